Source: an optimization exercise on an open RTL-to-GDS flow (aim: small area). Production flows keep margins and buffers that such runs may drop. RTL that was checked went through simulation tests only; none was proved equivalent to the original. Order is by start time. A run may have started before the one above it ended, and the first run may already hold edits. The series may have gaps, and a smaller design here may also do less where the tests do not look. Function not checked in run 6: the RTL went through the layout flow alone. No activity file was given, so power comes from the tool's default toggle rates.

===== design/flow/design.v =====
package inst_fetch_queue_pkg;
  localparam int unsigned DATA_WIDTH = 32;
  localparam logic [6:0]  OPC_JAL    = 7'h6f;
  function automatic logic [31:0] predict_npc(input logic [31:0]           pc,
                                              input logic [DATA_WIDTH-1:0] inst);
    if (inst[6:0] == OPC_JAL) begin
      predict_npc = pc + {{11{inst[31]}}, inst[31], inst[19:12], inst[20], inst[30:21], 1'b0};
    end else begin
      predict_npc = pc + 32'd4;
    end
  endfunction
endpackage
module fetch_fifo
#(
  parameter int unsigned Depth = 16
) (
  input  logic                                    clk_in,
  input  logic                                    enq_i,
  input  logic [inst_fetch_queue_pkg::DATA_WIDTH-1:0] enq_data_i,
  input  logic [$clog2(Depth)-1:0]                head_i,
  output logic [inst_fetch_queue_pkg::DATA_WIDTH-1:0] head_o
);
  localparam int unsigned W = inst_fetch_queue_pkg::DATA_WIDTH;
  logic [Depth*W-1:0] mem_q;
  always_ff @(posedge clk_in) begin
    if (enq_i) begin
      mem_q <= {mem_q[(Depth-1)*W-1:0], enq_data_i};
    end
  end
  assign head_o = mem_q[head_i*W +: W];
endmodule
module inst_fetch_queue
#(
  parameter int unsigned QUEUE_DEPTH = 16,
  parameter logic [31:0] RESET_PC    = 32'h0
) (
  input  logic                  clk_in,
  input  logic                  rst_in,
  input  logic                  rdy_in,
  output logic                  mem_req_valid,
  output logic [31:0]           mem_req_addr,
  input  logic                  mem_resp_valid,
  input  logic [inst_fetch_queue_pkg::DATA_WIDTH-1:0] mem_resp_data,
  output logic                  inst_valid,
  output logic [inst_fetch_queue_pkg::DATA_WIDTH-1:0] inst_out,
  output logic [31:0]           inst_pc_out,
  output logic [31:0]           inst_pred_pc_out,
  input  logic                  inst_deq,
  input  logic                  flush_in,
  input  logic [31:0]           flush_pc_in
);
  localparam int unsigned PtrW = $clog2(QUEUE_DEPTH);
  logic            wait_q;    
  logic            drop_q;    
  logic [31:0]     pc_q;      
  logic [31:0]     head_pc_q;
  logic            valid_q;   
  logic [PtrW-1:0] ptr_q;     
  logic            full;
  logic            enq, deq;
  logic [31:0]     npc, head_npc;
  logic [inst_fetch_queue_pkg::DATA_WIDTH-1:0] head;
  assign full     = valid_q & (ptr_q == PtrW'(QUEUE_DEPTH - 1));
  assign enq      = rdy_in & wait_q & mem_resp_valid & ~flush_in;
  assign deq      = rdy_in & inst_deq & valid_q & ~flush_in;
  assign npc      = inst_fetch_queue_pkg::predict_npc(pc_q, mem_resp_data);
  assign head_npc = inst_fetch_queue_pkg::predict_npc(head_pc_q, head);
  always_ff @(posedge clk_in or negedge rst_in) begin
    if (!rst_in) begin
      wait_q <= 1'b0;
      drop_q <= 1'b0;
    end else if (rdy_in) begin
      if (wait_q) begin
        wait_q <= ~flush_in & ~mem_resp_valid;
        drop_q <= flush_in & ~mem_resp_valid;
      end else if (drop_q) begin
        drop_q <= ~mem_resp_valid;
      end else begin
        wait_q <= ~flush_in & ~full;
      end
    end
  end
  always_ff @(posedge clk_in or negedge rst_in) begin
    if (!rst_in) begin
      pc_q <= RESET_PC;
    end else if (rdy_in & flush_in) begin
      pc_q <= flush_pc_in;
    end else if (enq) begin
      pc_q <= npc;
    end
  end
  always_ff @(posedge clk_in or negedge rst_in) begin
    if (!rst_in) begin
      head_pc_q <= RESET_PC;
    end else if (rdy_in & flush_in) begin
      head_pc_q <= flush_pc_in;
    end else if (deq) begin
      head_pc_q <= head_npc;
    end
  end
  always_ff @(posedge clk_in or negedge rst_in) begin
    if (!rst_in) begin
      valid_q <= 1'b0;
      ptr_q   <= '0;
    end else if (rdy_in & flush_in) begin
      valid_q <= 1'b0;
      ptr_q   <= '0;
    end else if (enq & ~deq) begin
      valid_q <= 1'b1;
      ptr_q   <= valid_q ? ptr_q + PtrW'(1) : '0;
    end else if (deq & ~enq) begin
      valid_q <= ptr_q != '0;
      ptr_q   <= ptr_q - PtrW'(1);
    end
  end
  fetch_fifo #(
    .Depth(QUEUE_DEPTH)
  ) u_fetch_fifo (
    .clk_in    (clk_in),
    .enq_i     (enq),
    .enq_data_i(mem_resp_data),
    .head_i    (ptr_q),
    .head_o    (head)
  );
  assign mem_req_valid    = wait_q;
  assign mem_req_addr     = pc_q;
  assign inst_valid       = valid_q;
  assign inst_out         = head;
  assign inst_pc_out      = head_pc_q;
  assign inst_pred_pc_out = head_npc;
endmodule

===== design/flow/run.sh =====
#!/bin/bash
# synth_recipe.tcl (not shown) runs the flow's synth.tcl, then flattens the netlist and writes it again
# the make line also repeats each setting of config.mk as NAME=value (left out here)
make -C /OpenROAD-flow-scripts/flow DESIGN_CONFIG=/design/flow/config.mk WORK_HOME=/design/flow/orfs CLKGATE_MAP_FILE= SYNTH_SCRIPT=/design/flow/synth_recipe.tcl finish

===== design/flow/constraint.sdc =====
create_clock -name core_clock -period 5.5 [get_ports {clk_in}]
set_input_delay 1.1000 -clock core_clock [delete_from_list [all_inputs] [get_ports {clk_in}]]
set_output_delay 1.1000 -clock core_clock [all_outputs]
set_load 0.01 [all_outputs]

===== design/flow/config.mk =====
export PLATFORM = sky130hd
export DESIGN_NAME = inst_fetch_queue
export DESIGN_NICKNAME = inst_fetch_queue
export VERILOG_FILES = /design/flow/design.v
export SDC_FILE = /design/flow/constraint.sdc
export NUM_CORES = 4
export LEC_CHECK = 0
export CAP_MARGIN = 20
export CORE_MARGIN = 2
export CORE_UTILIZATION = 40
export SLEW_MARGIN = 20

==> flow_metrics.py, run 1 <==
metrics = {
    "run_status": {
        "status": "complete, but fails checks",
        "so_faults": "negative setup slack",
    },
    "worst_setup_path": {
        "worstSetupStartpoint": "ptr_q[0]",
        "r2r_setup_slack_ns": 0.88,
        "critical_path_buf_inv_count": 6,
        "required_ns": 4.40,
        "critical_path.cell_chain": "buf_8 > buf_6 > buf_6 > mux4_2 > mux4_2 > ha_4 > o211ai_1 > a21o_1 > a2111oi_2 > buf_4 > nor3_4 > o31ai_4 > buf_4 > a21oi_2 > o21bai_1 > xnor2_1 > mux2i_1 > buf_2",
        "r2r-start": "ptr_q[0]",
        "type_of_the_setup_path_with_the_least_slack": "flop to output pin",
        "cp_slowest_stage_delay_ns": 0.54,
        "worst_setup_path_end_kind": "output pin",
        "cp-start-kind": "flop",
        "timing.critical_path.arrival_ns": 4.89,
        "crit_family": "multiplexers",
        "critical_path.max_fanout": 4,
        "crit_slowest_cell": "sky130_fd_sc_hd__mux4_2",
    },
    "synthesis": {
        "synth_top_area_share_pct": 56.7,
        "share_of_flip_flops_with_an_asynchronous_set_or_reset_pct": 12.0,
        "seq_area_frac_synth_pct": 63.1,
        "synth_flop_cell": "sky130_fd_sc_hd__edfxtp_1",
        "synth_edf_count": 512,
        "post_synth.cell_area_avg_sq_um": 15.2,
        "synth.lib_cells_used.distinct": 68,
        "yosys-top-cells-count": "sky130_fd_sc_hd__edfxtp_1, sky130_fd_sc_hd__mux4_2, sky130_fd_sc_hd__nand2_1",
        "post_synth_instance_area_sq_um": 27100,
        "synth.most_common_cell": "sky130_fd_sc_hd__edfxtp_1",
        "ys_seq_elements": 582,
        "netlist_instances": 1785,
        "synthesis_warnings": 2,
        "ys_top_cells_by_area": "sky130_fd_sc_hd__edfxtp_1, sky130_fd_sc_hd__mux4_2, sky130_fd_sc_hd__dfrtp_1, sky130_fd_sc_hd__ha_1, sky130_fd_sc_hd__a21oi_1",
        "synth.largest_area_cell": "sky130_fd_sc_hd__edfxtp_1",
    },
    "drt": {
        "detail-route-antenna-nets": 0,
        "routed_via_density": 5.76,
        "routed_wirelength_microns": 75000,
        "drc": 0,
        "drt_first_iter_violations": 1600,
        "avgRoutedWirePerCell_microns": 23.6,
        "total_via_count_in_the_routed_design": 18300,
        "detail_route.first_pass.iterations": 5,
    },
    "cells_and_area": {
        "fillCellCount": 5411,
        "fin_nets": 2381,
        "syn_to_final_growth_pct": 30.2,
        "drive_gt1_share_pct": 29.0,
    },
    "clock_network": {
        "clock_path_buffers": 3,
        "post_cts_hold_buffer_count": 0,
        "cts_sinks": 582,
        "cts_max_level": 3,
        "tritoncts": "built",
        "clk_latency_ns": 0.60,
        "root_buffer": "sky130_fd_sc_hd__clkbuf_16",
        "cts-buffers-inserted": 66,
        "clk_transition_reported_paths_ns": 0.06,
    },
    "pwr": {
        "total_design_power_mw": 16.9,
        "pwr_density_cell_nw_per_um2": 478,
        "power.static_leakage_nw": 12.5,
        "vdd_ir_drop_max_uv": 239,
    },
    "sta": {
        "timing.final.setup_violations": 15,
        "clock-skew-final_ns": 0.0185,
        "drv_slew": 0,
        "worstMarginPinSlew_ns": 1.01,
        "timing_hold_violations_final": 0,
        "finalCriticalPeriod_ns": 5.99,
        "maximum_operating_frequency_ghz": 0.167,
        "postLayoutSetupSlackWorst_ns": -0.488,
        "final.period_utilization_pct": 109,
        "timing.slew.headroom_pct": 32.1,
        "rsz_0062_raised_after_global_routing": "yes",
        "tns_ns": -5.18,
    },
    "floorplanning": {
        "die_y_microns": 264,
        "ios": 200,
        "std_cell_rows": 95,
        "floorplan.initialDensity_pct": 40.4,
        "placeableCoreArea_sq_um": 67200,
        "die_x_extent_microns": 264,
        "die_area_sq_um": 69900,
    },
    "global_route": {
        "antenna_found_initial": 2,
        "grt_overflow_total": 0,
        "groute.usage.overall_pct": 20.8,
        "grt_start_max_net_pins": 128,
        "first_global_vias": 17800,
        "grt_pass1_wl_microns": 111000,
    },
    "placement": {
        "io_buffers": 199,
        "place_hpwl_microns": 51600,
        "routabilityCongestion": 0.921,
        "dp_slack_ns": -0.389,
    },
    "min_path": {
        "hold_class": "flop to flop",
        "launch_point_of_the_worst_hold_path": "u_fetch_fifo.mem_q[76]",
    },
    "run": {
        "drv.max_cap_violation_count": 0,
    },
}
==> cells by family (layout without fill, tap and decap cells) <==
family | count (synthesis) | after routing | synth area share [%]
DFF | 582 | 582 | 63.1
AOI/OAI and AO/OA | 378 | 378 | 8.65
and+or+nand+nor | 378 | 378 | 6.61
muxes | 183 | 183 | 13.9
buffers and inverters | 112 | 624 | 1.88
xor gates and xnor gates | 85 | 85 | 2.74
adders and majority gates | 67 | 67 | 3.14
other | 0 | 3 | 0
==> flip-flops by register name, indices dropped and copies added, names as in the netlist <==
signal,cells
u_fetch_fifo.mem_q,512
drop_q,1
pc_q,32
head_pc_q,31
wait_q,1
ptr_q,4
valid_q,1
==> final timing paths <==
| check | end | cells after the start |
|---|---|---|
| max | inst_pred_pc_out[27] | 18 |
| min | u_fetch_fifo.mem_q[108] | 0 |
| max reg2reg | head_pc_q[25] | 23 |
| min reg2reg | u_fetch_fifo.mem_q[108] | 0 |
| max in group asynchronous | pc_q[10] | 2 |
| min in group asynchronous | head_pc_q[27] | 1 |
==> layer usage <==
metal	track usage (%)	wire length (microns)	vias up
li1	-	-	8066
met1	31.0	33700	9310
met2	31.8	34300	788
met3	3.60	5470	110
met4	5.30	1540	2
met5	0	13	-
==> worst register-to-register path, stage by stage, from the launching register on <==
cell and delay [ns]:
sky130_fd_sc_hd__dfrtp_4 0.51, sky130_fd_sc_hd__buf_8 0.16, sky130_fd_sc_hd__buf_6 0.12, sky130_fd_sc_hd__buf_6 0.12, sky130_fd_sc_hd__mux4_2 0.42, sky130_fd_sc_hd__mux4_2 0.54, sky130_fd_sc_hd__ha_4 0.30, sky130_fd_sc_hd__o211ai_1 0.09
sky130_fd_sc_hd__a21o_1 0.20, sky130_fd_sc_hd__a2111oi_2 0.35, sky130_fd_sc_hd__buf_4 0.20, sky130_fd_sc_hd__nor3_4 0.06, sky130_fd_sc_hd__o31ai_4 0.28, sky130_fd_sc_hd__buf_4 0.15, sky130_fd_sc_hd__buf_4 0.10, sky130_fd_sc_hd__buf_4 0.09
sky130_fd_sc_hd__buf_4 0.10, sky130_fd_sc_hd__xnor2_2 0.11, sky130_fd_sc_hd__mux2i_2 0.11, sky130_fd_sc_hd__buf_4 0.14, sky130_fd_sc_hd__buf_4 0.12, sky130_fd_sc_hd__buf_4 0.12, sky130_fd_sc_hd__nand2_1 0.05, sky130_fd_sc_hd__nand3_1 0.08
==> timing repair <==
item                       in CTS  in global routing
pin swaps                      20                 54
setup endpoints to repair      31                 27
setup buffers                  30                 37
gates cloned                    1                  3
gates resized for setup       158                105
==> cell usage in the layout (no fill, tap or decap), types with 19 or more instances in the layout <==
| master | instances |
|---|---|
| sky130_fd_sc_hd__edfxtp_1 | 512 |
| sky130_fd_sc_hd__buf_4 | 233 |
| sky130_fd_sc_hd__clkdlybuf4s50_1 | 168 |
| sky130_fd_sc_hd__mux4_2 | 150 |
| sky130_fd_sc_hd__nand2_1 | 113 |
| sky130_fd_sc_hd__nor2_1 | 90 |
| sky130_fd_sc_hd__a21oi_1 | 90 |
| sky130_fd_sc_hd__o21ai_0 | 77 |
| sky130_fd_sc_hd__clkbuf_16 | 71 |
| sky130_fd_sc_hd__dfrtp_1 | 66 |
| sky130_fd_sc_hd__nand3_1 | 46 |
| sky130_fd_sc_hd__a21o_1 | 46 |
| sky130_fd_sc_hd__ha_1 | 45 |
| sky130_fd_sc_hd__xor2_1 | 40 |
| sky130_fd_sc_hd__xnor2_1 | 34 |
| sky130_fd_sc_hd__and3_1 | 26 |
| sky130_fd_sc_hd__nand4_1 | 26 |
| sky130_fd_sc_hd__mux2i_1 | 25 |
| sky130_fd_sc_hd__a21oi_2 | 23 |
| sky130_fd_sc_hd__buf_6 | 22 |
| sky130_fd_sc_hd__inv_1 | 21 |
| sky130_fd_sc_hd__buf_12 | 20 |
| sky130_fd_sc_hd__ha_4 | 19 |
==> stage by stage <==
step,util [%],std cells,hold WS (ns),instance area [sq um]
3_3_place_gp,47.1,2982,0.425,31600
2_1_floorplan,-,1785,0.417,27200
3_5_place_dp,47.1,2982,0.428,31600
5_1_grt,52.6,3170,0.434,35300
6_report,52.6,3173,0.428,35300
4_1_cts,51.6,3134,0.421,34700
==> where the power goes <==
group / internal [mW] / total (mW) / switching [mW]
registers: 4.99 / 5.24 / 0.253
logic: 3.77 / 6.97 / 3.20
clock network: 2.85 / 4.66 / 1.81
total: 11.6 / 16.9 / 5.26
==> final cells by class <==
cell class,count,area (sq um),share of cell area (%)
multi-input combinational,1091,10200,28.9
inverter,25,106,0.301
timing repair buffer,478,4460,12.6
clock inverter,45,566,1.60
tap,873,1090,3.09
antenna,3,7.51,0.0213
clock buffer,76,1740,4.93
sequential,582,17100,48.5
==> run 2: changes to the inputs <==
--- a/design/flow/design.v
+++ b/design/flow/design.v
@@ -3,8 +3,7 @@
   localparam logic [6:0]  OPC_JAL    = 7'h6f;
-  function automatic logic [31:0] predict_npc(input logic [31:0]           pc,
-                                              input logic [DATA_WIDTH-1:0] inst);
+  function automatic logic [31:0] npc_offset(input logic [DATA_WIDTH-1:0] inst);
     if (inst[6:0] == OPC_JAL) begin
-      predict_npc = pc + {{11{inst[31]}}, inst[31], inst[19:12], inst[20], inst[30:21], 1'b0};
+      npc_offset = {{11{inst[31]}}, inst[31], inst[19:12], inst[20], inst[30:21], 1'b0};
     end else begin
-      predict_npc = pc + 32'd4;
+      npc_offset = 32'd4;
     end
@@ -16,6 +15,10 @@
 ) (
-  input  logic                                    clk_in,
-  input  logic                                    enq_i,
+  input  logic                                        clk_in,
+  input  logic                                        rst_in,
+  input  logic                                        clear_i,
+  input  logic                                        enq_i,
+  input  logic                                        deq_i,
   input  logic [inst_fetch_queue_pkg::DATA_WIDTH-1:0] enq_data_i,
-  input  logic [$clog2(Depth)-1:0]                head_i,
+  output logic                                        valid_o,
+  output logic                                        full_o,
   output logic [inst_fetch_queue_pkg::DATA_WIDTH-1:0] head_o
@@ -24,2 +27,4 @@
   logic [Depth*W-1:0] mem_q;
+  logic [Depth-1:0]   head_q;    
+  logic               valid_q;
   always_ff @(posedge clk_in) begin
@@ -29,3 +34,25 @@
   end
-  assign head_o = mem_q[head_i*W +: W];
+  always_ff @(posedge clk_in or negedge rst_in) begin
+    if (!rst_in) begin
+      head_q  <= '0;
+      valid_q <= 1'b0;
+    end else if (clear_i) begin
+      head_q  <= '0;
+      valid_q <= 1'b0;
+    end else if (enq_i & ~deq_i) begin
+      head_q  <= {head_q[Depth-2:0], ~valid_q};
+      valid_q <= 1'b1;
+    end else if (deq_i & ~enq_i) begin
+      head_q  <= {1'b0, head_q[Depth-1:1]};
+      valid_q <= ~head_q[0];
+    end
+  end
+  always_comb begin
+    head_o = '0;
+    for (int i = 0; i < Depth; i++) begin
+      head_o = head_o | (mem_q[i*W +: W] & {W{head_q[i]}});
+    end
+  end
+  assign valid_o = valid_q;
+  assign full_o  = head_q[Depth-1];
 endmodule
@@ -51,3 +78,2 @@
 );
-  localparam int unsigned PtrW = $clog2(QUEUE_DEPTH);
   logic            wait_q;    
@@ -56,13 +82,11 @@
   logic [31:0]     head_pc_q;
-  logic            valid_q;   
-  logic [PtrW-1:0] ptr_q;     
-  logic            full;
-  logic            enq, deq;
+  logic            valid, full;
+  logic            clear, enq, deq;
   logic [31:0]     npc, head_npc;
   logic [inst_fetch_queue_pkg::DATA_WIDTH-1:0] head;
-  assign full     = valid_q & (ptr_q == PtrW'(QUEUE_DEPTH - 1));
+  assign clear    = rdy_in & flush_in;
   assign enq      = rdy_in & wait_q & mem_resp_valid & ~flush_in;
-  assign deq      = rdy_in & inst_deq & valid_q & ~flush_in;
-  assign npc      = inst_fetch_queue_pkg::predict_npc(pc_q, mem_resp_data);
-  assign head_npc = inst_fetch_queue_pkg::predict_npc(head_pc_q, head);
+  assign deq      = rdy_in & inst_deq & valid & ~flush_in;
+  assign npc      = pc_q + inst_fetch_queue_pkg::npc_offset(mem_resp_data);
+  assign head_npc = head_pc_q + inst_fetch_queue_pkg::npc_offset(head);
   always_ff @(posedge clk_in or negedge rst_in) begin
@@ -85,3 +109,3 @@
       pc_q <= RESET_PC;
-    end else if (rdy_in & flush_in) begin
+    end else if (clear) begin
       pc_q <= flush_pc_in;
@@ -94,3 +118,3 @@
       head_pc_q <= RESET_PC;
-    end else if (rdy_in & flush_in) begin
+    end else if (clear) begin
       head_pc_q <= flush_pc_in;
@@ -98,17 +122,2 @@
       head_pc_q <= head_npc;
-    end
-  end
-  always_ff @(posedge clk_in or negedge rst_in) begin
-    if (!rst_in) begin
-      valid_q <= 1'b0;
-      ptr_q   <= '0;
-    end else if (rdy_in & flush_in) begin
-      valid_q <= 1'b0;
-      ptr_q   <= '0;
-    end else if (enq & ~deq) begin
-      valid_q <= 1'b1;
-      ptr_q   <= valid_q ? ptr_q + PtrW'(1) : '0;
-    end else if (deq & ~enq) begin
-      valid_q <= ptr_q != '0;
-      ptr_q   <= ptr_q - PtrW'(1);
     end
@@ -119,5 +128,9 @@
     .clk_in    (clk_in),
+    .rst_in    (rst_in),
+    .clear_i   (clear),
     .enq_i     (enq),
+    .deq_i     (deq),
     .enq_data_i(mem_resp_data),
-    .head_i    (ptr_q),
+    .valid_o   (valid),
+    .full_o    (full),
     .head_o    (head)
@@ -126,3 +139,3 @@
   assign mem_req_addr     = pc_q;
-  assign inst_valid       = valid_q;
+  assign inst_valid       = valid;
   assign inst_out         = head;
==> flow_metrics.py, run 2 <==
metrics = {
    "run_status": {
        "status": "complete, but fails checks",
        "so_faults": "negative setup slack",
    },
    "clock_network": {
        "root_buffer": "sky130_fd_sc_hd__clkbuf_16",
        "clk_latency_ns": 0.61,
        "tritoncts": "built",
        "cts-buffers-inserted": 66,
        "clk_transition_reported_paths_ns": 0.06,
        "clock_path_buffers": 3,
        "cts_sinks": 594,
        "cts_max_level": 3,
    },
    "worst_setup_path": {
        "r2r-start": "u_fetch_fifo.head_q[4]",
        "required_ns": 4.40,
        "cp-start-kind": "flop",
        "timing.critical_path.arrival_ns": 4.73,
        "r2r_end": "head_pc_q[22]",
        "r2r_setup_slack_ns": 1.00,
        "type_of_the_setup_path_with_the_least_slack": "flop to output pin",
        "r2r_cells": 21,
        "worst_setup_path_end_kind": "output pin",
        "critical_path.max_fanout": 6,
    },
    "placement": {
        "place_area_sq_um": 29400,
        "place_hpwl_microns": 52800,
        "io_buffers": 199,
        "routabilityCongestion": 0.905,
    },
    "sta": {
        "tns_ns": -2.98,
        "timing.slew.headroom_pct": 25.9,
        "maximum_operating_frequency_ghz": 0.172,
        "postLayoutSetupSlackWorst_ns": -0.326,
        "finalCriticalPeriod_ns": 5.83,
        "drv_slew": 0,
        "clock-skew-final_ns": 0.0258,
        "timing_hold_violations_final": 0,
        "worstMarginPinSlew_ns": 1.11,
        "rsz_0062_raised_after_global_routing": "yes",
        "timing.final.setup_violations": 15,
        "final.period_utilization_pct": 106,
    },
    "synthesis": {
        "synth.largest_area_cell": "sky130_fd_sc_hd__edfxtp_1",
        "synth_top_area_share_pct": 62.0,
        "netlist_instances": 1703,
        "post_synth.cell_area_avg_sq_um": 14.6,
        "synth.most_common_cell": "sky130_fd_sc_hd__edfxtp_1",
        "synth_edf_count": 512,
        "synth_flop_cell": "sky130_fd_sc_hd__edfxtp_1",
        "post_synth_instance_area_sq_um": 24800,
        "seq_area_frac_synth_pct": 70.3,
        "ys_seq_elements": 594,
        "ys_top_cells_by_area": "sky130_fd_sc_hd__edfxtp_1, sky130_fd_sc_hd__dfrtp_1, sky130_fd_sc_hd__a22oi_1, sky130_fd_sc_hd__ha_1, sky130_fd_sc_hd__a221oi_1",
        "yosys-top-cells-count": "sky130_fd_sc_hd__edfxtp_1, sky130_fd_sc_hd__a22oi_1, sky130_fd_sc_hd__nand2_1",
        "share_of_flip_flops_with_an_asynchronous_set_or_reset_pct": 13.8,
        "synth.lib_cells_used.distinct": 58,
        "synthesis_warnings": 2,
    },
    "cells_and_area": {
        "leading_cell_type_in_the_layout_fill_and_taps_excluded": "sky130_fd_sc_hd__edfxtp_1",
        "fin_nets": 2322,
        "layout.area.seq_sq_um": 17400,
        "register_containing_the_most_flip_flops_in_the_final_layout": "u_fetch_fifo.mem_q",
        "area_taken_by_multi_input_logic_gates_sq_um": 7770,
        "syn_to_final_growth_pct": 33.4,
        "drive_gt1_share_pct": 26.2,
        "largest_register_ff_count": 512,
        "finalInstanceArea_sq_um": 33100,
        "top_regs": "u_fetch_fifo.mem_q: 512 flops, head_pc_q: 32 flops, pc_q: 31 flops",
        "layout.cells.most_common_list": "sky130_fd_sc_hd__edfxtp_1, sky130_fd_sc_hd__buf_4, sky130_fd_sc_hd__clkdlybuf4s50_1",
        "antennaDiodeCount": 0,
        "fillCellCount": 5018,
    },
    "global_route": {
        "grt_overflow_total": 0,
        "grt_pass1_wl_microns": 114000,
        "first_global_vias": 17500,
        "groute.usage.overall_pct": 24.0,
        "antenna_found_initial": 2,
        "grt_start_max_net_pins": 184,
    },
    "drt": {
        "routed_wirelength_microns": 78700,
        "routed_via_density": 5.94,
        "detail_route.first_pass.iterations": 8,
        "total_via_count_in_the_routed_design": 18000,
        "drc": 0,
        "drt_first_iter_violations": 2144,
        "avgRoutedWirePerCell_microns": 25.9,
        "detail-route-antenna-nets": 0,
    },
    "floorplanning": {
        "floorplan.initialDensity_pct": 40.3,
        "die_area_sq_um": 64000,
        "ios": 200,
        "placeableCoreArea_sq_um": 61500,
        "die_x_extent_microns": 253,
        "die_y_microns": 253,
        "std_cell_rows": 91,
    },
    "pwr": {
        "power.static_leakage_nw": 12.4,
        "pwr_density_cell_nw_per_um2": 333,
        "vdd_ir_drop_max_uv": 183,
    },
    "run": {
        "drv.max_cap_violation_count": 0,
    },
    "min_path": {
        "hold_class": "input port to async pin",
    },
}
-- run 2: how the worst max path moves through the flow --
stage | slack [ns] | from | depth (start not counted) | to
floorplan | 0.40 | u_fetch_fifo.head_q[3] | 20 | inst_pred_pc_out[30]
global placement | -0.49 | u_fetch_fifo.head_q[2] | 19 | inst_pred_pc_out[21]
detailed placement | -0.50 | u_fetch_fifo.head_q[2] | 19 | inst_pred_pc_out[21]
CTS | -0.20 | u_fetch_fifo.head_q[0] | 20 | inst_pred_pc_out[30]
global route | -0.59 | u_fetch_fifo.head_q[13] | 19 | inst_pred_pc_out[21]
finish | -0.33 | u_fetch_fifo.head_q[4] | 19 | inst_pred_pc_out[28]
-- run 2: layout make-up --
class                           count  share of cell area, %
Tap cell                          790                   2.99
Clock inverter                     36                   1.04
Multi-Input combinational cell    993                   23.5
Timing Repair Buffer              517                   14.1
Clock buffer                       86                   5.41
Inverter                           18                  0.242
Sequential cell                   594                   52.8
-- run 2: stage by stage --
stage	total power [mW]	instances	util, %	hold WS, ns	worst slack [ns]
after CTS	11.0	3010	52.9	0.428	-0.204
after floorplan	5.81	1703	-	0.426	0.396
after global placement	6.54	2835	47.8	0.430	-0.492
after global routing	11.3	3034	53.8	0.445	-0.594
after detailed placement	6.56	2835	47.8	0.433	-0.503
final	11.0	3034	53.8	0.435	-0.326
-- run 2: per-layer routing --
metal  vias up  global-route usage [%]  wire length, microns
met5         -                       0                    11
met4         2                    7.27                  2290
met3       154                    5.20                  6990
met2       957                    37.7                 36400
met1      9098                    33.4                 33000
li1       7803                       -                     -
-- run 2: cells by family after synthesis --
logic type                 synth area share [%]
DFF                                        70.3
AOI/OAI and AO/OA                          14.9
and+or+nand+nor                            7.29
buffers and inverters                      1.79
adders and majority gates                  3.19
xor gates and xnor gates                   1.80
muxes                                     0.687
-- run 2: report_power, final --
part	internal (mW)	leakage (nW)	switching (mW)	total, mW
logic	0.663	5.73	0.674	1.34
registers	5.08	5.65	0.188	5.26
clock network	2.55	1.04	1.85	4.41
total	8.29	12.4	2.72	11.0
-- run 2: critical path: stages, from the launching register on --
cell                       delay, ns
sky130_fd_sc_hd__dfrtp_2        0.46
sky130_fd_sc_hd__buf_4          0.18
sky130_fd_sc_hd__a221oi_1       0.31
sky130_fd_sc_hd__and3_1         0.22
sky130_fd_sc_hd__nand4_1        0.15
sky130_fd_sc_hd__and4_4         0.31
sky130_fd_sc_hd__buf_8          0.15
sky130_fd_sc_hd__and3_4         0.15
sky130_fd_sc_hd__ha_4           0.21
sky130_fd_sc_hd__a21o_1         0.15
sky130_fd_sc_hd__a21o_1         0.19
sky130_fd_sc_hd__a21oi_2        0.17
sky130_fd_sc_hd__o21ai_2        0.07
sky130_fd_sc_hd__or3b_1         0.39
sky130_fd_sc_hd__o211ai_1       0.28
sky130_fd_sc_hd__buf_4          0.18
sky130_fd_sc_hd__nand2b_4       0.06
sky130_fd_sc_hd__a211oi_4       0.26
sky130_fd_sc_hd__nor2_2         0.08
sky130_fd_sc_hd__buf_2          0.14
-- run 2: repair_timing --
item                       CTS  global route
gates resized for setup    193           110
setup buffers               50            25
cloned                       3             0
setup endpoints to repair   27            28
hold buffers                 0             0
pin swaps                   70            69
==> run 3: changes to the inputs <==
--- a/design/flow/design.v
+++ b/design/flow/design.v
@@ -26,8 +26,26 @@
   localparam int unsigned W = inst_fetch_queue_pkg::DATA_WIDTH;
-  logic [Depth*W-1:0] mem_q;
-  logic [Depth-1:0]   head_q;    
-  logic               valid_q;
+  logic [(Depth-1)*W-1:0] mem_q;     
+  logic [W-1:0]           head_q;    
+  logic [Depth-1:0]       pos_q;     
+  logic                   valid_q;
+  logic                   one_or_less;
+  logic                   mem_enq;
+  logic [W-1:0]           mem_out, head_d;
+  assign one_or_less = ~|pos_q[Depth-1:1];
+  assign mem_enq     = enq_i & valid_q & ~(deq_i & pos_q[0]);
   always_ff @(posedge clk_in) begin
-    if (enq_i) begin
-      mem_q <= {mem_q[(Depth-1)*W-1:0], enq_data_i};
+    if (mem_enq) begin
+      mem_q <= {mem_q[(Depth-2)*W-1:0], enq_data_i};
+    end
+  end
+  always_comb begin
+    mem_out = '0;
+    for (int i = 0; i < Depth - 1; i++) begin
+      mem_out = mem_out | (mem_q[i*W +: W] & {W{pos_q[i+1]}});
+    end
+  end
+  assign head_d = mem_out | (enq_data_i & {W{one_or_less}});
+  always_ff @(posedge clk_in) begin
+    if (deq_i | (enq_i & ~valid_q)) begin
+      head_q <= head_d;
     end
@@ -36,23 +54,18 @@
     if (!rst_in) begin
-      head_q  <= '0;
+      pos_q   <= '0;
       valid_q <= 1'b0;
     end else if (clear_i) begin
-      head_q  <= '0;
+      pos_q   <= '0;
       valid_q <= 1'b0;
     end else if (enq_i & ~deq_i) begin
-      head_q  <= {head_q[Depth-2:0], ~valid_q};
+      pos_q   <= {pos_q[Depth-2:0], ~valid_q};
       valid_q <= 1'b1;
     end else if (deq_i & ~enq_i) begin
-      head_q  <= {1'b0, head_q[Depth-1:1]};
-      valid_q <= ~head_q[0];
+      pos_q   <= {1'b0, pos_q[Depth-1:1]};
+      valid_q <= ~pos_q[0];
     end
   end
-  always_comb begin
-    head_o = '0;
-    for (int i = 0; i < Depth; i++) begin
-      head_o = head_o | (mem_q[i*W +: W] & {W{head_q[i]}});
-    end
-  end
+  assign head_o  = head_q;
   assign valid_o = valid_q;
-  assign full_o  = head_q[Depth-1];
+  assign full_o  = pos_q[Depth-1];
 endmodule
==> flow_metrics.py, run 3 <==
metrics = {
    "drt": {
        "detail-route-antenna-nets": 0,
        "drt_first_iter_violations": 2420,
        "routed_via_density": 6.00,
        "drc": 0,
        "avgRoutedWirePerCell_microns": 26.2,
        "detail_route.first_pass.iterations": 7,
        "routed_wirelength_microns": 75400,
        "total_via_count_in_the_routed_design": 17300,
    },
    "synthesis": {
        "synth_top_area_share_pct": 61.4,
        "yosys-top-cells-count": "sky130_fd_sc_hd__edfxtp_1, sky130_fd_sc_hd__a22oi_1, sky130_fd_sc_hd__nand2_1",
        "ys_seq_elements": 594,
        "synth_edf_count": 512,
        "synth.lib_cells_used.distinct": 68,
        "share_of_flip_flops_with_an_asynchronous_set_or_reset_pct": 13.8,
        "seq_area_frac_synth_pct": 69.6,
        "synthesis_warnings": 2,
        "synth.most_common_cell": "sky130_fd_sc_hd__edfxtp_1",
        "synth.largest_area_cell": "sky130_fd_sc_hd__edfxtp_1",
        "ys_top_cells_by_area": "sky130_fd_sc_hd__edfxtp_1, sky130_fd_sc_hd__dfrtp_1, sky130_fd_sc_hd__a22oi_1, sky130_fd_sc_hd__ha_1, sky130_fd_sc_hd__nand2_1",
        "post_synth_instance_area_sq_um": 25000,
        "post_synth.cell_area_avg_sq_um": 14.1,
        "netlist_instances": 1777,
        "synth_flop_cell": "sky130_fd_sc_hd__edfxtp_1",
    },
    "clock_network": {
        "post_cts_hold_buffer_count": 0,
        "clk_transition_reported_paths_ns": 0.06,
        "cts_sinks": 594,
        "clk_latency_ns": 0.64,
        "cts-buffers-inserted": 59,
        "clock_path_buffers": 3,
        "root_buffer": "sky130_fd_sc_hd__clkbuf_16",
        "tritoncts": "built",
        "cts_max_level": 2,
    },
    "worst_setup_path": {
        "critical_path_buf_inv_count": 4,
        "r2r_setup_slack_ns": 1.66,
        "cp_slowest_stage_delay_ns": 0.38,
        "cp-start-kind": "flop",
        "worst_setup_path_end_kind": "output pin",
        "crit_family": "simple AND/OR/NAND/NOR gates",
        "crit_slowest_cell": "sky130_fd_sc_hd__edfxtp_1",
        "type_of_the_setup_path_with_the_least_slack": "flop to output pin",
        "r2r_cells": 18,
        "critical_path.max_fanout": 7,
        "r2r_end": "head_pc_q[23]",
        "worstSetupStartpoint": "u_fetch_fifo.head_q[1]",
        "crit_cells": 14,
        "required_ns": 4.40,
        "critPathCapture": "inst_pred_pc_out[29]",
        "critical-path-top-cell-by-count": "sky130_fd_sc_hd__buf_4",
        "timing.critical_path.arrival_ns": 4.31,
        "r2r-start": "u_fetch_fifo.head_q[1]",
        "critical_path.cell_chain": "nand4_1 > nor3_4 > buf_12 > and2_1 > ha_2 > a211o_1 > buf_4 > nor3_2 > a21oi_2 > a31oi_4 > buf_4 > mux2_2 > xnor2_1 > dlygate4sd2_1",
    },
    "cells_and_area": {
        "area_taken_by_multi_input_logic_gates_sq_um": 7390,
        "drive_gt1_share_pct": 10.5,
        "layout.area.seq_sq_um": 17400,
        "post_layout_nonfiller_instances": 2878,
        "leading_cell_type_in_the_layout_fill_and_taps_excluded": "sky130_fd_sc_hd__edfxtp_1",
        "largest_register_ff_count": 480,
        "register_containing_the_most_flip_flops_in_the_final_layout": "u_fetch_fifo.mem_q",
        "layout.cells.most_common_list": "sky130_fd_sc_hd__edfxtp_1, sky130_fd_sc_hd__a22oi_1, sky130_fd_sc_hd__clkdlybuf4s50_1",
        "syn_to_final_growth_pct": 21.4,
        "top_regs": "u_fetch_fifo.mem_q: 480 flops, head_pc_q: 32 flops, u_fetch_fifo.head_q: 32 flops",
        "fillCellCount": 5314,
        "fin_nets": 2098,
    },
    "sta": {
        "hold-worst-slack_ns": 0.425,
        "maximum_operating_frequency_ghz": 0.185,
        "timing.slew.headroom_pct": 47.4,
        "drv_slew": 0,
        "tns_ns": 0,
        "worstMarginPinSlew_ns": 0.787,
        "clock-skew-final_ns": 0.0401,
        "timing_hold_violations_final": 0,
        "finalCriticalPeriod_ns": 5.41,
        "timing.final.setup_violations": 0,
        "final.period_utilization_pct": 98.3,
    },
    "pwr": {
        "switching_power_mw": 2.46,
        "pwr_density_cell_nw_per_um2": 335,
        "vdd_ir_drop_max_uv": 237,
        "share_clk_of_total_power_pct": 39.0,
        "switching_share_pct": 24.1,
        "register_share_of_total_power_pct": 51.3,
        "power.static_leakage_nw": 10.8,
        "combinationalPowerShare_pct": 9.7,
        "cell_internal_pwr_mw": 7.72,
    },
    "floorplanning": {
        "ios": 200,
        "placeableCoreArea_sq_um": 61800,
        "die_area_sq_um": 64600,
        "floorplan.initialDensity_pct": 40.5,
        "std_cell_rows": 91,
        "die_y_microns": 254,
        "die_x_extent_microns": 254,
    },
    "placement": {
        "place_hpwl_microns": 46300,
        "routabilityCongestion": 0.949,
        "io_buffers": 199,
        "numPlacedInstances": 2750,
    },
    "run_status": {
        "status": "no timing/DRC/antenna violations",
    },
    "global_route": {
        "grt_start_max_net_pins": 95,
        "grt_pass1_wl_microns": 110000,
        "groute.usage.overall_pct": 23.0,
        "antenna_found_initial": 10,
        "grt_overflow_total": 0,
        "first_global_vias": 16800,
    },
    "min_path": {
        "hold_class": "input port to async pin",
    },
    "run": {
        "drv.max_cap_violation_count": 0,
    },
}
[run 3: cell count changes after synthesis, moves of 11 or more]
| cell | change |
|---|---|
| sky130_fd_sc_hd__clkbuf_1 | +25 |
| sky130_fd_sc_hd__o21ai_1 | +13 |
| sky130_fd_sc_hd__a222oi_1 | +32 |
| sky130_fd_sc_hd__a22o_1 | -74 |
| sky130_fd_sc_hd__ha_1 | -22 |
| sky130_fd_sc_hd__a21o_1 | -16 |
| sky130_fd_sc_hd__nand3_1 | +34 |
| sky130_fd_sc_hd__nand2_1 | +15 |
| sky130_fd_sc_hd__buf_1 | -11 |
| sky130_fd_sc_hd__and3_1 | -18 |
| sky130_fd_sc_hd__a211o_1 | +33 |
| sky130_fd_sc_hd__a22oi_1 | +81 |
| sky130_fd_sc_hd__a221oi_1 | -75 |
[run 3: worst register-to-register path: cells and delay by family, from the launching register on]
family / cells / cell delay (ns)
AOI/OAI and AO/OA: 6 / 1.20
adders and majority gates: 2 / 0.51
buffers and inverters: 5 / 0.68
DFF: 1 / 0.38
and+or+nand+nor: 5 / 0.91
[run 3: cells by family after synthesis]
kind of cell | count (synthesis) | share of synthesized area, %
XOR/XNOR | 49 | 1.71
flip-flops | 594 | 69.6
AND/OR/NAND/NOR | 440 | 8.94
AO/OA/AOI/OAI | 495 | 14.5
multiplexers | 28 | 1.14
buffers and inverters | 131 | 2.00
adder cells (fa/ha/maj) | 40 | 2.06
[run 3: area by class of cell]
type,count,area share (%)
Antenna cell,6,0.0494
Clock buffer,85,5.41
Clock inverter,23,0.816
Inverter,18,0.222
Multi-Input combinational cell,1052,24.3
Sequential cell,594,57.4
Tap cell,837,3.45
Timing Repair Buffer,263,8.36
[run 3: worst min-delay path by stage]
stage                                  startpoint                      end  slack [ns]  cells after the start
final                                      rst_in            head_pc_q[15]        0.42                      1
after global routing                       rst_in            head_pc_q[15]        0.42                      1
after CTS                                  rst_in            head_pc_q[15]        0.40                      1
after global placement    u_fetch_fifo.mem_q[137]  u_fetch_fifo.mem_q[169]        0.43                      0
after detailed placement  u_fetch_fifo.mem_q[399]  u_fetch_fifo.mem_q[431]        0.43                      0
after floorplan           u_fetch_fifo.mem_q[126]  u_fetch_fifo.mem_q[158]        0.43                      0
[run 3: metrics by stage]
| stage | utilization [%] | power, mW | worst slack, ns | area, sq um |
|---|---|---|---|---|
| floorplan | - | 5.73 | -0.165 | 25100 |
| global placement | 45.5 | 6.28 | 0.0895 | 28100 |
| detailed placement | 45.5 | 6.29 | 0.105 | 28100 |
| CTS | 48.9 | 10.3 | -0.0650 | 30200 |
| global route | 49.1 | 10.5 | -0.0416 | 30400 |
| finish | 49.1 | 10.2 | 0.0945 | 30400 |
[run 3: layer usage]
layer	vias up	wire length (microns)	share of wire [%]	GRT usage [%]
met4	6	3440	4.6	11.0
met1	8695	31100	41	32.6
met3	171	6240	8.3	4.09
met2	885	34500	46	34.6
li1	7510	-	-	-
met5	-	36	0.048	0
[run 3: power by group through the flow]
stage	Combinational, mW	Sequential [mW]	Clock, mW
floorplan	0.450	5.28	0
global placement	0.978	5.31	0
detailed placement	0.985	5.31	0
CTS	0.986	5.22	4.05
global route	1.07	5.24	4.22
finish	0.989	5.23	3.97
[run 3: repair_timing]
action	in CTS	in global routing
pin swaps	13	17
endpoints found under the setup margin	16	16
setup buffers	11	3
resized for setup	56	30
==> run 4: changes to the inputs <==
--- a/design/flow/config.mk
+++ b/design/flow/config.mk
@@ -9,3 +9,5 @@
 export CORE_MARGIN = 2
-export CORE_UTILIZATION = 40
+export CORE_UTILIZATION = 65
+export CTS_CLUSTER_DIAMETER = 60
+export CTS_CLUSTER_SIZE = 30
 export SLEW_MARGIN = 20
==> flow_metrics.py, run 4 <==
metrics = {
    "drt": {
        "routed_wirelength_microns": 69600,
        "routed_via_density": 6.99,
        "drc": 0,
        "total_via_count_in_the_routed_design": 17600,
        "detail-route-antenna-nets": 0,
        "drt_first_iter_violations": 2579,
        "detail_route.first_pass.iterations": 6,
        "avgRoutedWirePerCell_microns": 27.7,
    },
    "pwr": {
        "power.static_leakage_nw": 10.6,
        "vdd_ir_drop_max_uv": 353,
        "pwr_density_cell_nw_per_um2": 320,
    },
    "global_route": {
        "grt_start_max_net_pins": 89,
        "first_global_vias": 16800,
        "grt_pass1_wl_microns": 104000,
        "grt_overflow_total": 0,
        "antenna_found_initial": 1,
        "groute.usage.overall_pct": 34.2,
    },
    "placement": {
        "place_hpwl_microns": 43100,
        "io_buffers": 199,
        "numPlacedInstances": 2416,
        "routabilityCongestion": 0.957,
    },
    "run": {
        "drv.max_cap_violation_count": 0,
    },
    "synthesis": {
        "share_of_flip_flops_with_an_asynchronous_set_or_reset_pct": 13.8,
        "ys_seq_elements": 594,
        "synth_edf_count": 512,
        "synthesis_warnings": 2,
        "ys_top_cells_by_area": "sky130_fd_sc_hd__edfxtp_1, sky130_fd_sc_hd__dfrtp_1, sky130_fd_sc_hd__a22oi_1, sky130_fd_sc_hd__ha_1, sky130_fd_sc_hd__nand2_1",
        "synth_top_area_share_pct": 61.4,
        "netlist_instances": 1777,
        "yosys-top-cells-count": "sky130_fd_sc_hd__edfxtp_1, sky130_fd_sc_hd__a22oi_1, sky130_fd_sc_hd__nand2_1",
        "post_synth_instance_area_sq_um": 25000,
        "synth.most_common_cell": "sky130_fd_sc_hd__edfxtp_1",
        "synth_flop_cell": "sky130_fd_sc_hd__edfxtp_1",
        "post_synth.cell_area_avg_sq_um": 14.1,
        "synth.largest_area_cell": "sky130_fd_sc_hd__edfxtp_1",
        "synth.lib_cells_used.distinct": 68,
        "seq_area_frac_synth_pct": 69.6,
    },
    "cells_and_area": {
        "register_containing_the_most_flip_flops_in_the_final_layout": "u_fetch_fifo.mem_q",
        "antennaDiodeCount": 0,
        "largest_register_ff_count": 480,
        "post_layout_nonfiller_instances": 2513,
        "top_regs": "u_fetch_fifo.mem_q: 480 flops, head_pc_q: 32 flops, u_fetch_fifo.head_q: 32 flops",
        "layout.cells.most_common_list": "sky130_fd_sc_hd__edfxtp_1, sky130_fd_sc_hd__a22oi_1, sky130_fd_sc_hd__clkdlybuf4s50_1",
        "leading_cell_type_in_the_layout_fill_and_taps_excluded": "sky130_fd_sc_hd__edfxtp_1",
        "syn_to_final_growth_pct": 17.6,
        "fin_nets": 2084,
        "drive_gt1_share_pct": 9.84,
    },
    "clock_network": {
        "cts-buffers-inserted": 37,
        "clk_transition_reported_paths_ns": 0.10,
        "root_buffer": "sky130_fd_sc_hd__clkbuf_16",
        "post_cts_hold_buffer_count": 0,
        "tritoncts": "built",
        "clk_latency_ns": 0.60,
        "clock_path_buffers": 3,
        "cts_max_level": 2,
        "cts_sinks": 594,
    },
    "worst_setup_path": {
        "crit_slowest_cell": "sky130_fd_sc_hd__edfxtp_1",
        "type_of_the_setup_path_with_the_least_slack": "flop to output pin",
        "worst_setup_path_end_kind": "output pin",
        "cp_slowest_stage_delay_ns": 0.40,
        "critical_path.cell_chain": "nand4_1 > nor3_4 > buf_6 > buf_4 > and2_1 > ha_1 > a211o_1 > o221a_1 > o21ai_2 > a21o_1 > buf_4 > a221oi_4 > a21oi_2 > mux2i_1 > xor2_1 > buf_2",
        "critical_path.max_fanout": 7,
        "timing.critical_path.arrival_ns": 4.29,
        "r2r-start": "u_fetch_fifo.head_q[0]",
        "r2r_cells": 18,
        "r2r_end": "head_pc_q[23]",
        "critical-path-top-cell-by-count": "sky130_fd_sc_hd__buf_4",
        "cp-start-kind": "flop",
        "r2r_setup_slack_ns": 1.61,
        "worstSetupStartpoint": "u_fetch_fifo.head_q[5]",
        "required_ns": 4.40,
    },
    "sta": {
        "maximum_operating_frequency_ghz": 0.186,
        "rsz_0062_raised_after_global_routing": "yes",
        "finalCriticalPeriod_ns": 5.39,
        "drv_slew": 0,
        "hold-worst-slack_ns": 0.406,
        "timing.final.setup_violations": 0,
        "timing_hold_violations_final": 0,
        "clock-skew-final_ns": 0.0476,
        "worstMarginPinSlew_ns": 1.05,
        "final.period_utilization_pct": 98.0,
        "timing.slew.headroom_pct": 30.0,
    },
    "min_path": {
        "hold_class": "flop to flop",
        "whs_path_depth": 0,
        "launch_point_of_the_worst_hold_path": "u_fetch_fifo.mem_q[115]",
        "min_delay_worst_endpoint": "u_fetch_fifo.mem_q[147]",
    },
    "floorplanning": {
        "die_y_microns": 200,
        "floorplan.initialDensity_pct": 66.3,
        "placeableCoreArea_sq_um": 37800,
        "die_x_extent_microns": 200,
        "ios": 200,
        "die_area_sq_um": 40100,
        "std_cell_rows": 71,
    },
    "run_status": {
        "status": "no timing/DRC/antenna violations",
    },
}
-- run 4: cell counts after synthesis --
No cell type changed its count.
-- run 4: per-layer routing --
| metal | global-route usage, % | vias up | wire length (microns) |
|---|---|---|---|
| met5 | 0 | - | 7 |
| met2 | 52.3 | 1182 | 31800 |
| met3 | 5.19 | 189 | 7230 |
| li1 | - | 7465 | - |
| met4 | 15.2 | 2 | 3200 |
| met1 | 49.6 | 8738 | 27400 |
-- run 4: final cells by class --
type                            count  area (sq um)
Clock buffer                       40           980
Fill cell                        2209          8310
Clock inverter                     27           380
Tap cell                          511           639
Timing Repair Buffer              271          2610
Multi-Input combinational cell   1052          7340
Sequential cell                   594         17400
Inverter                           18          67.6
-- run 4: logic make-up after synthesis --
kind of cell / Yosys count / share of synthesized area, %
AOI/OAI and AO/OA: 495 / 14.5
xor gates and xnor gates: 49 / 1.71
DFF: 594 / 69.6
and+or+nand+nor: 440 / 8.94
buffers and inverters: 131 / 2.00
muxes: 28 / 1.14
adders and majority gates: 40 / 2.06
-- run 4: how the worst max path moves through the flow --
stage                            endpoint  slack (ns)  cells after the start
global route         inst_pred_pc_out[27]       -0.12                     16
CTS                  inst_pred_pc_out[30]      -0.002                     15
finish               inst_pred_pc_out[27]        0.11                     16
floorplan           u_fetch_fifo.mem_q[0]       -0.17                      6
detailed placement               pc_q[27]        0.25                     15
global placement                 pc_q[27]        0.33                     15
-- run 4: what timing repair did --
action | in CTS | in global routing
endpoints found under the setup margin | 14 | 18
resized for setup | 27 | 40
endpoints found under the hold margin | 0 | 0
setup buffers | 16 | 14
pin swaps | 10 | 13
gates cloned | 0 | 0
-- run 4: through the flow --
stage	setup slack (ns)	total power, mW	TNS (ns)	area [sq um]	util [%]
after floorplan	-0.165	5.73	-79.41	25100	-
after global placement	0.329	6.26	0	27700	73.3
after detailed placement	0.251	6.28	0	27700	73.3
after CTS	-0.00159	9.44	-0.00159	29200	77.5
after global routing	-0.119	9.68	-0.320	29400	78.0
final	0.112	9.43	0	29400	78.0
-- run 4: power breakdown --
group / internal, mW / switching [mW] / leakage (nW)
Combinational: 0.468 / 0.532 / 4.31
Clock: 1.58 / 1.64 / 0.657
Sequential: 5.03 / 0.183 / 5.64
Total: 7.07 / 2.36 / 10.6
-- run 4: critical path: cells and delay by family (launching register included) --
kind | cells | cell delay, ns
AOI/OAI and AO/OA | 6 | 1.30
buffers and inverters | 4 | 0.65
and+or+nand+nor | 3 | 0.58
DFF | 1 | 0.40
adders and majority gates | 1 | 0.30
muxes | 1 | 0.23
xor gates and xnor gates | 1 | 0.23
==> run 5: changes to the inputs <==
--- a/design/flow/config.mk
+++ b/design/flow/config.mk
@@ -10,4 +10,5 @@
 export CORE_UTILIZATION = 65
-export CTS_CLUSTER_DIAMETER = 60
-export CTS_CLUSTER_SIZE = 30
+export CTS_BUF_LIST = sky130_fd_sc_hd__clkbuf_8
+export CTS_CLUSTER_DIAMETER = 50
+export CTS_CLUSTER_SIZE = 20
 export SLEW_MARGIN = 20
==> flow_metrics.py, run 5 <==
metrics = {
    "clock_network": {
        "post_cts_hold_buffer_count": 0,
        "tritoncts": "built",
        "cts_max_level": 2,
        "clk_latency_ns": 0.68,
        "clock_path_buffers": 3,
        "cts-buffers-inserted": 46,
        "cts_sinks": 594,
        "clk_transition_reported_paths_ns": 0.11,
        "root_buffer": "sky130_fd_sc_hd__clkbuf_8",
    },
    "floorplanning": {
        "floorplan.initialDensity_pct": 66.3,
        "placeableCoreArea_sq_um": 37800,
        "die_y_microns": 200,
        "ios": 200,
        "die_x_extent_microns": 200,
        "die_area_sq_um": 40100,
        "std_cell_rows": 71,
    },
    "worst_setup_path": {
        "cp_slowest_stage_delay_ns": 0.40,
        "required_ns": 4.40,
        "r2r_setup_slack_ns": 1.77,
        "type_of_the_setup_path_with_the_least_slack": "flop to output pin",
        "worst_setup_path_end_kind": "output pin",
        "timing.critical_path.arrival_ns": 4.26,
        "crit_slowest_cell": "sky130_fd_sc_hd__edfxtp_1",
        "critical_path.max_fanout": 6,
        "critical_path.cell_chain": "nand4_1 > nor3_4 > buf_6 > buf_12 > and2_1 > ha_1 > nor2b_2 > o31a_1 > o21ai_2 > a21oi_2 > a31oi_4 > mux2i_1 > xor2_1 > dlygate4sd2_1",
        "cp-start-kind": "flop",
    },
    "pwr": {
        "switching_power_mw": 2.29,
        "register_share_of_total_power_pct": 59.2,
        "share_clk_of_total_power_pct": 29.5,
        "combinationalPowerShare_pct": 11.3,
        "cell_internal_pwr_mw": 6.51,
        "switching_share_pct": 26.0,
        "power.static_leakage_nw": 10.4,
        "pwr_density_cell_nw_per_um2": 303,
        "vdd_ir_drop_max_uv": 246,
    },
    "global_route": {
        "grt_pass1_wl_microns": 104000,
        "grt_start_max_net_pins": 89,
        "first_global_vias": 16900,
        "grt_overflow_total": 0,
        "antenna_found_initial": 1,
        "groute.usage.overall_pct": 34.2,
    },
    "cells_and_area": {
        "syn_to_final_growth_pct": 16.0,
        "fin_nets": 2086,
        "antennaDiodeCount": 0,
        "register_containing_the_most_flip_flops_in_the_final_layout": "u_fetch_fifo.mem_q",
        "drive_gt1_share_pct": 10.1,
        "top_regs": "u_fetch_fifo.mem_q: 480 flops, head_pc_q: 32 flops, u_fetch_fifo.head_q: 32 flops",
        "area_taken_by_multi_input_logic_gates_sq_um": 7330,
        "finish.utilization_pct": 76.9,
        "fillCellCount": 2241,
        "largest_register_ff_count": 480,
        "layout.cells.most_common_list": "sky130_fd_sc_hd__edfxtp_1, sky130_fd_sc_hd__a22oi_1, sky130_fd_sc_hd__clkdlybuf4s50_1",
        "layout.area.seq_sq_um": 17400,
        "leading_cell_type_in_the_layout_fill_and_taps_excluded": "sky130_fd_sc_hd__edfxtp_1",
    },
    "sta": {
        "finalCriticalPeriod_ns": 5.36,
        "tns_ns": 0,
        "drv_slew": 0,
        "rsz_0062_raised_after_global_routing": "yes",
        "maximum_operating_frequency_ghz": 0.186,
        "final.period_utilization_pct": 97.5,
        "clock-skew-final_ns": 0.0383,
        "timing.final.setup_violations": 0,
        "worstMarginPinSlew_ns": 1.11,
        "timing_hold_violations_final": 0,
        "timing.slew.headroom_pct": 25.6,
    },
    "drt": {
        "drt_first_iter_violations": 2407,
        "routed_via_density": 6.94,
        "detail_route.first_pass.iterations": 10,
        "avgRoutedWirePerCell_microns": 27.6,
        "drc": 0,
        "routed_wirelength_microns": 69500,
        "total_via_count_in_the_routed_design": 17500,
        "detail-route-antenna-nets": 0,
    },
    "synthesis": {
        "post_synth_instance_area_sq_um": 25000,
        "synth.largest_area_cell": "sky130_fd_sc_hd__edfxtp_1",
        "ys_top_cells_by_area": "sky130_fd_sc_hd__edfxtp_1, sky130_fd_sc_hd__dfrtp_1, sky130_fd_sc_hd__a22oi_1, sky130_fd_sc_hd__ha_1, sky130_fd_sc_hd__nand2_1",
        "synth.lib_cells_used.distinct": 68,
        "ys_seq_elements": 594,
        "synth.most_common_cell": "sky130_fd_sc_hd__edfxtp_1",
        "synthesis_warnings": 2,
        "share_of_flip_flops_with_an_asynchronous_set_or_reset_pct": 13.8,
        "seq_area_frac_synth_pct": 69.6,
        "synth_top_area_share_pct": 61.4,
        "synth_flop_cell": "sky130_fd_sc_hd__edfxtp_1",
        "synth_edf_count": 512,
        "yosys-top-cells-count": "sky130_fd_sc_hd__edfxtp_1, sky130_fd_sc_hd__a22oi_1, sky130_fd_sc_hd__nand2_1",
        "post_synth.cell_area_avg_sq_um": 14.1,
        "netlist_instances": 1777,
    },
    "placement": {
        "place_hpwl_microns": 43100,
        "routabilityCongestion": 0.957,
        "io_buffers": 199,
    },
    "run": {
        "drv.max_cap_violation_count": 0,
    },
    "min_path": {
        "hold_class": "input port to async pin",
    },
    "run_status": {
        "status": "no timing/DRC/antenna violations",
    },
}
run 5: worst max-delay path, delay by kind of cell, from the launching register on:
| kind | cells | cell delay, ns |
|---|---|---|
| compound gates | 4 | 0.99 |
| simple gates | 4 | 0.77 |
| buf+inv | 3 | 0.60 |
| flops | 1 | 0.40 |
| xor+xnor | 1 | 0.30 |
| fa+ha+maj | 1 | 0.27 |
| mux | 1 | 0.25 |
run 5: cells by family after synthesis:
group	share of synthesized area (%)
XOR/XNOR	1.71
buffers and inverters	2.00
AO/OA/AOI/OAI	14.5
flip-flops	69.6
multiplexers	1.14
adder cells (fa/ha/maj)	2.06
AND/OR/NAND/NOR	8.94
run 5: path summary, 6_finish.rpt:
check                      depth (start not counted)                 endpoint                     from
min in group core_clock                            0  u_fetch_fifo.mem_q[147]  u_fetch_fifo.mem_q[115]
hold / removal                                     1   u_fetch_fifo.pos_q[12]                   rst_in
setup / recovery                                  14     inst_pred_pc_out[21]   u_fetch_fifo.head_q[1]
setup reg to reg                                  16            head_pc_q[27]   u_fetch_fifo.head_q[1]
max in group asynchronous                          2                  pc_q[9]                   rst_in
hold reg to reg                                    0  u_fetch_fifo.mem_q[147]  u_fetch_fifo.mem_q[115]
run 5: layout make-up:
type	count	area share (%)
tap	511	2.20
timing repair buffer	264	8.81
sequential	594	60.0
clock inverter	37	1.24
inverter	18	0.233
clock buffer	47	2.23
multi-input combinational	1052	25.2
run 5: power groups by stage:
stage | logic, mW | clock network [mW] | registers [mW]
floorplan | 0.450 | 0 | 5.28
global placement | 0.964 | 0 | 5.30
detailed placement | 0.980 | 0 | 5.30
CTS | 0.988 | 2.62 | 5.21
global route | 1.06 | 2.78 | 5.23
finish | 0.995 | 2.60 | 5.21
run 5: repair_timing:
action | CTS | global route
gates resized for setup | 36 | 28
endpoints found under the setup margin | 16 | 17
setup buffers | 18 | 5
pin swaps | 11 | 10
run 5: per-layer routing:
metal,GRT usage (%),share of wire [%],vias to the layer above,wire length (microns)
li1,-,-,7469,-
met1,49.3,39,8673,27100
met2,52.4,46,1177,32200
met3,5.82,11,182,7380
met4,14.2,4.1,2,2830
met5,0,0.010,-,7
run 5: per-stage QoR:
step,hold WS (ns),cells,setup WS [ns],instance area [sq um],power (mW)
after CTS,0.323,2518,0.00742,28900,8.82
after global placement,0.428,2416,0.329,27700,6.26
after global routing,0.346,2523,-0.0723,29000,9.07
after floorplan,0.425,1777,-0.165,25100,5.73
after detailed placement,0.434,2416,0.251,27700,6.28
final,0.359,2523,0.138,29000,8.81
==> run 6: changes to the inputs <==
--- a/design/flow/design.v
+++ b/design/flow/design.v
@@ -3,7 +3,18 @@
   localparam logic [6:0]  OPC_JAL    = 7'h6f;
-  function automatic logic [31:0] npc_offset(input logic [DATA_WIDTH-1:0] inst);
-    if (inst[6:0] == OPC_JAL) begin
-      npc_offset = {{11{inst[31]}}, inst[31], inst[19:12], inst[20], inst[30:21], 1'b0};
+  function automatic logic [31:0] predict_npc(input logic [31:0]           pc,
+                                              input logic [DATA_WIDTH-1:0] inst);
+    logic        jal, neg, cy;
+    logic [20:0] off;
+    logic [21:0] lo;
+    jal = inst[6:0] == OPC_JAL;
+    neg = jal & inst[31];
+    off = jal ? {inst[31], inst[19:12], inst[20], inst[30:21], 1'b0} : 21'd4;
+    lo  = {1'b0, pc[20:0]} + {1'b0, off};
+    cy  = lo[21];
+    if (cy & ~neg) begin
+      predict_npc = {pc[31:21] + 11'd1, lo[20:0]};
+    end else if (neg & ~cy) begin
+      predict_npc = {pc[31:21] - 11'd1, lo[20:0]};
     end else begin
-      npc_offset = 32'd4;
+      predict_npc = {pc[31:21], lo[20:0]};
     end
@@ -102,4 +113,4 @@
   assign deq      = rdy_in & inst_deq & valid & ~flush_in;
-  assign npc      = pc_q + inst_fetch_queue_pkg::npc_offset(mem_resp_data);
-  assign head_npc = head_pc_q + inst_fetch_queue_pkg::npc_offset(head);
+  assign npc      = inst_fetch_queue_pkg::predict_npc(pc_q, mem_resp_data);
+  assign head_npc = inst_fetch_queue_pkg::predict_npc(head_pc_q, head);
   always_ff @(posedge clk_in or negedge rst_in) begin
==> design/flow/flow/run.sh (new file) <==
#!/bin/bash
# The standard layout (standard.sh, standard synthesis unchanged), with two changes:
# the port buffers are the smallest buffer cell, and clock tree synthesis adds no dummy loads.
set -euo pipefail
bash standard.sh finish \
  "BUFFER_PORTS_ARGS=-buffer_cell sky130_fd_sc_hd__buf_1" \
  "CTS_ARGS=-sink_clustering_enable -repair_clock_nets -sink_clustering_size 30 -sink_clustering_max_diameter 60 -dont_use_dummy_load" \
  > standard.log 2>&1
==> design/flow/standard.sh (new file) <==
#!/bin/bash
# synth_recipe.tcl (not shown) runs the flow's synth.tcl, then flattens the netlist and writes it again
# the make line also repeats each setting of config.mk as NAME=value (left out here)
make -C /OpenROAD-flow-scripts/flow DESIGN_CONFIG=/design/flow/config.mk WORK_HOME=/design/flow/orfs CLKGATE_MAP_FILE= SYNTH_SCRIPT=/design/flow/synth_recipe.tcl "${@:-finish}"
--- a/design/flow/config.mk
+++ b/design/flow/config.mk
@@ -10,5 +10,4 @@
 export CORE_UTILIZATION = 65
-export CTS_BUF_LIST = sky130_fd_sc_hd__clkbuf_8
-export CTS_CLUSTER_DIAMETER = 50
-export CTS_CLUSTER_SIZE = 20
+export CTS_CLUSTER_DIAMETER = 60
+export CTS_CLUSTER_SIZE = 30
 export SLEW_MARGIN = 20
removed: design/flow/run.sh
==> flow_metrics.py, run 6 <==
metrics = {
    "run_status": {
        "status": "no timing/DRC/antenna violations",
    },
    "pwr": {
        "share_clk_of_total_power_pct": 29.2,
        "switching_power_mw": 2.11,
        "pwr_density_cell_nw_per_um2": 319,
        "register_share_of_total_power_pct": 59.5,
        "vdd_ir_drop_max_uv": 261,
        "switching_share_pct": 24.1,
        "cell_internal_pwr_mw": 6.65,
        "combinationalPowerShare_pct": 11.3,
        "power.static_leakage_nw": 9.70,
    },
    "synthesis": {
        "synth_edf_count": 512,
        "post_synth.cell_area_avg_sq_um": 14.5,
        "post_synth_instance_area_sq_um": 24600,
        "ys_seq_elements": 594,
        "synth.lib_cells_used.distinct": 67,
        "yosys-top-cells-count": "sky130_fd_sc_hd__edfxtp_1, sky130_fd_sc_hd__a22oi_1, sky130_fd_sc_hd__nand2_1",
        "ys_top_cells_by_area": "sky130_fd_sc_hd__edfxtp_1, sky130_fd_sc_hd__dfrtp_1, sky130_fd_sc_hd__a22oi_1, sky130_fd_sc_hd__ha_1, sky130_fd_sc_hd__nand2_1",
        "synth.most_common_cell": "sky130_fd_sc_hd__edfxtp_1",
        "seq_area_frac_synth_pct": 70.8,
        "synth.largest_area_cell": "sky130_fd_sc_hd__edfxtp_1",
        "synth_flop_cell": "sky130_fd_sc_hd__edfxtp_1",
        "synthesis_warnings": 2,
        "netlist_instances": 1695,
        "synth_top_area_share_pct": 62.5,
        "share_of_flip_flops_with_an_asynchronous_set_or_reset_pct": 13.8,
    },
    "sta": {
        "worstMarginPinSlew_ns": 1.06,
        "finalCriticalPeriod_ns": 5.33,
        "maximum_operating_frequency_ghz": 0.188,
        "drv_slew": 0,
        "tns_ns": 0,
        "final.period_utilization_pct": 96.9,
        "hold-worst-slack_ns": 0.409,
        "timing_hold_violations_final": 0,
        "timing.slew.headroom_pct": 29.0,
        "timing.final.setup_violations": 0,
        "clock-skew-final_ns": 0.0630,
        "rsz_0062_raised_after_global_routing": "yes",
    },
    "cells_and_area": {
        "post_layout_nonfiller_instances": 2438,
        "finish.utilization_pct": 73.3,
        "leading_cell_type_in_the_layout_fill_and_taps_excluded": "sky130_fd_sc_hd__edfxtp_1",
        "area_taken_by_multi_input_logic_gates_sq_um": 6790,
        "layout.area.seq_sq_um": 17400,
        "layout.cells.most_common_list": "sky130_fd_sc_hd__edfxtp_1, sky130_fd_sc_hd__a22oi_1, sky130_fd_sc_hd__buf_1",
        "syn_to_final_growth_pct": 11.7,
        "finalInstanceArea_sq_um": 27500,
        "largest_register_ff_count": 480,
        "antennaDiodeCount": 0,
        "register_containing_the_most_flip_flops_in_the_final_layout": "u_fetch_fifo.mem_q",
        "fillCellCount": 2474,
        "fin_nets": 2053,
        "top_regs": "u_fetch_fifo.mem_q: 480 flops, head_pc_q: 32 flops, u_fetch_fifo.head_q: 32 flops",
        "drive_gt1_share_pct": 8.82,
    },
    "worst_setup_path": {
        "cp-start-kind": "flop",
        "critical_path.max_fanout": 6,
        "required_ns": 4.40,
        "timing.critical_path.arrival_ns": 4.23,
        "worst_setup_path_end_kind": "output pin",
        "type_of_the_setup_path_with_the_least_slack": "flop to output pin",
    },
    "drt": {
        "detail_route.first_pass.iterations": 8,
        "routed_wirelength_microns": 63300,
        "detail-route-antenna-nets": 0,
        "avgRoutedWirePerCell_microns": 25.9,
        "drc": 0,
        "total_via_count_in_the_routed_design": 16300,
        "routed_via_density": 6.70,
        "drt_first_iter_violations": 1917,
    },
    "clock_network": {
        "cts_max_level": 2,
        "clock_path_buffers": 3,
        "clk_transition_reported_paths_ns": 0.11,
        "root_buffer": "sky130_fd_sc_hd__clkbuf_16",
        "tritoncts": "built",
        "clk_latency_ns": 0.57,
        "cts_sinks": 594,
        "cts-buffers-inserted": 37,
        "post_cts_hold_buffer_count": 0,
    },
    "floorplanning": {
        "die_area_sq_um": 39400,
        "std_cell_rows": 71,
        "floorplan.initialDensity_pct": 65.6,
        "placeableCoreArea_sq_um": 37500,
        "die_x_extent_microns": 199,
        "ios": 200,
        "die_y_microns": 199,
    },
    "global_route": {
        "first_global_vias": 15300,
        "grt_pass1_wl_microns": 91300,
        "groute.usage.overall_pct": 31.4,
        "grt_start_max_net_pins": 115,
        "grt_overflow_total": 0,
        "antenna_found_initial": 3,
    },
    "run": {
        "drv.max_cap_violation_count": 0,
    },
    "placement": {
        "numPlacedInstances": 2391,
        "place_hpwl_microns": 38200,
        "routabilityCongestion": 0.887,
        "place_area_sq_um": 26400,
        "io_buffers": 199,
    },
    "min_path": {
        "hold_class": "flop to flop",
    },
}
## run 6: area by class of cell
type,instances,share of cell area (%)
Tap cell,511,2.33
Timing Repair Buffer,298,5.86
Inverter,26,0.355
Multi-Input combinational cell,972,24.7
Clock buffer,37,3.37
Sequential cell,594,63.4
## run 6: power groups by stage
stage	logic [mW]	registers [mW]	clock network, mW
floorplan	0.562	5.30	0
global placement	0.955	5.30	0
detailed placement	0.979	5.30	0
CTS	0.986	5.21	2.59
global route	1.10	5.23	2.73
finish	0.990	5.21	2.56
## run 6: kinds of logic after synthesis
group | count (synthesis) | synth area share, %
flip-flops | 594 | 70.8
AO/OA/AOI/OAI | 485 | 14.3
AND/OR/NAND/NOR | 362 | 7.36
buffers and inverters | 129 | 2.00
XOR/XNOR | 54 | 1.92
adder cells (fa/ha/maj) | 54 | 2.84
multiplexers | 17 | 0.692
## run 6: critical path, cell delays in order, from the launching register on
cell                       delay, ns
sky130_fd_sc_hd__edfxtp_1       0.43
sky130_fd_sc_hd__nand4b_1       0.14
sky130_fd_sc_hd__buf_6          0.14
sky130_fd_sc_hd__nor2_4         0.06
sky130_fd_sc_hd__buf_12         0.15
sky130_fd_sc_hd__and2_4         0.16
sky130_fd_sc_hd__ha_4           0.16
sky130_fd_sc_hd__fa_2           0.35
sky130_fd_sc_hd__a211oi_2       0.27
sky130_fd_sc_hd__o211ai_1       0.13
sky130_fd_sc_hd__a31o_1         0.25
sky130_fd_sc_hd__o211a_1        0.29
sky130_fd_sc_hd__a211o_4        0.41
sky130_fd_sc_hd__nor3_4         0.24
sky130_fd_sc_hd__a22o_1         0.20
sky130_fd_sc_hd__xor2_1         0.14
sky130_fd_sc_hd__buf_1          0.16
## run 6: worst paths after layout
path | slack (ns) | to | cells past startpoint | startpoint
worst min register to register | 0.41 | u_fetch_fifo.mem_q[124] | 0 | u_fetch_fifo.mem_q[92]
worst max register to register | 1.22 | pc_q[30] | 21 | pc_q[1]
worst max-delay path | 0.17 | inst_pred_pc_out[25] | 16 | u_fetch_fifo.head_q[3]
worst min-delay path | 0.41 | u_fetch_fifo.mem_q[124] | 0 | u_fetch_fifo.mem_q[92]
min in group asynchronous | 0.52 | pc_q[27] | 1 | rst_in
max in group asynchronous | 3.85 | pc_q[5] | 2 | rst_in
## run 6: stage by stage
step                power, mW  setup WS (ns)
finish                   8.76          0.173
global route             9.06        -0.0358
global placement         6.25         -0.146
detailed placement       6.28         -0.296
floorplan                5.86        -0.0460
CTS                      8.78         0.0149
## run 6: timing repair
item | CTS | global route
gates cloned | 0 | 2
gates resized for setup | 8 | 13
setup buffers | 4 | 4
setup endpoints to repair | 8 | 10
pin swaps | 9 | 6
## run 6: per-layer routing
| layer | routed length, microns | vias to the layer above | GRT usage [%] |
|---|---|---|---|
| met1 | 25600 | 8129 | 45.9 |
| met4 | 2540 | 4 | 12.2 |
| met2 | 29000 | 901 | 47.9 |
| li1 | - | 7164 | - |
| met3 | 6030 | 138 | 5.31 |
| met5 | 24 | - | 0 |
==> run 7: changes to the inputs <==
--- a/design/flow/design.v
+++ b/design/flow/design.v
@@ -3,8 +3,11 @@
   localparam logic [6:0]  OPC_JAL    = 7'h6f;
+  function automatic logic is_jal(input logic [DATA_WIDTH-1:0] inst);
+    is_jal = inst[6:0] == OPC_JAL;
+  endfunction
   function automatic logic [31:0] predict_npc(input logic [31:0]           pc,
-                                              input logic [DATA_WIDTH-1:0] inst);
-    logic        jal, neg, cy;
+                                              input logic [DATA_WIDTH-1:0] inst,
+                                              input logic                  jal);
+    logic        neg, step, run;
     logic [20:0] off;
     logic [21:0] lo;
-    jal = inst[6:0] == OPC_JAL;
     neg = jal & inst[31];
@@ -12,9 +15,8 @@
     lo  = {1'b0, pc[20:0]} + {1'b0, off};
-    cy  = lo[21];
-    if (cy & ~neg) begin
-      predict_npc = {pc[31:21] + 11'd1, lo[20:0]};
-    end else if (neg & ~cy) begin
-      predict_npc = {pc[31:21] - 11'd1, lo[20:0]};
-    end else begin
-      predict_npc = {pc[31:21], lo[20:0]};
+    step = lo[21] ^ neg;
+    run  = step;
+    predict_npc[20:0] = lo[20:0];
+    for (int i = 21; i < 32; i++) begin
+      predict_npc[i] = pc[i] ^ run;
+      run = run & (pc[i] ^ neg);
     end
@@ -34,9 +36,13 @@
   output logic                                        full_o,
-  output logic [inst_fetch_queue_pkg::DATA_WIDTH-1:0] head_o
+  output logic [inst_fetch_queue_pkg::DATA_WIDTH-1:0] head_o,
+  output logic                                        head_jal_o
 );
   localparam int unsigned W = inst_fetch_queue_pkg::DATA_WIDTH;
+  localparam int unsigned PtrW = $clog2(Depth);
   logic [(Depth-1)*W-1:0] mem_q;     
   logic [W-1:0]           head_q;    
-  logic [Depth-1:0]       pos_q;     
+  logic                   head_jal_q;  
+  logic [PtrW-1:0]        last_q;    
   logic                   valid_q;
+  logic [Depth-1:0]       pos;       
   logic                   one_or_less;
@@ -44,4 +50,9 @@
   logic [W-1:0]           mem_out, head_d;
-  assign one_or_less = ~|pos_q[Depth-1:1];
-  assign mem_enq     = enq_i & valid_q & ~(deq_i & pos_q[0]);
+  always_comb begin
+    for (int i = 0; i < Depth; i++) begin
+      pos[i] = valid_q & (last_q == PtrW'(i));
+    end
+  end
+  assign one_or_less = ~valid_q | (last_q == '0);
+  assign mem_enq     = enq_i & valid_q & ~(deq_i & pos[0]);
   always_ff @(posedge clk_in) begin
@@ -54,3 +65,3 @@
     for (int i = 0; i < Depth - 1; i++) begin
-      mem_out = mem_out | (mem_q[i*W +: W] & {W{pos_q[i+1]}});
+      mem_out = mem_out | (mem_q[i*W +: W] & {W{pos[i+1]}});
     end
@@ -60,3 +71,4 @@
     if (deq_i | (enq_i & ~valid_q)) begin
-      head_q <= head_d;
+      head_q     <= head_d;
+      head_jal_q <= inst_fetch_queue_pkg::is_jal(head_d);
     end
@@ -65,18 +77,19 @@
     if (!rst_in) begin
-      pos_q   <= '0;
+      last_q  <= '0;
       valid_q <= 1'b0;
     end else if (clear_i) begin
-      pos_q   <= '0;
+      last_q  <= '0;
       valid_q <= 1'b0;
     end else if (enq_i & ~deq_i) begin
-      pos_q   <= {pos_q[Depth-2:0], ~valid_q};
+      last_q  <= valid_q ? last_q + PtrW'(1) : '0;
       valid_q <= 1'b1;
     end else if (deq_i & ~enq_i) begin
-      pos_q   <= {1'b0, pos_q[Depth-1:1]};
-      valid_q <= ~pos_q[0];
+      last_q  <= last_q - PtrW'(1);
+      valid_q <= last_q != '0;
     end
   end
-  assign head_o  = head_q;
+  assign head_o     = head_q;
+  assign head_jal_o = head_jal_q;
   assign valid_o = valid_q;
-  assign full_o  = pos_q[Depth-1];
+  assign full_o  = pos[Depth-1];
 endmodule
@@ -110,2 +123,3 @@
   logic [inst_fetch_queue_pkg::DATA_WIDTH-1:0] head;
+  logic            head_jal;
   assign clear    = rdy_in & flush_in;
@@ -113,4 +127,5 @@
   assign deq      = rdy_in & inst_deq & valid & ~flush_in;
-  assign npc      = inst_fetch_queue_pkg::predict_npc(pc_q, mem_resp_data);
-  assign head_npc = inst_fetch_queue_pkg::predict_npc(head_pc_q, head);
+  assign npc      = inst_fetch_queue_pkg::predict_npc(pc_q, mem_resp_data,
+                                                    inst_fetch_queue_pkg::is_jal(mem_resp_data));
+  assign head_npc = inst_fetch_queue_pkg::predict_npc(head_pc_q, head, head_jal);
   always_ff @(posedge clk_in or negedge rst_in) begin
@@ -159,3 +174,4 @@
     .full_o    (full),
-    .head_o    (head)
+    .head_o    (head),
+    .head_jal_o(head_jal)
   );
==> design/flow/flow/run.sh (replaced) <==
#!/bin/bash
# The standard layout (standard.sh, standard synthesis unchanged), with two changes:
# the port buffers are the smallest buffer cell, and clock tree synthesis builds the tree from
# clkbuf_8 cells in small clusters and adds no dummy loads.
set -euo pipefail
bash standard.sh finish \
  "BUFFER_PORTS_ARGS=-buffer_cell sky130_fd_sc_hd__buf_1" \
  "CTS_ARGS=-sink_clustering_enable -repair_clock_nets -buf_list sky130_fd_sc_hd__clkbuf_8 -sink_clustering_size 20 -sink_clustering_max_diameter 50 -dont_use_dummy_load" \
  > standard.log 2>&1
--- a/design/flow/config.mk
+++ b/design/flow/config.mk
@@ -10,4 +10,2 @@
 export CORE_UTILIZATION = 65
-export CTS_CLUSTER_DIAMETER = 60
-export CTS_CLUSTER_SIZE = 30
 export SLEW_MARGIN = 20
==> flow_metrics.py, run 7 <==
metrics = {
    "worst_setup_path": {
        "type_of_the_setup_path_with_the_least_slack": "flop to output pin",
        "cp-start-kind": "flop",
        "worst_setup_path_end_kind": "output pin",
        "r2r-start": "u_fetch_fifo.head_q[21]",
        "r2r_end": "head_pc_q[29]",
        "r2r_cells": 11,
        "r2r_setup_slack_ns": 1.92,
        "required_ns": 4.40,
        "timing.critical_path.arrival_ns": 4.03,
        "critical_path.max_fanout": 9,
    },
    "floorplanning": {
        "placeableCoreArea_sq_um": 37400,
        "die_x_extent_microns": 198,
        "ios": 200,
        "std_cell_rows": 71,
        "floorplan.initialDensity_pct": 65.6,
        "die_area_sq_um": 39300,
        "die_y_microns": 198,
    },
    "cells_and_area": {
        "syn_to_final_growth_pct": 8.18,
        "finish.utilization_pct": 70.9,
        "layout.area.seq_sq_um": 17200,
        "fin_nets": 2002,
        "post_layout_nonfiller_instances": 2395,
        "top_regs": "u_fetch_fifo.mem_q: 480 flops, head_pc_q: 32 flops, u_fetch_fifo.head_q: 32 flops",
        "leading_cell_type_in_the_layout_fill_and_taps_excluded": "sky130_fd_sc_hd__edfxtp_1",
        "largest_register_ff_count": 480,
        "area_taken_by_multi_input_logic_gates_sq_um": 7010,
        "register_containing_the_most_flip_flops_in_the_final_layout": "u_fetch_fifo.mem_q",
        "drive_gt1_share_pct": 5.74,
        "finalInstanceArea_sq_um": 26500,
        "layout.cells.most_common_list": "sky130_fd_sc_hd__edfxtp_1, sky130_fd_sc_hd__buf_1, sky130_fd_sc_hd__nand2_1",
        "fillCellCount": 2573,
    },
    "clock_network": {
        "cts-buffers-inserted": 46,
        "clk_transition_reported_paths_ns": 0.12,
        "clk_latency_ns": 0.68,
        "cts_max_level": 2,
        "tritoncts": "built",
        "postCtsSetupBuffers": 0,
        "root_buffer": "sky130_fd_sc_hd__clkbuf_8",
        "clock_path_buffers": 3,
        "cts_sinks": 583,
        "post_cts_hold_buffer_count": 0,
        "post_cts.resized_instances": 0,
    },
    "synthesis": {
        "synth_edf_count": 513,
        "synth_top_area_share_pct": 62.8,
        "share_of_flip_flops_with_an_asynchronous_set_or_reset_pct": 12.0,
        "netlist_instances": 1699,
        "ys_seq_elements": 583,
        "synth.lib_cells_used.distinct": 76,
        "synth.largest_area_cell": "sky130_fd_sc_hd__edfxtp_1",
        "synth.most_common_cell": "sky130_fd_sc_hd__edfxtp_1",
        "seq_area_frac_synth_pct": 70.0,
        "ys_top_cells_by_area": "sky130_fd_sc_hd__edfxtp_1, sky130_fd_sc_hd__dfrtp_1, sky130_fd_sc_hd__a22oi_1, sky130_fd_sc_hd__a221oi_1, sky130_fd_sc_hd__ha_1",
        "synth_flop_cell": "sky130_fd_sc_hd__edfxtp_1",
        "post_synth_instance_area_sq_um": 24500,
        "post_synth.cell_area_avg_sq_um": 14.4,
        "synthesis_warnings": 2,
        "yosys-top-cells-count": "sky130_fd_sc_hd__edfxtp_1, sky130_fd_sc_hd__nand2_1, sky130_fd_sc_hd__a22oi_1",
    },
    "pwr": {
        "vdd_ir_drop_max_uv": 306,
        "power.static_leakage_nw": 9.01,
        "pwr_density_cell_nw_per_um2": 365,
    },
    "global_route": {
        "antenna_found_initial": 2,
        "grt_overflow_total": 0,
        "first_global_vias": 15300,
        "grt_start_max_net_pins": 188,
        "grt_pass1_wl_microns": 93100,
        "groute.usage.overall_pct": 32.3,
    },
    "sta": {
        "clock-skew-final_ns": 0.0914,
        "worstMarginPinSlew_ns": 1.05,
        "timing_hold_violations_final": 0,
        "timing.slew.headroom_pct": 29.7,
        "final.period_utilization_pct": 93.3,
        "rsz_0062_raised_after_global_routing": "no",
        "timing.final.setup_violations": 0,
        "maximum_operating_frequency_ghz": 0.195,
        "finalCriticalPeriod_ns": 5.13,
        "hold-worst-slack_ns": 0.396,
        "drv_slew": 0,
    },
    "min_path": {
        "launch_point_of_the_worst_hold_path": "u_fetch_fifo.mem_q[221]",
        "whs_path_depth": 0,
        "min_delay_worst_endpoint": "u_fetch_fifo.mem_q[253]",
        "hold_class": "flop to flop",
    },
    "drt": {
        "total_via_count_in_the_routed_design": 16200,
        "detail-route-antenna-nets": 0,
        "drc": 0,
        "routed_via_density": 6.78,
        "avgRoutedWirePerCell_microns": 26.4,
        "routed_wirelength_microns": 63300,
        "drt_first_iter_violations": 2022,
        "detail_route.first_pass.iterations": 7,
    },
    "run_status": {
        "status": "no timing/DRC/antenna violations",
    },
    "placement": {
        "routabilityCongestion": 0.975,
        "place_area_sq_um": 25900,
        "io_buffers": 199,
        "numPlacedInstances": 2348,
        "place_hpwl_microns": 40100,
    },
    "run": {
        "drv.max_cap_violation_count": 0,
    },
}
[run 7: cell count changes after synthesis, sizes merged, moves of 15 or more]
cell / change
a211o: -31
nor2: +40
a221oi: +86
nand3: -26
and3: +24
clkbuf: -17
a222oi: -30
a22oi: -97
a22o: +31
o31ai: -15
mux2i: +33
[run 7: logic make-up (layout without fill, tap and decap cells)]
logic type	count (synthesis)	count (layout)	synth area share (%)
muxes	55	55	2.34
adders and majority gates	47	47	2.46
DFF	583	583	70.0
other	0	1	0
buffers and inverters	110	294	1.82
and+or+nand+nor	432	432	8.83
xor gates and xnor gates	54	54	1.93
AOI/OAI and AO/OA	418	418	12.7
[run 7: worst max path at each step]
stage | start | cells after the start | endpoint
2_1_floorplan | rdy_in | 6 | u_fetch_fifo.mem_q[0]
3_3_place_gp | mem_resp_data[0] | 14 | pc_q[27]
3_5_place_dp | mem_resp_data[1] | 14 | pc_q[27]
4_1_cts | u_fetch_fifo.head_q[21] | 12 | inst_pred_pc_out[30]
5_1_grt | u_fetch_fifo.head_q[21] | 12 | inst_pred_pc_out[30]
6_report | u_fetch_fifo.head_q[21] | 12 | inst_pred_pc_out[30]
[run 7: metal layers]
layer	wire length (microns)	GRT usage, %
met1	25800	47.9
met2	28600	48.6
met3	6780	5.94
met4	2120	11.6
met5	13	0
[run 7: stage by stage]
step           power, mW  setup WS, ns   TNS, ns
2_1_floorplan       6.87         -4.97  -2383.47
3_3_place_gp        7.65         0.991         0
3_5_place_dp        7.69         0.934         0
4_1_cts             9.70         0.330         0
5_1_grt             10.1         0.108         0
6_report            9.68         0.371         0
[run 7: layout make-up]
type,instances,area share [%]
Timing Repair Buffer,230,3.85
Clock buffer,46,2.39
Inverter,18,0.255
Sequential cell,583,64.7
Tap cell,511,2.41
Antenna cell,1,0.00943
Multi-Input combinational cell,1006,26.4
[run 7: critical path, cell delays in order (launching register included)]
cell and delay (ns):
sky130_fd_sc_hd__edfxtp_1 0.39, sky130_fd_sc_hd__and2_1 0.19, sky130_fd_sc_hd__ha_1 0.22, sky130_fd_sc_hd__fa_1 0.45, sky130_fd_sc_hd__a21oi_2 0.18, sky130_fd_sc_hd__o211ai_2 0.16
sky130_fd_sc_hd__o221ai_2 0.22, sky130_fd_sc_hd__nand3_2 0.16, sky130_fd_sc_hd__a221oi_4 0.53, sky130_fd_sc_hd__mux2_4 0.39, sky130_fd_sc_hd__or2_1 0.25, sky130_fd_sc_hd__xnor2_1 0.13
sky130_fd_sc_hd__buf_1 0.16
[run 7: power breakdown]
group          switching [mW]  internal [mW]  leakage (nW)
registers               0.293           5.08          5.44
logic                    1.43          0.823          3.24
clock network            1.32          0.749         0.331
==> run 8: changes to the inputs <==
--- a/design/flow/config.mk
+++ b/design/flow/config.mk
@@ -9,3 +9,3 @@
 export CORE_MARGIN = 2
-export CORE_UTILIZATION = 65
+export CORE_UTILIZATION = 80
 export SLEW_MARGIN = 20
==> flow_metrics.py, run 8 <==
metrics = {
    "run_status": {
        "status": "no timing/DRC/antenna violations",
    },
    "cells_and_area": {
        "leading_cell_type_in_the_layout_fill_and_taps_excluded": "sky130_fd_sc_hd__edfxtp_1",
        "layout.area.seq_sq_um": 17200,
        "area_taken_by_multi_input_logic_gates_sq_um": 7000,
        "top_regs": "u_fetch_fifo.mem_q: 480 flops, head_pc_q: 32 flops, u_fetch_fifo.head_q: 32 flops",
        "layout.cells.most_common_list": "sky130_fd_sc_hd__edfxtp_1, sky130_fd_sc_hd__buf_1, sky130_fd_sc_hd__nand2_1",
        "drive_gt1_share_pct": 5.89,
        "syn_to_final_growth_pct": 7.50,
        "largest_register_ff_count": 480,
        "fillCellCount": 1335,
        "register_containing_the_most_flip_flops_in_the_final_layout": "u_fetch_fifo.mem_q",
        "fin_nets": 2004,
    },
    "worst_setup_path": {
        "cp_slowest_stage_delay_ns": 0.47,
        "crit_slowest_cell": "sky130_fd_sc_hd__fa_1",
        "r2r_cells": 13,
        "critical_path.max_fanout": 20,
        "type_of_the_setup_path_with_the_least_slack": "flop to output pin",
        "worstSetupStartpoint": "u_fetch_fifo.head_jal_q",
        "worst_setup_path_end_kind": "output pin",
        "r2r_setup_slack_ns": 1.74,
        "r2r_end": "head_pc_q[25]",
        "critical_path.cell_chain": "buf_4 > and2_1 > ha_1 > fa_1 > a21oi_2 > o211ai_2 > o221ai_2 > nand3_2 > a221oi_4 > mux2_2 > nor2_1 > xor2_1 > buf_1",
        "cp-start-kind": "flop",
        "timing.critical_path.arrival_ns": 4.16,
        "critical_path_buf_inv_count": 2,
        "crit_family": "compound AO/OA/AOI/OAI gates",
        "required_ns": 4.40,
        "r2r-start": "u_fetch_fifo.head_jal_q",
    },
    "sta": {
        "timing.slew.headroom_pct": 25.5,
        "finalCriticalPeriod_ns": 5.26,
        "timing_hold_violations_final": 0,
        "timing.final.setup_violations": 0,
        "maximum_operating_frequency_ghz": 0.190,
        "rsz_0062_raised_after_global_routing": "no",
        "worstMarginPinSlew_ns": 1.12,
        "tns_ns": 0,
        "final.period_utilization_pct": 95.7,
        "clock-skew-final_ns": 0.0655,
        "drv_slew": 0,
        "hold-worst-slack_ns": 0.382,
    },
    "clock_network": {
        "root_buffer": "sky130_fd_sc_hd__clkbuf_8",
        "clk_latency_ns": 0.61,
        "cts-buffers-inserted": 43,
        "tritoncts": "built",
        "post_cts_hold_buffer_count": 0,
        "clock_path_buffers": 3,
        "clk_transition_reported_paths_ns": 0.12,
        "cts_sinks": 583,
        "cts_max_level": 2,
    },
    "global_route": {
        "grt_start_max_net_pins": 206,
        "groute.usage.overall_pct": 40.7,
        "antenna_found_initial": 3,
        "first_global_vias": 16100,
        "grt_overflow_total": 0,
        "grt_pass1_wl_microns": 95600,
    },
    "synthesis": {
        "synth.lib_cells_used.distinct": 76,
        "yosys-top-cells-count": "sky130_fd_sc_hd__edfxtp_1, sky130_fd_sc_hd__nand2_1, sky130_fd_sc_hd__a22oi_1",
        "synthesis_warnings": 2,
        "synth_top_area_share_pct": 62.8,
        "synth.most_common_cell": "sky130_fd_sc_hd__edfxtp_1",
        "synth_flop_cell": "sky130_fd_sc_hd__edfxtp_1",
        "synth_edf_count": 513,
        "seq_area_frac_synth_pct": 70.0,
        "ys_seq_elements": 583,
        "ys_top_cells_by_area": "sky130_fd_sc_hd__edfxtp_1, sky130_fd_sc_hd__dfrtp_1, sky130_fd_sc_hd__a22oi_1, sky130_fd_sc_hd__a221oi_1, sky130_fd_sc_hd__ha_1",
        "synth.largest_area_cell": "sky130_fd_sc_hd__edfxtp_1",
        "share_of_flip_flops_with_an_asynchronous_set_or_reset_pct": 12.0,
        "post_synth_instance_area_sq_um": 24500,
        "netlist_instances": 1699,
        "post_synth.cell_area_avg_sq_um": 14.4,
    },
    "pwr": {
        "total_design_power_mw": 9.73,
        "vdd_ir_drop_max_uv": 331,
        "pwr_density_cell_nw_per_um2": 369,
        "power.static_leakage_nw": 9.01,
    },
    "floorplanning": {
        "die_x_extent_microns": 179,
        "placeableCoreArea_sq_um": 30300,
        "floorplan.initialDensity_pct": 80.8,
        "die_y_microns": 179,
        "ios": 200,
        "std_cell_rows": 64,
        "die_area_sq_um": 32100,
    },
    "min_path": {
        "min_delay_worst_endpoint": "u_fetch_fifo.mem_q[99]",
        "launch_point_of_the_worst_hold_path": "u_fetch_fifo.mem_q[67]",
        "whs_path_depth": 0,
        "hold_class": "flop to flop",
    },
    "run": {
        "drv.max_cap_violation_count": 0,
    },
    "placement": {
        "io_buffers": 199,
        "place_hpwl_microns": 41200,
        "routabilityCongestion": 1.04,
    },
    "drt": {
        "detail-route-antenna-nets": 0,
        "detail_route.first_pass.iterations": 5,
        "avgRoutedWirePerCell_microns": 28.7,
        "drc": 0,
        "total_via_count_in_the_routed_design": 17100,
        "drt_first_iter_violations": 2590,
        "routed_via_density": 7.51,
        "routed_wirelength_microns": 65600,
    },
}
-- run 8: worst max-delay path by stage --
stage / end / depth (start not counted) / slack, ns
after global placement: inst_pred_pc_out[30] / 13 / 0.84
after CTS: inst_pred_pc_out[30] / 13 / 0.12
after global routing: inst_pred_pc_out[27] / 13 / 0.06
final: inst_pred_pc_out[27] / 13 / 0.24
after detailed placement: inst_pred_pc_out[30] / 13 / 0.78
after floorplan: u_fetch_fifo.mem_q[0] / 6 / -4.97
-- run 8: through the flow --
step | area, sq um | util, % | setup WS (ns) | std cells
after floorplan | 24600 | - | -4.97 | 1699
after global placement | 25700 | 84.8 | 0.840 | 2234
after detailed placement | 25700 | 84.8 | 0.781 | 2234
after CTS | 26300 | 86.7 | 0.117 | 2277
after global routing | 26400 | 86.9 | 0.0591 | 2282
final | 26400 | 86.9 | 0.237 | 2284
-- run 8: layout make-up --
class	instances	share of cell area [%]
flip-flops and latches	583	65.1
multi-input cells	1006	26.5
repair buffers	235	3.97
clock buffers	43	2.24
well taps	396	1.88
inverters	18	0.256
diodes	3	0.0285
-- run 8: logic make-up (layout without fill, tap and decap cells) --
group | Yosys count | in the layout | share of synthesized area, %
xor gates and xnor gates | 54 | 54 | 1.93
and+or+nand+nor | 432 | 432 | 8.83
adders and majority gates | 47 | 47 | 2.46
DFF | 583 | 583 | 70.0
buffers and inverters | 110 | 296 | 1.82
muxes | 55 | 55 | 2.34
other | 0 | 3 | 0
AOI/OAI and AO/OA | 418 | 418 | 12.7
-- run 8: power by group --
part	leakage, nW	total [mW]	switching (mW)	internal [mW]
Clock	0.309	1.99	1.29	0.704
Sequential	5.44	5.36	0.286	5.08
Combinational	3.25	2.38	1.55	0.831
Total	9.01	9.73	3.12	6.61
-- run 8: repair_timing --
item                                    in CTS  in global routing
endpoints found under the setup margin       0                  3
gates resized for setup                      0                  0
setup buffers                                0                  4
-- run 8: layer usage --
layer	track usage [%]	vias up	part of all wire [%]
met2	64.3	1633	47
met1	57.2	8222	35
met3	8.42	221	14
li1	-	7066	-
met5	0	-	0.020
met4	15.3	2	4.0
==> run 9: changes to the inputs <==
==> design/flow/flow/run.sh (replaced) <==
#!/bin/bash
# The standard layout (standard.sh, standard synthesis unchanged), with these changes:
# the port buffers are the smallest buffer cell; clock tree synthesis builds the tree from
# clkbuf_8 cells in small clusters and adds no dummy loads; after global routing, gates off the
# critical paths are sized down.
set -euo pipefail
bash standard.sh finish \
  "BUFFER_PORTS_ARGS=-buffer_cell sky130_fd_sc_hd__buf_1" \
  "CTS_ARGS=-sink_clustering_enable -repair_clock_nets -buf_list sky130_fd_sc_hd__clkbuf_8 -sink_clustering_size 20 -sink_clustering_max_diameter 50 -dont_use_dummy_load" \
  "RECOVER_POWER=100" \
  > standard.log 2>&1
--- a/design/flow/config.mk
+++ b/design/flow/config.mk
@@ -9,3 +9,3 @@
 export CORE_MARGIN = 2
-export CORE_UTILIZATION = 80
+export CORE_UTILIZATION = 65
 export SLEW_MARGIN = 20
==> flow_metrics.py, run 9 <==
metrics = {
    "synthesis": {
        "netlist_instances": 1699,
        "synth_flop_cell": "sky130_fd_sc_hd__edfxtp_1",
        "synth_top_area_share_pct": 62.8,
        "synthesis_warnings": 2,
        "share_of_flip_flops_with_an_asynchronous_set_or_reset_pct": 12.0,
        "ys_top_cells_by_area": "sky130_fd_sc_hd__edfxtp_1, sky130_fd_sc_hd__dfrtp_1, sky130_fd_sc_hd__a22oi_1, sky130_fd_sc_hd__a221oi_1, sky130_fd_sc_hd__ha_1",
        "synth.most_common_cell": "sky130_fd_sc_hd__edfxtp_1",
        "synth_edf_count": 513,
        "seq_area_frac_synth_pct": 70.0,
        "post_synth.cell_area_avg_sq_um": 14.4,
        "ys_seq_elements": 583,
        "synth.largest_area_cell": "sky130_fd_sc_hd__edfxtp_1",
        "yosys-top-cells-count": "sky130_fd_sc_hd__edfxtp_1, sky130_fd_sc_hd__nand2_1, sky130_fd_sc_hd__a22oi_1",
        "post_synth_instance_area_sq_um": 24500,
        "synth.lib_cells_used.distinct": 76,
    },
    "drt": {
        "detail_route.first_pass.iterations": 6,
        "drt_first_iter_violations": 1975,
        "routed_wirelength_microns": 63400,
        "avgRoutedWirePerCell_microns": 26.5,
        "detail-route-antenna-nets": 0,
        "drc": 0,
        "routed_via_density": 6.75,
        "total_via_count_in_the_routed_design": 16200,
    },
    "worst_setup_path": {
        "worst_setup_path_end_kind": "flop",
        "cp-start-kind": "flop",
        "critical_path.max_fanout": 30,
        "type_of_the_setup_path_with_the_least_slack": "flop to flop",
        "required_ns": 5.93,
        "timing.critical_path.arrival_ns": 5.59,
    },
    "floorplanning": {
        "die_x_extent_microns": 198,
        "die_area_sq_um": 39300,
        "floorplan.initialDensity_pct": 65.6,
        "die_y_microns": 198,
        "placeableCoreArea_sq_um": 37400,
        "std_cell_rows": 71,
        "ios": 200,
    },
    "cells_and_area": {
        "syn_to_final_growth_pct": 7.69,
        "layout.cells.most_common_list": "sky130_fd_sc_hd__edfxtp_1, sky130_fd_sc_hd__buf_1, sky130_fd_sc_hd__nand2_1",
        "finalInstanceArea_sq_um": 26400,
        "fillCellCount": 2590,
        "leading_cell_type_in_the_layout_fill_and_taps_excluded": "sky130_fd_sc_hd__edfxtp_1",
        "top_regs": "u_fetch_fifo.mem_q: 480 flops, head_pc_q: 32 flops, u_fetch_fifo.head_q: 32 flops",
        "layout.area.seq_sq_um": 17200,
        "largest_register_ff_count": 480,
        "drive_gt1_share_pct": 4.78,
        "area_taken_by_multi_input_logic_gates_sq_um": 6960,
        "register_containing_the_most_flip_flops_in_the_final_layout": "u_fetch_fifo.mem_q",
        "fin_nets": 2002,
    },
    "placement": {
        "dp_slack_ns": 0.934,
        "place_hpwl_microns": 40100,
        "routabilityCongestion": 0.975,
        "io_buffers": 199,
        "place_area_sq_um": 25900,
    },
    "pwr": {
        "power.static_leakage_nw": 8.96,
        "vdd_ir_drop_max_uv": 304,
        "total_design_power_mw": 9.69,
        "pwr_density_cell_nw_per_um2": 367,
    },
    "sta": {
        "clock-skew-final_ns": 0.0883,
        "maximum_operating_frequency_ghz": 0.194,
        "drv_slew": 685,
        "final.period_utilization_pct": 93.8,
        "worstMarginPinSlew_ns": 4.02,
        "rsz_0062_raised_after_global_routing": "no",
        "finalCriticalPeriod_ns": 5.16,
        "postLayoutSetupSlackWorst_ns": 0.339,
        "timing_hold_violations_final": 0,
        "timing.final.setup_violations": 0,
        "tns_ns": 0,
        "timing.slew.headroom_pct": -168,
    },
    "clock_network": {
        "tritoncts": "built",
        "cts-buffers-inserted": 46,
        "cts_max_level": 2,
        "post_cts.resized_instances": 0,
        "clock_path_buffers": 3,
        "post_cts_hold_buffer_count": 0,
        "cts_sinks": 583,
        "clk_latency_ns": 0.68,
        "postCtsSetupBuffers": 0,
        "clk_transition_reported_paths_ns": 0.11,
        "root_buffer": "sky130_fd_sc_hd__clkbuf_8",
    },
    "global_route": {
        "antenna_found_initial": 2,
        "grt_overflow_total": 0,
        "grt_start_max_net_pins": 188,
        "first_global_vias": 15300,
        "grt_pass1_wl_microns": 93100,
        "groute.usage.overall_pct": 32.3,
    },
    "run_status": {
        "so_faults": "max-capacitance violations, max-slew violations",
        "status": "complete, but fails checks",
    },
    "run": {
        "drv.max_cap_violation_count": 9,
    },
    "min_path": {
        "hold_class": "flop to flop",
    },
}
-- run 9: cell count changes in the layout (fill, tap and decap cells not counted), sizes merged --
| cell | delta |
|---|---|
| buf | -34 |
| clkbuf | +32 |
| diode | -2 |
-- run 9: worst max-delay path, cell delays in order (launching register included) --
cell	delay [ns]
sky130_fd_sc_hd__dfrtp_1	1.66
sky130_fd_sc_hd__clkbuf_1	1.48
sky130_fd_sc_hd__and3_1	0.72
sky130_fd_sc_hd__a22o_1	0.23
sky130_fd_sc_hd__a221oi_1	0.05
sky130_fd_sc_hd__and3_1	0.20
sky130_fd_sc_hd__nand4_1	0.11
sky130_fd_sc_hd__and3b_1	0.20
sky130_fd_sc_hd__and4b_1	0.32
-- run 9: logic make-up after synthesis --
logic type,share of synthesized area (%)
DFF,70.0
and+or+nand+nor,8.83
AOI/OAI and AO/OA,12.7
buffers and inverters,1.82
muxes,2.34
xor gates and xnor gates,1.93
adders and majority gates,2.46
-- run 9: stage by stage --
step,utilization (%),hold WS [ns],cells
3_3_place_gp,69.2,0.427,2348
6_report,70.6,0.395,2395
2_1_floorplan,-,0.425,1699
3_5_place_dp,69.2,0.434,2348
4_1_cts,70.9,0.392,2394
5_1_grt,70.6,0.397,2394
-- run 9: area by class of cell --
class | instances | area share, %
antenna | 1 | 0.00948
timing repair buffer | 230 | 3.59
tap | 511 | 2.42
clock buffer | 46 | 2.40
multi-input combinational | 1006 | 26.4
inverter | 18 | 0.256
sequential | 583 | 65.0
-- run 9: final timing paths --
path / startpoint / to / slack [ns] / cells after the start
worst max-delay path: u_fetch_fifo.last_q[2] / u_fetch_fifo.head_jal_q / 0.34 / 8
worst max register to register: u_fetch_fifo.last_q[2] / u_fetch_fifo.head_jal_q / 0.34 / 8
worst min register to register: u_fetch_fifo.mem_q[221] / u_fetch_fifo.mem_q[253] / 0.40 / 0
min in group asynchronous: rst_in / head_pc_q[7] / 1.83 / 1
max in group asynchronous: rst_in / head_pc_q[19] / 1.35 / 1
worst min-delay path: u_fetch_fifo.mem_q[221] / u_fetch_fifo.mem_q[253] / 0.40 / 0
-- run 9: power by group --
| part | switching [mW] | internal (mW) | total, mW |
|---|---|---|---|
| Combinational | 1.42 | 0.823 | 2.24 |
| Sequential | 0.294 | 5.08 | 5.38 |
| Clock | 1.32 | 0.749 | 2.07 |
-- run 9: metal layers --
metal | part of all wire (%) | track usage [%] | wire, microns | vias to the layer above
li1 | - | - | - | 7059
met1 | 41 | 47.9 | 26000 | 8103
met2 | 46 | 48.6 | 28900 | 874
met3 | 10 | 5.94 | 6600 | 123
met4 | 3.0 | 11.6 | 1900 | 2
met5 | 0.020 | 0 | 13 | -
==> run 10: changes to the inputs <==
--- a/design/flow/design.v
+++ b/design/flow/design.v
@@ -154,7 +154,5 @@
   end
-  always_ff @(posedge clk_in or negedge rst_in) begin
-    if (!rst_in) begin
-      head_pc_q <= RESET_PC;
-    end else if (clear) begin
-      head_pc_q <= flush_pc_in;
+  always_ff @(posedge clk_in) begin
+    if (!valid) begin
+      head_pc_q <= pc_q;
     end else if (deq) begin
==> design/flow/flow/run.sh (replaced) <==
#!/bin/bash
# The standard layout (standard.sh, standard synthesis unchanged), with two changes:
# the port buffers are the smallest buffer cell, and clock tree synthesis builds the tree from
# clkbuf_8 cells in small clusters and adds no dummy loads.
set -euo pipefail
bash standard.sh finish \
  "BUFFER_PORTS_ARGS=-buffer_cell sky130_fd_sc_hd__buf_1" \
  "CTS_ARGS=-sink_clustering_enable -repair_clock_nets -buf_list sky130_fd_sc_hd__clkbuf_8 -sink_clustering_size 20 -sink_clustering_max_diameter 50 -dont_use_dummy_load" \
  > standard.log 2>&1
==> flow_metrics.py, run 10 <==
metrics = {
    "placement": {
        "place_area_sq_um": 25400,
        "numPlacedInstances": 2184,
        "routabilityCongestion": 0.942,
        "place_hpwl_microns": 37500,
        "io_buffers": 199,
        "dp_slack_ns": 0.648,
    },
    "global_route": {
        "groute.usage.overall_pct": 31.1,
        "antenna_found_initial": 0,
        "grt_start_max_net_pins": 186,
        "grt_overflow_total": 0,
        "first_global_vias": 14700,
        "grt_pass1_wl_microns": 88800,
    },
    "clock_network": {
        "clk_latency_ns": 0.68,
        "clk_transition_reported_paths_ns": 0.11,
        "clock_path_buffers": 3,
        "cts_sinks": 584,
        "root_buffer": "sky130_fd_sc_hd__clkbuf_8",
        "postCtsSetupBuffers": 0,
        "cts-buffers-inserted": 46,
        "tritoncts": "built",
        "post_cts_hold_buffer_count": 0,
        "post_cts.resized_instances": 0,
        "cts_max_level": 2,
    },
    "sta": {
        "postLayoutSetupSlackWorst_ns": 0.261,
        "rsz_0062_raised_after_global_routing": "no",
        "timing.slew.headroom_pct": 28.1,
        "worstMarginPinSlew_ns": 1.08,
        "timing_hold_violations_final": 0,
        "finalCriticalPeriod_ns": 5.24,
        "final.period_utilization_pct": 95.3,
        "clock-skew-final_ns": 0.129,
        "maximum_operating_frequency_ghz": 0.191,
        "timing.final.setup_violations": 0,
        "drv_slew": 0,
    },
    "worst_setup_path": {
        "crit_family": "compound AO/OA/AOI/OAI gates",
        "critPathCapture": "inst_pred_pc_out[29]",
        "crit_cells": 12,
        "critical_path.max_fanout": 5,
        "r2r-start": "u_fetch_fifo.head_q[21]",
        "cp_slowest_stage_delay_ns": 0.46,
        "r2r_end": "head_pc_q[30]",
        "crit_slowest_cell": "sky130_fd_sc_hd__edfxtp_1",
        "critical_path_buf_inv_count": 1,
        "type_of_the_setup_path_with_the_least_slack": "flop to output pin",
        "r2r_setup_slack_ns": 1.64,
        "r2r_cells": 12,
        "critical_path.cell_chain": "and2_1 > ha_1 > fa_1 > a211oi_1 > o21ai_0 > nand4_1 > a21oi_1 > o31ai_4 > mux2i_1 > nand2_1 > xnor2_1 > buf_1",
        "timing.critical_path.arrival_ns": 4.14,
        "required_ns": 4.40,
        "worst_setup_path_end_kind": "output pin",
        "cp-start-kind": "flop",
        "worstSetupStartpoint": "u_fetch_fifo.head_q[21]",
    },
    "drt": {
        "total_via_count_in_the_routed_design": 15300,
        "routed_wirelength_microns": 59900,
        "routed_via_density": 6.87,
        "avgRoutedWirePerCell_microns": 26.9,
        "detail-route-antenna-nets": 0,
        "drt_first_iter_violations": 1830,
        "detail_route.first_pass.iterations": 7,
        "drc": 0,
    },
    "synthesis": {
        "ys_top_cells_by_area": "sky130_fd_sc_hd__edfxtp_1, sky130_fd_sc_hd__dfrtp_1, sky130_fd_sc_hd__a222oi_1, sky130_fd_sc_hd__ha_1, sky130_fd_sc_hd__a221oi_1",
        "synthesis_warnings": 2,
        "yosys-top-cells-count": "sky130_fd_sc_hd__edfxtp_1, sky130_fd_sc_hd__nand2_1, sky130_fd_sc_hd__nand3_1",
        "synth.lib_cells_used.distinct": 68,
        "seq_area_frac_synth_pct": 72.3,
        "netlist_instances": 1567,
        "synth.most_common_cell": "sky130_fd_sc_hd__edfxtp_1",
        "synth_top_area_share_pct": 68.2,
        "ys_seq_elements": 584,
        "synth.largest_area_cell": "sky130_fd_sc_hd__edfxtp_1",
        "synth_flop_cell": "sky130_fd_sc_hd__edfxtp_1",
        "synth_edf_count": 545,
        "post_synth_instance_area_sq_um": 24000,
        "post_synth.cell_area_avg_sq_um": 15.3,
        "share_of_flip_flops_with_an_asynchronous_set_or_reset_pct": 6.68,
    },
    "cells_and_area": {
        "register_containing_the_most_flip_flops_in_the_final_layout": "u_fetch_fifo.mem_q",
        "area_taken_by_multi_input_logic_gates_sq_um": 6370,
        "syn_to_final_growth_pct": 8.40,
        "layout.cells.most_common_list": "sky130_fd_sc_hd__edfxtp_1, sky130_fd_sc_hd__buf_1, sky130_fd_sc_hd__nand2_1",
        "fillCellCount": 2463,
        "antennaDiodeCount": 0,
        "layout.area.seq_sq_um": 17300,
        "finalInstanceArea_sq_um": 26000,
        "leading_cell_type_in_the_layout_fill_and_taps_excluded": "sky130_fd_sc_hd__edfxtp_1",
        "drive_gt1_share_pct": 8.00,
        "fin_nets": 1881,
        "post_layout_nonfiller_instances": 2230,
        "largest_register_ff_count": 480,
        "finish.utilization_pct": 71.2,
    },
    "floorplanning": {
        "die_area_sq_um": 38500,
        "floorplan.initialDensity_pct": 65.7,
        "die_y_microns": 196,
        "die_x_extent_microns": 196,
        "placeableCoreArea_sq_um": 36500,
        "std_cell_rows": 70,
        "ios": 200,
    },
    "pwr": {
        "pwr_density_cell_nw_per_um2": 357,
        "total_design_power_mw": 9.28,
        "power.static_leakage_nw": 8.61,
        "vdd_ir_drop_max_uv": 298,
    },
    "run_status": {
        "status": "no timing/DRC/antenna violations",
    },
    "run": {
        "drv.max_cap_violation_count": 0,
    },
    "min_path": {
        "hold_class": "flop to flop",
    },
}
==> run 10: final cells by class <==
cell class / count / share of cell area, %
Sequential cell: 584 / 66.7
Multi-Input combinational cell: 884 / 24.5
Timing Repair Buffer: 230 / 3.91
Clock buffer: 46 / 2.43
Tap cell: 468 / 2.25
Inverter: 18 / 0.260
==> run 10: metrics by stage <==
stage	setup TNS (ns)	hold WS [ns]
floorplan	-2164.12	0.425
global route	0	0.406
detailed placement	0	0.434
CTS	0	0.401
finish	0	0.405
global placement	0	0.427
==> run 10: metal layers <==
| metal | global-route usage (%) | part of all wire (%) |
|---|---|---|
| met4 | 11.2 | 2.9 |
| met5 | 0 | 0 |
| met2 | 48.5 | 47 |
| met1 | 45.4 | 40 |
| met3 | 4.80 | 10 |
==> run 10: kinds of logic after synthesis <==
group / synth area share, %
AO/OA/AOI/OAI: 13.0
flip-flops: 72.3
buffers and inverters: 1.57
multiplexers: 1.64
adder cells (fa/ha/maj): 2.51
XOR/XNOR: 1.90
AND/OR/NAND/NOR: 7.09
==> run 10: power breakdown <==
part	leakage, nW	internal (mW)	switching (mW)
Clock	0.331	0.749	1.28
Sequential	5.41	5.13	0.244
Combinational	2.87	0.709	1.18
==> run 10: worst min path at each step <==
stage	from	to	slack (ns)	cells after the start
global route	u_fetch_fifo.mem_q[337]	u_fetch_fifo.mem_q[369]	0.41	0
finish	u_fetch_fifo.mem_q[337]	u_fetch_fifo.mem_q[369]	0.40	0
CTS	u_fetch_fifo.mem_q[337]	u_fetch_fifo.mem_q[369]	0.40	0
detailed placement	u_fetch_fifo.mem_q[365]	u_fetch_fifo.mem_q[397]	0.43	0
global placement	u_fetch_fifo.mem_q[136]	u_fetch_fifo.mem_q[168]	0.43	0
floorplan	u_fetch_fifo.mem_q[69]	u_fetch_fifo.mem_q[101]	0.43	0
==> run 11: changes to the inputs <==
--- a/design/flow/config.mk
+++ b/design/flow/config.mk
@@ -7,5 +7,5 @@
 export LEC_CHECK = 0
-export CAP_MARGIN = 20
+export CAP_MARGIN = 5
 export CORE_MARGIN = 2
 export CORE_UTILIZATION = 65
-export SLEW_MARGIN = 20
+export SLEW_MARGIN = 5
==> flow_metrics.py, run 11 <==
metrics = {
    "run_status": {
        "status": "no timing/DRC/antenna violations",
    },
    "cells_and_area": {
        "drive_gt1_share_pct": 8.00,
        "layout.cells.most_common_list": "sky130_fd_sc_hd__edfxtp_1, sky130_fd_sc_hd__buf_1, sky130_fd_sc_hd__nand2_1",
        "syn_to_final_growth_pct": 8.40,
        "register_containing_the_most_flip_flops_in_the_final_layout": "u_fetch_fifo.mem_q",
        "leading_cell_type_in_the_layout_fill_and_taps_excluded": "sky130_fd_sc_hd__edfxtp_1",
        "antennaDiodeCount": 0,
        "finish.utilization_pct": 71.2,
        "fillCellCount": 2463,
        "largest_register_ff_count": 480,
        "finalInstanceArea_sq_um": 26000,
        "fin_nets": 1881,
    },
    "global_route": {
        "antenna_found_initial": 0,
        "grt_pass1_wl_microns": 88800,
        "grt_start_max_net_pins": 186,
        "grt_overflow_total": 0,
        "groute.usage.overall_pct": 31.1,
        "first_global_vias": 14700,
    },
    "placement": {
        "dp_slack_ns": 0.648,
        "io_buffers": 199,
        "routabilityCongestion": 0.942,
        "place_hpwl_microns": 37500,
        "place_area_sq_um": 25400,
    },
    "sta": {
        "postLayoutSetupSlackWorst_ns": 0.255,
        "maximum_operating_frequency_ghz": 0.191,
        "timing.final.setup_violations": 0,
        "rsz_0062_raised_after_global_routing": "no",
        "finalCriticalPeriod_ns": 5.25,
        "drv_slew": 0,
        "final.period_utilization_pct": 95.4,
        "worstMarginPinSlew_ns": 1.09,
        "timing.slew.headroom_pct": 27.5,
        "timing_hold_violations_final": 0,
        "clock-skew-final_ns": 0.128,
    },
    "worst_setup_path": {
        "required_ns": 4.40,
        "r2r-start": "u_fetch_fifo.head_q[21]",
        "cp-start-kind": "flop",
        "critical_path.cell_chain": "and2_1 > ha_1 > fa_1 > a211oi_1 > o21ai_0 > nand4_1 > a21oi_1 > o31ai_4 > mux2i_1 > nand2_1 > xnor2_1 > buf_1",
        "worstSetupStartpoint": "u_fetch_fifo.head_q[21]",
        "critPathCapture": "inst_pred_pc_out[29]",
        "critical_path.max_fanout": 5,
        "cp_slowest_stage_delay_ns": 0.46,
        "r2r_setup_slack_ns": 1.63,
        "timing.critical_path.arrival_ns": 4.15,
        "crit_slowest_cell": "sky130_fd_sc_hd__edfxtp_1",
        "type_of_the_setup_path_with_the_least_slack": "flop to output pin",
        "worst_setup_path_end_kind": "output pin",
        "r2r_end": "head_pc_q[29]",
        "r2r_cells": 12,
    },
    "drt": {
        "drc": 0,
        "avgRoutedWirePerCell_microns": 26.8,
        "detail-route-antenna-nets": 0,
        "drt_first_iter_violations": 1828,
        "detail_route.first_pass.iterations": 8,
        "routed_via_density": 6.87,
        "routed_wirelength_microns": 59900,
        "total_via_count_in_the_routed_design": 15300,
    },
    "min_path": {
        "hold_class": "flop to flop",
    },
    "floorplanning": {
        "floorplan.initialDensity_pct": 65.7,
        "ios": 200,
        "die_x_extent_microns": 196,
        "die_y_microns": 196,
        "placeableCoreArea_sq_um": 36500,
        "std_cell_rows": 70,
        "die_area_sq_um": 38500,
    },
    "synthesis": {
        "yosys-top-cells-count": "sky130_fd_sc_hd__edfxtp_1, sky130_fd_sc_hd__nand2_1, sky130_fd_sc_hd__nand3_1",
        "post_synth.cell_area_avg_sq_um": 15.3,
        "synthesis_warnings": 2,
        "synth_top_area_share_pct": 68.2,
        "largest_family_of_logic_cells_by_synthesized_area": "compound AO/OA/AOI/OAI gates",
        "netlist_instances": 1567,
        "ys_seq_elements": 584,
        "synth-compound-area-share_pct": 13.0,
        "synth_edf_count": 545,
        "ys_top_cells_by_area": "sky130_fd_sc_hd__edfxtp_1, sky130_fd_sc_hd__dfrtp_1, sky130_fd_sc_hd__a222oi_1, sky130_fd_sc_hd__ha_1, sky130_fd_sc_hd__a221oi_1",
        "seq_area_frac_synth_pct": 72.3,
        "synth_flop_cell": "sky130_fd_sc_hd__edfxtp_1",
        "synth.lib_cells_used.distinct": 68,
        "synth.largest_area_cell": "sky130_fd_sc_hd__edfxtp_1",
        "post_synth_instance_area_sq_um": 24000,
        "yosys-mux-area-fraction_pct": 1.64,
        "share_of_flip_flops_with_an_asynchronous_set_or_reset_pct": 6.68,
        "post_synth_xor_area_fraction_pct": 1.90,
        "synth_simple_gate_area_share_pct": 7.09,
        "synth.most_common_cell": "sky130_fd_sc_hd__edfxtp_1",
        "synthAdderAreaFrac_pct": 2.51,
    },
    "clock_network": {
        "cts_max_level": 2,
        "cts-buffers-inserted": 46,
        "cts_sinks": 584,
        "post_cts.resized_instances": 0,
        "clock_path_buffers": 3,
        "root_buffer": "sky130_fd_sc_hd__clkbuf_8",
        "clk_latency_ns": 0.68,
        "post_cts_hold_buffer_count": 0,
        "clk_transition_reported_paths_ns": 0.11,
        "tritoncts": "built",
        "postCtsSetupBuffers": 0,
    },
    "pwr": {
        "power.static_leakage_nw": 8.61,
        "pwr_density_cell_nw_per_um2": 357,
        "vdd_ir_drop_max_uv": 299,
    },
    "run": {
        "drv.max_cap_violation_count": 0,
    },
}
[run 11: cell families after synthesis]
kind of cell | Yosys count
adders and majority gates | 47
xor gates and xnor gates | 52
AOI/OAI and AO/OA | 400
DFF | 584
and+or+nand+nor | 349
muxes | 36
buffers and inverters | 99
[run 11: per-stage QoR]
stage	total power [mW]	hold slack (ns)	setup TNS (ns)	instances
final	9.28	0.400	0	2230
after global routing	9.66	0.406	0	2230
after floorplan	6.66	0.425	-2164.12	1567
after global placement	7.29	0.427	0	2184
after CTS	9.31	0.401	0	2230
after detailed placement	7.33	0.434	0	2184
[run 11: power by group]
part	switching (mW)	internal [mW]	total, mW
combinational	1.18	0.709	1.89
clock	1.28	0.749	2.03
sequential	0.243	5.13	5.37
[run 11: worst max-delay path: cells and delay by family, from the launching register on]
kind / cells / cell delay [ns]
compound gates: 4 / 1.04
xor+xnor: 1 / 0.19
flops: 1 / 0.46
mux: 1 / 0.46
fa+ha+maj: 2 / 0.69
buf+inv: 1 / 0.18
simple gates: 3 / 0.45
[run 11: final cells by class]
cell class,instances,area [sq um],share of cell area (%)
multi-input combinational,884,6370,24.5
inverter,18,67.6,0.260
timing repair buffer,230,1020,3.91
sequential,584,17300,66.7
clock buffer,46,633,2.43
tap,468,586,2.25
[run 11: layer usage]
layer,part of all wire (%),track usage [%],vias up
met2,46,48.5,935
met5,0,0,-
li1,-,-,6687
met4,3.0,11.2,0
met1,40,45.4,7582
met3,10,4.80,115
[run 11: worst min path at each step]
stage,cells past startpoint,startpoint,end,slack (ns)
after floorplan,0,u_fetch_fifo.mem_q[69],u_fetch_fifo.mem_q[101],0.43
after global placement,0,u_fetch_fifo.mem_q[136],u_fetch_fifo.mem_q[168],0.43
after detailed placement,0,u_fetch_fifo.mem_q[365],u_fetch_fifo.mem_q[397],0.43
after CTS,0,u_fetch_fifo.mem_q[337],u_fetch_fifo.mem_q[369],0.40
after global routing,0,u_fetch_fifo.mem_q[337],u_fetch_fifo.mem_q[369],0.41
final,0,u_fetch_fifo.mem_q[337],u_fetch_fifo.mem_q[369],0.40
==> run 12: changes to the inputs <==
==> design/flow/flow/run.sh (replaced) <==
#!/bin/bash
# The standard layout (standard.sh, standard synthesis unchanged), with these changes:
# the port buffers are the smallest buffer cell; clock tree synthesis builds the tree from
# clkbuf_8 cells in small clusters and adds no dummy loads; before the floorplan, the logic
# between the flip-flops is remapped for area (flow/restructure.tcl).
set -euo pipefail
bash standard.sh finish \
  "BUFFER_PORTS_ARGS=-buffer_cell sky130_fd_sc_hd__buf_1" \
  "CTS_ARGS=-sink_clustering_enable -repair_clock_nets -buf_list sky130_fd_sc_hd__clkbuf_8 -sink_clustering_size 20 -sink_clustering_max_diameter 50 -dont_use_dummy_load" \
  "PRE_FLOORPLAN_TCL=$PWD/flow/restructure.tcl" \
  > standard.log 2>&1
==> design/flow/flow/restructure.tcl (new file) <==
set_dont_use $::env(DONT_USE_CELLS)
set rmp_dir $::env(OBJECTS_DIR)/rmp
file mkdir $rmp_dir
report_design_area
restructure -target area \
  -liberty_file [lindex $::env(LIB_FILES) 0] \
  -tielo_port sky130_fd_sc_hd__conb_1/LO -tiehi_port sky130_fd_sc_hd__conb_1/HI \
  -work_dir $rmp_dir -abc_logfile $rmp_dir/abc.log
report_design_area
--- a/design/flow/config.mk
+++ b/design/flow/config.mk
@@ -7,5 +7,5 @@
 export LEC_CHECK = 0
-export CAP_MARGIN = 5
+export CAP_MARGIN = 20
 export CORE_MARGIN = 2
 export CORE_UTILIZATION = 65
-export SLEW_MARGIN = 5
+export SLEW_MARGIN = 20
==> flow_metrics.py, run 12 <==
metrics = {
    "run_status": {
        "failed_stage": "floorplan",
        "status": "aborted with a tool error",
        "run.stop_error": "[ERROR EST-0104] inconsistent parasitics state",
    },
    "floorplanning": {
        "die_x_extent_microns": 192,
        "die_y_microns": 192,
        "floorplan.initialDensity_pct": 66.2,
        "std_cell_rows": 68,
    },
    "synthesis": {
        "post_synth.cell_area_avg_sq_um": 15.9,
        "netlist_instances": 1437,
        "post_synth_instance_area_sq_um": 22900,
        "synthesis_warnings": 2,
    },
}
==> run 13: changes to the inputs <==
--- a/design/flow/flow/run.sh
+++ b/design/flow/flow/run.sh
@@ -9,3 +9,3 @@
   "CTS_ARGS=-sink_clustering_enable -repair_clock_nets -buf_list sky130_fd_sc_hd__clkbuf_8 -sink_clustering_size 20 -sink_clustering_max_diameter 50 -dont_use_dummy_load" \
-  "PRE_FLOORPLAN_TCL=$PWD/flow/restructure.tcl" \
+  "PRE_FLOORPLAN_TCL=$PWD/flow/restructure.tcl" "REMOVE_ABC_BUFFERS=1" \
   > standard.log 2>&1
==> flow_metrics.py, run 13 <==
metrics = {
    "run_status": {
        "status": "aborted with a tool error",
        "failed_stage": "floorplan",
        "run.stop_error": "[ERROR EST-0104] inconsistent parasitics state",
    },
    "floorplanning": {
        "die_x_extent_microns": 192,
        "std_cell_rows": 68,
        "die_y_microns": 192,
        "floorplan.initialDensity_pct": 66.2,
    },
    "synthesis": {
        "post_synth.cell_area_avg_sq_um": 15.9,
        "synthesis_warnings": 2,
        "post_synth_instance_area_sq_um": 22900,
        "netlist_instances": 1437,
    },
}
==> run 14: changes to the inputs <==
==> design/flow/flow/run.sh (replaced) <==
#!/bin/bash
# The standard layout (standard.sh, standard synthesis unchanged), with two changes:
# the port buffers are the smallest buffer cell, and clock tree synthesis builds the tree from
# clkbuf_8 cells in small clusters and adds no dummy loads; the buffers that synthesis added are
# removed before the floorplan (the later repair steps buffer as needed).
set -euo pipefail
bash standard.sh finish \
  "BUFFER_PORTS_ARGS=-buffer_cell sky130_fd_sc_hd__buf_1" \
  "CTS_ARGS=-sink_clustering_enable -repair_clock_nets -buf_list sky130_fd_sc_hd__clkbuf_8 -sink_clustering_size 20 -sink_clustering_max_diameter 50 -dont_use_dummy_load" \
  "REMOVE_ABC_BUFFERS=1" \
  > standard.log 2>&1
removed: design/flow/flow/restructure.tcl
==> flow_metrics.py, run 14 <==
metrics = {
    "sta": {
        "timing.slew.headroom_pct": 32.6,
        "maximum_operating_frequency_ghz": 0.191,
        "tns_ns": 0,
        "clock-skew-final_ns": 0.0901,
        "timing_hold_violations_final": 0,
        "postLayoutSetupSlackWorst_ns": 0.261,
        "finalCriticalPeriod_ns": 5.24,
        "final.period_utilization_pct": 95.3,
        "hold-worst-slack_ns": 0.412,
        "drv_slew": 0,
        "worstMarginPinSlew_ns": 1.01,
        "rsz_0062_raised_after_global_routing": "no",
        "timing.final.setup_violations": 0,
    },
    "synthesis": {
        "yosys-top-cells-count": "sky130_fd_sc_hd__edfxtp_1, sky130_fd_sc_hd__nand2_1, sky130_fd_sc_hd__nand3_1",
        "seq_area_frac_synth_pct": 72.3,
        "post_synth.cell_area_avg_sq_um": 15.3,
        "synth.most_common_cell": "sky130_fd_sc_hd__edfxtp_1",
        "synth_edf_count": 545,
        "post_synth_instance_area_sq_um": 24000,
        "ys_seq_elements": 584,
        "synthesis_warnings": 2,
        "synth.lib_cells_used.distinct": 68,
        "synth.largest_area_cell": "sky130_fd_sc_hd__edfxtp_1",
        "synth_flop_cell": "sky130_fd_sc_hd__edfxtp_1",
        "share_of_flip_flops_with_an_asynchronous_set_or_reset_pct": 6.68,
        "synth_top_area_share_pct": 68.2,
        "ys_top_cells_by_area": "sky130_fd_sc_hd__edfxtp_1, sky130_fd_sc_hd__dfrtp_1, sky130_fd_sc_hd__a222oi_1, sky130_fd_sc_hd__ha_1, sky130_fd_sc_hd__a221oi_1",
        "netlist_instances": 1567,
    },
    "pwr": {
        "power.static_leakage_nw": 8.63,
        "cell_internal_pwr_mw": 6.56,
        "share_clk_of_total_power_pct": 21.5,
        "pwr_density_cell_nw_per_um2": 359,
        "total_design_power_mw": 9.34,
        "vdd_ir_drop_max_uv": 274,
        "switching_power_mw": 2.79,
        "switching_share_pct": 29.8,
        "register_share_of_total_power_pct": 57.5,
        "combinationalPowerShare_pct": 21.0,
    },
    "clock_network": {
        "clk_latency_ns": 0.65,
        "clk_transition_reported_paths_ns": 0.12,
        "cts_sinks": 584,
        "cts-buffers-inserted": 44,
        "post_cts_hold_buffer_count": 0,
        "root_buffer": "sky130_fd_sc_hd__clkbuf_8",
        "postCtsSetupBuffers": 0,
        "clock_path_buffers": 3,
        "cts_max_level": 2,
        "tritoncts": "built",
    },
    "floorplanning": {
        "die_x_extent_microns": 196,
        "ios": 200,
        "floorplan.initialDensity_pct": 65.7,
        "placeableCoreArea_sq_um": 36500,
        "die_area_sq_um": 38500,
        "std_cell_rows": 70,
        "die_y_microns": 196,
    },
    "min_path": {
        "whs_path_depth": 0,
        "hold_class": "flop to flop",
        "launch_point_of_the_worst_hold_path": "u_fetch_fifo.mem_q[312]",
        "min_delay_worst_endpoint": "u_fetch_fifo.mem_q[344]",
    },
    "global_route": {
        "grt_pass1_wl_microns": 92600,
        "grt_start_max_net_pins": 95,
        "antenna_found_initial": 2,
        "first_global_vias": 15000,
        "groute.usage.overall_pct": 32.9,
        "grt_overflow_total": 0,
    },
    "placement": {
        "dp_slack_ns": 0.568,
        "routabilityCongestion": 0.893,
        "io_buffers": 199,
        "place_hpwl_microns": 40900,
        "numPlacedInstances": 2195,
    },
    "worst_setup_path": {
        "critical_path.cell_chain": "and2_1 > ha_1 > fa_1 > a211oi_1 > o21ai_1 > nand4_1 > a21oi_1 > o31ai_4 > mux2i_2 > nand2_1 > xnor2_1 > buf_1",
        "crit_slowest_cell": "sky130_fd_sc_hd__fa_1",
        "timing.critical_path.arrival_ns": 4.14,
        "cp_slowest_stage_delay_ns": 0.48,
        "r2r-start": "u_fetch_fifo.head_q[21]",
        "r2r_setup_slack_ns": 1.69,
        "r2r_cells": 12,
        "critical_path.max_fanout": 5,
        "worst_setup_path_end_kind": "output pin",
        "r2r_end": "head_pc_q[30]",
        "type_of_the_setup_path_with_the_least_slack": "flop to output pin",
        "required_ns": 4.40,
        "cp-start-kind": "flop",
    },
    "drt": {
        "total_via_count_in_the_routed_design": 15600,
        "routed_wirelength_microns": 63100,
        "detail-route-antenna-nets": 0,
        "routed-wl-met2_microns": 29300,
        "drt_first_iter_violations": 2077,
        "routed_via_density": 6.98,
        "dr_top_layer": "met4",
        "met3WireLength_microns": 6210,
        "detail_route.first_pass.iterations": 9,
        "drc": 0,
        "avgRoutedWirePerCell_microns": 28.2,
        "met1_length_microns": 25300,
    },
    "cells_and_area": {
        "post_layout_nonfiller_instances": 2240,
        "largest_register_ff_count": 480,
        "register_containing_the_most_flip_flops_in_the_final_layout": "u_fetch_fifo.mem_q",
        "syn_to_final_growth_pct": 8.60,
        "fin_nets": 1890,
        "drive_gt1_share_pct": 8.47,
        "fillCellCount": 2458,
        "leading_cell_type_in_the_layout_fill_and_taps_excluded": "sky130_fd_sc_hd__edfxtp_1",
        "layout.cells.most_common_list": "sky130_fd_sc_hd__edfxtp_1, sky130_fd_sc_hd__buf_1, sky130_fd_sc_hd__nand2_1",
    },
    "run_status": {
        "status": "no timing/DRC/antenna violations",
    },
    "run": {
        "drv.max_cap_violation_count": 0,
    },
}
run 14: critical path, delay by kind of cell, from the launching register on:
family,cells,cell delay [ns]
flops,1,0.37
fa+ha+maj,2,0.71
compound gates,4,1.22
xor+xnor,1,0.21
buf+inv,1,0.17
simple gates,3,0.45
mux,1,0.40
run 14: cells by family (layout without fill, tap and decap cells):
kind of cell,after synthesis,in the layout,synth area share (%)
AOI/OAI and AO/OA,400,400,13.0
xor gates and xnor gates,52,52,1.90
adders and majority gates,47,47,2.51
buffers and inverters,99,303,1.57
DFF,584,584,72.3
muxes,36,36,1.64
other,0,1,0
and+or+nand+nor,349,349,7.09
run 14: final cells by class:
class | instances | area [sq um] | share of cell area (%)
antenna | 1 | 2.50 | 0.00960
clock buffer | 44 | 606 | 2.32
inverter | 18 | 67.6 | 0.259
multi-input combinational | 884 | 6350 | 24.3
sequential | 584 | 17300 | 66.5
tap | 468 | 586 | 2.25
timing repair buffer | 241 | 1110 | 4.27
run 14: how the worst max path moves through the flow:
stage                                 start                    end  slack (ns)
floorplan              u_fetch_fifo.valid_q  u_fetch_fifo.mem_q[0]      -21.47
global placement           mem_resp_data[0]               pc_q[29]        0.60
detailed placement         mem_resp_data[0]               pc_q[29]        0.57
CTS                 u_fetch_fifo.head_q[21]   inst_pred_pc_out[31]        0.06
global route        u_fetch_fifo.head_q[21]   inst_pred_pc_out[31]        0.10
finish              u_fetch_fifo.head_q[21]   inst_pred_pc_out[31]        0.26
run 14: per-layer routing:
layer	GRT usage (%)	up-vias
met4	14.1	0
met1	46.9	7829
met5	0	-
li1	-	6711
met2	51.2	944
met3	5.48	140
run 14: power by group through the flow:
stage	registers, mW	logic [mW]	clock network, mW
floorplan	5.55	1.12	0
global placement	5.45	1.91	0
detailed placement	5.47	1.93	0
CTS	5.37	1.94	2.05
global route	5.40	2.12	2.18
finish	5.37	1.96	2.01
run 14: through the flow:
step / cell area (sq um) / utilization [%]
floorplan: 23700 / -
global placement: 25500 / 69.7
detailed placement: 25500 / 69.7
CTS: 26100 / 71.3
global route: 26100 / 71.4
finish: 26100 / 71.4
run 14: what timing repair did:
item                                   in CTS  in global routing
endpoints found under the hold margin       0                  0
resized for setup                           0                  2
setup endpoints to repair                   0                  3
==> run 15: changes to the inputs <==
==> design/flow/flow/run.sh (replaced) <==
#!/bin/bash
# The standard layout (standard.sh, standard synthesis unchanged), with these changes:
# the port buffers are the smallest buffer cell; clock tree synthesis builds the tree from
# clkbuf_8 cells in small clusters and adds no dummy loads; before the floorplan, the logic
# between the flip-flops is remapped for area (flow/restructure.tcl).
set -euo pipefail
bash standard.sh finish \
  "BUFFER_PORTS_ARGS=-buffer_cell sky130_fd_sc_hd__buf_1" \
  "CTS_ARGS=-sink_clustering_enable -repair_clock_nets -buf_list sky130_fd_sc_hd__clkbuf_8 -sink_clustering_size 20 -sink_clustering_max_diameter 50 -dont_use_dummy_load" \
  "PRE_FLOORPLAN_TCL=$PWD/flow/restructure.tcl" \
  > standard.log 2>&1
==> design/flow/flow/restructure.tcl (new file) <==
set_dont_use $::env(DONT_USE_CELLS)
set rmp_dir $::env(OBJECTS_DIR)/rmp
file mkdir $rmp_dir
report_design_area
restructure -target area \
  -liberty_file [lindex $::env(LIB_FILES) 0] \
  -tielo_port sky130_fd_sc_hd__conb_1/LO -tiehi_port sky130_fd_sc_hd__conb_1/HI \
  -work_dir $rmp_dir -abc_logfile $rmp_dir/abc.log
report_design_area
# restructure leaves the parasitics estimate stale; refresh it for the floorplan's timing repair.
estimate_parasitics -placement
==> flow_metrics.py, run 15 <==
metrics = {
    "run_status": {
        "status": "aborted with a tool error",
        "failed_stage": "floorplan",
        "run.stop_error": "[ERROR EST-0104] inconsistent parasitics state",
    },
    "synthesis": {
        "synthesis_warnings": 2,
        "post_synth.cell_area_avg_sq_um": 15.9,
        "post_synth_instance_area_sq_um": 22900,
        "netlist_instances": 1437,
    },
    "floorplanning": {
        "die_x_extent_microns": 192,
        "die_y_microns": 192,
        "floorplan.initialDensity_pct": 66.2,
        "std_cell_rows": 68,
    },
}
==> run 16: changes to the inputs <==
--- a/design/flow/design.v
+++ b/design/flow/design.v
@@ -39,10 +39,10 @@
 );
-  localparam int unsigned W = inst_fetch_queue_pkg::DATA_WIDTH;
+  localparam int unsigned W    = inst_fetch_queue_pkg::DATA_WIDTH;
   localparam int unsigned PtrW = $clog2(Depth);
-  logic [(Depth-1)*W-1:0] mem_q;     
-  logic [W-1:0]           head_q;    
-  logic                   head_jal_q;  
-  logic [PtrW-1:0]        last_q;    
+  logic [(Depth-1)*W-1:0] mem_q;        
+  logic [W-1:0]           head_q;       
+  logic                   head_jal_q;   
+  logic [PtrW-1:0]        last_q;       
   logic                   valid_q;
-  logic [Depth-1:0]       pos;       
+  logic [Depth-1:0]       pos;          
   logic                   one_or_less;
@@ -92,4 +92,4 @@
   assign head_jal_o = head_jal_q;
-  assign valid_o = valid_q;
-  assign full_o  = pos[Depth-1];
+  assign valid_o    = valid_q;
+  assign full_o     = pos[Depth-1];
 endmodule
==> design/flow/flow/run.sh (replaced) <==
#!/bin/bash
# The standard layout (standard.sh, standard synthesis unchanged), with two changes:
# the port buffers are the smallest buffer cell, and clock tree synthesis builds the tree from
# clkbuf_8 cells in small clusters and adds no dummy loads.
set -euo pipefail
bash standard.sh finish \
  "BUFFER_PORTS_ARGS=-buffer_cell sky130_fd_sc_hd__buf_1" \
  "CTS_ARGS=-sink_clustering_enable -repair_clock_nets -buf_list sky130_fd_sc_hd__clkbuf_8 -sink_clustering_size 20 -sink_clustering_max_diameter 50 -dont_use_dummy_load" \
  > standard.log 2>&1
removed: design/flow/flow/restructure.tcl
==> flow_metrics.py, run 16 <==
metrics = {
    "run_status": {
        "status": "no timing/DRC/antenna violations",
    },
    "worst_setup_path": {
        "worstSetupStartpoint": "u_fetch_fifo.head_q[21]",
        "r2r-start": "u_fetch_fifo.head_q[21]",
        "critical_path.cell_chain": "and2_1 > ha_1 > fa_1 > a211oi_1 > o21ai_0 > nand4_1 > a21oi_1 > o31ai_4 > mux2i_1 > nand2_1 > xnor2_1 > buf_1",
        "timing.critical_path.arrival_ns": 4.14,
        "crit_slowest_cell": "sky130_fd_sc_hd__edfxtp_1",
        "crit_family": "compound AO/OA/AOI/OAI gates",
        "critical_path.max_fanout": 5,
        "type_of_the_setup_path_with_the_least_slack": "flop to output pin",
        "cp-start-kind": "flop",
        "worst_setup_path_end_kind": "output pin",
        "cp_slowest_stage_delay_ns": 0.46,
        "required_ns": 4.40,
        "critical_path_buf_inv_count": 1,
    },
    "placement": {
        "numPlacedInstances": 2184,
        "routabilityCongestion": 0.942,
        "place_hpwl_microns": 37500,
        "io_buffers": 199,
        "place_area_sq_um": 25400,
    },
    "clock_network": {
        "cts-buffers-inserted": 46,
        "tritoncts": "built",
        "post_cts.resized_instances": 0,
        "root_buffer": "sky130_fd_sc_hd__clkbuf_8",
        "post_cts_hold_buffer_count": 0,
        "cts_sinks": 584,
        "clk_latency_ns": 0.68,
        "cts_max_level": 2,
        "clk_transition_reported_paths_ns": 0.11,
        "postCtsSetupBuffers": 0,
        "clock_path_buffers": 3,
    },
    "synthesis": {
        "synth.largest_area_cell": "sky130_fd_sc_hd__edfxtp_1",
        "synth_top_area_share_pct": 68.2,
        "post_synth_instance_area_sq_um": 24000,
        "yosys-top-cells-count": "sky130_fd_sc_hd__edfxtp_1, sky130_fd_sc_hd__nand2_1, sky130_fd_sc_hd__nand3_1",
        "share_of_flip_flops_with_an_asynchronous_set_or_reset_pct": 6.68,
        "ys_top_cells_by_area": "sky130_fd_sc_hd__edfxtp_1, sky130_fd_sc_hd__dfrtp_1, sky130_fd_sc_hd__a222oi_1, sky130_fd_sc_hd__ha_1, sky130_fd_sc_hd__a221oi_1",
        "seq_area_frac_synth_pct": 72.3,
        "synth_flop_cell": "sky130_fd_sc_hd__edfxtp_1",
        "netlist_instances": 1567,
        "synth.most_common_cell": "sky130_fd_sc_hd__edfxtp_1",
        "synth.lib_cells_used.distinct": 68,
        "post_synth.cell_area_avg_sq_um": 15.3,
        "ys_seq_elements": 584,
        "synth_edf_count": 545,
        "synthesis_warnings": 2,
    },
    "min_path": {
        "launch_point_of_the_worst_hold_path": "u_fetch_fifo.mem_q[337]",
        "hold_class": "flop to flop",
    },
    "floorplanning": {
        "ios": 200,
        "placeableCoreArea_sq_um": 36500,
        "std_cell_rows": 70,
        "die_area_sq_um": 38500,
        "die_y_microns": 196,
        "floorplan.initialDensity_pct": 65.7,
        "die_x_extent_microns": 196,
    },
    "cells_and_area": {
        "area_taken_by_multi_input_logic_gates_sq_um": 6370,
        "antennaDiodeCount": 0,
        "fin_nets": 1881,
        "drive_gt1_share_pct": 8.00,
        "leading_cell_type_in_the_layout_fill_and_taps_excluded": "sky130_fd_sc_hd__edfxtp_1",
        "finalInstanceArea_sq_um": 26000,
        "fillCellCount": 2463,
        "register_containing_the_most_flip_flops_in_the_final_layout": "u_fetch_fifo.mem_q",
        "syn_to_final_growth_pct": 8.40,
        "finish.utilization_pct": 71.2,
        "layout.area.seq_sq_um": 17300,
        "largest_register_ff_count": 480,
        "layout.cells.most_common_list": "sky130_fd_sc_hd__edfxtp_1, sky130_fd_sc_hd__buf_1, sky130_fd_sc_hd__nand2_1",
        "post_layout_nonfiller_instances": 2230,
    },
    "global_route": {
        "groute.usage.overall_pct": 31.1,
        "grt_pass1_wl_microns": 88800,
        "grt_overflow_total": 0,
        "first_global_vias": 14700,
        "grt_start_max_net_pins": 186,
        "antenna_found_initial": 0,
    },
    "sta": {
        "worstMarginPinSlew_ns": 1.08,
        "clock-skew-final_ns": 0.129,
        "timing.final.setup_violations": 0,
        "hold-worst-slack_ns": 0.405,
        "finalCriticalPeriod_ns": 5.24,
        "drv_slew": 0,
        "timing_hold_violations_final": 0,
        "final.period_utilization_pct": 95.3,
        "maximum_operating_frequency_ghz": 0.191,
        "timing.slew.headroom_pct": 28.1,
        "rsz_0062_raised_after_global_routing": "no",
    },
    "run": {
        "drv.max_cap_violation_count": 0,
    },
    "drt": {
        "drt_first_iter_violations": 1830,
        "total_via_count_in_the_routed_design": 15300,
        "drc": 0,
        "detail_route.first_pass.iterations": 7,
        "routed_wirelength_microns": 59900,
        "routed_via_density": 6.87,
        "avgRoutedWirePerCell_microns": 26.9,
        "detail-route-antenna-nets": 0,
    },
    "pwr": {
        "power.static_leakage_nw": 8.61,
        "vdd_ir_drop_max_uv": 298,
        "pwr_density_cell_nw_per_um2": 357,
        "total_design_power_mw": 9.28,
    },
}
==> run 16: cell type report <==
| type | instances | area share, % |
|---|---|---|
| Multi-Input combinational cell | 884 | 24.5 |
| Sequential cell | 584 | 66.7 |
| Inverter | 18 | 0.260 |
| Clock buffer | 46 | 2.43 |
| Timing Repair Buffer | 230 | 3.91 |
| Tap cell | 468 | 2.25 |
==> run 16: metal layers <==
layer  up-vias  wire, microns  track usage [%]
met1      7588          24200             45.4
met4         0           1750             11.2
met5         -              0                0
met3       106           6100             4.80
met2       930          27900             48.5
li1       6690              -                -
==> run 16: logic make-up after synthesis <==
family / synth area share (%)
AO/OA/AOI/OAI: 13.0
XOR/XNOR: 1.90
adder cells (fa/ha/maj): 2.51
buffers and inverters: 1.57
flip-flops: 72.3
multiplexers: 1.64
AND/OR/NAND/NOR: 7.09
==> run 16: worst paths after layout <==
check,to,slack [ns],cells past startpoint
setup / recovery,inst_pred_pc_out[29],0.26,12
hold / removal,u_fetch_fifo.mem_q[369],0.40,0
setup reg to reg,head_pc_q[30],1.64,12
min in group asynchronous,u_fetch_fifo.last_q[1],0.58,1
max in group asynchronous,pc_q[12],4.26,1
hold reg to reg,u_fetch_fifo.mem_q[369],0.40,0
==> run 16: worst reg2reg max path, cell delays in order, from the launching register on <==
cell,delay [ns]
sky130_fd_sc_hd__edfxtp_1,0.46
sky130_fd_sc_hd__and2_1,0.20
sky130_fd_sc_hd__ha_1,0.23
sky130_fd_sc_hd__fa_1,0.46
sky130_fd_sc_hd__a211oi_1,0.31
sky130_fd_sc_hd__o21ai_0,0.19
sky130_fd_sc_hd__nand4_1,0.13
sky130_fd_sc_hd__a21oi_1,0.13
sky130_fd_sc_hd__o31ai_4,0.41
sky130_fd_sc_hd__mux2i_1,0.46
sky130_fd_sc_hd__nand2_1,0.13
sky130_fd_sc_hd__xnor2_1,0.15
sky130_fd_sc_hd__mux2_2,0.27
==> run 16: through the flow <==
step / setup TNS, ns / worst slack, ns
finish: 0 / 0.261
global route: 0 / 0.00417
CTS: 0 / 0.241
detailed placement: 0 / 0.648
global placement: 0 / 0.736
floorplan: -2164.12 / -4.51
==> run 16: power by group <==
part / switching [mW] / internal (mW)
registers: 0.244 / 5.13
logic: 1.18 / 0.709
clock network: 1.28 / 0.749
==> run 17: changes to the inputs <==
==> design/flow/run.sh (new file) <==
#!/bin/bash
# synth_recipe.tcl (not shown) runs the flow's synth.tcl, then flattens the netlist and writes it again
# the make line also repeats each setting of config.mk as NAME=value (left out here)
make -C /OpenROAD-flow-scripts/flow DESIGN_CONFIG=/design/flow/config.mk WORK_HOME=/design/flow/orfs CLKGATE_MAP_FILE= SYNTH_SCRIPT=/design/flow/synth_recipe.tcl finish
--- a/design/flow/config.mk
+++ b/design/flow/config.mk
@@ -10,2 +10,5 @@
 export CORE_UTILIZATION = 65
+export CTS_BUF_LIST = sky130_fd_sc_hd__clkbuf_8
+export CTS_CLUSTER_DIAMETER = 50
+export CTS_CLUSTER_SIZE = 20
 export SLEW_MARGIN = 20
removed: design/flow/flow/run.sh
removed: design/flow/standard.sh
==> flow_metrics.py, run 17 <==
metrics = {
    "cells_and_area": {
        "antennaDiodeCount": 0,
        "finalInstanceArea_sq_um": 27600,
        "finish.utilization_pct": 75.6,
        "drive_gt1_share_pct": 9.74,
        "largest_register_ff_count": 480,
        "register_containing_the_most_flip_flops_in_the_final_layout": "u_fetch_fifo.mem_q",
        "fin_nets": 1886,
        "syn_to_final_growth_pct": 15.1,
        "leading_cell_type_in_the_layout_fill_and_taps_excluded": "sky130_fd_sc_hd__edfxtp_1",
        "layout.cells.most_common_list": "sky130_fd_sc_hd__edfxtp_1, sky130_fd_sc_hd__clkdlybuf4s50_1, sky130_fd_sc_hd__nand2_1",
    },
    "placement": {
        "place_hpwl_microns": 39300,
        "routabilityCongestion": 0.940,
        "place_area_sq_um": 26700,
        "dp_slack_ns": 0.284,
        "io_buffers": 199,
    },
    "floorplanning": {
        "die_area_sq_um": 38500,
        "ios": 200,
        "floorplan.initialDensity_pct": 65.7,
        "die_x_extent_microns": 196,
        "die_y_microns": 196,
        "placeableCoreArea_sq_um": 36500,
        "std_cell_rows": 70,
    },
    "synthesis": {
        "seq_area_frac_synth_pct": 72.3,
        "synth.most_common_cell": "sky130_fd_sc_hd__edfxtp_1",
        "yosys-top-cells-count": "sky130_fd_sc_hd__edfxtp_1, sky130_fd_sc_hd__nand2_1, sky130_fd_sc_hd__nand3_1",
        "ys_seq_elements": 584,
        "synth_flop_cell": "sky130_fd_sc_hd__edfxtp_1",
        "post_synth_instance_area_sq_um": 24000,
        "post_synth.cell_area_avg_sq_um": 15.3,
        "ys_top_cells_by_area": "sky130_fd_sc_hd__edfxtp_1, sky130_fd_sc_hd__dfrtp_1, sky130_fd_sc_hd__a222oi_1, sky130_fd_sc_hd__ha_1, sky130_fd_sc_hd__a221oi_1",
        "synth.largest_area_cell": "sky130_fd_sc_hd__edfxtp_1",
        "netlist_instances": 1567,
        "synth_edf_count": 545,
        "synthesis_warnings": 2,
        "synth_top_area_share_pct": 68.2,
        "synth.lib_cells_used.distinct": 68,
        "share_of_flip_flops_with_an_asynchronous_set_or_reset_pct": 6.68,
    },
    "worst_setup_path": {
        "required_ns": 4.40,
        "worst_setup_path_end_kind": "output pin",
        "type_of_the_setup_path_with_the_least_slack": "flop to output pin",
        "timing.critical_path.arrival_ns": 4.21,
        "cp-start-kind": "flop",
        "critical_path.max_fanout": 5,
    },
    "sta": {
        "rsz_0062_raised_after_global_routing": "yes",
        "clock-skew-final_ns": 0.0648,
        "final.period_utilization_pct": 96.5,
        "finalCriticalPeriod_ns": 5.31,
        "worstMarginPinSlew_ns": 1.06,
        "drv_slew": 0,
        "maximum_operating_frequency_ghz": 0.188,
        "postLayoutSetupSlackWorst_ns": 0.191,
        "hold-worst-slack_ns": 0.435,
        "timing.final.setup_violations": 0,
        "timing_hold_violations_final": 0,
        "timing.slew.headroom_pct": 29.5,
    },
    "clock_network": {
        "post_cts_hold_buffer_count": 0,
        "clock_path_buffers": 3,
        "root_buffer": "sky130_fd_sc_hd__clkbuf_8",
        "clk_transition_reported_paths_ns": 0.11,
        "clk_latency_ns": 0.67,
        "cts_max_level": 2,
        "cts-buffers-inserted": 45,
        "cts_sinks": 584,
        "tritoncts": "built",
    },
    "pwr": {
        "share_clk_of_total_power_pct": 23.9,
        "switching_share_pct": 28.9,
        "vdd_ir_drop_max_uv": 291,
        "cell_internal_pwr_mw": 7.22,
        "power.static_leakage_nw": 9.35,
        "pwr_density_cell_nw_per_um2": 367,
        "combinationalPowerShare_pct": 22.9,
        "switching_power_mw": 2.93,
        "register_share_of_total_power_pct": 53.2,
    },
    "drt": {
        "detail_route.first_pass.iterations": 6,
        "routed_wirelength_microns": 61400,
        "avgRoutedWirePerCell_microns": 27.1,
        "detail-route-antenna-nets": 0,
        "routed_via_density": 6.88,
        "drt_first_iter_violations": 1891,
        "drc": 0,
        "total_via_count_in_the_routed_design": 15600,
    },
    "run": {
        "drv.max_cap_violation_count": 0,
    },
    "global_route": {
        "grt_pass1_wl_microns": 90600,
        "grt_overflow_total": 0,
        "antenna_found_initial": 1,
        "groute.usage.overall_pct": 31.9,
        "grt_start_max_net_pins": 141,
        "first_global_vias": 14800,
    },
    "min_path": {
        "hold_class": "flop to flop",
    },
    "run_status": {
        "status": "no timing/DRC/antenna violations",
    },
}
run 17: cell counts after synthesis:
No cell type changed its count.
run 17: path summary, 6_finish.rpt:
check | start | end | slack [ns] | cells after the start
worst min register to register | u_fetch_fifo.mem_q[144] | u_fetch_fifo.mem_q[176] | 0.43 | 0
min in group asynchronous | rst_in | u_fetch_fifo.last_q[1] | 0.58 | 1
worst max-delay path | u_fetch_fifo.head_q[21] | inst_pred_pc_out[31] | 0.19 | 12
worst max register to register | u_fetch_fifo.valid_q | u_fetch_fifo.head_jal_q | 1.83 | 8
max in group asynchronous | rst_in | u_fetch_fifo.valid_q | 4.24 | 1
worst min-delay path | u_fetch_fifo.mem_q[144] | u_fetch_fifo.mem_q[176] | 0.43 | 0
run 17: timing repair:
item / CTS / global route
resized for setup: 2 / 8
setup buffers: 1 / 1
pin swaps: 1 / 0
hold endpoints to repair: 0 / 0
endpoints found under the setup margin: 4 / 10
run 17: metrics by stage:
stage | TNS [ns] | std cells | total power, mW
after floorplan | -2164.12 | 1567 | 6.66
after global placement | 0 | 2188 | 7.74
final | 0 | 2265 | 10.1
after global routing | -0.00470 | 2265 | 10.5
after detailed placement | 0 | 2188 | 7.78
after CTS | 0 | 2264 | 10.2
run 17: power by group through the flow:
| stage | Combinational, mW | Clock [mW] | Sequential (mW) |
|---|---|---|---|
| 6_report | 2.33 | 2.42 | 5.40 |
| 5_1_grt | 2.48 | 2.59 | 5.43 |
| 4_1_cts | 2.30 | 2.46 | 5.39 |
| 3_5_place_dp | 2.29 | 0 | 5.49 |
| 3_3_place_gp | 2.26 | 0 | 5.48 |
| 2_1_floorplan | 1.19 | 0 | 5.47 |
run 17: critical path, cell delays in order, from the launching register on:
cell	delay, ns
sky130_fd_sc_hd__edfxtp_1	0.43
sky130_fd_sc_hd__and2_1	0.19
sky130_fd_sc_hd__ha_1	0.23
sky130_fd_sc_hd__fa_2	0.41
sky130_fd_sc_hd__a211oi_2	0.24
sky130_fd_sc_hd__o21ai_0	0.18
sky130_fd_sc_hd__nand4_1	0.13
sky130_fd_sc_hd__a21oi_1	0.15
sky130_fd_sc_hd__o31ai_4	0.38
sky130_fd_sc_hd__mux2i_4	0.34
sky130_fd_sc_hd__nand2_1	0.10
sky130_fd_sc_hd__xnor2_1	0.20
sky130_fd_sc_hd__clkdlybuf4s50_1	0.57
run 17: cell type report:
class / instances / area, sq um
Clock buffer: 48 / 661
Clock inverter: 27 / 253
Fill cell: 2225 / 8900
Inverter: 18 / 67.6
Multi-Input combinational cell: 884 / 6400
Sequential cell: 584 / 17300
Tap cell: 468 / 586
Timing Repair Buffer: 236 / 2310
run 17: layer usage:
| layer | wire length, microns | global-route usage [%] |
|---|---|---|
| met5 | 13 | 0 |
| met4 | 1360 | 7.97 |
| met3 | 6900 | 6.67 |
| met2 | 28800 | 50.7 |
| met1 | 24300 | 46.2 |
run 17: kinds of logic (layout without fill, tap and decap cells):
logic type | Yosys count | after routing | share of synthesized area, %
flip-flops | 584 | 584 | 72.3
AO/OA/AOI/OAI | 400 | 400 | 13.0
AND/OR/NAND/NOR | 349 | 349 | 7.09
buffers and inverters | 99 | 329 | 1.57
XOR/XNOR | 52 | 52 | 1.90
adder cells (fa/ha/maj) | 47 | 47 | 2.51
multiplexers | 36 | 36 | 1.64

what the ideal ports hide:
No port has a modelled driver above. Below, the same layouts with a new extraction and two added sets of constraints. Step 1: set_driving_cell puts a clkbuf_16 on clk_in and a buf_2 on each other input, an assumption about the parent block. Step 2 adds t to the input delays and takes it off the output delays; t is the mean of the earliest and latest rising clock arrival at the registers after step 1. Input paths then give back, and output paths get back, about the clock's delay inside the block. a / b / c = ideal ports / drivers / drivers and shift; a / b = the first two.
run | t (ns) | setup slack, ns | latest minus earliest clock arrival (ns) | slew at the worst register clock pin (ns) | worst slew at a driven data input, ns
run 1 | 0.653 | -0.488 / -0.548 / 0.105 | 0.022 / 0.021 | 0.07 / 0.07 | 0.08
run 2 | 0.653 | -0.326 / -0.384 / 0.014 | 0.026 / 0.026 | 0.07 / 0.07 | 0.12
run 3 | 0.682 | 0.095 / 0.038 / 0.205 | 0.043 / 0.042 | 0.07 / 0.07 | 0.09
run 4 | 0.635 | 0.112 / 0.053 / 0.121 | 0.049 / 0.049 | 0.11 / 0.11 | 0.07
run 5 | 0.718 | 0.138 / 0.080 / 0.104 | 0.041 / 0.041 | 0.12 / 0.12 | 0.07
run 6 | 0.599 | 0.173 / 0.115 / -0.243 | 0.066 / 0.067 | 0.11 / 0.11 | 0.11
run 7 | 0.689 | 0.371 / 0.316 / 0.847 | 0.094 / 0.093 | 0.12 / 0.12 | 0.08
run 8 | 0.624 | 0.237 / 0.188 / 0.761 | 0.067 / 0.066 | 0.12 / 0.12 | 0.08
run 9 | 0.690 | 0.339 / 0.284 / -0.159 | 0.090 / 0.090 | 0.12 / 0.12 | 0.08
run 10 | 0.668 | 0.261 / 0.209 / 0.592 | 0.129 / 0.129 | 0.12 / 0.12 | 0.10
run 11 | 0.667 | 0.255 / 0.203 / 0.597 | 0.129 / 0.128 | 0.12 / 0.12 | 0.10
run 14 | 0.653 | 0.261 / 0.209 / 0.527 | 0.092 / 0.092 | 0.12 / 0.12 | 0.07
run 16 | 0.668 | 0.261 / 0.209 / 0.592 | 0.129 / 0.129 | 0.12 / 0.12 | 0.10
run 17 | 0.690 | 0.191 / 0.140 / 0.214 | 0.066 / 0.066 | 0.12 / 0.12 | 0.12
For run 9, which loses most, drivers alone change the setup slack by -0.055 ns; drivers and shift together by -0.498 ns.
